Background: an optimization exercise with open tools, aiming at small area, a short achievable clock period and few clock cycles per item. Do not read the settings as production practice.
Where RTL was checked, it was by simulation tests only, not by an equivalence proof against the original.
Order is by start time. A run may have started before the one above it ended, and the first run may already hold edits.
Some runs may be left out. An edit can pass the tests and still lose a function that they never use.
The RTL of runs 2 and 3 was laid out without a check of its function.
Power and IR drop assume default switching activity.

==> design.v <==
package bsc_pkg;
	localparam int WORD_BITS = 64;
	localparam int WORD_SH   = 6;
	localparam int MAX_BITS  = 65536;
	localparam int LEN_W = 17;
	localparam int WC_W  = $clog2(MAX_BITS / WORD_BITS + 1);
	localparam int TC_W  = $clog2(2 * (MAX_BITS / WORD_BITS) + 1);
	localparam int NB_W  = WORD_SH + 1;
	localparam int CFG_IDX_W = 1;
	localparam logic [CFG_IDX_W-1:0] REG_FIRST_LEN  = CFG_IDX_W'(0);
	localparam logic [CFG_IDX_W-1:0] REG_SECOND_LEN = CFG_IDX_W'(1);
	localparam int Q_DEPTH = 4;
	localparam int Q_PTR_W = $clog2(Q_DEPTH);
	localparam int Q_CNT_W = $clog2(Q_DEPTH + 1);
	localparam int ITEM_W  = WORD_BITS + NB_W + 2;
	typedef struct packed {
		logic [WORD_BITS-1:0] word;    
		logic [NB_W-1:0]      nbits;   
		logic                 last;    
		logic                 clr;     
	} item_t;
endpackage
module bsc_front (
	input  logic                              clk,
	input  logic                              arst_n,
	input  logic                              cfg_valid,
	output logic                              cfg_ready,
	input  logic [bsc_pkg::CFG_IDX_W-1:0]     cfg_index,
	input  logic [bsc_pkg::LEN_W-1:0]         cfg_data,
	input  logic                              in_valid,
	output logic                              in_stall,
	input  logic [bsc_pkg::WORD_BITS-1:0]     in_word,
	input  logic                              q_full,
	output logic                              q_push,
	output bsc_pkg::item_t                    q_item
);
	logic [bsc_pkg::LEN_W-1:0]     first_len_q, second_len_q;
	logic [bsc_pkg::LEN_W-1:0]     len1, len2, len_sel, sum1, sum2, rem;
	logic [bsc_pkg::WC_W-1:0]      w1, w2;
	logic [bsc_pkg::TC_W-1:0]      total, cnt_q, idx;
	logic                          in_first, drop, last, accept;
	logic [bsc_pkg::NB_W-1:0]      nbits;
	logic [bsc_pkg::WORD_BITS-1:0] mask;
	assign cfg_ready = 1'b1;
	always_ff @(posedge clk or negedge arst_n) begin
		if (!arst_n) begin
			first_len_q  <= '0;
			second_len_q <= '0;
		end else if (cfg_valid) begin
			unique case (cfg_index)
				bsc_pkg::REG_FIRST_LEN:  first_len_q  <= cfg_data;
				bsc_pkg::REG_SECOND_LEN: second_len_q <= cfg_data;
				default: ;
			endcase
		end
	end
	always_comb begin
		len1 = (first_len_q > bsc_pkg::LEN_W'(bsc_pkg::MAX_BITS)) ?
			bsc_pkg::LEN_W'(bsc_pkg::MAX_BITS) : first_len_q;
		len2 = (second_len_q > bsc_pkg::LEN_W'(bsc_pkg::MAX_BITS)) ?
			bsc_pkg::LEN_W'(bsc_pkg::MAX_BITS) : second_len_q;
		sum1 = len1 + bsc_pkg::LEN_W'(bsc_pkg::WORD_BITS - 1);
		sum2 = len2 + bsc_pkg::LEN_W'(bsc_pkg::WORD_BITS - 1);
		w1 = sum1[bsc_pkg::LEN_W-1:bsc_pkg::WORD_SH];
		w2 = sum2[bsc_pkg::LEN_W-1:bsc_pkg::WORD_SH];
		total = bsc_pkg::TC_W'(w1) + bsc_pkg::TC_W'(w2);
		in_first = cnt_q < bsc_pkg::TC_W'(w1);
		idx      = in_first ? cnt_q : cnt_q - bsc_pkg::TC_W'(w1);
		len_sel  = in_first ? len1 : len2;
		rem = len_sel - {idx[bsc_pkg::WC_W-1:0], bsc_pkg::WORD_SH'(0)};
		nbits = (rem > bsc_pkg::LEN_W'(bsc_pkg::WORD_BITS)) ?
			bsc_pkg::NB_W'(bsc_pkg::WORD_BITS) : rem[bsc_pkg::NB_W-1:0];
		mask = nbits[bsc_pkg::WORD_SH] ? '1 :
			~({bsc_pkg::WORD_BITS{1'b1}} << nbits[bsc_pkg::WORD_SH-1:0]);
		drop = cnt_q >= total;
		last = (cnt_q + bsc_pkg::TC_W'(1)) == total;
		in_stall = q_full;
		accept   = in_valid && !q_full;
		q_push       = accept && (total != '0);
		q_item.word  = in_word & mask;
		q_item.nbits = nbits;
		q_item.last  = last && !drop;
		q_item.clr   = drop;
	end
	always_ff @(posedge clk or negedge arst_n) begin
		if (!arst_n) begin
			cnt_q <= '0;
		end else if (q_push) begin
			cnt_q <= (drop || last) ? '0 : cnt_q + bsc_pkg::TC_W'(1);
		end
	end
endmodule
module bsc_queue (
	input  logic           clk,
	input  logic           arst_n,
	input  logic           push,
	input  bsc_pkg::item_t push_item,
	output logic           full,
	output logic           head_valid,
	output bsc_pkg::item_t head_item,
	input  logic           pop
);
	logic [bsc_pkg::ITEM_W-1:0]     entry_q [bsc_pkg::Q_DEPTH];
	logic [bsc_pkg::Q_PTR_W-1:0]   wr_ptr_q, rd_ptr_q;
	logic [bsc_pkg::Q_CNT_W-1:0]   cnt_q;
	logic                          do_push, do_pop;
	assign full       = cnt_q == bsc_pkg::Q_CNT_W'(bsc_pkg::Q_DEPTH);
	assign head_valid = cnt_q != '0;
	assign head_item  = entry_q[rd_ptr_q];
	assign do_push    = push && !full;
	assign do_pop     = pop && head_valid;
	always_ff @(posedge clk) begin
		if (do_push) begin
			entry_q[wr_ptr_q] <= push_item;
		end
	end
	always_ff @(posedge clk or negedge arst_n) begin
		if (!arst_n) begin
			wr_ptr_q <= '0;
			rd_ptr_q <= '0;
			cnt_q    <= '0;
		end else begin
			if (do_push) begin
				wr_ptr_q <= wr_ptr_q + bsc_pkg::Q_PTR_W'(1);
			end
			if (do_pop) begin
				rd_ptr_q <= rd_ptr_q + bsc_pkg::Q_PTR_W'(1);
			end
			case ({do_push, do_pop})
				2'b10:   cnt_q <= cnt_q + bsc_pkg::Q_CNT_W'(1);
				2'b01:   cnt_q <= cnt_q - bsc_pkg::Q_CNT_W'(1);
				default: cnt_q <= cnt_q;
			endcase
		end
	end
endmodule
module bsc_back (
	input  logic                          clk,
	input  logic                          arst_n,
	input  logic                          head_valid,
	input  bsc_pkg::item_t                head_item,
	output logic                          pop,
	output logic                          out_valid,
	input  logic                          out_stall,
	output logic [bsc_pkg::WORD_BITS-1:0] out_word,
	output logic                          out_last
);
	logic [bsc_pkg::WORD_SH-1:0]   fill_q, new_fill;
	logic [bsc_pkg::WORD_BITS-1:0] bits_q, shl, carry, combined, new_bits;
	logic [bsc_pkg::NB_W-1:0]      sum;
	logic                          full_w, two_beats, one_beat, out_free;
	logic                          out_valid_q, out_last_q, extra_q;
	logic [bsc_pkg::WORD_BITS-1:0] out_word_q, extra_word_q;
	always_comb begin
		shl      = head_item.word << fill_q;
		carry    = (fill_q == '0) ? '0 : ((head_item.word >> 1) >> (~fill_q));
		combined = bits_q | shl;
		sum      = bsc_pkg::NB_W'(fill_q) + head_item.nbits;
		full_w   = sum[bsc_pkg::WORD_SH];
		new_fill = sum[bsc_pkg::WORD_SH-1:0];
		new_bits = full_w ? carry : combined;
		two_beats = !head_item.clr && full_w && head_item.last && (new_fill != '0);
		one_beat  = !head_item.clr && (full_w || head_item.last);
		out_free = !out_valid_q || !out_stall;
		pop      = out_free && !extra_q && head_valid;
	end
	always_ff @(posedge clk or negedge arst_n) begin
		if (!arst_n) begin
			out_valid_q <= 1'b0;
			extra_q     <= 1'b0;
			fill_q      <= '0;
			bits_q      <= '0;
		end else if (out_free) begin
			if (extra_q) begin
				out_valid_q <= 1'b1;
				extra_q     <= 1'b0;
			end else if (head_valid) begin
				out_valid_q <= one_beat;
				extra_q     <= two_beats;
				if (head_item.clr || head_item.last) begin
					fill_q <= '0;
					bits_q <= '0;
				end else begin
					fill_q <= new_fill;
					bits_q <= new_bits;
				end
			end else begin
				out_valid_q <= 1'b0;
			end
		end
	end
	always_ff @(posedge clk) begin
		if (out_free) begin
			if (extra_q) begin
				out_word_q <= extra_word_q;
				out_last_q <= 1'b1;
			end else if (head_valid) begin
				out_word_q   <= combined;
				out_last_q   <= head_item.last && !two_beats;
				extra_word_q <= new_bits;
			end
		end
	end
	assign out_valid = out_valid_q;
	assign out_word  = out_word_q;
	assign out_last  = out_last_q;
endmodule
module bit_sequence_concatenate (
	input  logic                              clk,
	input  logic                              arst_n,
	input  logic                              cfg_valid,
	output logic                              cfg_ready,
	input  logic [bsc_pkg::CFG_IDX_W-1:0]     cfg_index,
	input  logic [bsc_pkg::LEN_W-1:0]         cfg_data,
	input  logic                              in_valid,
	output logic                              in_stall,
	input  logic [bsc_pkg::WORD_BITS-1:0]     in_word,
	output logic                              out_valid,
	input  logic                              out_stall,
	output logic [bsc_pkg::WORD_BITS-1:0]     out_word,
	output logic                              out_last
);
	logic           q_full, q_push, q_head_valid, q_pop;
	bsc_pkg::item_t q_item, q_head;
	bsc_front u_front (
		.clk       (clk),
		.arst_n    (arst_n),
		.cfg_valid (cfg_valid),
		.cfg_ready (cfg_ready),
		.cfg_index (cfg_index),
		.cfg_data  (cfg_data),
		.in_valid  (in_valid),
		.in_stall  (in_stall),
		.in_word   (in_word),
		.q_full    (q_full),
		.q_push    (q_push),
		.q_item    (q_item)
	);
	bsc_queue u_queue (
		.clk        (clk),
		.arst_n     (arst_n),
		.push       (q_push),
		.push_item  (q_item),
		.full       (q_full),
		.head_valid (q_head_valid),
		.head_item  (q_head),
		.pop        (q_pop)
	);
	bsc_back u_back (
		.clk        (clk),
		.arst_n     (arst_n),
		.head_valid (q_head_valid),
		.head_item  (q_head),
		.pop        (q_pop),
		.out_valid  (out_valid),
		.out_stall  (out_stall),
		.out_word   (out_word),
		.out_last   (out_last)
	);
endmodule
==> run.sh <==
#!/bin/bash
# synth_recipe.tcl (not shown) runs the flow's synth.tcl, then flattens the netlist and writes it again
# the make line also repeats each setting of config.mk as NAME=value (left out here)
make -C /OpenROAD-flow-scripts/flow DESIGN_CONFIG=/design/flow/config.mk WORK_HOME=/design/flow/orfs CLKGATE_MAP_FILE= SYNTH_SCRIPT=/design/flow/synth_recipe.tcl finish
==> config.mk <==
export PLATFORM = sky130hd
export DESIGN_NAME = bit_sequence_concatenate
export DESIGN_NICKNAME = bit_sequence_concatenate
export VERILOG_FILES = /design/flow/design.v
export SDC_FILE = /design/flow/constraint.sdc
export NUM_CORES = 4
export LEC_CHECK = 0
export CAP_MARGIN = 20
export CORE_MARGIN = 2
export CORE_UTILIZATION = 40
export SLEW_MARGIN = 20
==> constraint.sdc <==
create_clock -name core_clock -period 7.0 [get_ports {clk}]
set_input_delay 1.4000 -clock core_clock [delete_from_list [all_inputs] [get_ports {clk}]]
set_output_delay 1.4000 -clock core_clock [all_outputs]
set_load 0.01 [all_outputs]
==> results of run 1 <==
## layout by cell type, fill, tap and decap left out, drive strengths merged, types with 15 or more instances in the layout
| cell | count |
|---|---|
| dfrtp | 125 |
| inv | 127 |
| a222oi | 17 |
| nor3 | 45 |
| clkdlybuf4s50 | 152 |
| a21boi | 23 |
| mux2i | 125 |
| clkinv | 22 |
| clkbuf | 73 |
| xor2 | 30 |
| a211oi | 15 |
| nor2 | 196 |
| nand3 | 52 |
| o22ai | 24 |
| nand2b | 20 |
| xnor2 | 35 |
| mux4 | 129 |
| nand4 | 20 |
| buf | 77 |
| ha | 54 |
| o221ai | 23 |
| a21o | 16 |
| nor2b | 23 |
| nor4 | 19 |
| o21ai | 134 |
| a31oi | 20 |
| edfxtp | 421 |
| nand2 | 182 |
| o21a | 23 |
| mux2 | 131 |
| a21oi | 117 |
## cell usage after synthesis (13+ instances only)
master	count
mux2_2	131
a21oi_1	115
o221ai_1	23
clkbuf_1	114
mux4_2	129
o22ai_1	24
a211oi_1	15
a21o_1	16
ha_1	54
nor4_1	16
a21boi_0	22
edfxtp_1	421
xor2_1	30
inv_1	120
xnor2_1	35
nand2b_1	20
buf_2	17
and2_1	13
nand2_1	182
nor2_1	195
mux2i_1	125
dfrtp_1	125
nor2b_1	23
nand3_1	52
o21a_1	23
buf_1	28
nand4_1	20
a31oi_1	20
nor3_1	45
a222oi_1	17
o21ai_0	133
## path summary, 6_finish.rpt
kind / slack [ps] / depth (start not counted) / to / start
worst max-delay path: 430 / 30 / u_queue.entry_q[0][48]$_DFFE_PP_ / u_front.first_len_q[3]$_DFFE_PN0P_
worst min-delay path: 480 / 2 / u_back.bits_q[53]$_DFFE_PN0P_ / u_back.bits_q[53]$_DFFE_PN0P_
worst max register to register: 430 / 30 / u_queue.entry_q[0][48]$_DFFE_PP_ / u_front.first_len_q[3]$_DFFE_PN0P_
worst min register to register: 480 / 2 / u_back.bits_q[53]$_DFFE_PN0P_ / u_back.bits_q[53]$_DFFE_PN0P_
max in group asynchronous: 4780 / 2 / u_back.bits_q[60]$_DFFE_PN0P_ / arst_n
min in group asynchronous: 780 / 1 / u_front.second_len_q[14]$_DFFE_PN0P_ / arst_n
## flip-flops by register name (all words and copies together) (netlist names)
signal,count
u_queue.cnt_q,3
u_queue.entry_q,292
u_back.out_valid_q,1
u_front.cnt_q,12
u_front.first_len_q,17
u_back.out_last_q,1
u_queue.rd_ptr_q,2
u_queue.wr_ptr_q,2
u_back.extra_q,1
u_back.out_word_q,64
u_back.bits_q,64
u_back.fill_q,6
u_front.second_len_q,17
u_back.extra_word_q,64
## layout make-up
class	instances	area share, %
clock buffers	73	4.45
multi-input cells	1652	38.4
repair buffers	229	6.32
well taps	969	3.44
flip-flops and latches	546	44.8
clock inverters	39	1.36
inverters	124	1.32
## tightest hold or removal path, stage by stage (launching register included)
cell and delay [ps]:
dfrtp_1 330, nand2_1 50, o221ai_1 60
## power by group through the flow
stage	Sequential [mW]	Clock, mW	Combinational (mW)
after CTS	5.27	3.30	10.3
after detailed placement	5.33	0	10.3
after global placement	5.28	0	10.2
after global routing	5.36	3.43	11.2
final	5.26	3.24	10.4
after floorplan	5.29	0	6.57
## layer usage
layer / GRT usage (%) / up-vias / share of wire (%)
li1: - / 9702 / -
met1: 33.1 / 10800 / 44
met2: 36.3 / 912 / 46
met3: 2.58 / 155 / 6.1
met4: 7.83 / 0 / 3.4
met5: 0 / - / 0
## kinds of logic (layout without fill, tap and decap cells)
logic type                 count (synthesis)  count (layout)  share of synthesized area, %
and+or+nand+nor                          629             629                          9.75
DFF                                      546             546                          52.2
AOI/OAI and AO/OA                        509             509                          11.1
muxes                                    385             385                          18.6
buffers and inverters                    285             465                          3.65
xor gates and xnor gates                  68              68                          2.11
adders and majority gates                 60              60                          2.60
other                                      1               1                        0.0124
## what timing repair did
| action | CTS | global route |
|---|---|---|
| endpoints found under the hold margin | 0 | 0 |
| endpoints found under the setup margin | 8 | 284 |
| resized for setup | 1 | 17 |
| setup buffers | 0 | 1 |
| pin swaps | 0 | 6 |
## stage by stage
stage	setup TNS [ps]	worst slack, ps
floorplan	-208050	-712
global placement	0	162
detailed placement	-225	-56.3
CTS	0	69.6
global route	-107	-13.8
finish	0	426
==> flow_summary.html, run 1 <==
<table>
<tr><th>Metric</th><th>Value</th></tr>
<tr><th colspan="2">Finish</th></tr>
<tr><td>Fill cells</td><td>around 6.6k</td></tr>
<tr><td>Final Non-Filler Cells</td><td>3632</td></tr>
<tr><td>Final #Nets</td><td>2758</td></tr>
<tr><td>Share of cells above drive strength 1</td><td>18.6%</td></tr>
<tr><td>Area grow syn2layout</td><td>16.7%</td></tr>
<tr><td>Final Cell Area</td><td>roughly 0.035 mm^2</td></tr>
<tr><td>Multi-input gate area in the final layout</td><td>roughly 0.014 mm^2</td></tr>
<tr><td>Reg area</td><td>0.0158 mm^2</td></tr>
<tr><td>Number of antenna diodes</td><td>0</td></tr>
<tr><td>Post-route core utilization</td><td>~47%</td></tr>
<tr><th colspan="2">Power and ir drop</th></tr>
<tr><td>Part of the power in the clock network</td><td>17.1%</td></tr>
<tr><td>Power per cell area</td><td>537 mW/mm^2</td></tr>
<tr><td>Leakage</td><td>about 13 nW</td></tr>
<tr><td>Peak ir drop on the vdd network</td><td>0.370 mV</td></tr>
<tr><td>Internal power consumption</td><td>between 10 and 15 mW</td></tr>
<tr><td>Power, Total</td><td>about 19 mW</td></tr>
<tr><td>Fraction of power spent switching nets</td><td>between 40 and 50%</td></tr>
<tr><td>Net switching component of the power</td><td>roughly 8.3 mW</td></tr>
<tr><td>Proportion of power drawn by combinational gates</td><td>a little under three fifths</td></tr>
<tr><td>Sequential share of power</td><td>27.8%</td></tr>
<tr><th colspan="2">Min path</th></tr>
<tr><td>Worst min path class</td><td>register to register</td></tr>
<tr><th colspan="2">Setup path</th></tr>
<tr><td>Biggest cell delay along the critical path</td><td>about 430 ps</td></tr>
<tr><td>Largest delay share family, worst path</td><td>simple AND/OR/NAND/NOR gates</td></tr>
<tr><td>Kind of launch point of the worst setup path</td><td>register</td></tr>
<tr><td>Kind of capture point of the worst setup path</td><td>register</td></tr>
<tr><td>Count of buffering cells on the critical path with inverters included</td><td>6</td></tr>
<tr><td>Crit path top cell by count</td><td>buf_4</td></tr>
<tr><td>Req. time, crit path</td><td>approximately 7400 ps</td></tr>
<tr><td>Maximum net fanout on the critical path</td><td>15</td></tr>
<tr><td>Worst path arrival time</td><td>7000 ps</td></tr>
<tr><td>CP max stage cell</td><td>dfrtp_1</td></tr>
<tr><td>Type of the setup path with the least slack</td><td>register to register</td></tr>
<tr><th colspan="2">Routing</th></tr>
<tr><td>Total Routed Length</td><td>about 90000 um</td></tr>
<tr><td>Length of the first detailed-routing pass in iterations</td><td>6</td></tr>
<tr><td>Routed len/inst</td><td>~25 um</td></tr>
<tr><td>First DRT Iteration DRCs</td><td>~2.3k</td></tr>
<tr><td>Post-route ant nets</td><td>0</td></tr>
<tr><td>Number of vias in the routed layout</td><td>21.6k</td></tr>
<tr><td>Post-DR vias/cell</td><td>~6</td></tr>
<tr><td>DRC violations left</td><td>0</td></tr>
<tr><th colspan="2">Placement</th></tr>
<tr><td>Post-Place Cell Area</td><td>between 0.03 and 0.04 mm^2</td></tr>
<tr><td>DPL Wire Length</td><td>between 60000 and 70000 um</td></tr>
<tr><td>Placed insts</td><td>~3.5k</td></tr>
<tr><td>Input/output buffers</td><td>between 150 and 200</td></tr>
<tr><td>Placer congestion estimate</td><td>approximately 0.95</td></tr>
<tr><th colspan="2">Clocking</th></tr>
<tr><td>Number of hold buffers added after cts</td><td>0</td></tr>
<tr><td>Clock tree from TritonCTS</td><td>done</td></tr>
<tr><td>Root Buffer Master</td><td>clkbuf_16</td></tr>
<tr><td>Maximum count of clock buffers along a single path</td><td>3</td></tr>
<tr><td>Deepest level of the CTS H-tree</td><td>2</td></tr>
<tr><td>Clk slew on worst S/H paths</td><td>roughly 60 ps</td></tr>
<tr><td>Source-to-sink clock delay at the later pin of the worst-skew pair</td><td>690 ps</td></tr>
<tr><td>Num CTS Buffers</td><td>just under 60</td></tr>
<tr><td># clock sinks</td><td>around 550</td></tr>
<tr><th colspan="2">Timing</th></tr>
<tr><td>Period Utilization, post-route</td><td>roughly 94%</td></tr>
<tr><td>Maximum operating frequency</td><td>between 0.15 and 0.2 GHz</td></tr>
<tr><td>Max Slew Vio Count</td><td>0</td></tr>
<tr><td>Minimum clock period</td><td>around 6600 ps</td></tr>
<tr><td>Slew HR</td><td>between 20 and 30%</td></tr>
<tr><td>Setup violations, final</td><td>0</td></tr>
<tr><td>Final Hold Violating Endpoints</td><td>0</td></tr>
<tr><td>Hold Slack</td><td>around 480 ps</td></tr>
<tr><td>Tightest Pin Transition</td><td>around 1000 ps</td></tr>
<tr><td>Worst clock skew on the final layout</td><td>between 50 and 60 ps</td></tr>
<tr><th colspan="2">Synth</th></tr>
<tr><td>Area share of the largest cell type after synthesis</td><td>a little over two fifths</td></tr>
<tr><td>Post-synth design cell area</td><td>about 0.030 mm^2</td></tr>
<tr><td>Gate Count Post-Synth</td><td>about 2.5k</td></tr>
<tr><td>Seq/Total Area, Yosys</td><td>between 50 and 60%</td></tr>
<tr><td>Synthesized area per cell</td><td>between 10 and 15 um^2</td></tr>
<tr><td>Top area cells in the synthesized netlist</td><td>edfxtp_1 (42%), dfrtp_1 (10%), mux4_2 (9.6%)</td></tr>
<tr><td>Post-synth cell types</td><td>between 80 and 90</td></tr>
<tr><td>Ys Warns</td><td>3</td></tr>
<tr><td>EDFF count, synth</td><td>approximately 420</td></tr>
<tr><td>Cell type with the largest total area after synthesis</td><td>edfxtp_1</td></tr>
<tr><td>Seq cells post-synth</td><td>roughly 550</td></tr>
<tr><td>Share of synthesized registers carrying an async set or reset</td><td>between 20% and 30%</td></tr>
<tr><td>Flip-flop cell with the highest count after synthesis</td><td>edfxtp_1</td></tr>
<tr><td>Post-Synthesis Net Count</td><td>roughly 2.6k</td></tr>
<tr><th colspan="2">Floorplan</th></tr>
<tr><td>Die span in x</td><td>~280 um</td></tr>
<tr><td>Die area</td><td>0.0778 mm^2</td></tr>
<tr><td>Initial core utilization</td><td>between 40% and 50%</td></tr>
<tr><td>Vertical die dimension</td><td>~280 um</td></tr>
<tr><td>Number of placed I/O pins</td><td>about 160</td></tr>
<tr><td>Core Region</td><td>around 0.075 mm^2</td></tr>
<tr><td>Row Count</td><td>100</td></tr>
<tr><th colspan="2">Global routing</th></tr>
<tr><td>Number of antenna violations at the first check in global routing</td><td>2</td></tr>
<tr><td>Wire length of the first global-routing pass</td><td>roughly 140000 um</td></tr>
<tr><td>Overall overflow remaining after global route</td><td>0</td></tr>
<tr><td>GR Util All Layers</td><td>between 20 and 25%</td></tr>
<tr><td>Via count of the first global-routing pass</td><td>between 20k and 25k</td></tr>
<tr><td>Maximum number of pins on one net before global-route repair</td><td>76</td></tr>
<tr><th colspan="2">Job</th></tr>
<tr><td>Max-cap violations</td><td>0</td></tr>
<tr><th colspan="2">Status</th></tr>
<tr><td>Run status</td><td>finished clean</td></tr>
</table>
Testbench counts, summed over its fixed seeds: cycles 40,979, items 32,328.
==> run 2: changes to the inputs <==
==> design.v (replaced) <==
package bsc_pkg;
	localparam int WORD_BITS = 64;
	localparam int WORD_SH   = 6;
	localparam int MAX_BITS  = 65536;
	localparam int LEN_W = 17;
	localparam int WC_W  = $clog2(MAX_BITS / WORD_BITS + 1);       
	localparam int TC_W  = $clog2(2 * (MAX_BITS / WORD_BITS) + 1);  
	localparam int NB_W  = WORD_SH + 1;
	localparam int CFG_IDX_W = 1;
	localparam logic [CFG_IDX_W-1:0] REG_FIRST_LEN  = CFG_IDX_W'(0);
	localparam logic [CFG_IDX_W-1:0] REG_SECOND_LEN = CFG_IDX_W'(1);
endpackage
module bsc_front (
	input  logic                          clk,
	input  logic                          arst_n,
	input  logic                          cfg_valid,
	output logic                          cfg_ready,
	input  logic [bsc_pkg::CFG_IDX_W-1:0] cfg_index,
	input  logic [bsc_pkg::LEN_W-1:0]     cfg_data,
	input  logic                          take,       
	output logic                          active,     
	output logic                          drop,       
	output logic                          last,       
	output logic [bsc_pkg::WORD_SH-1:0]   nm1         
);
	localparam int WC_W = bsc_pkg::WC_W;
	localparam int TC_W = bsc_pkg::TC_W;
	localparam int SH   = bsc_pkg::WORD_SH;
	logic [WC_W-1:0] w1_q, w2_q, w_new;
	logic [SH-1:0]   m1_q, m2_q, m_new;
	logic [TC_W-1:0] p_q, total, p_inc;
	logic            in_first, seq_end;
	assign cfg_ready = 1'b1;
	always_comb begin
		if (cfg_data[bsc_pkg::LEN_W-1]) begin
			w_new = WC_W'(bsc_pkg::MAX_BITS / bsc_pkg::WORD_BITS);
			m_new = '1;
		end else begin
			w_new = WC_W'(cfg_data[bsc_pkg::LEN_W-2:SH]) + WC_W'(|cfg_data[SH-1:0]);
			m_new = cfg_data[SH-1:0] - SH'(1);
		end
	end
	always_ff @(posedge clk or negedge arst_n) begin
		if (!arst_n) begin
			w1_q <= '0;
			w2_q <= '0;
			m1_q <= '0;
			m2_q <= '0;
		end else if (cfg_valid) begin
			if (cfg_index == bsc_pkg::REG_FIRST_LEN) begin
				w1_q <= w_new;
				m1_q <= m_new;
			end else begin
				w2_q <= w_new;
				m2_q <= m_new;
			end
		end
	end
	always_comb begin
		total    = TC_W'(w1_q) + TC_W'(w2_q);
		p_inc    = p_q + TC_W'(1);
		active   = total != '0;
		drop     = p_q >= total;
		last     = p_inc == total;
		in_first = p_q < TC_W'(w1_q);
		seq_end  = in_first ? (p_inc == TC_W'(w1_q)) : last;
		nm1      = seq_end ? (in_first ? m1_q : m2_q) : '1;
	end
	always_ff @(posedge clk or negedge arst_n) begin
		if (!arst_n) begin
			p_q <= '0;
		end else if (take && active) begin
			p_q <= (drop || last) ? '0 : p_inc;
		end
	end
endmodule
module bsc_back (
	input  logic                          clk,
	input  logic                          arst_n,
	input  logic                          in_valid,
	output logic                          in_stall,
	input  logic [bsc_pkg::WORD_BITS-1:0] in_word,
	input  logic                          active,
	input  logic                          drop,
	input  logic                          last,
	input  logic [bsc_pkg::WORD_SH-1:0]   nm1,
	output logic                          take,
	output logic                          out_valid,
	input  logic                          out_stall,
	output logic [bsc_pkg::WORD_BITS-1:0] out_word,
	output logic                          out_last
);
	localparam int WB = bsc_pkg::WORD_BITS;
	localparam int SH = bsc_pkg::WORD_SH;
	logic [SH-1:0] fill_q;
	logic          flush_q;
	logic [WB-1:0] held_q;
	logic          out_valid_q, out_last_q;
	logic [WB-1:0] out_word_q;
	logic [SH:0]   sum;
	logic          full_w, use_w, beat_w, out_free, beat;
	logic [WB-1:0] rot, lo_fill, lo_keep, merged, out_d;
	logic [SH-1:0] keep_n;
	logic          trim;
	always_comb begin
		rot = (in_word << fill_q) | ((in_word >> 1) >> (~fill_q));
		lo_fill = ~({WB{1'b1}} << fill_q);
		for (int i = 0; i < WB; i++)
			merged[i] = (flush_q || lo_fill[i]) ? held_q[i] : rot[i];
		sum    = {1'b0, fill_q} + {1'b0, nm1} + (SH+1)'(1);
		full_w = sum[SH];
		use_w  = active && !drop;
		beat_w = use_w && (full_w || last);
		out_free = !out_valid_q || !out_stall;
		in_stall = flush_q || (beat_w && !out_free);
		take     = in_valid && !in_stall;
		beat     = flush_q ? out_free : (take && beat_w);
		trim   = flush_q || (last && !full_w);
		keep_n = flush_q ? fill_q : sum[SH-1:0];
		lo_keep = ~({WB{1'b1}} << keep_n);
		out_d  = merged & (trim ? lo_keep : '1);
	end
	always_ff @(posedge clk or negedge arst_n) begin
		if (!arst_n) begin
			fill_q      <= '0;
			flush_q     <= 1'b0;
			out_valid_q <= 1'b0;
		end else begin
			if (out_free)
				out_valid_q <= beat;
			if (flush_q) begin
				if (out_free) begin
					flush_q <= 1'b0;
					fill_q  <= '0;
				end
			end else if (take && active) begin
				if (drop || (last && !(full_w && sum[SH-1:0] != '0))) begin
					fill_q <= '0;
				end else begin
					fill_q <= sum[SH-1:0];
				end
				flush_q <= use_w && last && full_w && (sum[SH-1:0] != '0);
			end
		end
	end
	always_ff @(posedge clk) begin
		if (beat) begin
			out_word_q <= out_d;
			out_last_q <= flush_q || (last && !(full_w && sum[SH-1:0] != '0));
		end
		if (take && use_w)
			held_q <= full_w ? rot : merged;
	end
	assign out_valid = out_valid_q;
	assign out_word  = out_word_q;
	assign out_last  = out_last_q;
endmodule
module bit_sequence_concatenate (
	input  logic                              clk,
	input  logic                              arst_n,
	input  logic                              cfg_valid,
	output logic                              cfg_ready,
	input  logic [bsc_pkg::CFG_IDX_W-1:0]     cfg_index,
	input  logic [bsc_pkg::LEN_W-1:0]         cfg_data,
	input  logic                              in_valid,
	output logic                              in_stall,
	input  logic [bsc_pkg::WORD_BITS-1:0]     in_word,
	output logic                              out_valid,
	input  logic                              out_stall,
	output logic [bsc_pkg::WORD_BITS-1:0]     out_word,
	output logic                              out_last
);
	logic                        take, active, drop, last;
	logic [bsc_pkg::WORD_SH-1:0] nm1;
	bsc_front u_front (
		.clk       (clk),
		.arst_n    (arst_n),
		.cfg_valid (cfg_valid),
		.cfg_ready (cfg_ready),
		.cfg_index (cfg_index),
		.cfg_data  (cfg_data),
		.take      (take),
		.active    (active),
		.drop      (drop),
		.last      (last),
		.nm1       (nm1)
	);
	bsc_back u_back (
		.clk       (clk),
		.arst_n    (arst_n),
		.in_valid  (in_valid),
		.in_stall  (in_stall),
		.in_word   (in_word),
		.active    (active),
		.drop      (drop),
		.last      (last),
		.nm1       (nm1),
		.take      (take),
		.out_valid (out_valid),
		.out_stall (out_stall),
		.out_word  (out_word),
		.out_last  (out_last)
	);
endmodule
==> flow_summary.html, run 2 <==
<table>
<tr><th>Metric</th><th>Value</th></tr>
<tr><th colspan="2">Job</th></tr>
<tr><td>Max-cap violations</td><td>0 (unchanged)</td></tr>
<tr><th colspan="2">Timing</th></tr>
<tr><td>Tightest Pin Transition</td><td>1030 ps (-10.3 ps)</td></tr>
<tr><td>Worst setup slack after layout</td><td>306 ps (-119 ps)</td></tr>
<tr><td>Final Hold Violating Endpoints</td><td>0 (unchanged)</td></tr>
<tr><td>Max Slew Vio Count</td><td>0 (unchanged)</td></tr>
<tr><td>Minimum clock period</td><td>6690 ps (+119 ps)</td></tr>
<tr><td>Slew HR</td><td>31.1% (+2.7 points)</td></tr>
<tr><td>Period Utilization, post-route</td><td>95.6% (+1.7 points)</td></tr>
<tr><td>Maximum operating frequency</td><td>0.149 GHz (-1.8%)</td></tr>
<tr><td>Setup violations, final</td><td>0 (unchanged)</td></tr>
<tr><td>Worst clock skew on the final layout</td><td>12.7 ps (-42.2 ps)</td></tr>
<tr><th colspan="2">Clocking</th></tr>
<tr><td># clock sinks</td><td>182 (-67%)</td></tr>
<tr><td>Num CTS Buffers</td><td>17 (-71%)</td></tr>
<tr><td>Root Buffer Master</td><td>clkbuf_16</td></tr>
<tr><td>Clock tree from TritonCTS</td><td>done</td></tr>
<tr><td>Source-to-sink clock delay at the later pin of the worst-skew pair</td><td>460 ps (-230 ps)</td></tr>
<tr><td>Maximum count of clock buffers along a single path</td><td>2 (-1)</td></tr>
<tr><td>Number of hold buffers added after cts</td><td>0 (unchanged)</td></tr>
<tr><td>Deepest level of the CTS H-tree</td><td>4 (+2)</td></tr>
<tr><td>Clk slew on worst S/H paths</td><td>70 ps (about the same)</td></tr>
<tr><th colspan="2">Routing</th></tr>
<tr><td>Length of the first detailed-routing pass in iterations</td><td>6 (unchanged)</td></tr>
<tr><td>Number of vias in the routed layout</td><td>13.7k (-37%)</td></tr>
<tr><td>First DRT Iteration DRCs</td><td>1330 (-42%)</td></tr>
<tr><td>Post-DR vias/cell</td><td>6.07 (+2.0%)</td></tr>
<tr><td>Post-route ant nets</td><td>0 (unchanged)</td></tr>
<tr><td>Routed len/inst</td><td>22.0 um (-11%)</td></tr>
<tr><td>Total Routed Length</td><td>49700 um (-45%)</td></tr>
<tr><td>DRC violations left</td><td>0 (unchanged)</td></tr>
<tr><th colspan="2">Synth</th></tr>
<tr><td>Share of the synthesized area in compound gates (AO/OA/AOI/OAI)</td><td>17.9% (+6.8 points)</td></tr>
<tr><td>Post-synth design cell area</td><td>0.0155 mm^2 (-49%)</td></tr>
<tr><td>Seq cells post-synth</td><td>182 (-67%)</td></tr>
<tr><td>Share of synthesized registers carrying an async set or reset</td><td>29.7% (+6.8 points)</td></tr>
<tr><td>Flip-flop cell with the highest count after synthesis</td><td>edfxtp_1</td></tr>
<tr><td>Simple-Gate Fraction of Synth Area</td><td>14.6% (+4.9 points)</td></tr>
<tr><td>EDFF count, synth</td><td>128 (-70%)</td></tr>
<tr><td>Area share of the largest cell type after synthesis</td><td>24.8% (-17 points)</td></tr>
<tr><td>Fraction of synthesized cell area in xor and xnor cells</td><td>2.94% (+0.83 points)</td></tr>
<tr><td>Seq/Total Area, Yosys</td><td>33.6% (-19 points)</td></tr>
<tr><td>Cell type with the largest total area after synthesis</td><td>edfxtp_1</td></tr>
<tr><td>Top area cells in the synthesized netlist</td><td>edfxtp_1 (25%), mux4_2 (13%), dfrtp_1 (8.7%)</td></tr>
<tr><td>Most frequently used cell type in the post-synthesis netlist</td><td>nand2_1</td></tr>
<tr><td>Adder and majority gate portion of the synthesized area</td><td>3.90% (+1.3 points)</td></tr>
<tr><td>Top cell types by occurrence after synthesis</td><td>nand2_1 (225), nor2_1 (168), o21ai_0 (163)</td></tr>
<tr><td>Gate Count Post-Synth</td><td>1628 (-34%)</td></tr>
<tr><td>Post-Synthesis Net Count</td><td>1762 (-33%)</td></tr>
<tr><td>Synthesized area per cell</td><td>9.51 um^2 (-22%)</td></tr>
<tr><td>Mux contribution to synthesized area</td><td>22.9% (+4.3 points)</td></tr>
<tr><td>Combinational family with the most area after synthesis</td><td>multiplexers</td></tr>
<tr><td>Post-synth cell types</td><td>74 (-11%)</td></tr>
<tr><td>Ys Warns</td><td>2 (-1)</td></tr>
<tr><th colspan="2">Global routing</th></tr>
<tr><td>GR Util All Layers</td><td>24.6% (+1.6 points)</td></tr>
<tr><td>Overall overflow remaining after global route</td><td>0 (unchanged)</td></tr>
<tr><td>Number of antenna violations at the first check in global routing</td><td>0 (-2)</td></tr>
<tr><td>Wire length of the first global-routing pass</td><td>77000 um (-43%)</td></tr>
<tr><td>Via count of the first global-routing pass</td><td>12.9k (-39%)</td></tr>
<tr><td>Maximum number of pins on one net before global-route repair</td><td>79 (+3.9%)</td></tr>
<tr><th colspan="2">Finish</th></tr>
<tr><td>Number of antenna diodes</td><td>0 (unchanged)</td></tr>
<tr><td>Final #Nets</td><td>1857 (-33%)</td></tr>
<tr><td>Post-route core utilization</td><td>47.3% (about the same)</td></tr>
<tr><td>Area grow syn2layout</td><td>17.6%</td></tr>
<tr><td>Leading cell types in the layout, fill and taps excluded</td><td>nand2_1 (224), nor2_1 (165), o21ai_0 (160)</td></tr>
<tr><td>Most flop-heavy register</td><td>u_back.out_word_q</td></tr>
<tr><td>Largest regs</td><td>u_back.out_word_q: 64 flops, u_back.held_q: 63 flops, u_front.p_q: 12 flops</td></tr>
<tr><td>Share of cells above drive strength 1</td><td>14.9% (-3.7 points)</td></tr>
<tr><td>Final Cell Area</td><td>0.0182 mm^2 (-48%)</td></tr>
<tr><td>Max reg flops</td><td>64 (-78%)</td></tr>
<tr><td>Commonest non-fill, non-tap cell in the layout</td><td>nand2_1</td></tr>
<tr><th colspan="2">Floorplan</th></tr>
<tr><td>Initial core utilization</td><td>40.2% (-0.28 points)</td></tr>
<tr><td>Die span in x</td><td>201 um (-28%)</td></tr>
<tr><td>Core Region</td><td>0.0385 mm^2 (-48%)</td></tr>
<tr><td>Number of placed I/O pins</td><td>155 (unchanged)</td></tr>
<tr><td>Row Count</td><td>72 (-28%)</td></tr>
<tr><td>Die area</td><td>0.0403 mm^2 (-48%)</td></tr>
<tr><td>Vertical die dimension</td><td>201 um (-28%)</td></tr>
<tr><th colspan="2">Min path</th></tr>
<tr><td>Hold path depth</td><td>2 (unchanged)</td></tr>
<tr><td>End point of the worst hold path</td><td>u_front.m1_q[4]$_DFFE_PN0P_</td></tr>
<tr><td>Hold Startpoint</td><td>u_front.m1_q[4]$_DFFE_PN0P_</td></tr>
<tr><td>Worst min path class</td><td>register to register</td></tr>
<tr><th colspan="2">Setup path</th></tr>
<tr><td>Worst reg2reg setup slack</td><td>1120 ps (+690 ps)</td></tr>
<tr><td>Number of cells on the worst reg-to-reg path</td><td>21 (-30%)</td></tr>
<tr><td>CP max stage cell</td><td>clkdlybuf4s50_1</td></tr>
<tr><td>Type of the setup path with the least slack</td><td>register to primary output</td></tr>
<tr><td>Maximum net fanout on the critical path</td><td>7 (-8)</td></tr>
<tr><td>Biggest cell delay along the critical path</td><td>490 ps (+60 ps)</td></tr>
<tr><td>Kind of capture point of the worst setup path</td><td>primary output</td></tr>
<tr><td>Worst path cell trace</td><td>ha_2 &gt; inv_1 &gt; fa_1 &gt; nand2b_4 &gt; a21o_4 &gt; a311oi_2 &gt; xnor2_1 &gt; nand2_1 &gt; or3_4 &gt; nor2_1 &gt; nand2_2 &gt; o22ai_2 &gt; ha_2 &gt; fa_1 &gt; nor2b_1 &gt; o21ai_1 &gt; a21oi_1 &gt; o21ai_1 &gt; nand2b_2 &gt; a21oi_2 &gt; nor2_2 &gt; a21o_1 &gt; clkdlybuf4s50_1</td></tr>
<tr><td>End of the worst register-to-register path</td><td>u_back.out_word_q[59]$_DFFE_PP_</td></tr>
<tr><td>Count of buffering cells on the critical path with inverters included</td><td>2 (-4)</td></tr>
<tr><td>Req. time, crit path</td><td>5600 ps (-1820 ps)</td></tr>
<tr><td>Worst path arrival time</td><td>5290 ps (-1710 ps)</td></tr>
<tr><td>Kind of launch point of the worst setup path</td><td>register</td></tr>
<tr><td>Largest delay share family, worst path</td><td>compound AO/OA/AOI/OAI gates</td></tr>
<tr><td>Launch instance of the worst register-to-register path</td><td>u_front.w1_q[0]$_DFFE_PN0P_</td></tr>
<tr><th colspan="2">Power and ir drop</th></tr>
<tr><td>Peak ir drop on the vdd network</td><td>0.321 mV (-13%)</td></tr>
<tr><td>Leakage</td><td>6.81 nW (-48%)</td></tr>
<tr><td>Power per cell area</td><td>562 mW/mm^2 (+4.7%)</td></tr>
<tr><th colspan="2">Placement</th></tr>
<tr><td>Input/output buffers</td><td>153 (unchanged)</td></tr>
<tr><td>Post-Place Cell Area</td><td>0.0175 mm^2 (-47%)</td></tr>
<tr><td>Post-Place Setup Slack</td><td>351 ps (+408 ps)</td></tr>
<tr><td>DPL Wire Length</td><td>37500 um (-42%)</td></tr>
<tr><td>Placer congestion estimate</td><td>0.924 (-2.9%)</td></tr>
<tr><th colspan="2">Status</th></tr>
<tr><td>Run status</td><td>finished clean</td></tr>
</table>
run 2: changes by cell type in the layout (fill, tap and decap cells not counted), moves of 31 or more:
cell       previous run  this run
nand2_1             181       224
mux2_2              131        45
nor3_1               43        11
clkbuf_16            59        17
a21oi_1             113        82
dfrtp_1             118        48
inv_1               118        43
mux4_2              129        89
edfxtp_1            421       128
run 2: layer usage:
metal | share of wire [%] | global-route usage (%) | vias to the layer above
li1 | - | - | 6297
met5 | 0 | 0 | -
met4 | 2.6 | 7.12 | 0
met3 | 7.8 | 4.11 | 65
met2 | 46 | 38.6 | 601
met1 | 44 | 35.0 | 6711
run 2: timing repair:
item	in CTS	in global routing
endpoints found under the setup margin	1	1
setup buffers	1	2
pin swaps	1	5
gates resized for setup	5	21
run 2: stage by stage:
| stage | hold WS [ps] | cells | total power [mW] | setup TNS (ps) |
|---|---|---|---|---|
| after floorplan | 450 | 1628 | 6.79 | 0 |
| after global placement | 472 | 2219 | 9.01 | 0 |
| after detailed placement | 476 | 2219 | 9.13 | 0 |
| after CTS | 492 | 2252 | 10.1 | 0 |
| after global routing | 532 | 2254 | 10.9 | -22.0 |
| final | 487 | 2254 | 10.2 | 0 |
run 2: cell type report:
class | count | area, um^2
Tap cell | 518 | 648
Timing Repair Buffer | 191 | 1840
Clock inverter | 14 | 140
Sequential cell | 182 | 5210
Inverter | 45 | 169
Multi-Input combinational cell | 1286 | 9770
Fill cell | 3597 | 20300
Clock buffer | 18 | 429
run 2: worst register-to-register path, cell delays in order, from the launching register on:
cell      delay (ps)
dfrtp_1          370
ha_2             210
inv_1             60
fa_1             400
nand2b_4         190
a21o_4           230
a311oi_2         300
xnor2_1          150
nand2_1          100
or3_4            410
nor2_1           130
nand2_2          130
o22a_1           210
ha_1             280
nor2b_1          130
o21ai_0          160
nand2b_1         120
xnor2_1          180
o21ai_0          340
and2_1           770
nand3_1          160
a221oi_1         570
run 2: cell families (layout without fill, tap and decap cells):
kind of cell,count (synthesis),in the layout
AOI/OAI and AO/OA,432,432
xor gates and xnor gates,47,47
adders and majority gates,47,47
buffers and inverters,160,268
DFF,182,182
muxes,238,238
other,1,1
and+or+nand+nor,521,521
run 2: worst max path at each step:
stage                                     start                          to  slack [ps]  cells past startpoint
floorplan           u_front.w1_q[0]$_DFFE_PN0P_  u_back.held_q[0]$_DFFE_PP_         450                     22
global placement    u_front.w1_q[0]$_DFFE_PN0P_                    in_stall         430                     22
detailed placement  u_front.w1_q[0]$_DFFE_PN0P_                    in_stall         350                     23
CTS                 u_front.w1_q[0]$_DFFE_PN0P_                    in_stall           1                     23
global route        u_front.w1_q[2]$_DFFE_PN0P_                    in_stall         -20                     21
finish              u_front.w1_q[0]$_DFFE_PN0P_                    in_stall         310                     23
run 2: report_power, final:
part	internal (mW)	switching, mW	leakage, nW
combinational	2.76	4.19	4.65
clock	0.501	0.468	0.275
sequential	2.00	0.317	1.89
total	5.26	4.97	6.81
==> run 3: changes to the inputs <==
--- a/design.v
+++ b/design.v
@@ -19,4 +19,5 @@
 	input  logic [bsc_pkg::LEN_W-1:0]     cfg_data,
 	input  logic                          take,       
+	output logic                          dirty,      
 	output logic                          active,     
 	output logic                          drop,       
@@ -29,6 +30,10 @@
 	logic [WC_W-1:0] w1_q, w2_q, w_new;
 	logic [SH-1:0]   m1_q, m2_q, m_new;
-	logic [TC_W-1:0] p_q, total, p_inc;
-	logic            in_first, seq_end;
+	logic [TC_W-1:0] p_q, q, total, q_inc;
+	logic            dirty_q, active_q, drop_q, last_q;
+	logic [SH-1:0]   nm1_q;
+	logic            n_drop, n_last, n_first, n_seq_end;
+	logic [SH-1:0]   n_nm1;
+	logic            step;
 	assign cfg_ready = 1'b1;
 	always_comb begin
@@ -58,20 +63,43 @@
 	end
 	always_comb begin
-		total    = TC_W'(w1_q) + TC_W'(w2_q);
-		p_inc    = p_q + TC_W'(1);
-		active   = total != '0;
-		drop     = p_q >= total;
-		last     = p_inc == total;
-		in_first = p_q < TC_W'(w1_q);
-		seq_end  = in_first ? (p_inc == TC_W'(w1_q)) : last;
-		nm1      = seq_end ? (in_first ? m1_q : m2_q) : '1;
-	end
+		if (dirty_q)
+			q = p_q;
+		else if (drop_q || last_q)
+			q = '0;
+		else
+			q = p_q + TC_W'(1);
+		total     = TC_W'(w1_q) + TC_W'(w2_q);
+		q_inc     = q + TC_W'(1);
+		n_drop    = q >= total;
+		n_last    = q_inc == total;
+		n_first   = q < TC_W'(w1_q);
+		n_seq_end = n_first ? (q_inc == TC_W'(w1_q)) : n_last;
+		n_nm1     = n_seq_end ? (n_first ? m1_q : m2_q) : '1;
+	end
+	assign step = dirty_q || (take && active_q);
 	always_ff @(posedge clk or negedge arst_n) begin
 		if (!arst_n) begin
-			p_q <= '0;
-		end else if (take && active) begin
-			p_q <= (drop || last) ? '0 : p_inc;
-		end
-	end
+			p_q      <= '0;
+			dirty_q  <= 1'b0;
+			active_q <= 1'b0;
+			drop_q   <= 1'b0;
+			last_q   <= 1'b0;
+			nm1_q    <= '0;
+		end else begin
+			dirty_q <= cfg_valid;
+			if (step) begin
+				p_q      <= q;
+				active_q <= total != '0;
+				drop_q   <= n_drop;
+				last_q   <= n_last;
+				nm1_q    <= n_nm1;
+			end
+		end
+	end
+	assign dirty  = dirty_q;
+	assign active = active_q;
+	assign drop   = drop_q;
+	assign last   = last_q;
+	assign nm1    = nm1_q;
 endmodule
 module bsc_back (
@@ -81,4 +109,5 @@
 	output logic                          in_stall,
 	input  logic [bsc_pkg::WORD_BITS-1:0] in_word,
+	input  logic                          dirty,
 	input  logic                          active,
 	input  logic                          drop,
@@ -113,5 +142,5 @@
 		beat_w = use_w && (full_w || last);
 		out_free = !out_valid_q || !out_stall;
-		in_stall = flush_q || (beat_w && !out_free);
+		in_stall = dirty || flush_q || !out_free;
 		take     = in_valid && !in_stall;
 		beat     = flush_q ? out_free : (take && beat_w);
@@ -149,6 +178,7 @@
 			out_last_q <= flush_q || (last && !(full_w && sum[SH-1:0] != '0));
 		end
-		if (take && use_w)
-			held_q <= full_w ? rot : merged;
+		for (int i = 0; i < WB; i++)
+			if (take && use_w && (full_w || !lo_fill[i]))
+				held_q[i] <= rot[i];
 	end
 	assign out_valid = out_valid_q;
@@ -171,5 +201,5 @@
 	output logic                              out_last
 );
-	logic                        take, active, drop, last;
+	logic                        take, dirty, active, drop, last;
 	logic [bsc_pkg::WORD_SH-1:0] nm1;
 	bsc_front u_front (
@@ -181,4 +211,5 @@
 		.cfg_data  (cfg_data),
 		.take      (take),
+		.dirty     (dirty),
 		.active    (active),
 		.drop      (drop),
@@ -192,4 +223,5 @@
 		.in_stall  (in_stall),
 		.in_word   (in_word),
+		.dirty     (dirty),
 		.active    (active),
 		.drop      (drop),
==> flow_summary.html, run 3 <==
<table>
<tr><th>Metric</th><th>Value</th></tr>
<tr><th colspan="2">Routing</th></tr>
<tr><td>First DRT Iteration DRCs</td><td>1435 (+7.9%)</td></tr>
<tr><td>Routed len/inst</td><td>22.8 um (+3.4%)</td></tr>
<tr><td>Met3 wire length</td><td>3240 um (-17%)</td></tr>
<tr><td>Total Routed Length</td><td>53800 um (+8.3%)</td></tr>
<tr><td>Metal-1 WL</td><td>21500 um (-1.2%)</td></tr>
<tr><td>Post-DR vias/cell</td><td>6.08 (+0.24%)</td></tr>
<tr><td>Number of vias in the routed layout</td><td>14.4k (+5.0%)</td></tr>
<tr><td>DRC violations left</td><td>0 (unchanged)</td></tr>
<tr><td>Post-route ant nets</td><td>0 (unchanged)</td></tr>
<tr><td>Length of the first detailed-routing pass in iterations</td><td>6 (unchanged)</td></tr>
<tr><td>Met2 layer wire length in the routed design</td><td>26500 um (+16%)</td></tr>
<tr><td>Highest metal layer with signal wires</td><td>met4</td></tr>
<tr><th colspan="2">Placement</th></tr>
<tr><td>Input/output buffers</td><td>153 (unchanged)</td></tr>
<tr><td>DPL Wire Length</td><td>40800 um (+8.6%)</td></tr>
<tr><td>Post-Place Setup Slack</td><td>2510 ps (+2160 ps)</td></tr>
<tr><td>Placer congestion estimate</td><td>0.951 (+2.9%)</td></tr>
<tr><th colspan="2">Timing</th></tr>
<tr><td>Final Hold Violating Endpoints</td><td>0 (unchanged)</td></tr>
<tr><td>Tightest Pin Transition</td><td>1000 ps (-30.7 ps)</td></tr>
<tr><td>Summed negative setup slack over all endpoints</td><td>0 ps (unchanged)</td></tr>
<tr><td>Slew HR</td><td>32.9% (+1.8 points)</td></tr>
<tr><td>Period Utilization, post-route</td><td>61.9% (-34 points)</td></tr>
<tr><td>Setup violations, final</td><td>0 (unchanged)</td></tr>
<tr><td>Minimum clock period</td><td>4330 ps (-2360 ps)</td></tr>
<tr><td>Maximum operating frequency</td><td>0.231 GHz (+55%)</td></tr>
<tr><td>Unrepaired setup endpoints after global routing</td><td>false</td></tr>
<tr><td>Worst clock skew on the final layout</td><td>17.0 ps (+4.31 ps)</td></tr>
<tr><td>Worst setup slack after layout</td><td>2670 ps (+2360 ps)</td></tr>
<tr><td>Max Slew Vio Count</td><td>0 (unchanged)</td></tr>
<tr><th colspan="2">Synth</th></tr>
<tr><td>Post-synth cell types</td><td>88 (+19%)</td></tr>
<tr><td>Post-Synthesis Net Count</td><td>1891 (+7.3%)</td></tr>
<tr><td>Ys Warns</td><td>2 (unchanged)</td></tr>
<tr><td>Top area cells in the synthesized netlist</td><td>edfxtp_1 (24%), dfrtp_1 (10%), mux2i_1 (7.7%)</td></tr>
<tr><td>Cell type with the largest total area after synthesis</td><td>edfxtp_1</td></tr>
<tr><td>Share of synthesized registers carrying an async set or reset</td><td>33.3% (+3.7 points)</td></tr>
<tr><td>Seq/Total Area, Yosys</td><td>33.9% (+0.30 points)</td></tr>
<tr><td>Flip-flop cell with the highest count after synthesis</td><td>edfxtp_1</td></tr>
<tr><td>Gate Count Post-Synth</td><td>1756 (+7.9%)</td></tr>
<tr><td>Most frequently used cell type in the post-synthesis netlist</td><td>nand2_1</td></tr>
<tr><td>Area share of the largest cell type after synthesis</td><td>23.9% (-0.93 points)</td></tr>
<tr><td>Synthesized area per cell</td><td>9.16 um^2 (-3.7%)</td></tr>
<tr><td>EDFF count, synth</td><td>128 (unchanged)</td></tr>
<tr><td>Post-synth design cell area</td><td>0.0161 mm^2 (+3.9%)</td></tr>
<tr><td>Seq cells post-synth</td><td>192 (+5.5%)</td></tr>
<tr><td>Top cell types by occurrence after synthesis</td><td>nand2_1 (202), nor2_1 (175), o21ai_0 (158)</td></tr>
<tr><th colspan="2">Floorplan</th></tr>
<tr><td>Vertical die dimension</td><td>205 um (+1.9%)</td></tr>
<tr><td>Number of placed I/O pins</td><td>155 (unchanged)</td></tr>
<tr><td>Row Count</td><td>73 (+1.4%)</td></tr>
<tr><td>Core Region</td><td>0.0397 mm^2 (+3.3%)</td></tr>
<tr><td>Initial core utilization</td><td>40.5% (+0.23 points)</td></tr>
<tr><td>Die span in x</td><td>205 um (+1.9%)</td></tr>
<tr><td>Die area</td><td>0.0418 mm^2 (+3.8%)</td></tr>
<tr><th colspan="2">Clocking</th></tr>
<tr><td>Deepest level of the CTS H-tree</td><td>4 (unchanged)</td></tr>
<tr><td>Number of hold buffers added after cts</td><td>0 (unchanged)</td></tr>
<tr><td># resized after CTS</td><td>0 (-5)</td></tr>
<tr><td># clock sinks</td><td>192 (+5.5%)</td></tr>
<tr><td>Root Buffer Master</td><td>clkbuf_16</td></tr>
<tr><td>Num CTS Buffers</td><td>17 (unchanged)</td></tr>
<tr><td>Maximum count of clock buffers along a single path</td><td>2 (unchanged)</td></tr>
<tr><td>Clk slew on worst S/H paths</td><td>80 ps (about the same)</td></tr>
<tr><td>Source-to-sink clock delay at the later pin of the worst-skew pair</td><td>450 ps (about the same)</td></tr>
<tr><td>Post-CTS setup repair buffer count</td><td>0 (-1)</td></tr>
<tr><td>Clock tree from TritonCTS</td><td>done</td></tr>
<tr><th colspan="2">Power and ir drop</th></tr>
<tr><td>Fraction of power spent switching nets</td><td>48.2% (-0.36 points)</td></tr>
<tr><td>Proportion of power drawn by combinational gates</td><td>63.0% (-4.9 points)</td></tr>
<tr><td>Internal power consumption</td><td>4.33 mW (-18%)</td></tr>
<tr><td>Power per cell area</td><td>452 mW/mm^2 (-20%)</td></tr>
<tr><td>Leakage</td><td>7.00 nW (+2.7%)</td></tr>
<tr><td>Part of the power in the clock network</td><td>11.8% (+2.3 points)</td></tr>
<tr><td>Peak ir drop on the vdd network</td><td>0.241 mV (-25%)</td></tr>
<tr><td>Net switching component of the power</td><td>4.04 mW (-19%)</td></tr>
<tr><td>Sequential share of power</td><td>25.3% (+2.7 points)</td></tr>
<tr><th colspan="2">Finish</th></tr>
<tr><td>Commonest non-fill, non-tap cell in the layout</td><td>nand2_1</td></tr>
<tr><td>Share of cells above drive strength 1</td><td>12.5% (-2.3 points)</td></tr>
<tr><td>Max reg flops</td><td>64 (unchanged)</td></tr>
<tr><td>Post-route core utilization</td><td>46.6% (-0.75 points)</td></tr>
<tr><td>Largest regs</td><td>u_back.out_word_q: 64 flops, u_back.held_q: 63 flops, u_front.p_q: 12 flops</td></tr>
<tr><td>Number of antenna diodes</td><td>0 (unchanged)</td></tr>
<tr><td>Final #Nets</td><td>1959 (+5.5%)</td></tr>
<tr><td>Leading cell types in the layout, fill and taps excluded</td><td>nand2_1 (201), nor2_1 (175), o21ai_0 (158)</td></tr>
<tr><td>Most flop-heavy register</td><td>u_back.out_word_q</td></tr>
<tr><td>Area grow syn2layout</td><td>15.1%</td></tr>
<tr><th colspan="2">Global routing</th></tr>
<tr><td>Maximum number of pins on one net before global-route repair</td><td>83 (+5.1%)</td></tr>
<tr><td>Number of antenna violations at the first check in global routing</td><td>0 (unchanged)</td></tr>
<tr><td>GR Util All Layers</td><td>25.7% (+1.1 points)</td></tr>
<tr><td>Wire length of the first global-routing pass</td><td>81300 um (+5.5%)</td></tr>
<tr><td>Via count of the first global-routing pass</td><td>13.6k (+5.3%)</td></tr>
<tr><td>Overall overflow remaining after global route</td><td>0 (unchanged)</td></tr>
<tr><th colspan="2">Setup path</th></tr>
<tr><td>Maximum net fanout on the critical path</td><td>32 (+25)</td></tr>
<tr><td>Kind of capture point of the worst setup path</td><td>register</td></tr>
<tr><td>Kind of launch point of the worst setup path</td><td>register</td></tr>
<tr><td>Type of the setup path with the least slack</td><td>register to register</td></tr>
<tr><td>Worst path arrival time</td><td>4490 ps (-800 ps)</td></tr>
<tr><td>Req. time, crit path</td><td>7160 ps (+1560 ps)</td></tr>
<tr><th colspan="2">Job</th></tr>
<tr><td>Max-cap violations</td><td>0 (unchanged)</td></tr>
<tr><th colspan="2">Min path</th></tr>
<tr><td>Worst min path class</td><td>register to register</td></tr>
<tr><th colspan="2">Status</th></tr>
<tr><td>Run status</td><td>finished clean</td></tr>
</table>
## run 3: changes by cell type in the layout (fill, tap and decap cells not counted), sizes merged, moves of 11 or more
cell / previous run / this run
nor3: 11 / 53
a21oi: 86 / 122
mux4: 89 / 55
mux2: 45 / 73
a221oi: 30 / 3
nand2: 225 / 202
mux2i: 104 / 124
buf: 39 / 22
nand3: 35 / 21
and2: 7 / 18
or2: 2 / 13
or3: 8 / 19
## run 3: area by class of cell
cell class / instances / area (um^2)
Sequential cell: 192 / 5460
Tap cell: 525 / 657
Timing Repair Buffer: 174 / 1680
Fill cell: 3800 / 21200
Clock buffer: 17 / 425
Multi-Input combinational cell: 1391 / 9950
Clock inverter: 15 / 150
Inverter: 48 / 180
## run 3: per-layer routing
layer / global-route usage (%) / up-vias
met1: 32.2 / 6993
met3: 3.36 / 107
met5: 0 / -
li1: - / 6656
met2: 43.9 / 607
met4: 11.9 / 0
## run 3: path summary, 6_finish.rpt
| kind | startpoint | endpoint | slack, ps | depth (start not counted) |
|---|---|---|---|---|
| hold / removal | u_front.m2_q[1]$_DFFE_PN0P_ | u_front.m2_q[1]$_DFFE_PN0P_ | 490 | 2 |
| max in group asynchronous | arst_n | u_back.fill_q[4]$_DFFE_PN0P_ | 5230 | 2 |
| setup / recovery | u_back.fill_q[0]$_DFFE_PN0P_ | u_back.out_word_q[17]$_DFFE_PP_ | 2670 | 14 |
| min in group asynchronous | arst_n | u_front.w1_q[3]$_DFFE_PN0P_ | 1130 | 2 |
| hold reg to reg | u_front.m2_q[1]$_DFFE_PN0P_ | u_front.m2_q[1]$_DFFE_PN0P_ | 490 | 2 |
| setup reg to reg | u_back.fill_q[0]$_DFFE_PN0P_ | u_back.out_word_q[17]$_DFFE_PP_ | 2670 | 14 |
## run 3: cell families after synthesis
| kind of cell | after synthesis | share of synthesized area, % |
|---|---|---|
| and+or+nand+nor | 594 | 17.3 |
| AOI/OAI and AO/OA | 454 | 17.6 |
| muxes | 252 | 20.5 |
| DFF | 192 | 33.9 |
| buffers and inverters | 173 | 4.35 |
| adders and majority gates | 48 | 3.83 |
| xor gates and xnor gates | 42 | 2.55 |
| other | 1 | 0.0233 |
## run 3: through the flow
stage	area [um^2]	hold WS, ps	power [mW]	std cells
finish	18500	490	8.37	2362
global route	18500	509	8.84	2362
CTS	18500	489	8.30	2362
detailed placement	17900	470	7.29	2330
global placement	17900	465	7.22	2330
floorplan	16100	450	5.50	1756
## run 3: critical path: stages (launching register included)
cell      delay [ps]
dfrtp_4          680
inv_1            190
ha_1             210
inv_1             80
fa_1             420
a21o_1           190
a21oi_1          220
o21bai_1         110
a21oi_2          130
buf_4            380
a21o_1           290
nand2b_1         240
buf_4            260
nor2_1           440
a211oi_1         180
## run 3: power groups by stage
stage | Clock [mW] | Combinational [mW] | Sequential [mW]
final | 0.984 | 5.27 | 2.12
after global routing | 1.06 | 5.62 | 2.16
after CTS | 1.01 | 5.17 | 2.12
after detailed placement | 0 | 5.15 | 2.14
after global placement | 0 | 5.09 | 2.13
after floorplan | 0 | 3.45 | 2.05
==> run 4: changes to the inputs <==
--- a/design.v
+++ b/design.v
@@ -28,21 +28,24 @@
 	localparam int TC_W = bsc_pkg::TC_W;
 	localparam int SH   = bsc_pkg::WORD_SH;
+	localparam int LW   = bsc_pkg::LEN_W;
 	logic [WC_W-1:0] w1_q, w2_q, w_new;
 	logic [SH-1:0]   m1_q, m2_q, m_new;
-	logic [TC_W-1:0] p_q, q, total, q_inc;
-	logic            dirty_q, active_q, drop_q, last_q;
-	logic [SH-1:0]   nm1_q;
-	logic            n_drop, n_last, n_first, n_seq_end;
-	logic [SH-1:0]   n_nm1;
-	logic            step;
+	logic [TC_W-1:0] p_q, p_inc, p_inc2, total;
+	logic            dirty_q, active_q, drop_q, last_q, first_q, s1end_q;
+	logic            step, frame_end, next_p0;
+	logic            new_z, new_one, w1_z, w1_one, w2_z, w2_one;
+	logic            c1_z, c1_one, c2_z, c2_one;
 	assign cfg_ready = 1'b1;
 	always_comb begin
-		if (cfg_data[bsc_pkg::LEN_W-1]) begin
+		if (cfg_data[LW-1]) begin
 			w_new = WC_W'(bsc_pkg::MAX_BITS / bsc_pkg::WORD_BITS);
 			m_new = '1;
 		end else begin
-			w_new = WC_W'(cfg_data[bsc_pkg::LEN_W-2:SH]) + WC_W'(|cfg_data[SH-1:0]);
+			w_new = WC_W'(cfg_data[LW-2:SH]) + WC_W'(|cfg_data[SH-1:0]);
 			m_new = cfg_data[SH-1:0] - SH'(1);
 		end
+		new_z   = cfg_data == '0;
+		new_one = (cfg_data[LW-1:SH+1] == '0) &&
+			(cfg_data[SH] ? (cfg_data[SH-1:0] == '0) : (cfg_data[SH-1:0] != '0));
 	end
 	always_ff @(posedge clk or negedge arst_n) begin
@@ -63,19 +66,19 @@
 	end
 	always_comb begin
-		if (dirty_q)
-			q = p_q;
-		else if (drop_q || last_q)
-			q = '0;
-		else
-			q = p_q + TC_W'(1);
-		total     = TC_W'(w1_q) + TC_W'(w2_q);
-		q_inc     = q + TC_W'(1);
-		n_drop    = q >= total;
-		n_last    = q_inc == total;
-		n_first   = q < TC_W'(w1_q);
-		n_seq_end = n_first ? (q_inc == TC_W'(w1_q)) : n_last;
-		n_nm1     = n_seq_end ? (n_first ? m1_q : m2_q) : '1;
-	end
-	assign step = dirty_q || (take && active_q);
+		total  = TC_W'(w1_q) + TC_W'(w2_q);
+		p_inc  = p_q + TC_W'(1);
+		p_inc2 = p_q + TC_W'(2);
+		w1_z   = w1_q == '0;
+		w1_one = w1_q == WC_W'(1);
+		w2_z   = w2_q == '0;
+		w2_one = w2_q == WC_W'(1);
+		c1_z   = (cfg_valid && cfg_index == bsc_pkg::REG_FIRST_LEN)  ? new_z   : w1_z;
+		c1_one = (cfg_valid && cfg_index == bsc_pkg::REG_FIRST_LEN)  ? new_one : w1_one;
+		c2_z   = (cfg_valid && cfg_index == bsc_pkg::REG_SECOND_LEN) ? new_z   : w2_z;
+		c2_one = (cfg_valid && cfg_index == bsc_pkg::REG_SECOND_LEN) ? new_one : w2_one;
+		frame_end = drop_q || last_q;
+		step      = take && active_q;
+		next_p0   = step ? frame_end : (p_q == '0);
+	end
 	always_ff @(posedge clk or negedge arst_n) begin
 		if (!arst_n) begin
@@ -85,13 +88,35 @@
 			drop_q   <= 1'b0;
 			last_q   <= 1'b0;
-			nm1_q    <= '0;
+			first_q  <= 1'b0;
+			s1end_q  <= 1'b0;
 		end else begin
-			dirty_q <= cfg_valid;
-			if (step) begin
-				p_q      <= q;
+			if (step)
+				p_q <= frame_end ? '0 : p_inc;
+			if (cfg_valid) begin
+				dirty_q <= !next_p0;
+				active_q <= !(c1_z && c2_z);
+				drop_q   <= c1_z && c2_z;
+				last_q   <= (c1_one && c2_z) || (c1_z && c2_one);
+				first_q  <= !c1_z;
+				s1end_q  <= c1_one;
+			end else if (dirty_q) begin
+				dirty_q  <= 1'b0;
 				active_q <= total != '0;
-				drop_q   <= n_drop;
-				last_q   <= n_last;
-				nm1_q    <= n_nm1;
+				drop_q   <= p_q >= total;
+				last_q   <= p_inc == total;
+				first_q  <= p_q < TC_W'(w1_q);
+				s1end_q  <= p_inc == TC_W'(w1_q);
+			end else if (step) begin
+				if (frame_end) begin
+					drop_q  <= w1_z && w2_z;
+					last_q  <= (w1_one && w2_z) || (w1_z && w2_one);
+					first_q <= !w1_z;
+					s1end_q <= w1_one;
+				end else begin
+					drop_q  <= 1'b0;
+					last_q  <= p_inc2 == total;
+					first_q <= first_q && !s1end_q;
+					s1end_q <= p_inc2 == TC_W'(w1_q);
+				end
 			end
 		end
@@ -101,5 +126,5 @@
 	assign drop   = drop_q;
 	assign last   = last_q;
-	assign nm1    = nm1_q;
+	assign nm1    = (first_q && s1end_q) ? m1_q : ((!first_q && last_q) ? m2_q : '1);
 endmodule
 module bsc_back (
--- a/config.mk
+++ b/config.mk
@@ -8,4 +8,5 @@
 export CAP_MARGIN = 20
 export CORE_MARGIN = 2
-export CORE_UTILIZATION = 40
+export CORE_UTILIZATION = 60
+export SETUP_SLACK_MARGIN = 3.6
 export SLEW_MARGIN = 20
==> flow_summary.html, run 4 <==
<table>
<tr><th>Metric</th><th>Value</th></tr>
<tr><th colspan="2">Clocking</th></tr>
<tr><td>Source-to-sink clock delay at the later pin of the worst-skew pair</td><td>450 ps (about the same)</td></tr>
<tr><td># clock sinks</td><td>188 (-2.1%)</td></tr>
<tr><td>Clock tree from TritonCTS</td><td>done</td></tr>
<tr><td>Maximum count of clock buffers along a single path</td><td>2 (unchanged)</td></tr>
<tr><td>Clk slew on worst S/H paths</td><td>70 ps (about the same)</td></tr>
<tr><td>Root Buffer Master</td><td>clkbuf_16</td></tr>
<tr><td>Deepest level of the CTS H-tree</td><td>4 (unchanged)</td></tr>
<tr><td>Num CTS Buffers</td><td>17 (unchanged)</td></tr>
<tr><th colspan="2">Min path</th></tr>
<tr><td>Hold path depth</td><td>2 (unchanged)</td></tr>
<tr><td>Worst min path class</td><td>register to register</td></tr>
<tr><td>Hold Startpoint</td><td>u_front.m2_q[5]$_DFFE_PN0P_</td></tr>
<tr><td>End point of the worst hold path</td><td>u_front.m2_q[5]$_DFFE_PN0P_</td></tr>
<tr><th colspan="2">Synth</th></tr>
<tr><td>Flip-flop cell with the highest count after synthesis</td><td>edfxtp_1</td></tr>
<tr><td>Seq cells post-synth</td><td>188 (-2.1%)</td></tr>
<tr><td>Simple-Gate Fraction of Synth Area</td><td>15.2% (-2.1 points)</td></tr>
<tr><td>Top cell types by occurrence after synthesis</td><td>nand2_1 (213), nor2_1 (188), a21oi_1 (152)</td></tr>
<tr><td>Adder and majority gate portion of the synthesized area</td><td>3.70% (-0.13 points)</td></tr>
<tr><td>EDFF count, synth</td><td>128 (unchanged)</td></tr>
<tr><td>Share of the synthesized area in compound gates (AO/OA/AOI/OAI)</td><td>18.3% (+0.66 points)</td></tr>
<tr><td>Post-synth cell types</td><td>88 (unchanged)</td></tr>
<tr><td>Area share of the largest cell type after synthesis</td><td>23.6% (-0.31 points)</td></tr>
<tr><td>Cell type with the largest total area after synthesis</td><td>edfxtp_1</td></tr>
<tr><td>Synthesized area per cell</td><td>9.23 um^2 (+0.81%)</td></tr>
<tr><td>Seq/Total Area, Yosys</td><td>32.8% (-1.1 points)</td></tr>
<tr><td>Post-Synthesis Net Count</td><td>1899 (+0.42%)</td></tr>
<tr><td>Share of synthesized registers carrying an async set or reset</td><td>31.9% (-1.4 points)</td></tr>
<tr><td>Top area cells in the synthesized netlist</td><td>edfxtp_1 (24%), mux4_2 (11%), dfrtp_1 (9.2%)</td></tr>
<tr><td>Fraction of synthesized cell area in xor and xnor cells</td><td>4.22% (+1.7 points)</td></tr>
<tr><td>Ys Warns</td><td>2 (unchanged)</td></tr>
<tr><td>Combinational family with the most area after synthesis</td><td>multiplexers</td></tr>
<tr><td>Mux contribution to synthesized area</td><td>20.7% (+0.21 points)</td></tr>
<tr><td>Gate Count Post-Synth</td><td>1765 (+0.51%)</td></tr>
<tr><td>Most frequently used cell type in the post-synthesis netlist</td><td>nand2_1</td></tr>
<tr><td>Post-synth design cell area</td><td>0.0163 mm^2 (+1.3%)</td></tr>
<tr><th colspan="2">Setup path</th></tr>
<tr><td>Kind of launch point of the worst setup path</td><td>primary input</td></tr>
<tr><td>End of the worst register-to-register path</td><td>u_back.out_word_q[6]$_DFFE_PP_</td></tr>
<tr><td>Worst path arrival time</td><td>3650 ps (-840 ps)</td></tr>
<tr><td>Worst reg2reg setup slack</td><td>3620 ps (+950 ps)</td></tr>
<tr><td>Kind of capture point of the worst setup path</td><td>register</td></tr>
<tr><td>Type of the setup path with the least slack</td><td>primary input to register</td></tr>
<tr><td>Number of cells on the worst reg-to-reg path</td><td>11 (-3)</td></tr>
<tr><td>Maximum net fanout on the critical path</td><td>4 (-88%)</td></tr>
<tr><td>Launch instance of the worst register-to-register path</td><td>u_front.first_q$_DFFE_PN0P_</td></tr>
<tr><td>Req. time, crit path</td><td>7180 ps (+20 ps)</td></tr>
<tr><th colspan="2">Floorplan</th></tr>
<tr><td>Vertical die dimension</td><td>169 um (-17%)</td></tr>
<tr><td>Core Region</td><td>0.0268 mm^2 (-33%)</td></tr>
<tr><td>Number of placed I/O pins</td><td>155 (unchanged)</td></tr>
<tr><td>Die area</td><td>0.0285 mm^2 (-32%)</td></tr>
<tr><td>Row Count</td><td>60 (-18%)</td></tr>
<tr><td>Die span in x</td><td>169 um (-17%)</td></tr>
<tr><td>Initial core utilization</td><td>60.8% (+20 points)</td></tr>
<tr><th colspan="2">Global routing</th></tr>
<tr><td>Via count of the first global-routing pass</td><td>13.9k (+2.4%)</td></tr>
<tr><td>Maximum number of pins on one net before global-route repair</td><td>80 (-3.6%)</td></tr>
<tr><td>Wire length of the first global-routing pass</td><td>83100 um (+2.2%)</td></tr>
<tr><td>Overall overflow remaining after global route</td><td>0 (unchanged)</td></tr>
<tr><td>GR Util All Layers</td><td>38.3% (+13 points)</td></tr>
<tr><td>Number of antenna violations at the first check in global routing</td><td>0 (unchanged)</td></tr>
<tr><th colspan="2">Finish</th></tr>
<tr><td>Max reg flops</td><td>64 (unchanged)</td></tr>
<tr><td>Most flop-heavy register</td><td>u_back.out_word_q</td></tr>
<tr><td>Fill cells</td><td>2061 (-46%)</td></tr>
<tr><td>Leading cell types in the layout, fill and taps excluded</td><td>nand2_1 (208), nor2_1 (175), a21oi_1 (144)</td></tr>
<tr><td>Commonest non-fill, non-tap cell in the layout</td><td>nand2_1</td></tr>
<tr><td>Largest regs</td><td>u_back.out_word_q: 64 flops, u_back.held_q: 63 flops, u_front.p_q: 12 flops</td></tr>
<tr><td>Share of cells above drive strength 1</td><td>19.5% (+6.9 points)</td></tr>
<tr><td>Area grow syn2layout</td><td>17.9%</td></tr>
<tr><td>Final #Nets</td><td>1992 (+1.7%)</td></tr>
<tr><td>Number of antenna diodes</td><td>0 (unchanged)</td></tr>
<tr><th colspan="2">Timing</th></tr>
<tr><td>Setup violations, final</td><td>0 (unchanged)</td></tr>
<tr><td>Period Utilization, post-route</td><td>49.5% (-12 points)</td></tr>
<tr><td>Maximum operating frequency</td><td>0.289 GHz (+25%)</td></tr>
<tr><td>Minimum clock period</td><td>3470 ps (-867 ps)</td></tr>
<tr><td>Final Hold Violating Endpoints</td><td>0 (unchanged)</td></tr>
<tr><td>Tightest Pin Transition</td><td>1170 ps (+168 ps)</td></tr>
<tr><td>Worst clock skew on the final layout</td><td>15.9 ps (-1.16 ps)</td></tr>
<tr><td>Worst setup slack after layout</td><td>3530 ps (+867 ps)</td></tr>
<tr><td>Summed negative setup slack over all endpoints</td><td>0 ps (unchanged)</td></tr>
<tr><td>Unrepaired setup endpoints after global routing</td><td>true</td></tr>
<tr><td>Max Slew Vio Count</td><td>0 (unchanged)</td></tr>
<tr><td>Slew HR</td><td>21.7% (-11 points)</td></tr>
<tr><th colspan="2">Power and ir drop</th></tr>
<tr><td>Power, Total</td><td>10.3 mW (+24%)</td></tr>
<tr><td>Peak ir drop on the vdd network</td><td>0.338 mV (+40%)</td></tr>
<tr><td>Power per cell area</td><td>538 mW/mm^2 (+19%)</td></tr>
<tr><td>Leakage</td><td>7.55 nW (+7.9%)</td></tr>
<tr><th colspan="2">Routing</th></tr>
<tr><td>DRC violations left</td><td>0 (unchanged)</td></tr>
<tr><td>Post-route ant nets</td><td>0 (unchanged)</td></tr>
<tr><td>Post-DR vias/cell</td><td>7.00 (+15%)</td></tr>
<tr><td>First DRT Iteration DRCs</td><td>2358 (+64%)</td></tr>
<tr><td>Length of the first detailed-routing pass in iterations</td><td>7 (+1)</td></tr>
<tr><td>Total Routed Length</td><td>55300 um (+2.8%)</td></tr>
<tr><td>Routed len/inst</td><td>25.0 um (+9.7%)</td></tr>
<tr><td>Number of vias in the routed layout</td><td>15.5k (+7.8%)</td></tr>
<tr><th colspan="2">Placement</th></tr>
<tr><td>Post-Place Setup Slack</td><td>1830 ps (-682 ps)</td></tr>
<tr><td>DPL Wire Length</td><td>39800 um (-2.2%)</td></tr>
<tr><td>Placer congestion estimate</td><td>0.982 (+3.3%)</td></tr>
<tr><td>Input/output buffers</td><td>153 (unchanged)</td></tr>
<tr><th colspan="2">Job</th></tr>
<tr><td>Max-cap violations</td><td>0 (unchanged)</td></tr>
<tr><th colspan="2">Status</th></tr>
<tr><td>Run status</td><td>finished clean</td></tr>
</table>
## run 4: cell types whose count changed in the layout (fill, tap and decap cells not counted), moves of 24 or more
cell / change
clkdlybuf4s15_1: +28
clkdlybuf4s50_1: -74
mux2_2: -35
mux4_2: +29
a21oi_1: +24
o21ai_0: -46
mux2i_1: -47
## run 4: kinds of logic after synthesis
family / after synthesis
xor+xnor: 73
fa+ha+maj: 47
buf+inv: 194
simple gates: 561
mux: 224
other cells: 1
flops: 188
compound gates: 477
## run 4: how the worst max path moves through the flow
stage	depth (start not counted)	to	startpoint	slack, ps
2_1_floorplan	15	u_back.out_last_q$_DFFE_PP_	u_back.fill_q[0]$_DFFE_PN0P_	3600
3_3_place_gp	7	u_back.out_word_q[23]$_DFFE_PP_	out_stall	2040
3_5_place_dp	7	u_back.out_word_q[31]$_DFFE_PP_	out_stall	1830
4_1_cts	13	u_back.out_word_q[27]$_DFFE_PP_	u_front.first_q$_DFFE_PN0P_	3600
5_1_grt	13	u_back.out_word_q[12]$_DFFE_PP_	u_front.last_q$_DFFE_PN0P_	3540
6_report	8	u_back.out_word_q[6]$_DFFE_PP_	in_word[34]	3530
## run 4: power by group
| part | total (mW) | switching (mW) | internal [mW] |
|---|---|---|---|
| logic | 7.25 | 4.58 | 2.67 |
| registers | 2.13 | 0.197 | 1.93 |
| clock network | 0.962 | 0.493 | 0.469 |
| total | 10.3 | 5.27 | 5.07 |
## run 4: area by class of cell
type	instances	area (um^2)	share of cell area, %
clock buffers	17	425	2.21
clock inverters	15	134	0.697
inverters	65	246	1.28
multi-input cells	1384	10800	56.0
flip-flops and latches	188	5360	27.9
well taps	341	427	2.22
repair buffers	202	1860	9.69
## run 4: per-stage QoR
step	area (um^2)	util (%)	hold WS, ps	instances
after CTS	18800	70.0	487	2203
after global routing	19200	71.7	513	2212
after detailed placement	17900	66.7	471	2155
final	19200	71.7	485	2212
after global placement	17900	66.7	464	2155
after floorplan	16300	-	450	1765
## run 4: per-layer routing
metal	vias up	GRT usage, %	wire length, um
met2	1225	53.2	22500
li1	6751	-	-
met3	175	10.6	7990
met1	7333	58.8	22900
met5	-	0	22
met4	2	10.4	1940
## run 4: what timing repair did
item / 4_1_cts / 5_1_grt
hold endpoints to repair: 0 / 0
pin swaps: 10 / 14
hold buffers: 0 / 0
setup buffers: 14 / 9
setup endpoints to repair: 275 / 163
gates resized for setup: 170 / 152
gates cloned: 2 / 0
## run 4: critical path, cell delays in order
cell and delay (ps):
dlygate4sd2_1 280, mux4_2 530, mux2_4 320, mux2i_2 190, mux2i_1 130, or2_1 240, a21boi_1 180, o31a_1 380
Testbench counts for the RTL of run 4, summed over its fixed seeds: cycles 41,851, items 32,328.
==> run 5: changes to the inputs <==
==> flow/run.sh (new file) <==
#!/bin/bash
# The standard layout, with the port buffers made of the smallest plain
# buffer (sky130_fd_sc_hd__buf_1) instead of the cell buffer_ports picks.
# Every input and output port still gets its own buffer; repair_design and
# repair_timing may resize them as usual. make's full output goes to
# flow_make.log in this folder.
set -euo pipefail
export BUFFER_PORTS_ARGS="-buffer_cell sky130_fd_sc_hd__buf_1"
bash standard.sh > flow_make.log 2>&1
==> standard.sh (new file) <==
#!/bin/bash
# synth_recipe.tcl (not shown) runs the flow's synth.tcl, then flattens the netlist and writes it again
# the make line also repeats each setting of config.mk as NAME=value (left out here)
make -C /OpenROAD-flow-scripts/flow DESIGN_CONFIG=/design/flow/config.mk WORK_HOME=/design/flow/orfs CLKGATE_MAP_FILE= SYNTH_SCRIPT=/design/flow/synth_recipe.tcl "${@:-finish}"
removed: run.sh
==> flow_summary.html, run 5 <==
<table>
<tr><th>Metric</th><th>Value</th></tr>
<tr><th colspan="2">Global routing</th></tr>
<tr><td>Via count of the first global-routing pass</td><td>13.6k (-1.8%)</td></tr>
<tr><td>Number of antenna violations at the first check in global routing</td><td>1 (+1)</td></tr>
<tr><td>Maximum number of pins on one net before global-route repair</td><td>80 (unchanged)</td></tr>
<tr><td>GR Util All Layers</td><td>38.6% (+0.27 points)</td></tr>
<tr><td>Wire length of the first global-routing pass</td><td>83700 um (+0.72%)</td></tr>
<tr><td>Overall overflow remaining after global route</td><td>0 (unchanged)</td></tr>
<tr><th colspan="2">Synth</th></tr>
<tr><td>Top cell types by occurrence after synthesis</td><td>nand2_1 (213), nor2_1 (188), a21oi_1 (152)</td></tr>
<tr><td>Gate Count Post-Synth</td><td>1765 (unchanged)</td></tr>
<tr><td>Top area cells in the synthesized netlist</td><td>edfxtp_1 (24%), mux4_2 (11%), dfrtp_1 (9.2%)</td></tr>
<tr><td>Flip-flop cell with the highest count after synthesis</td><td>edfxtp_1</td></tr>
<tr><td>Cell type with the largest total area after synthesis</td><td>edfxtp_1</td></tr>
<tr><td>Area share of the largest cell type after synthesis</td><td>23.6% (unchanged)</td></tr>
<tr><td>Most frequently used cell type in the post-synthesis netlist</td><td>nand2_1</td></tr>
<tr><td>EDFF count, synth</td><td>128 (unchanged)</td></tr>
<tr><td>Synthesized area per cell</td><td>9.23 um^2 (unchanged)</td></tr>
<tr><td>Seq cells post-synth</td><td>188 (unchanged)</td></tr>
<tr><td>Seq/Total Area, Yosys</td><td>32.8% (unchanged)</td></tr>
<tr><td>Ys Warns</td><td>2 (unchanged)</td></tr>
<tr><td>Post-Synthesis Net Count</td><td>1899 (unchanged)</td></tr>
<tr><td>Share of synthesized registers carrying an async set or reset</td><td>31.9% (unchanged)</td></tr>
<tr><td>Post-synth design cell area</td><td>0.0163 mm^2 (unchanged)</td></tr>
<tr><td>Post-synth cell types</td><td>88 (unchanged)</td></tr>
<tr><th colspan="2">Setup path</th></tr>
<tr><td>End of the worst register-to-register path</td><td>u_back.out_word_q[6]$_DFFE_PP_</td></tr>
<tr><td>Worst reg2reg setup slack</td><td>3610 ps (about the same)</td></tr>
<tr><td>Req. time, crit path</td><td>7190 ps (about the same)</td></tr>
<tr><td>Number of cells on the worst reg-to-reg path</td><td>9 (-2)</td></tr>
<tr><td>Type of the setup path with the least slack</td><td>primary input to register</td></tr>
<tr><td>Worst path arrival time</td><td>3640 ps (about the same)</td></tr>
<tr><td>Launch instance of the worst register-to-register path</td><td>u_back.fill_q[0]$_DFFE_PN0P_</td></tr>
<tr><td>Kind of capture point of the worst setup path</td><td>register</td></tr>
<tr><td>Kind of launch point of the worst setup path</td><td>primary input</td></tr>
<tr><td>Maximum net fanout on the critical path</td><td>4 (unchanged)</td></tr>
<tr><td>Startpoint of the worst setup timing path</td><td>in_word[33]</td></tr>
<tr><th colspan="2">Finish</th></tr>
<tr><td>Fill cells</td><td>2246 (+9.0%)</td></tr>
<tr><td>Final Non-Filler Cells</td><td>2208 (-0.18%)</td></tr>
<tr><td>Area grow syn2layout</td><td>11.2%</td></tr>
<tr><td>Largest regs</td><td>u_back.out_word_q: 64 flops, u_back.held_q: 63 flops, u_front.p_q: 12 flops</td></tr>
<tr><td>Commonest non-fill, non-tap cell in the layout</td><td>nand2_1</td></tr>
<tr><td>Max reg flops</td><td>64 (unchanged)</td></tr>
<tr><td>Number of antenna diodes</td><td>0 (unchanged)</td></tr>
<tr><td>Leading cell types in the layout, fill and taps excluded</td><td>nand2_1 (207), nor2_1 (178), buf_1 (149)</td></tr>
<tr><td>Share of cells above drive strength 1</td><td>16.3% (-3.2 points)</td></tr>
<tr><td>Most flop-heavy register</td><td>u_back.out_word_q</td></tr>
<tr><td>Final #Nets</td><td>1989 (-0.15%)</td></tr>
<tr><th colspan="2">Placement</th></tr>
<tr><td>Input/output buffers</td><td>153 (unchanged)</td></tr>
<tr><td>Placed insts</td><td>2153 (-0.093%)</td></tr>
<tr><td>DPL Wire Length</td><td>39900 um (+0.16%)</td></tr>
<tr><td>Placer congestion estimate</td><td>0.973 (-0.99%)</td></tr>
<tr><th colspan="2">Timing</th></tr>
<tr><td>Max Slew Vio Count</td><td>0 (unchanged)</td></tr>
<tr><td>Worst clock skew on the final layout</td><td>13.3 ps (-2.54 ps)</td></tr>
<tr><td>Minimum clock period</td><td>3450 ps (-14.2 ps)</td></tr>
<tr><td>Period Utilization, post-route</td><td>49.3% (-0.20 points)</td></tr>
<tr><td>Maximum operating frequency</td><td>0.290 GHz (+0.41%)</td></tr>
<tr><td>Summed negative setup slack over all endpoints</td><td>0 ps (unchanged)</td></tr>
<tr><td>Unrepaired setup endpoints after global routing</td><td>true</td></tr>
<tr><td>Setup violations, final</td><td>0 (unchanged)</td></tr>
<tr><td>Final Hold Violating Endpoints</td><td>0 (unchanged)</td></tr>
<tr><td>Tightest Pin Transition</td><td>841 ps (-330 ps)</td></tr>
<tr><td>Slew HR</td><td>43.7% (+22 points)</td></tr>
<tr><th colspan="2">Clocking</th></tr>
<tr><td>Source-to-sink clock delay at the later pin of the worst-skew pair</td><td>460 ps (about the same)</td></tr>
<tr><td>Root Buffer Master</td><td>clkbuf_16</td></tr>
<tr><td>Deepest level of the CTS H-tree</td><td>4 (unchanged)</td></tr>
<tr><td># clock sinks</td><td>188 (unchanged)</td></tr>
<tr><td>Number of hold buffers added after cts</td><td>0 (unchanged)</td></tr>
<tr><td>Num CTS Buffers</td><td>17 (unchanged)</td></tr>
<tr><td>Clock tree from TritonCTS</td><td>done</td></tr>
<tr><td>Maximum count of clock buffers along a single path</td><td>2 (unchanged)</td></tr>
<tr><td>Clk slew on worst S/H paths</td><td>70 ps (about the same)</td></tr>
<tr><th colspan="2">Routing</th></tr>
<tr><td>Routed len/inst</td><td>25.0 um (about the same)</td></tr>
<tr><td>Post-route ant nets</td><td>0 (unchanged)</td></tr>
<tr><td>Post-DR vias/cell</td><td>6.90 (-1.4%)</td></tr>
<tr><td>DRC violations left</td><td>0 (unchanged)</td></tr>
<tr><td>Length of the first detailed-routing pass in iterations</td><td>6 (-1)</td></tr>
<tr><td>First DRT Iteration DRCs</td><td>2217 (-6.0%)</td></tr>
<tr><td>Total Routed Length</td><td>55200 um (-0.22%)</td></tr>
<tr><td>Number of vias in the routed layout</td><td>15.2k (-1.6%)</td></tr>
<tr><th colspan="2">Status</th></tr>
<tr><td>Run status</td><td>finished clean</td></tr>
<tr><th colspan="2">Floorplan</th></tr>
<tr><td>Vertical die dimension</td><td>169 um (unchanged)</td></tr>
<tr><td>Initial core utilization</td><td>60.8% (unchanged)</td></tr>
<tr><td>Core Region</td><td>0.0268 mm^2 (unchanged)</td></tr>
<tr><td>Row Count</td><td>60 (unchanged)</td></tr>
<tr><td>Die span in x</td><td>169 um (unchanged)</td></tr>
<tr><td>Die area</td><td>0.0285 mm^2 (unchanged)</td></tr>
<tr><td>Number of placed I/O pins</td><td>155 (unchanged)</td></tr>
<tr><th colspan="2">Power and ir drop</th></tr>
<tr><td>Leakage</td><td>7.00 nW (-7.4%)</td></tr>
<tr><td>Power per cell area</td><td>545 mW/mm^2 (+1.2%)</td></tr>
<tr><td>Peak ir drop on the vdd network</td><td>0.384 mV (+14%)</td></tr>
<tr><th colspan="2">Job</th></tr>
<tr><td>Max-cap violations</td><td>0 (unchanged)</td></tr>
<tr><th colspan="2">Min path</th></tr>
<tr><td>Hold Startpoint</td><td>u_front.m2_q[4]$_DFFE_PN0P_</td></tr>
<tr><td>Hold path depth</td><td>2 (unchanged)</td></tr>
<tr><td>Worst min path class</td><td>register to register</td></tr>
<tr><td>End point of the worst hold path</td><td>u_front.m2_q[4]$_DFFE_PN0P_</td></tr>
</table>
## run 5: cell counts after synthesis
Identical to the previous run, type by type.
## run 5: worst max-delay path, cell delays in order
cell and delay [ps]:
buf_1 130, mux4_1 570, mux2_2 340, mux2i_1 200
mux2i_1 160, or2_1 250, a21boi_1 180, o31a_1 400
## run 5: logic make-up (layout without fill, tap and decap cells)
logic type	count (synthesis)	after routing	share of synthesized area, %
XOR/XNOR	73	73	4.22
adder cells (fa/ha/maj)	47	47	3.70
other	1	1	0.0230
AO/OA/AOI/OAI	477	477	18.3
AND/OR/NAND/NOR	561	563	15.2
buffers and inverters	194	294	5.07
flip-flops	188	188	32.8
multiplexers	224	224	20.7
## run 5: per-layer routing
metal	global-route usage, %	share of wire (%)	vias to the layer above
li1	-	-	6738
met5	0	0.024	-
met1	60.9	43	7300
met4	10.8	3.0	2
met3	10.5	13	134
met2	51.5	40	1063
## run 5: timing repair
action / in CTS / in global routing
setup endpoints to repair: 228 / 168
pin swaps: 1 / 9
setup buffers: 3 / 18
gates resized for setup: 49 / 62
cloned: 1 / 2
## run 5: worst max-delay path by stage
| stage | cells past startpoint | to | slack (ps) |
|---|---|---|---|
| global placement | 9 | u_back.held_q[5]$_DFFE_PP_ | 2670 |
| detailed placement | 9 | u_back.held_q[6]$_DFFE_PP_ | 2630 |
| global route | 8 | u_back.out_word_q[6]$_DFFE_PP_ | 3510 |
| CTS | 8 | u_back.out_word_q[6]$_DFFE_PP_ | 3600 |
| finish | 8 | u_back.out_word_q[6]$_DFFE_PP_ | 3550 |
| floorplan | 15 | u_back.out_last_q$_DFFE_PP_ | 3600 |
## run 5: per-stage QoR
stage | util (%) | area, um^2 | setup slack, ps | hold slack, ps | total power [mW]
floorplan | - | 16300 | 3600 | 450 | 6.25
global placement | 63.1 | 16900 | 2670 | 462 | 8.05
detailed placement | 63.1 | 16900 | 2630 | 479 | 8.13
CTS | 66.1 | 17700 | 3600 | 495 | 9.27
global route | 67.6 | 18100 | 3510 | 532 | 10.3
finish | 67.6 | 18100 | 3550 | 492 | 9.87
## run 5: cell type report
cell class	instances	area, um^2	share of cell area [%]
multi-input combinational	1385	10500	58.0
sequential	188	5360	29.6
timing repair buffer	198	1010	5.59
tap	341	427	2.35
clock buffer	17	425	2.35
inverter	65	249	1.37
clock inverter	14	129	0.711
## run 5: power breakdown
| part | leakage, nW | internal (mW) | switching [mW] |
|---|---|---|---|
| registers | 1.93 | 1.93 | 0.264 |
| clock network | 0.266 | 0.469 | 0.509 |
| logic | 4.80 | 2.35 | 4.35 |
| total | 7.00 | 4.74 | 5.12 |
==> run 6: changes to the inputs <==
--- a/design.v
+++ b/design.v
@@ -23,5 +23,5 @@
 	output logic                          drop,       
 	output logic                          last,       
-	output logic [bsc_pkg::WORD_SH-1:0]   nm1         
+	output logic [bsc_pkg::WORD_SH-1:0]   nbits       
 );
 	localparam int WC_W = bsc_pkg::WC_W;
@@ -30,7 +30,8 @@
 	localparam int LW   = bsc_pkg::LEN_W;
 	logic [WC_W-1:0] w1_q, w2_q, w_new;
-	logic [SH-1:0]   m1_q, m2_q, m_new;
-	logic [TC_W-1:0] p_q, p_inc, p_inc2, total;
+	logic [SH-1:0]   k1_q, k2_q, k_new;
+	logic [TC_W-1:0] p_q, p_inc, x, x_inc, total;
 	logic            dirty_q, active_q, drop_q, last_q, first_q, s1end_q;
+	logic            g_drop, g_last, g_first, g_s1end;
 	logic            step, frame_end, next_p0;
 	logic            new_z, new_one, w1_z, w1_one, w2_z, w2_one;
@@ -40,8 +41,8 @@
 		if (cfg_data[LW-1]) begin
 			w_new = WC_W'(bsc_pkg::MAX_BITS / bsc_pkg::WORD_BITS);
-			m_new = '1;
+			k_new = '0;
 		end else begin
 			w_new = WC_W'(cfg_data[LW-2:SH]) + WC_W'(|cfg_data[SH-1:0]);
-			m_new = cfg_data[SH-1:0] - SH'(1);
+			k_new = cfg_data[SH-1:0];
 		end
 		new_z   = cfg_data == '0;
@@ -53,13 +54,13 @@
 			w1_q <= '0;
 			w2_q <= '0;
-			m1_q <= '0;
-			m2_q <= '0;
+			k1_q <= '0;
+			k2_q <= '0;
 		end else if (cfg_valid) begin
 			if (cfg_index == bsc_pkg::REG_FIRST_LEN) begin
 				w1_q <= w_new;
-				m1_q <= m_new;
+				k1_q <= k_new;
 			end else begin
 				w2_q <= w_new;
-				m2_q <= m_new;
+				k2_q <= k_new;
 			end
 		end
@@ -68,5 +69,10 @@
 		total  = TC_W'(w1_q) + TC_W'(w2_q);
 		p_inc  = p_q + TC_W'(1);
-		p_inc2 = p_q + TC_W'(2);
+		x       = dirty_q ? p_q : p_inc;
+		x_inc   = x + TC_W'(1);
+		g_drop  = x >= total;
+		g_last  = x_inc == total;
+		g_first = x < TC_W'(w1_q);
+		g_s1end = x_inc == TC_W'(w1_q);
 		w1_z   = w1_q == '0;
 		w1_one = w1_q == WC_W'(1);
@@ -100,23 +106,16 @@
 				first_q  <= !c1_z;
 				s1end_q  <= c1_one;
-			end else if (dirty_q) begin
+			end else if (dirty_q || (step && !frame_end)) begin
 				dirty_q  <= 1'b0;
 				active_q <= total != '0;
-				drop_q   <= p_q >= total;
-				last_q   <= p_inc == total;
-				first_q  <= p_q < TC_W'(w1_q);
-				s1end_q  <= p_inc == TC_W'(w1_q);
+				drop_q   <= g_drop;
+				last_q   <= g_last;
+				first_q  <= g_first;
+				s1end_q  <= g_s1end;
 			end else if (step) begin
-				if (frame_end) begin
-					drop_q  <= w1_z && w2_z;
-					last_q  <= (w1_one && w2_z) || (w1_z && w2_one);
-					first_q <= !w1_z;
-					s1end_q <= w1_one;
-				end else begin
-					drop_q  <= 1'b0;
-					last_q  <= p_inc2 == total;
-					first_q <= first_q && !s1end_q;
-					s1end_q <= p_inc2 == TC_W'(w1_q);
-				end
+				drop_q  <= w1_z && w2_z;
+				last_q  <= (w1_one && w2_z) || (w1_z && w2_one);
+				first_q <= !w1_z;
+				s1end_q <= w1_one;
 			end
 		end
@@ -126,5 +125,5 @@
 	assign drop   = drop_q;
 	assign last   = last_q;
-	assign nm1    = (first_q && s1end_q) ? m1_q : ((!first_q && last_q) ? m2_q : '1);
+	assign nbits  = (first_q && s1end_q) ? k1_q : ((!first_q && last_q) ? k2_q : '0);
 endmodule
 module bsc_back (
@@ -138,5 +137,5 @@
 	input  logic                          drop,
 	input  logic                          last,
-	input  logic [bsc_pkg::WORD_SH-1:0]   nm1,
+	input  logic [bsc_pkg::WORD_SH-1:0]   nbits,      
 	output logic                          take,
 	output logic                          out_valid,
@@ -154,14 +153,11 @@
 	logic [SH:0]   sum;
 	logic          full_w, use_w, beat_w, out_free, beat;
-	logic [WB-1:0] rot, lo_fill, lo_keep, merged, out_d;
-	logic [SH-1:0] keep_n;
+	logic [WB-1:0] rot, lo_fill, lo_keep, out_d;
 	logic          trim;
 	always_comb begin
 		rot = (in_word << fill_q) | ((in_word >> 1) >> (~fill_q));
 		lo_fill = ~({WB{1'b1}} << fill_q);
-		for (int i = 0; i < WB; i++)
-			merged[i] = (flush_q || lo_fill[i]) ? held_q[i] : rot[i];
-		sum    = {1'b0, fill_q} + {1'b0, nm1} + (SH+1)'(1);
-		full_w = sum[SH];
+		sum    = {1'b0, fill_q} + {1'b0, nbits};
+		full_w = sum[SH] || (nbits == '0);
 		use_w  = active && !drop;
 		beat_w = use_w && (full_w || last);
@@ -170,8 +166,9 @@
 		take     = in_valid && !in_stall;
 		beat     = flush_q ? out_free : (take && beat_w);
-		trim   = flush_q || (last && !full_w);
-		keep_n = flush_q ? fill_q : sum[SH-1:0];
-		lo_keep = ~({WB{1'b1}} << keep_n);
-		out_d  = merged & (trim ? lo_keep : '1);
+		trim    = last && !full_w;
+		lo_keep = ~({WB{1'b1}} << sum[SH-1:0]);
+		for (int i = 0; i < WB; i++)
+			out_d[i] = (lo_fill[i] && held_q[i]) ||
+				(!lo_fill[i] && !flush_q && (!trim || lo_keep[i]) && rot[i]);
 	end
 	always_ff @(posedge clk or negedge arst_n) begin
@@ -227,5 +224,5 @@
 );
 	logic                        take, dirty, active, drop, last;
-	logic [bsc_pkg::WORD_SH-1:0] nm1;
+	logic [bsc_pkg::WORD_SH-1:0] nbits;
 	bsc_front u_front (
 		.clk       (clk),
@@ -240,5 +237,5 @@
 		.drop      (drop),
 		.last      (last),
-		.nm1       (nm1)
+		.nbits     (nbits)
 	);
 	bsc_back u_back (
@@ -252,5 +249,5 @@
 		.drop      (drop),
 		.last      (last),
-		.nm1       (nm1),
+		.nbits     (nbits),
 		.take      (take),
 		.out_valid (out_valid),
==> flow_summary.html, run 6 <==
<table>
<tr><th>Metric</th><th>Value</th></tr>
<tr><th colspan="2">Status</th></tr>
<tr><td>Run status</td><td>finished clean</td></tr>
<tr><th colspan="2">Synth</th></tr>
<tr><td>Area share of the largest cell type after synthesis</td><td>24.4% (+0.82 points)</td></tr>
<tr><td>Share of synthesized registers carrying an async set or reset</td><td>31.9% (unchanged)</td></tr>
<tr><td>Ys Warns</td><td>2 (unchanged)</td></tr>
<tr><td>Post-synth cell types</td><td>80 (-9.1%)</td></tr>
<tr><td>Most frequently used cell type in the post-synthesis netlist</td><td>nand2_1</td></tr>
<tr><td>Seq/Total Area, Yosys</td><td>33.9% (+1.1 points)</td></tr>
<tr><td>Adder and majority gate portion of the synthesized area</td><td>3.75% (+0.050 points)</td></tr>
<tr><td>Simple-Gate Fraction of Synth Area</td><td>17.6% (+2.5 points)</td></tr>
<tr><td>Synthesized area per cell</td><td>8.96 um^2 (-3.0%)</td></tr>
<tr><td>Cell type with the largest total area after synthesis</td><td>edfxtp_1</td></tr>
<tr><td>Share of the synthesized area in compound gates (AO/OA/AOI/OAI)</td><td>18.8% (+0.58 points)</td></tr>
<tr><td>Post-synth design cell area</td><td>0.0157 mm^2 (-3.4%)</td></tr>
<tr><td>Gate Count Post-Synth</td><td>1758 (-0.40%)</td></tr>
<tr><td>Top cell types by occurrence after synthesis</td><td>nand2_1 (282), nor2_1 (178), a21oi_1 (161)</td></tr>
<tr><td>Mux contribution to synthesized area</td><td>17.4% (-3.3 points)</td></tr>
<tr><td>Seq cells post-synth</td><td>188 (unchanged)</td></tr>
<tr><td>Flip-flop cell with the highest count after synthesis</td><td>edfxtp_1</td></tr>
<tr><td>Combinational family with the most area after synthesis</td><td>compound AO/OA/AOI/OAI gates</td></tr>
<tr><td>Post-Synthesis Net Count</td><td>1891 (-0.42%)</td></tr>
<tr><td>EDFF count, synth</td><td>128 (unchanged)</td></tr>
<tr><td>Fraction of synthesized cell area in xor and xnor cells</td><td>3.50% (-0.73 points)</td></tr>
<tr><td>Top area cells in the synthesized netlist</td><td>edfxtp_1 (24%), mux4_2 (11%), dfrtp_1 (9.5%)</td></tr>
<tr><th colspan="2">Global routing</th></tr>
<tr><td>Maximum number of pins on one net before global-route repair</td><td>76 (-5.0%)</td></tr>
<tr><td>Wire length of the first global-routing pass</td><td>85400 um (+2.0%)</td></tr>
<tr><td>Via count of the first global-routing pass</td><td>14.2k (+4.3%)</td></tr>
<tr><td>GR Util All Layers</td><td>40.1% (+1.5 points)</td></tr>
<tr><td>Overall overflow remaining after global route</td><td>0 (unchanged)</td></tr>
<tr><td>Number of antenna violations at the first check in global routing</td><td>0 (-1)</td></tr>
<tr><th colspan="2">Clocking</th></tr>
<tr><td>Source-to-sink clock delay at the later pin of the worst-skew pair</td><td>450 ps (about the same)</td></tr>
<tr><td>Deepest level of the CTS H-tree</td><td>4 (unchanged)</td></tr>
<tr><td>Number of hold buffers added after cts</td><td>0 (unchanged)</td></tr>
<tr><td>Clk slew on worst S/H paths</td><td>80 ps (about the same)</td></tr>
<tr><td># clock sinks</td><td>188 (unchanged)</td></tr>
<tr><td>Maximum count of clock buffers along a single path</td><td>2 (unchanged)</td></tr>
<tr><td>Clock tree from TritonCTS</td><td>done</td></tr>
<tr><td>Root Buffer Master</td><td>clkbuf_16</td></tr>
<tr><td>Num CTS Buffers</td><td>17 (unchanged)</td></tr>
<tr><th colspan="2">Finish</th></tr>
<tr><td>Number of antenna diodes</td><td>0 (unchanged)</td></tr>
<tr><td>Leading cell types in the layout, fill and taps excluded</td><td>nand2_1 (279), nor2_1 (167), a21oi_1 (149), buf_1 (149), edfxtp_1 (128)</td></tr>
<tr><td>Area grow syn2layout</td><td>12.8%</td></tr>
<tr><td>Final #Nets</td><td>1992 (+0.15%)</td></tr>
<tr><td>Final Non-Filler Cells</td><td>2207 (-0.045%)</td></tr>
<tr><td>Most flop-heavy register</td><td>u_back.out_word_q</td></tr>
<tr><td>Max reg flops</td><td>64 (unchanged)</td></tr>
<tr><td>Post-route core utilization</td><td>68.6% (+0.96 points)</td></tr>
<tr><td>Largest regs</td><td>u_back.out_word_q: 64 flops, u_back.held_q: 63 flops, u_front.p_q: 12 flops</td></tr>
<tr><td>Share of cells above drive strength 1</td><td>16.3% (about the same)</td></tr>
<tr><td>Commonest non-fill, non-tap cell in the layout</td><td>nand2_1</td></tr>
<tr><td>Final Cell Area</td><td>0.0178 mm^2 (-1.9%)</td></tr>
<tr><th colspan="2">Floorplan</th></tr>
<tr><td>Core Region</td><td>0.0259 mm^2 (-3.3%)</td></tr>
<tr><td>Die area</td><td>0.0276 mm^2 (-3.3%)</td></tr>
<tr><td>Initial core utilization</td><td>60.8% (about the same)</td></tr>
<tr><td>Vertical die dimension</td><td>166 um (-1.7%)</td></tr>
<tr><td>Row Count</td><td>59 (-1.7%)</td></tr>
<tr><td>Number of placed I/O pins</td><td>155 (unchanged)</td></tr>
<tr><td>Die span in x</td><td>166 um (-1.7%)</td></tr>
<tr><th colspan="2">Routing</th></tr>
<tr><td>Length of the first detailed-routing pass in iterations</td><td>7 (+1)</td></tr>
<tr><td>First DRT Iteration DRCs</td><td>2216 (-0.045%)</td></tr>
<tr><td>Number of vias in the routed layout</td><td>15.3k (+0.22%)</td></tr>
<tr><td>Routed len/inst</td><td>25.4 um (+1.6%)</td></tr>
<tr><td>Post-DR vias/cell</td><td>6.92 (+0.27%)</td></tr>
<tr><td>DRC violations left</td><td>0 (unchanged)</td></tr>
<tr><td>Post-route ant nets</td><td>0 (unchanged)</td></tr>
<tr><td>Total Routed Length</td><td>56100 um (+1.6%)</td></tr>
<tr><th colspan="2">Min path</th></tr>
<tr><td>Worst min path class</td><td>register to register</td></tr>
<tr><th colspan="2">Timing</th></tr>
<tr><td>Slew HR</td><td>24.4% (-19 points)</td></tr>
<tr><td>Minimum clock period</td><td>3480 ps (+29.3 ps)</td></tr>
<tr><td>Summed negative setup slack over all endpoints</td><td>0 ps (unchanged)</td></tr>
<tr><td>Unrepaired setup endpoints after global routing</td><td>true</td></tr>
<tr><td>Max Slew Vio Count</td><td>0 (unchanged)</td></tr>
<tr><td>Worst setup slack after layout</td><td>3520 ps (-29.3 ps)</td></tr>
<tr><td>Period Utilization, post-route</td><td>49.7% (+0.42 points)</td></tr>
<tr><td>Final Hold Violating Endpoints</td><td>0 (unchanged)</td></tr>
<tr><td>Worst clock skew on the final layout</td><td>23.2 ps (+9.93 ps)</td></tr>
<tr><td>Maximum operating frequency</td><td>0.287 GHz (-0.84%)</td></tr>
<tr><td>Setup violations, final</td><td>0 (unchanged)</td></tr>
<tr><td>Hold Slack</td><td>492 ps (+0.0580 ps)</td></tr>
<tr><td>Tightest Pin Transition</td><td>1120 ps (+281 ps)</td></tr>
<tr><th colspan="2">Setup path</th></tr>
<tr><td>Worst path arrival time</td><td>3680 ps (+40 ps)</td></tr>
<tr><td>CP max stage cell</td><td>mux4_2</td></tr>
<tr><td>Worst path cell trace</td><td>buf_1 &gt; mux4_2 &gt; mux2i_1 &gt; nand2_1 &gt; o21ai_0 &gt; mux2i_1 &gt; nor2_1 &gt; a2111oi_0 &gt; mux2_1</td></tr>
<tr><td>Req. time, crit path</td><td>7200 ps (about the same)</td></tr>
<tr><td>Kind of capture point of the worst setup path</td><td>register</td></tr>
<tr><td>Biggest cell delay along the critical path</td><td>540 ps (-30 ps)</td></tr>
<tr><td>Kind of launch point of the worst setup path</td><td>primary input</td></tr>
<tr><td>Crit path top cell by count</td><td>mux2i_1</td></tr>
<tr><td>Maximum net fanout on the critical path</td><td>4 (unchanged)</td></tr>
<tr><td>Type of the setup path with the least slack</td><td>primary input to register</td></tr>
<tr><th colspan="2">Power and ir drop</th></tr>
<tr><td>Power per cell area</td><td>550 mW/mm^2 (+1.0%)</td></tr>
<tr><td>Leakage</td><td>6.82 nW (-2.5%)</td></tr>
<tr><td>Power, Total</td><td>9.77 mW (-0.95%)</td></tr>
<tr><td>Peak ir drop on the vdd network</td><td>0.303 mV (-21%)</td></tr>
<tr><th colspan="2">Placement</th></tr>
<tr><td>Placer congestion estimate</td><td>0.998 (+2.6%)</td></tr>
<tr><td>Post-Place Cell Area</td><td>0.0164 mm^2 (-3.1%)</td></tr>
<tr><td>Input/output buffers</td><td>153 (unchanged)</td></tr>
<tr><td>DPL Wire Length</td><td>40700 um (+1.9%)</td></tr>
<tr><td>Post-Place Setup Slack</td><td>2670 ps (+44.9 ps)</td></tr>
<tr><td>Placed insts</td><td>2143 (-0.46%)</td></tr>
<tr><th colspan="2">Job</th></tr>
<tr><td>Max-cap violations</td><td>0 (unchanged)</td></tr>
</table>
## run 6: changes by cell type in the layout (fill, tap and decap cells not counted), moves of 11 or more
cell / before / now
nor3_1: 33 / 17
a32o_1: 3 / 23
o21ai_0: 118 / 100
buf_4: 34 / 45
inv_1: 58 / 39
nand2_1: 207 / 279
mux2i_1: 87 / 61
nand3_1: 24 / 39
o21ai_1: 13 / 37
mux2_2: 47 / 26
nor2_1: 178 / 167
o21a_1: 23 / 12
xnor2_1: 46 / 35
a211oi_1: 15 / 2
## run 6: kinds of logic after synthesis
group                    count (synthesis)
AO/OA/AOI/OAI                          479
XOR/XNOR                                62
adder cells (fa/ha/maj)                 46
buffers and inverters                  177
flip-flops                             188
multiplexers                           173
other                                    1
AND/OR/NAND/NOR                        632
## run 6: repair_timing
item / CTS / global route
setup buffers: 10 / 20
pin swaps: 5 / 17
endpoints found under the setup margin: 261 / 160
gates cloned: 1 / 1
gates resized for setup: 41 / 75
## run 6: where the power goes
group          total, mW  internal [mW]  switching, mW
Combinational       6.58           2.31           4.27
Sequential          2.14           1.94          0.200
Clock               1.05          0.499          0.547
## run 6: final cells by class
cell class / instances / area (um^2)
clock inverter: 15 / 203
tap: 335 / 419
fill: 2099 / 8150
sequential: 188 / 5360
multi-input combinational: 1393 / 9990
clock buffer: 17 / 425
timing repair buffer: 213 / 1190
inverter: 46 / 178
## run 6: metal layers
layer  global-route usage (%)  wire, um
met1                     53.6     20900
met2                     62.7     25200
met3                     8.79      6590
met4                     18.8      3400
met5                        0         0
## run 6: final timing paths
check / start / endpoint / slack, ps / cells after the start
min in group asynchronous: arst_n / u_back.out_valid_q$_DFFE_PN0N_ / 1110 / 2
hold reg to reg: u_front.k1_q[2]$_DFFE_PN0P_ / u_front.k1_q[2]$_DFFE_PN0P_ / 490 / 2
setup / recovery: in_word[31] / u_back.out_word_q[34]$_DFFE_PP_ / 3520 / 9
setup reg to reg: u_front.last_q$_DFFE_PN0P_ / u_back.out_word_q[27]$_DFFE_PP_ / 3620 / 12
max in group asynchronous: arst_n / u_back.fill_q[0]$_DFFE_PN0P_ / 5260 / 2
hold / removal: u_front.k1_q[2]$_DFFE_PN0P_ / u_front.k1_q[2]$_DFFE_PN0P_ / 490 / 2
## run 6: critical path, delay by kind of cell
| kind | cells | cell delay [ps] |
|---|---|---|
| AOI/OAI and AO/OA | 2 | 340 |
| buffers and inverters | 1 | 110 |
| and+or+nand+nor | 2 | 320 |
| muxes | 4 | 1510 |
Testbench counts for the RTL of run 6, summed over its fixed seeds: cycles 41,851, items 32,328.
==> run 7: changes to the inputs <==
--- a/config.mk
+++ b/config.mk
@@ -9,4 +9,4 @@
 export CORE_MARGIN = 2
 export CORE_UTILIZATION = 60
-export SETUP_SLACK_MARGIN = 3.6
+export SETUP_SLACK_MARGIN = 3.75
 export SLEW_MARGIN = 20
==> flow_summary.html, run 7 <==
<table>
<tr><th>Metric</th><th>Value</th></tr>
<tr><th colspan="2">Synth</th></tr>
<tr><td>Cell type with the largest total area after synthesis</td><td>edfxtp_1</td></tr>
<tr><td>Post-synth design cell area</td><td>0.0157 mm^2 (unchanged)</td></tr>
<tr><td>Flip-flop cell with the highest count after synthesis</td><td>edfxtp_1</td></tr>
<tr><td>Gate Count Post-Synth</td><td>1758 (unchanged)</td></tr>
<tr><td>Post-synth cell types</td><td>80 (unchanged)</td></tr>
<tr><td>Area share of the largest cell type after synthesis</td><td>24.4% (unchanged)</td></tr>
<tr><td>Post-Synthesis Net Count</td><td>1891 (unchanged)</td></tr>
<tr><td>Synthesized area per cell</td><td>8.96 um^2 (unchanged)</td></tr>
<tr><td>Share of synthesized registers carrying an async set or reset</td><td>31.9% (unchanged)</td></tr>
<tr><td>Seq/Total Area, Yosys</td><td>33.9% (unchanged)</td></tr>
<tr><td>Top area cells in the synthesized netlist</td><td>edfxtp_1 (24%), mux4_2 (11%), dfrtp_1 (9.5%)</td></tr>
<tr><td>Top cell types by occurrence after synthesis</td><td>nand2_1 (282), nor2_1 (178), a21oi_1 (161)</td></tr>
<tr><td>EDFF count, synth</td><td>128 (unchanged)</td></tr>
<tr><td>Most frequently used cell type in the post-synthesis netlist</td><td>nand2_1</td></tr>
<tr><td>Ys Warns</td><td>2 (unchanged)</td></tr>
<tr><td>Seq cells post-synth</td><td>188 (unchanged)</td></tr>
<tr><th colspan="2">Setup path</th></tr>
<tr><td>Launch instance of the worst register-to-register path</td><td>u_front.last_q$_DFFE_PN0P_</td></tr>
<tr><td>Number of cells on the worst reg-to-reg path</td><td>12 (unchanged)</td></tr>
<tr><td>Crit path top cell by count</td><td>o21ai_2</td></tr>
<tr><td>Number of gates on the worst path with buffers counted</td><td>12 (+3)</td></tr>
<tr><td>CP endpoint</td><td>u_back.out_word_q[32]$_DFFE_PP_</td></tr>
<tr><td>End of the worst register-to-register path</td><td>u_back.out_word_q[32]$_DFFE_PP_</td></tr>
<tr><td>Kind of capture point of the worst setup path</td><td>register</td></tr>
<tr><td>Startpoint of the worst setup timing path</td><td>u_front.last_q$_DFFE_PN0P_</td></tr>
<tr><td>Largest delay share family, worst path</td><td>compound AO/OA/AOI/OAI gates</td></tr>
<tr><td>Biggest cell delay along the critical path</td><td>440 ps (-100 ps)</td></tr>
<tr><td>CP max stage cell</td><td>dfrtp_2</td></tr>
<tr><td>Kind of launch point of the worst setup path</td><td>register</td></tr>
<tr><td>Count of buffering cells on the critical path with inverters included</td><td>1 (unchanged)</td></tr>
<tr><td>Maximum net fanout on the critical path</td><td>5 (+1)</td></tr>
<tr><td>Req. time, crit path</td><td>7190 ps (about the same)</td></tr>
<tr><td>Worst reg2reg setup slack</td><td>3630 ps (about the same)</td></tr>
<tr><td>Worst path arrival time</td><td>3570 ps (-110 ps)</td></tr>
<tr><td>Worst path cell trace</td><td>and2b_2 &gt; a22o_1 &gt; ha_4 &gt; nor2b_2 &gt; o21ai_2 &gt; a21boi_2 &gt; o21ai_2 &gt; buf_6 &gt; nand3_4 &gt; or3_4 &gt; o311a_1 &gt; mux2_4</td></tr>
<tr><td>Type of the setup path with the least slack</td><td>register to register</td></tr>
<tr><th colspan="2">Timing</th></tr>
<tr><td>Period Utilization, post-route</td><td>48.2% (-1.5 points)</td></tr>
<tr><td>Final Hold Violating Endpoints</td><td>0 (unchanged)</td></tr>
<tr><td>Minimum clock period</td><td>3370 ps (-108 ps)</td></tr>
<tr><td>Summed negative setup slack over all endpoints</td><td>0 ps (unchanged)</td></tr>
<tr><td>Worst setup slack after layout</td><td>3630 ps (+108 ps)</td></tr>
<tr><td>Slew HR</td><td>30.1% (+5.7 points)</td></tr>
<tr><td>Tightest Pin Transition</td><td>1050 ps (-74.1 ps)</td></tr>
<tr><td>Maximum operating frequency</td><td>0.297 GHz (+3.2%)</td></tr>
<tr><td>Worst clock skew on the final layout</td><td>16.4 ps (-6.88 ps)</td></tr>
<tr><td>Unrepaired setup endpoints after global routing</td><td>true</td></tr>
<tr><td>Max Slew Vio Count</td><td>0 (unchanged)</td></tr>
<tr><td>Setup violations, final</td><td>0 (unchanged)</td></tr>
<tr><td>Hold Slack</td><td>489 ps (-3.41 ps)</td></tr>
<tr><th colspan="2">Placement</th></tr>
<tr><td>Post-Place Setup Slack</td><td>2610 ps (-66.2 ps)</td></tr>
<tr><td>Input/output buffers</td><td>153 (unchanged)</td></tr>
<tr><td>Placed insts</td><td>2140 (-0.14%)</td></tr>
<tr><td>Placer congestion estimate</td><td>1.01 (+1.0%)</td></tr>
<tr><td>DPL Wire Length</td><td>40500 um (-0.46%)</td></tr>
<tr><th colspan="2">Finish</th></tr>
<tr><td>Commonest non-fill, non-tap cell in the layout</td><td>nand2_1</td></tr>
<tr><td>Number of antenna diodes</td><td>0 (unchanged)</td></tr>
<tr><td>Largest regs</td><td>u_back.out_word_q: 64 flops, u_back.held_q: 63 flops, u_front.p_q: 12 flops</td></tr>
<tr><td>Most flop-heavy register</td><td>u_back.out_word_q</td></tr>
<tr><td>Final #Nets</td><td>2028 (+1.8%)</td></tr>
<tr><td>Area grow syn2layout</td><td>19.0%</td></tr>
<tr><td>Share of cells above drive strength 1</td><td>23.2% (+6.9 points)</td></tr>
<tr><td>Leading cell types in the layout, fill and taps excluded</td><td>nand2_1 (275), nor2_1 (155), a21oi_1 (136)</td></tr>
<tr><td>Final Non-Filler Cells</td><td>2243 (+1.6%)</td></tr>
<tr><td>Max reg flops</td><td>64 (unchanged)</td></tr>
<tr><th colspan="2">Power and ir drop</th></tr>
<tr><td>Leakage</td><td>7.20 nW (+5.6%)</td></tr>
<tr><td>Power per cell area</td><td>551 mW/mm^2 (+0.20%)</td></tr>
<tr><td>Power, Total</td><td>10.3 mW (+5.7%)</td></tr>
<tr><td>Peak ir drop on the vdd network</td><td>0.319 mV (+5.3%)</td></tr>
<tr><th colspan="2">Clocking</th></tr>
<tr><td># clock sinks</td><td>188 (unchanged)</td></tr>
<tr><td>Source-to-sink clock delay at the later pin of the worst-skew pair</td><td>450 ps (about the same)</td></tr>
<tr><td>Clk slew on worst S/H paths</td><td>90 ps (about the same)</td></tr>
<tr><td>Clock tree from TritonCTS</td><td>done</td></tr>
<tr><td>Number of hold buffers added after cts</td><td>0 (unchanged)</td></tr>
<tr><td>Deepest level of the CTS H-tree</td><td>4 (unchanged)</td></tr>
<tr><td>Num CTS Buffers</td><td>17 (unchanged)</td></tr>
<tr><td>Maximum count of clock buffers along a single path</td><td>2 (unchanged)</td></tr>
<tr><td>Root Buffer Master</td><td>clkbuf_16</td></tr>
<tr><th colspan="2">Global routing</th></tr>
<tr><td>Number of antenna violations at the first check in global routing</td><td>0 (unchanged)</td></tr>
<tr><td>GR Util All Layers</td><td>40.5% (+0.38 points)</td></tr>
<tr><td>Via count of the first global-routing pass</td><td>14.7k (+3.0%)</td></tr>
<tr><td>Overall overflow remaining after global route</td><td>0 (unchanged)</td></tr>
<tr><td>Wire length of the first global-routing pass</td><td>86500 um (+1.3%)</td></tr>
<tr><td>Maximum number of pins on one net before global-route repair</td><td>74 (-2.6%)</td></tr>
<tr><th colspan="2">Floorplan</th></tr>
<tr><td>Die area</td><td>0.0276 mm^2 (unchanged)</td></tr>
<tr><td>Row Count</td><td>59 (unchanged)</td></tr>
<tr><td>Initial core utilization</td><td>60.8% (unchanged)</td></tr>
<tr><td>Core Region</td><td>0.0259 mm^2 (unchanged)</td></tr>
<tr><td>Number of placed I/O pins</td><td>155 (unchanged)</td></tr>
<tr><td>Die span in x</td><td>166 um (unchanged)</td></tr>
<tr><td>Vertical die dimension</td><td>166 um (unchanged)</td></tr>
<tr><th colspan="2">Routing</th></tr>
<tr><td>DRC violations left</td><td>0 (unchanged)</td></tr>
<tr><td>Total Routed Length</td><td>58100 um (+3.7%)</td></tr>
<tr><td>Post-route ant nets</td><td>0 (unchanged)</td></tr>
<tr><td>Number of vias in the routed layout</td><td>15.9k (+3.9%)</td></tr>
<tr><td>First DRT Iteration DRCs</td><td>2519 (+14%)</td></tr>
<tr><td>Length of the first detailed-routing pass in iterations</td><td>6 (-1)</td></tr>
<tr><td>Post-DR vias/cell</td><td>7.08 (+2.3%)</td></tr>
<tr><td>Routed len/inst</td><td>25.9 um (+2.0%)</td></tr>
<tr><th colspan="2">Min path</th></tr>
<tr><td>Hold path depth</td><td>2 (unchanged)</td></tr>
<tr><td>Worst min path class</td><td>register to register</td></tr>
<tr><th colspan="2">Status</th></tr>
<tr><td>Run status</td><td>finished clean</td></tr>
<tr><th colspan="2">Job</th></tr>
<tr><td>Max-cap violations</td><td>0 (unchanged)</td></tr>
</table>
==> run 7: how the worst min path moves through the flow <==
stage	start	endpoint
2_1_floorplan	u_front.k1_q[4]$_DFFE_PN0P_	u_front.k1_q[4]$_DFFE_PN0P_
3_3_place_gp	u_front.k2_q[5]$_DFFE_PN0P_	u_front.k2_q[5]$_DFFE_PN0P_
3_5_place_dp	u_front.k2_q[1]$_DFFE_PN0P_	u_front.k2_q[1]$_DFFE_PN0P_
4_1_cts	u_front.k2_q[1]$_DFFE_PN0P_	u_front.k2_q[1]$_DFFE_PN0P_
5_1_grt	u_front.k2_q[1]$_DFFE_PN0P_	u_front.k2_q[1]$_DFFE_PN0P_
6_report	u_front.k2_q[1]$_DFFE_PN0P_	u_front.k2_q[1]$_DFFE_PN0P_
==> run 7: power by group <==
group / internal [mW] / switching (mW) / leakage (nW)
Combinational: 2.64 / 4.47 / 4.94
Clock: 0.499 / 0.550 / 0.305
Sequential: 1.94 / 0.221 / 1.95
Total: 5.09 / 5.24 / 7.20
==> run 7: final cells by class <==
cell class                 count  area [um^2]
clock buffer                  17          425
clock inverter                15          205
fill                        1982         7170
inverter                      46          188
multi-input combinational   1396        10500
sequential                   188         5360
tap                          335          419
timing repair buffer         246         1620
==> run 7: cell families after synthesis <==
family	count (synthesis)	synth area share (%)
muxes	173	17.4
xor gates and xnor gates	62	3.50
adders and majority gates	46	3.75
buffers and inverters	177	4.91
AOI/OAI and AO/OA	479	18.8
other	1	0.0238
DFF	188	33.9
and+or+nand+nor	632	17.6
==> run 7: repair_timing <==
action	4_1_cts	5_1_grt
pin swaps	19	38
hold endpoints to repair	0	0
resized for setup	113	168
setup buffers	31	34
endpoints found under the setup margin	269	170
gates cloned	3	3
==> run 7: worst register-to-register path, cell delays in order (launching register included) <==
cell and delay (ps):
dfrtp_2 440, and2b_2 230, a22o_1 230, ha_4 300
nor2b_2 180, o21ai_2 160, a21boi_2 90, o21ai_2 170
buf_6 130, nand3_4 120, or3_4 440, o311a_1 360
mux2_4 270
==> run 7: per-stage QoR <==
step	utilization (%)	cell area, um^2
finish	72.3	18700
global route	72.3	18700
global placement	63.2	16400
floorplan	-	15800
detailed placement	63.2	16400
CTS	68.8	17800
==> run 7: layer usage <==
metal	up-vias	track usage (%)	part of all wire [%]
met3	275	9.91	13
met1	7597	53.3	36
met2	1210	63.1	45
met4	2	19.7	6.5
li1	6787	-	-
met5	-	0	0.13
==> run 8: changes to the inputs <==
--- a/config.mk
+++ b/config.mk
@@ -8,5 +8,5 @@
 export CAP_MARGIN = 20
 export CORE_MARGIN = 2
-export CORE_UTILIZATION = 60
+export CORE_UTILIZATION = 50
 export SETUP_SLACK_MARGIN = 3.75
 export SLEW_MARGIN = 20
==> flow_summary.html, run 8 <==
<table>
<tr><th>Metric</th><th>Value</th></tr>
<tr><th colspan="2">Status</th></tr>
<tr><td>Run status</td><td>finished clean</td></tr>
<tr><th colspan="2">Floorplan</th></tr>
<tr><td>Die span in x</td><td>181 um (+9.3%)</td></tr>
<tr><td>Row Count</td><td>64 (+8.5%)</td></tr>
<tr><td>Initial core utilization</td><td>51.1% (-9.7 points)</td></tr>
<tr><td>Core Region</td><td>0.0308 mm^2 (+19%)</td></tr>
<tr><td>Die area</td><td>0.0329 mm^2 (+19%)</td></tr>
<tr><td>Vertical die dimension</td><td>181 um (+9.3%)</td></tr>
<tr><td>Number of placed I/O pins</td><td>155 (unchanged)</td></tr>
<tr><th colspan="2">Routing</th></tr>
<tr><td>Post-DR vias/cell</td><td>6.49 (-8.2%)</td></tr>
<tr><td>Length of the first detailed-routing pass in iterations</td><td>6 (unchanged)</td></tr>
<tr><td>Post-route ant nets</td><td>0 (unchanged)</td></tr>
<tr><td>Total Routed Length</td><td>54200 um (-6.7%)</td></tr>
<tr><td>Routed len/inst</td><td>23.8 um (-8.2%)</td></tr>
<tr><td>First DRT Iteration DRCs</td><td>1633 (-35%)</td></tr>
<tr><td>Number of vias in the routed layout</td><td>14.8k (-6.7%)</td></tr>
<tr><td>DRC violations left</td><td>0 (unchanged)</td></tr>
<tr><th colspan="2">Synth</th></tr>
<tr><td>Most frequently used cell type in the post-synthesis netlist</td><td>nand2_1</td></tr>
<tr><td>Top area cells in the synthesized netlist</td><td>edfxtp_1 (24%), mux4_2 (11%), dfrtp_1 (9.5%)</td></tr>
<tr><td>Post-Synthesis Net Count</td><td>1891 (unchanged)</td></tr>
<tr><td>Cell type with the largest total area after synthesis</td><td>edfxtp_1</td></tr>
<tr><td>Gate Count Post-Synth</td><td>1758 (unchanged)</td></tr>
<tr><td>Share of synthesized registers carrying an async set or reset</td><td>31.9% (unchanged)</td></tr>
<tr><td>Flip-flop cell with the highest count after synthesis</td><td>edfxtp_1</td></tr>
<tr><td>Post-synth cell types</td><td>80 (unchanged)</td></tr>
<tr><td>Seq cells post-synth</td><td>188 (unchanged)</td></tr>
<tr><td>Seq/Total Area, Yosys</td><td>33.9% (unchanged)</td></tr>
<tr><td>Ys Warns</td><td>2 (unchanged)</td></tr>
<tr><td>Area share of the largest cell type after synthesis</td><td>24.4% (unchanged)</td></tr>
<tr><td>Top cell types by occurrence after synthesis</td><td>nand2_1 (282), nor2_1 (178), a21oi_1 (161)</td></tr>
<tr><td>Synthesized area per cell</td><td>8.96 um^2 (unchanged)</td></tr>
<tr><td>Post-synth design cell area</td><td>0.0157 mm^2 (unchanged)</td></tr>
<tr><td>EDFF count, synth</td><td>128 (unchanged)</td></tr>
<tr><th colspan="2">Timing</th></tr>
<tr><td>Slew HR</td><td>32.8% (+2.7 points)</td></tr>
<tr><td>Summed negative setup slack over all endpoints</td><td>0 ps (unchanged)</td></tr>
<tr><td>Setup violations, final</td><td>0 (unchanged)</td></tr>
<tr><td>Unrepaired setup endpoints after global routing</td><td>true</td></tr>
<tr><td>Worst clock skew on the final layout</td><td>11.4 ps (-4.91 ps)</td></tr>
<tr><td>Period Utilization, post-route</td><td>47.7% (-0.50 points)</td></tr>
<tr><td>Tightest Pin Transition</td><td>1010 ps (-43.0 ps)</td></tr>
<tr><td>Final Hold Violating Endpoints</td><td>0 (unchanged)</td></tr>
<tr><td>Minimum clock period</td><td>3340 ps (-34.8 ps)</td></tr>
<tr><td>Maximum operating frequency</td><td>0.300 GHz (+1.0%)</td></tr>
<tr><td>Max Slew Vio Count</td><td>0 (unchanged)</td></tr>
<tr><th colspan="2">Global routing</th></tr>
<tr><td>Via count of the first global-routing pass</td><td>13.6k (-7.1%)</td></tr>
<tr><td>GR Util All Layers</td><td>32.6% (-7.9 points)</td></tr>
<tr><td>Overall overflow remaining after global route</td><td>0 (unchanged)</td></tr>
<tr><td>Maximum number of pins on one net before global-route repair</td><td>90 (+22%)</td></tr>
<tr><td>Wire length of the first global-routing pass</td><td>81700 um (-5.6%)</td></tr>
<tr><td>Number of antenna violations at the first check in global routing</td><td>0 (unchanged)</td></tr>
<tr><th colspan="2">Setup path</th></tr>
<tr><td>Kind of launch point of the worst setup path</td><td>primary input</td></tr>
<tr><td>Biggest cell delay along the critical path</td><td>290 ps (-150 ps)</td></tr>
<tr><td>Worst path cell trace</td><td>buf_6 &gt; a211o_1 &gt; buf_6</td></tr>
<tr><td>Crit path top cell by count</td><td>buf_6</td></tr>
<tr><td>Req. time, crit path</td><td>5600 ps (-1590 ps)</td></tr>
<tr><td>Worst path arrival time</td><td>1940 ps (-1630 ps)</td></tr>
<tr><td>Type of the setup path with the least slack</td><td>primary input to primary output</td></tr>
<tr><td>CP max stage cell</td><td>a211o_1</td></tr>
<tr><td>Maximum net fanout on the critical path</td><td>3 (-2)</td></tr>
<tr><td>Kind of capture point of the worst setup path</td><td>primary output</td></tr>
<tr><th colspan="2">Clocking</th></tr>
<tr><td>Root Buffer Master</td><td>clkbuf_16</td></tr>
<tr><td>Number of hold buffers added after cts</td><td>0 (unchanged)</td></tr>
<tr><td># clock sinks</td><td>188 (unchanged)</td></tr>
<tr><td>Clk slew on worst S/H paths</td><td>80 ps (about the same)</td></tr>
<tr><td>Maximum count of clock buffers along a single path</td><td>2 (unchanged)</td></tr>
<tr><td>Num CTS Buffers</td><td>17 (unchanged)</td></tr>
<tr><td>Clock tree from TritonCTS</td><td>done</td></tr>
<tr><td>Deepest level of the CTS H-tree</td><td>4 (unchanged)</td></tr>
<tr><td>Source-to-sink clock delay at the later pin of the worst-skew pair</td><td>470 ps (+20 ps)</td></tr>
<tr><th colspan="2">Finish</th></tr>
<tr><td>Final #Nets</td><td>2004 (-1.2%)</td></tr>
<tr><td>Final Cell Area</td><td>0.0184 mm^2 (-1.6%)</td></tr>
<tr><td>Most flop-heavy register</td><td>u_back.out_word_q</td></tr>
<tr><td>Number of antenna diodes</td><td>0 (unchanged)</td></tr>
<tr><td>Post-route core utilization</td><td>59.8% (-12 points)</td></tr>
<tr><td>Commonest non-fill, non-tap cell in the layout</td><td>nand2_1</td></tr>
<tr><td>Leading cell types in the layout, fill and taps excluded</td><td>nand2_1 (277), nor2_1 (161), a21oi_1 (142)</td></tr>
<tr><td>Largest regs</td><td>u_back.out_word_q: 64 flops, u_back.held_q: 63 flops, u_front.p_q: 12 flops</td></tr>
<tr><td>Share of cells above drive strength 1</td><td>21.1% (-2.1 points)</td></tr>
<tr><td>Area grow syn2layout</td><td>17.1%</td></tr>
<tr><td>Max reg flops</td><td>64 (unchanged)</td></tr>
<tr><th colspan="2">Min path</th></tr>
<tr><td>Worst min path class</td><td>register to register</td></tr>
<tr><th colspan="2">Placement</th></tr>
<tr><td>DPL Wire Length</td><td>39300 um (-3.0%)</td></tr>
<tr><td>Input/output buffers</td><td>153 (unchanged)</td></tr>
<tr><td>Post-Place Cell Area</td><td>0.0165 mm^2 (+0.55%)</td></tr>
<tr><td>Placer congestion estimate</td><td>0.973 (-3.5%)</td></tr>
<tr><th colspan="2">Power and ir drop</th></tr>
<tr><td>Leakage</td><td>7.01 nW (-2.6%)</td></tr>
<tr><td>Peak ir drop on the vdd network</td><td>0.261 mV (-18%)</td></tr>
<tr><td>Power per cell area</td><td>544 mW/mm^2 (-1.3%)</td></tr>
<tr><th colspan="2">Job</th></tr>
<tr><td>Max-cap violations</td><td>0 (unchanged)</td></tr>
</table>
-- run 8: cell counts after synthesis --
Identical to the previous run, type by type.
-- run 8: path summary, 6_finish.rpt --
kind	startpoint	to	slack, ps	cells after the start
max	out_stall	in_stall	3660	3
min	u_front.k2_q[0]$_DFFE_PN0P_	u_front.k2_q[0]$_DFFE_PN0P_	500	2
max reg2reg	u_front.last_q$_DFFE_PN0P_	u_back.out_word_q[32]$_DFFE_PP_	3670	13
min reg2reg	u_front.k2_q[0]$_DFFE_PN0P_	u_front.k2_q[0]$_DFFE_PN0P_	500	2
max in group asynchronous	arst_n	u_back.fill_q[0]$_DFFE_PN0P_	5300	2
min in group asynchronous	arst_n	u_front.w1_q[5]$_DFFE_PN0P_	1090	2
-- run 8: per-layer routing --
metal  GRT usage (%)  up-vias  wire length (um)
met4            14.8        0              2780
met3            7.54      147              5140
met5               0        -                 0
li1                -     6730                 -
met2            49.2      759             23800
met1            44.8     7169             22500
-- run 8: power breakdown --
part           leakage [nW]  switching (mW)  internal, mW
sequential             1.95           0.175          1.94
combinational          4.75            4.32          2.54
clock                 0.307           0.552         0.501
total                  7.01            5.05          4.98
-- run 8: cell families (layout without fill, tap and decap cells) --
kind of cell / after synthesis / after routing / synth area share [%]
and+or+nand+nor: 632 / 633 / 17.6
AOI/OAI and AO/OA: 479 / 479 / 18.8
DFF: 188 / 188 / 33.9
buffers and inverters: 177 / 302 / 4.91
muxes: 173 / 173 / 17.4
xor gates and xnor gates: 62 / 62 / 3.50
adders and majority gates: 46 / 46 / 3.75
other: 1 / 1 / 0.0238
-- run 8: worst max-delay path: cells and delay by family --
family	cells	cell delay, ps
buf+inv	2	240
compound gates	1	290
-- run 8: timing repair --
action	4_1_cts	5_1_grt
setup buffers	21	23
pin swaps	14	44
setup endpoints to repair	268	159
cloned	0	1
gates resized for setup	101	150
-- run 8: final cells by class --
class | instances | area (um^2)
clock inverters | 15 | 214
repair buffers | 224 | 1350
multi-input cells | 1394 | 10400
fillers | 2707 | 12400
well taps | 396 | 495
flip-flops and latches | 188 | 5360
inverters | 46 | 175
clock buffers | 17 | 425
-- run 8: through the flow --
step / worst slack, ps / hold slack, ps / instances / total power [mW]
after floorplan: 3600 / 450 / 1758 / 6.18
after global placement: 2870 / 484 / 2203 / 8.04
after detailed placement: 2810 / 477 / 2203 / 8.11
after CTS: 3670 / 496 / 2256 / 9.42
after global routing: 3580 / 529 / 2280 / 10.5
final: 3660 / 500 / 2280 / 10.0
==> run 9: changes to the inputs <==
--- a/config.mk
+++ b/config.mk
@@ -8,5 +8,5 @@
 export CAP_MARGIN = 20
 export CORE_MARGIN = 2
-export CORE_UTILIZATION = 50
+export CORE_UTILIZATION = 45
 export SETUP_SLACK_MARGIN = 3.75
 export SLEW_MARGIN = 20
==> flow_summary.html, run 9 <==
<table>
<tr><th>Metric</th><th>Value</th></tr>
<tr><th colspan="2">Routing</th></tr>
<tr><td>Routed len/inst</td><td>23.8 um (about the same)</td></tr>
<tr><td>DRC violations left</td><td>0 (unchanged)</td></tr>
<tr><td>First DRT Iteration DRCs</td><td>1971 (+21%)</td></tr>
<tr><td>Number of vias in the routed layout</td><td>15.0k (+1.4%)</td></tr>
<tr><td>Total Routed Length</td><td>56000 um (+3.2%)</td></tr>
<tr><td>Post-DR vias/cell</td><td>6.38 (-1.7%)</td></tr>
<tr><td>Post-route ant nets</td><td>0 (unchanged)</td></tr>
<tr><td>Length of the first detailed-routing pass in iterations</td><td>6 (unchanged)</td></tr>
<tr><th colspan="2">Synth</th></tr>
<tr><td>EDFF count, synth</td><td>128 (unchanged)</td></tr>
<tr><td>Ys Warns</td><td>2 (unchanged)</td></tr>
<tr><td>Post-synth cell types</td><td>80 (unchanged)</td></tr>
<tr><td>Post-synth design cell area</td><td>0.0157 mm^2 (unchanged)</td></tr>
<tr><td>Flip-flop cell with the highest count after synthesis</td><td>edfxtp_1</td></tr>
<tr><td>Top cell types by occurrence after synthesis</td><td>nand2_1 (282), nor2_1 (178), a21oi_1 (161)</td></tr>
<tr><td>Gate Count Post-Synth</td><td>1758 (unchanged)</td></tr>
<tr><td>Synthesized area per cell</td><td>8.96 um^2 (unchanged)</td></tr>
<tr><td>Area share of the largest cell type after synthesis</td><td>24.4% (unchanged)</td></tr>
<tr><td>Seq/Total Area, Yosys</td><td>33.9% (unchanged)</td></tr>
<tr><td>Post-Synthesis Net Count</td><td>1891 (unchanged)</td></tr>
<tr><td>Share of synthesized registers carrying an async set or reset</td><td>31.9% (unchanged)</td></tr>
<tr><td>Seq cells post-synth</td><td>188 (unchanged)</td></tr>
<tr><td>Top area cells in the synthesized netlist</td><td>edfxtp_1 (24%), mux4_2 (11%), dfrtp_1 (9.5%)</td></tr>
<tr><td>Most frequently used cell type in the post-synthesis netlist</td><td>nand2_1</td></tr>
<tr><td>Cell type with the largest total area after synthesis</td><td>edfxtp_1</td></tr>
<tr><th colspan="2">Clocking</th></tr>
<tr><td>Root Buffer Master</td><td>clkbuf_16</td></tr>
<tr><td>Number of hold buffers added after cts</td><td>0 (unchanged)</td></tr>
<tr><td>Maximum count of clock buffers along a single path</td><td>2 (unchanged)</td></tr>
<tr><td>Clk slew on worst S/H paths</td><td>80 ps (about the same)</td></tr>
<tr><td># clock sinks</td><td>188 (unchanged)</td></tr>
<tr><td>Clock tree from TritonCTS</td><td>done</td></tr>
<tr><td>Num CTS Buffers</td><td>17 (unchanged)</td></tr>
<tr><td>Source-to-sink clock delay at the later pin of the worst-skew pair</td><td>460 ps (about the same)</td></tr>
<tr><td>Deepest level of the CTS H-tree</td><td>4 (unchanged)</td></tr>
<tr><th colspan="2">Global routing</th></tr>
<tr><td>Via count of the first global-routing pass</td><td>13.7k (+0.38%)</td></tr>
<tr><td>Number of antenna violations at the first check in global routing</td><td>1 (+1)</td></tr>
<tr><td>Overall overflow remaining after global route</td><td>0 (unchanged)</td></tr>
<tr><td>Wire length of the first global-routing pass</td><td>82800 um (+1.4%)</td></tr>
<tr><td>Maximum number of pins on one net before global-route repair</td><td>75 (-17%)</td></tr>
<tr><td>GR Util All Layers</td><td>30.1% (-2.5 points)</td></tr>
<tr><th colspan="2">Finish</th></tr>
<tr><td>Leading cell types in the layout, fill and taps excluded</td><td>nand2_1 (274), nor2_1 (160), a21oi_1 (141)</td></tr>
<tr><td>Max reg flops</td><td>64 (unchanged)</td></tr>
<tr><td>Final #Nets</td><td>2017 (+0.65%)</td></tr>
<tr><td>Share of cells above drive strength 1</td><td>22.5% (+1.4 points)</td></tr>
<tr><td>Number of antenna diodes</td><td>0 (unchanged)</td></tr>
<tr><td>Commonest non-fill, non-tap cell in the layout</td><td>nand2_1</td></tr>
<tr><td>Most flop-heavy register</td><td>u_back.out_word_q</td></tr>
<tr><td>Largest regs</td><td>u_back.out_word_q: 64 flops, u_back.held_q: 63 flops, u_front.p_q: 12 flops</td></tr>
<tr><td>Area grow syn2layout</td><td>18.9%</td></tr>
<tr><td>Final Non-Filler Cells</td><td>2352 (+3.2%)</td></tr>
<tr><th colspan="2">Power and ir drop</th></tr>
<tr><td>Power per cell area</td><td>536 mW/mm^2 (-1.4%)</td></tr>
<tr><td>Sequential share of power</td><td>21.6% (+0.5 points)</td></tr>
<tr><td>Part of the power in the clock network</td><td>9.9% (-0.6 points)</td></tr>
<tr><td>Peak ir drop on the vdd network</td><td>0.262 mV (+0.51%)</td></tr>
<tr><td>Leakage</td><td>7.20 nW (+2.7%)</td></tr>
<tr><td>Net switching component of the power</td><td>4.99 mW (-1.1%)</td></tr>
<tr><td>Proportion of power drawn by combinational gates</td><td>68.5% (about the same)</td></tr>
<tr><td>Internal power consumption</td><td>5.05 mW (+1.3%)</td></tr>
<tr><td>Fraction of power spent switching nets</td><td>49.7% (-0.62 points)</td></tr>
<tr><th colspan="2">Timing</th></tr>
<tr><td>Tightest Pin Transition</td><td>1030 ps (+22.2 ps)</td></tr>
<tr><td>Minimum clock period</td><td>3300 ps (-35.4 ps)</td></tr>
<tr><td>Unrepaired setup endpoints after global routing</td><td>true</td></tr>
<tr><td>Slew HR</td><td>31.3% (-1.5 points)</td></tr>
<tr><td>Period Utilization, post-route</td><td>47.2% (-0.51 points)</td></tr>
<tr><td>Summed negative setup slack over all endpoints</td><td>0 ps (unchanged)</td></tr>
<tr><td>Setup violations, final</td><td>0 (unchanged)</td></tr>
<tr><td>Final Hold Violating Endpoints</td><td>0 (unchanged)</td></tr>
<tr><td>Max Slew Vio Count</td><td>0 (unchanged)</td></tr>
<tr><td>Worst clock skew on the final layout</td><td>10.8 ps (-0.685 ps)</td></tr>
<tr><td>Maximum operating frequency</td><td>0.303 GHz (+1.1%)</td></tr>
<tr><th colspan="2">Setup path</th></tr>
<tr><td>Kind of launch point of the worst setup path</td><td>primary input</td></tr>
<tr><td>Maximum net fanout on the critical path</td><td>4 (+1)</td></tr>
<tr><td>Worst path arrival time</td><td>3510 ps (+1570 ps)</td></tr>
<tr><td>Type of the setup path with the least slack</td><td>primary input to register</td></tr>
<tr><td>Req. time, crit path</td><td>7210 ps (+1610 ps)</td></tr>
<tr><td>Kind of capture point of the worst setup path</td><td>register</td></tr>
<tr><th colspan="2">Placement</th></tr>
<tr><td>Placed insts</td><td>2260 (+2.6%)</td></tr>
<tr><td>Placer congestion estimate</td><td>0.976 (+0.32%)</td></tr>
<tr><td>DPL Wire Length</td><td>40100 um (+2.2%)</td></tr>
<tr><td>Input/output buffers</td><td>153 (unchanged)</td></tr>
<tr><th colspan="2">Job</th></tr>
<tr><td>Max-cap violations</td><td>0 (unchanged)</td></tr>
<tr><th colspan="2">Floorplan</th></tr>
<tr><td>Core Region</td><td>0.0345 mm^2 (+12%)</td></tr>
<tr><td>Row Count</td><td>68 (+6.3%)</td></tr>
<tr><td>Initial core utilization</td><td>45.7% (-5.4 points)</td></tr>
<tr><td>Vertical die dimension</td><td>191 um (+5.3%)</td></tr>
<tr><td>Die area</td><td>0.0365 mm^2 (+11%)</td></tr>
<tr><td>Die span in x</td><td>191 um (+5.3%)</td></tr>
<tr><td>Number of placed I/O pins</td><td>155 (unchanged)</td></tr>
<tr><th colspan="2">Min path</th></tr>
<tr><td>Worst min path class</td><td>register to register</td></tr>
<tr><th colspan="2">Status</th></tr>
<tr><td>Run status</td><td>finished clean</td></tr>
</table>
run 9: worst paths after layout:
kind	endpoint	slack, ps	depth (start not counted)	start
max	u_back.out_word_q[40]$_DFFE_PP_	3700	9	in_word[57]
min	u_front.k1_q[0]$_DFFE_PN0P_	500	2	u_front.k1_q[0]$_DFFE_PN0P_
max reg2reg	u_back.held_q[12]$_DFFE_PP_	3710	14	u_front.first_q$_DFFE_PN0P_
min reg2reg	u_front.k1_q[0]$_DFFE_PN0P_	500	2	u_front.k1_q[0]$_DFFE_PN0P_
max in group asynchronous	u_front.dirty_q$_DFFE_PN0P_	5270	2	arst_n
min in group asynchronous	u_front.k2_q[5]$_DFFE_PN0P_	1120	2	arst_n
run 9: worst max-delay path, stage by stage:
cell and delay [ps]:
buf_8 100, mux4_2 540, nor2_4 140, a21oi_4 50
a221oi_4 340, mux2i_1 140, mux2_4 340, nor3b_2 160
mux2_4 290
run 9: area by class of cell:
class / instances / area [um^2]
Clock buffer: 19 / 464
Sequential cell: 188 / 5370
Fill cell: 3187 / 15700
Multi-Input combinational cell: 1394 / 10400
Inverter: 46 / 186
Clock inverter: 13 / 119
Timing Repair Buffer: 237 / 1630
Tap cell: 455 / 569
run 9: logic make-up after synthesis:
logic type      count (synthesis)  share of synthesized area (%)
other cells                     1                         0.0238
flops                         188                           33.9
buf+inv                       177                           4.91
xor+xnor                       62                           3.50
compound gates                479                           18.8
fa+ha+maj                      46                           3.75
simple gates                  632                           17.6
mux                           173                           17.4
run 9: per-layer routing:
| metal | wire, um | up-vias | GRT usage (%) |
|---|---|---|---|
| met3 | 5880 | 151 | 5.87 |
| met2 | 24400 | 850 | 44.2 |
| met5 | 0 | - | 0 |
| li1 | - | 6750 | - |
| met4 | 2540 | 0 | 13.3 |
| met1 | 23200 | 7261 | 43.0 |
run 9: metrics by stage:
stage | power, mW | hold slack [ps] | setup slack (ps) | util, % | instance area [um^2]
2_1_floorplan | 6.18 | 450 | 3600 | - | 15800
3_3_place_gp | 8.03 | 480 | 2850 | 48.0 | 16500
3_5_place_dp | 8.08 | 485 | 2750 | 48.0 | 16500
4_1_cts | 9.43 | 503 | 3710 | 51.8 | 17800
5_1_grt | 10.5 | 533 | 3570 | 54.3 | 18700
6_report | 10.0 | 502 | 3700 | 54.3 | 18700
run 9: what timing repair did:
item,4_1_cts,5_1_grt
resized for setup,131,177
endpoints found under the setup margin,267,159
cloned,2,3
pin swaps,18,39
setup buffers,23,32
run 9: power groups by stage:
stage / Combinational [mW] / Clock, mW / Sequential (mW)
finish: 6.89 / 0.993 / 2.17
global route: 7.28 / 1.06 / 2.20
CTS: 6.26 / 1.01 / 2.16
detailed placement: 5.89 / 0 / 2.20
global placement: 5.85 / 0 / 2.18
floorplan: 4.05 / 0 / 2.13
==> run 10: changes to the inputs <==
--- a/config.mk
+++ b/config.mk
@@ -8,5 +8,5 @@
 export CAP_MARGIN = 20
 export CORE_MARGIN = 2
-export CORE_UTILIZATION = 45
-export SETUP_SLACK_MARGIN = 3.75
+export CORE_UTILIZATION = 50
+export SETUP_SLACK_MARGIN = 3.6
 export SLEW_MARGIN = 20
==> flow_summary.html, run 10 <==
<table>
<tr><th>Metric</th><th>Value</th></tr>
<tr><th colspan="2">Status</th></tr>
<tr><td>Run status</td><td>finished clean</td></tr>
<tr><th colspan="2">Timing</th></tr>
<tr><td>Summed negative setup slack over all endpoints</td><td>0 ps (unchanged)</td></tr>
<tr><td>Setup violations, final</td><td>0 (unchanged)</td></tr>
<tr><td>Max Slew Vio Count</td><td>0 (unchanged)</td></tr>
<tr><td>Minimum clock period</td><td>3440 ps (+137 ps)</td></tr>
<tr><td>Maximum operating frequency</td><td>0.291 GHz (-4.0%)</td></tr>
<tr><td>Final Hold Violating Endpoints</td><td>0 (unchanged)</td></tr>
<tr><td>Slew HR</td><td>36.0% (+4.6 points)</td></tr>
<tr><td>Unrepaired setup endpoints after global routing</td><td>true</td></tr>
<tr><td>Hold Slack</td><td>501 ps (-0.808 ps)</td></tr>
<tr><td>Period Utilization, post-route</td><td>49.1% (+2.0 points)</td></tr>
<tr><td>Tightest Pin Transition</td><td>958 ps (-69.3 ps)</td></tr>
<tr><td>Worst clock skew on the final layout</td><td>18.7 ps (+7.93 ps)</td></tr>
<tr><th colspan="2">Clocking</th></tr>
<tr><td>Num CTS Buffers</td><td>17 (unchanged)</td></tr>
<tr><td>Root Buffer Master</td><td>clkbuf_16</td></tr>
<tr><td>Clock tree from TritonCTS</td><td>done</td></tr>
<tr><td>Maximum count of clock buffers along a single path</td><td>2 (unchanged)</td></tr>
<tr><td>Number of hold buffers added after cts</td><td>0 (unchanged)</td></tr>
<tr><td>Clk slew on worst S/H paths</td><td>80 ps (about the same)</td></tr>
<tr><td>Source-to-sink clock delay at the later pin of the worst-skew pair</td><td>480 ps (+20 ps)</td></tr>
<tr><td># clock sinks</td><td>188 (unchanged)</td></tr>
<tr><td>Deepest level of the CTS H-tree</td><td>4 (unchanged)</td></tr>
<tr><th colspan="2">Power and ir drop</th></tr>
<tr><td>Power per cell area</td><td>543 mW/mm^2 (+1.3%)</td></tr>
<tr><td>Leakage</td><td>6.83 nW (-5.2%)</td></tr>
<tr><td>Net switching component of the power</td><td>4.90 mW (-2.0%)</td></tr>
<tr><td>Part of the power in the clock network</td><td>10.2% (+0.3 points)</td></tr>
<tr><td>Proportion of power drawn by combinational gates</td><td>68.1% (-0.4 points)</td></tr>
<tr><td>Sequential share of power</td><td>21.7% (about the same)</td></tr>
<tr><td>Fraction of power spent switching nets</td><td>50.6% (+0.86 points)</td></tr>
<tr><td>Peak ir drop on the vdd network</td><td>0.257 mV (-1.8%)</td></tr>
<tr><td>Internal power consumption</td><td>4.78 mW (-5.3%)</td></tr>
<tr><th colspan="2">Global routing</th></tr>
<tr><td>Number of antenna violations at the first check in global routing</td><td>0 (-1)</td></tr>
<tr><td>GR Util All Layers</td><td>32.6% (+2.6 points)</td></tr>
<tr><td>Overall overflow remaining after global route</td><td>0 (unchanged)</td></tr>
<tr><td>Wire length of the first global-routing pass</td><td>81800 um (-1.2%)</td></tr>
<tr><td>Maximum number of pins on one net before global-route repair</td><td>84 (+12%)</td></tr>
<tr><td>Via count of the first global-routing pass</td><td>13.4k (-1.6%)</td></tr>
<tr><th colspan="2">Synth</th></tr>
<tr><td>Share of synthesized registers carrying an async set or reset</td><td>31.9% (unchanged)</td></tr>
<tr><td>Area share of the largest cell type after synthesis</td><td>24.4% (unchanged)</td></tr>
<tr><td>EDFF count, synth</td><td>128 (unchanged)</td></tr>
<tr><td>Gate Count Post-Synth</td><td>1758 (unchanged)</td></tr>
<tr><td>Post-Synthesis Net Count</td><td>1891 (unchanged)</td></tr>
<tr><td>Most frequently used cell type in the post-synthesis netlist</td><td>nand2_1</td></tr>
<tr><td>Top cell types by occurrence after synthesis</td><td>nand2_1 (282), nor2_1 (178), a21oi_1 (161)</td></tr>
<tr><td>Seq cells post-synth</td><td>188 (unchanged)</td></tr>
<tr><td>Post-synth design cell area</td><td>0.0157 mm^2 (unchanged)</td></tr>
<tr><td>Synthesized area per cell</td><td>8.96 um^2 (unchanged)</td></tr>
<tr><td>Ys Warns</td><td>2 (unchanged)</td></tr>
<tr><td>Seq/Total Area, Yosys</td><td>33.9% (unchanged)</td></tr>
<tr><td>Cell type with the largest total area after synthesis</td><td>edfxtp_1</td></tr>
<tr><td>Top area cells in the synthesized netlist</td><td>edfxtp_1 (24%), mux4_2 (11%), dfrtp_1 (9.5%)</td></tr>
<tr><td>Flip-flop cell with the highest count after synthesis</td><td>edfxtp_1</td></tr>
<tr><td>Post-synth cell types</td><td>80 (unchanged)</td></tr>
<tr><th colspan="2">Setup path</th></tr>
<tr><td>Worst path arrival time</td><td>3650 ps (+140 ps)</td></tr>
<tr><td>Biggest cell delay along the critical path</td><td>600 ps (+60 ps)</td></tr>
<tr><td>Kind of capture point of the worst setup path</td><td>register</td></tr>
<tr><td>Type of the setup path with the least slack</td><td>register to register</td></tr>
<tr><td>Worst path cell trace</td><td>and2b_2 &gt; a22o_1 &gt; ha_2 &gt; inv_2 &gt; fa_2 &gt; buf_4 &gt; xor2_4 &gt; buf_4 &gt; nor3_1 &gt; a21oi_1 &gt; o41ai_1</td></tr>
<tr><td>Req. time, crit path</td><td>7210 ps (about the same)</td></tr>
<tr><td>Maximum net fanout on the critical path</td><td>6 (+2)</td></tr>
<tr><td>Crit path top cell by count</td><td>buf_4</td></tr>
<tr><td>CP max stage cell</td><td>nor3_1</td></tr>
<tr><td>Kind of launch point of the worst setup path</td><td>register</td></tr>
<tr><th colspan="2">Job</th></tr>
<tr><td>Max-cap violations</td><td>0 (unchanged)</td></tr>
<tr><th colspan="2">Min path</th></tr>
<tr><td>Worst min path class</td><td>register to register</td></tr>
<tr><th colspan="2">Placement</th></tr>
<tr><td>Placer congestion estimate</td><td>0.986 (+1.0%)</td></tr>
<tr><td>DPL Wire Length</td><td>39300 um (-1.9%)</td></tr>
<tr><td>Input/output buffers</td><td>153 (unchanged)</td></tr>
<tr><th colspan="2">Floorplan</th></tr>
<tr><td>Die area</td><td>0.0329 mm^2 (-9.8%)</td></tr>
<tr><td>Die span in x</td><td>181 um (-5.0%)</td></tr>
<tr><td>Core Region</td><td>0.0308 mm^2 (-11%)</td></tr>
<tr><td>Vertical die dimension</td><td>181 um (-5.0%)</td></tr>
<tr><td>Row Count</td><td>64 (-5.9%)</td></tr>
<tr><td>Number of placed I/O pins</td><td>155 (unchanged)</td></tr>
<tr><td>Initial core utilization</td><td>51.1% (+5.4 points)</td></tr>
<tr><th colspan="2">Finish</th></tr>
<tr><td>Share of cells above drive strength 1</td><td>16.3% (-6.2 points)</td></tr>
<tr><td>Most flop-heavy register</td><td>u_back.out_word_q</td></tr>
<tr><td>Number of antenna diodes</td><td>0 (unchanged)</td></tr>
<tr><td>Area grow syn2layout</td><td>13.2%</td></tr>
<tr><td>Commonest non-fill, non-tap cell in the layout</td><td>nand2_1</td></tr>
<tr><td>Max reg flops</td><td>64 (unchanged)</td></tr>
<tr><td>Final #Nets</td><td>2006 (-0.55%)</td></tr>
<tr><td>Leading cell types in the layout, fill and taps excluded</td><td>nand2_1 (280), nor2_1 (170), a21oi_1 (153)</td></tr>
<tr><td>Largest regs</td><td>u_back.out_word_q: 64 flops, u_back.held_q: 63 flops, u_front.p_q: 12 flops</td></tr>
<tr><th colspan="2">Routing</th></tr>
<tr><td>Post-route ant nets</td><td>0 (unchanged)</td></tr>
<tr><td>Length of the first detailed-routing pass in iterations</td><td>9 (+3)</td></tr>
<tr><td>DRC violations left</td><td>0 (unchanged)</td></tr>
<tr><td>Routed len/inst</td><td>23.7 um (-0.38%)</td></tr>
<tr><td>Total Routed Length</td><td>54100 um (-3.3%)</td></tr>
<tr><td>Post-DR vias/cell</td><td>6.49 (+1.7%)</td></tr>
<tr><td>First DRT Iteration DRCs</td><td>1743 (-12%)</td></tr>
<tr><td>Number of vias in the routed layout</td><td>14.8k (-1.3%)</td></tr>
</table>
[run 10: cell counts after synthesis]
Identical to the previous run, type by type.
[run 10: cell type report]
type                            count  area (um^2)
Fill cell                        2803        13000
Multi-Input combinational cell   1393         9990
Sequential cell                   188         5360
Timing Repair Buffer              227         1210
Tap cell                          396          495
Clock buffer                       19          453
Inverter                           46          186
Clock inverter                     13          124
[run 10: repair_timing]
| item | in CTS | in global routing |
|---|---|---|
| gates resized for setup | 38 | 60 |
| pin swaps | 6 | 20 |
| setup buffers | 15 | 33 |
| gates cloned | 0 | 1 |
| setup endpoints to repair | 215 | 132 |
[run 10: logic make-up (layout without fill, tap and decap cells)]
group | Yosys count | in the layout | synth area share [%]
simple gates | 632 | 632 | 17.6
compound gates | 479 | 479 | 18.8
flops | 188 | 188 | 33.9
buf+inv | 177 | 305 | 4.91
mux | 173 | 173 | 17.4
xor+xnor | 62 | 62 | 3.50
fa+ha+maj | 46 | 46 | 3.75
other cells | 1 | 1 | 0.0238
[run 10: final timing paths]
check / from / to / slack [ps] / cells past startpoint
hold / removal: u_front.k1_q[4]$_DFFE_PN0P_ / u_front.k1_q[4]$_DFFE_PN0P_ / 500 / 2
max in group asynchronous: arst_n / u_back.fill_q[0]$_DFFE_PN0P_ / 5310 / 2
hold reg to reg: u_front.k1_q[4]$_DFFE_PN0P_ / u_front.k1_q[4]$_DFFE_PN0P_ / 500 / 2
setup reg to reg: u_front.first_q$_DFFE_PN0P_ / u_back.out_word_q[29]$_DFFE_PP_ / 3560 / 11
min in group asynchronous: arst_n / u_front.w1_q[3]$_DFFE_PN0P_ / 1080 / 2
setup / recovery: u_front.first_q$_DFFE_PN0P_ / u_back.out_word_q[29]$_DFFE_PP_ / 3560 / 11
[run 10: power by group through the flow]
| stage | logic, mW | registers, mW | clock network [mW] |
|---|---|---|---|
| after detailed placement | 5.95 | 2.16 | 0 |
| after global routing | 6.98 | 2.14 | 1.03 |
| final | 6.59 | 2.10 | 0.986 |
| after floorplan | 4.03 | 2.13 | 0 |
| after global placement | 5.91 | 2.15 | 0 |
| after CTS | 6.11 | 2.11 | 0.995 |
[run 10: worst max-delay path: cells and delay by family, from the launching register on]
family | cells | cell delay [ps]
simple gates | 2 | 850
flops | 1 | 410
fa+ha+maj | 2 | 580
xor+xnor | 1 | 170
compound gates | 3 | 820
buf+inv | 3 | 370
[run 10: routing by layer]
layer | track usage (%) | vias to the layer above | wire (um)
li1 | - | 6746 | -
met1 | 45.7 | 7192 | 22600
met2 | 50.5 | 725 | 24300
met3 | 6.24 | 151 | 4740
met4 | 12.4 | 2 | 2430
met5 | 0 | - | 34
[run 10: through the flow]
stage	setup slack (ps)	power, mW	std cells	cell area [um^2]	util (%)
2_1_floorplan	3600	6.16	1758	15800	-
3_3_place_gp	2810	8.06	2201	16400	53.3
3_5_place_dp	2680	8.11	2201	16400	53.3
4_1_cts	3550	9.22	2248	17300	56.1
5_1_grt	3440	10.1	2282	17800	57.8
6_report	3560	9.68	2282	17800	57.8

==> what the ideal ports hide <==
How much do the figures lean on ideal ports? The routed layouts below were timed once more, with nothing changed but the port constraints. Step 1: set_driving_cell puts a clkbuf_16 on clk and a buf_2 on each other input, an assumption about the parent block. Step 2 moves the port delays by t, midway between the first and last clock arrival at a register: inputs arrive t later, outputs are due t later. That takes back most of the time a late clock gives input paths. Three values: ideal, step 1, step 2; two values: the first two.
run | shift t [ns] | setup slack, ns | worst register clock-pin slew, ns | worst data-port slew with drivers (ns)
run 1 | 0.728 | 0.426 / 0.426 / 0.426 | 0.07 / 0.07 | 0.06
run 2 | 0.502 | 0.306 / 0.260 / 0.761 | 0.08 / 0.08 | 0.06
run 3 | 0.493 | 2.668 / 2.668 / 2.435 | 0.08 / 0.08 | 0.06
run 4 | 0.496 | 3.535 / 3.562 / 3.066 | 0.09 / 0.09 | 0.04
run 5 | 0.500 | 3.549 / 3.579 / 3.079 | 0.09 / 0.09 | 0.04
run 6 | 0.492 | 3.520 / 3.548 / 3.056 | 0.09 / 0.09 | 0.04
run 7 | 0.492 | 3.628 / 3.628 / 3.166 | 0.09 / 0.09 | 0.06
run 8 | 0.514 | 3.662 / 3.593 / 3.170 | 0.09 / 0.09 | 0.09
run 9 | 0.506 | 3.698 / 3.681 / 3.199 | 0.08 / 0.08 | 0.06
run 10 | 0.518 | 3.561 / 3.561 / 3.100 | 0.09 / 0.09 | 0.05
After both steps setup and hold are still met in every run listed. The setup slack of run 9, which loses most, moves by -0.017 ns with the drivers and by -0.499 ns with both steps.
